Background: an optimization exercise with open tools, aiming at small area, a short achievable clock period and few clock cycles per item. Do not read the settings as production practice.
At most, simulation tests tie the RTL to the original design; equivalence was not proved.
Order is by start time. A run may have started before the one above it ended, and the first run may already hold edits.
The series may have gaps, and a smaller design here may also do less where the tests do not look.
Only the layout flow was run in runs 5, 6, 9 and 10; the RTL was not checked for function there.
Power and IR drop assume default switching activity.

`run.sh`:
```
#!/bin/bash
# synth_recipe.tcl (not shown) runs the flow's synth.tcl, then flattens the netlist and writes it again
# the make line also repeats each setting of config.mk as NAME=value (left out here)
make -C /OpenROAD-flow-scripts/flow DESIGN_CONFIG=/design/flow/config.mk WORK_HOME=/design/flow/orfs CLKGATE_MAP_FILE= SYNTH_SCRIPT=/design/flow/synth_recipe.tcl finish
```
`config.mk`:
```
export PLATFORM = sky130hd
export DESIGN_NAME = pkt_match_top
export DESIGN_NICKNAME = pkt_match_top
export VERILOG_FILES = /design/flow/design.v
export SDC_FILE = /design/flow/constraint.sdc
export NUM_CORES = 4
export LEC_CHECK = 0
export CAP_MARGIN = 20
export CORE_MARGIN = 2
export CORE_UTILIZATION = 40
export SLEW_MARGIN = 20
```
`constraint.sdc`:
```
create_clock -name core_clock -period 4.5 [get_ports {clk_net}]
set_input_delay 0.9000 -clock core_clock [delete_from_list [all_inputs] [get_ports {clk_net}]]
set_output_delay 0.9000 -clock core_clock [all_outputs]
set_load 0.01 [all_outputs]
```
`design.v`:
```
package pkt_match_pkg;
  typedef logic [3-1:0]              len_t;
  typedef logic [4-1:0]         word_off_t;
  typedef logic [$clog2(8)-1:0] byte_off_t;
  typedef logic [4-1:0]              buf_id_t;
  typedef logic [8*8-1:0]       data_t;
  typedef logic [4*8-1:0]       type_val_t;
  typedef struct packed {
    logic  sop;
    logic  eop;
    len_t  length;
    data_t data;
  } pkt_word_t;
  typedef struct packed {
    pkt_word_t word;
    logic      hit;
    buf_id_t   buffer;
  } tagged_word_t;
  typedef struct packed {
    logic      valid;
    word_off_t word_off;
    data_t     value;
    buf_id_t   buffer;
  } sym_entry_t;
  typedef enum logic {
    IDLE      = 1'b0,
    IN_PACKET = 1'b1
  } match_state_t;
endpackage
module word_matcher
(
  input  logic                             clk_net,
  input  logic                             rst,
  input  logic                             in_vld,
  output logic                             in_rdy,
  input  pkt_match_pkg::pkt_word_t                        in_word,
  input  pkt_match_pkg::word_off_t                        type_word,
  input  pkt_match_pkg::byte_off_t                        type_off,
  input  pkt_match_pkg::type_val_t                        type_value,
  input  logic [4-1:0]                      sym_valid,
  input  logic [4*4-1:0]       sym_word,
  input  logic [4*8*8-1:0]     sym_value,
  input  logic [4*4-1:0]            sym_buffer,
  output logic                                            cq_push,
  output pkt_match_pkg::tagged_word_t                     cq_word,
  input  logic                                            cq_credit_ret
);
  localparam int        CRED_W  = $clog2(8 + 1);
  localparam pkt_match_pkg::word_off_t OFF_MAX = '1;
  logic                             accept;
  logic                             in_vld_r;
  pkt_match_pkg::pkt_word_t                        in_r;
  pkt_match_pkg::word_off_t                        type_word_r;
  pkt_match_pkg::byte_off_t                        type_off_r;
  pkt_match_pkg::type_val_t                        type_value_r;
  logic [4-1:0]                  sym_valid_r;
  logic [4*4-1:0]   sym_word_r;
  logic [4*8*8-1:0] sym_value_r;
  logic [4*4-1:0]        sym_buffer_r;
  pkt_match_pkg::match_state_t                     state_r;
  pkt_match_pkg::match_state_t                     state_nxt;
  pkt_match_pkg::word_off_t                        word_off_r;
  pkt_match_pkg::word_off_t                        cur_off;
  logic                             pkt_word;
  logic                             drop;
  logic                             type_seen_r;
  logic                             sym_seen_r;
  pkt_match_pkg::buf_id_t                          buf_r;
  logic [8-1:0]        valid_mask;
  logic [8-1:0]        type_pos;
  logic                             type_hit;
  logic                             sym_hit;
  pkt_match_pkg::buf_id_t                          sym_buf;
  logic                             type_acc;
  logic                             sym_acc;
  pkt_match_pkg::buf_id_t                          buf_acc;
  logic                             verdict;
  logic [CRED_W-1:0]                credits_r;
  assign in_rdy = (credits_r != '0);
  assign accept = in_vld & in_rdy;
  always_ff @(posedge clk_net) begin
    if (rst) begin
      in_vld_r <= 1'b0;
    end else begin
      in_vld_r <= accept;
    end
  end
  always_ff @(posedge clk_net) begin
    if (accept) begin
      in_r <= in_word;
    end
    if (accept && in_word.sop) begin
      type_word_r  <= type_word;
      type_off_r   <= type_off;
      type_value_r <= type_value;
      sym_valid_r  <= sym_valid;
      sym_word_r   <= sym_word;
      sym_value_r  <= sym_value;
      sym_buffer_r <= sym_buffer;
    end
  end
  always_comb begin
    pkt_word  = 1'b0;
    state_nxt = state_r;
    if (in_vld_r && (in_r.sop || state_r == pkt_match_pkg::IN_PACKET)) begin
      pkt_word  = 1'b1;
      state_nxt = in_r.eop ? pkt_match_pkg::IDLE : pkt_match_pkg::IN_PACKET;
    end
  end
  assign drop    = in_vld_r & ~pkt_word;
  assign cur_off = in_r.sop ? '0 : word_off_r;
  always_comb begin
    for (int i = 0; i < 8; i++) begin
      valid_mask[i] = (i <= int'(in_r.length));
    end
    type_pos = '0;
    for (int i = 0; i <= 4; i++) begin
      type_pos[i] = 1'b1;
      for (int j = 0; j < 4; j++) begin
        if (!valid_mask[i+j] || type_value_r[8*j +: 8] != in_r.data[8*(i+j) +: 8]) begin
          type_pos[i] = 1'b0;
        end
      end
    end
    type_hit = (cur_off == type_word_r) && (int'(type_off_r) <= 4) &&
               type_pos[type_off_r];
  end
  always_comb begin
    sym_hit = 1'b0;
    sym_buf = '0;
    for (int k = 0; k < 4; k++) begin
      if (sym_valid_r[k] && sym_word_r[k*4 +: 4] == cur_off &&
          in_r.length == 3'(8 - 1) &&
          in_r.data == sym_value_r[k*8*8 +: 8*8]) begin
        sym_hit = 1'b1;
        sym_buf = sym_buffer_r[k*4 +: 4];
      end
    end
  end
  assign type_acc = (~in_r.sop & type_seen_r) | type_hit;
  assign sym_acc  = (~in_r.sop & sym_seen_r) | sym_hit;
  assign buf_acc  = sym_hit ? sym_buf : buf_r;
  assign verdict  = in_r.eop & type_acc & sym_acc;
  assign cq_push        = pkt_word;
  assign cq_word.word   = in_r;
  assign cq_word.hit    = verdict;
  assign cq_word.buffer = verdict ? buf_acc : '0;
  always_ff @(posedge clk_net) begin
    if (rst) begin
      state_r     <= pkt_match_pkg::IDLE;
      word_off_r  <= '0;
      type_seen_r <= 1'b0;
      sym_seen_r  <= 1'b0;
    end else if (pkt_word) begin
      state_r     <= state_nxt;
      word_off_r  <= (cur_off == OFF_MAX) ? OFF_MAX : cur_off + 1'b1;
      type_seen_r <= type_acc;
      sym_seen_r  <= sym_acc;
    end
  end
  always_ff @(posedge clk_net) begin
    if (pkt_word) begin
      buf_r <= buf_acc;
    end
  end
  always_ff @(posedge clk_net) begin
    if (rst) begin
      credits_r <= CRED_W'(8);
    end else begin
      credits_r <= credits_r - CRED_W'(accept) + CRED_W'(cq_credit_ret) + CRED_W'(drop);
    end
  end
endmodule
module tag_fifo
(
  input  logic                        clk_net,
  input  logic                        rst,
  input  logic                        cq_push,
  input  pkt_match_pkg::tagged_word_t cq_word,
  output logic                        cq_credit_ret,
  output logic                        rd_not_empty,
  output pkt_match_pkg::tagged_word_t rd_head,
  input  logic                        rd_pop
);
  localparam int DEPTH = 8;
  localparam int PTR_W = (DEPTH > 1) ? $clog2(DEPTH) : 1;
  localparam int CNT_W = $clog2(DEPTH + 1);
  localparam int WORD_W = 2 + 3 + 8*8 + 1 + 4;
  logic [WORD_W-1:0]           mem [0:DEPTH-1];
  logic [PTR_W-1:0]            wr_ptr_r;
  logic [PTR_W-1:0]            rd_ptr_r;
  logic [CNT_W-1:0]            count_r;
  function automatic logic [PTR_W-1:0] ptr_inc(input logic [PTR_W-1:0] ptr);
    ptr_inc = (ptr == PTR_W'(DEPTH - 1)) ? '0 : ptr + 1'b1;
  endfunction
  always_ff @(posedge clk_net) begin
    if (cq_push) begin
      mem[wr_ptr_r] <= cq_word;
    end
  end
  always_ff @(posedge clk_net) begin
    if (rst) begin
      wr_ptr_r <= '0;
      rd_ptr_r <= '0;
      count_r  <= '0;
    end else begin
      if (cq_push) begin
        wr_ptr_r <= ptr_inc(wr_ptr_r);
      end
      if (rd_pop) begin
        rd_ptr_r <= ptr_inc(rd_ptr_r);
      end
      count_r <= count_r + CNT_W'(cq_push) - CNT_W'(rd_pop);
    end
  end
  assign rd_not_empty = (count_r != '0);
  assign rd_head      = mem[rd_ptr_r];
  assign cq_credit_ret = rd_pop;
endmodule
module egress_stage
(
  input  logic                        clk_net,
  input  logic                        rst,
  input  logic                        out_rdy,
  output logic                        out_vld,
  output pkt_match_pkg::tagged_word_t out_word,
  input  logic                        rd_not_empty,
  input  pkt_match_pkg::tagged_word_t rd_head,
  output logic                        rd_pop
);
  logic load;
  assign load   = rd_not_empty & (~out_vld | out_rdy);
  assign rd_pop = load;
  always_ff @(posedge clk_net) begin
    if (rst) begin
      out_vld <= 1'b0;
    end else if (load) begin
      out_vld <= 1'b1;
    end else if (out_rdy) begin
      out_vld <= 1'b0;
    end
  end
  always_ff @(posedge clk_net) begin
    if (load) begin
      out_word <= rd_head;
    end
  end
endmodule
module pkt_match_top
(
  input  logic                                        clk_net,
  input  logic                                        rst,
  input  logic                                        in_vld,
  output logic                                        in_rdy,
  input  logic                                        in_sop,
  input  logic                                        in_eop,
  input  logic [3-1:0]                        in_length,
  input  logic [8*8-1:0]                 in_data,
  input  logic [4-1:0]                   type_word,
  input  logic [$clog2(8)-1:0]           type_off,
  input  logic [4*8-1:0]                 type_value,
  input  logic [4-1:0]                  sym_valid,
  input  logic [4*4-1:0]   sym_word,
  input  logic [4*8*8-1:0] sym_value,
  input  logic [4*4-1:0]        sym_buffer,
  input  logic                                        out_rdy,
  output logic                                        out_vld,
  output logic                                        out_sop,
  output logic                                        out_eop,
  output logic [3-1:0]                        out_length,
  output logic [8*8-1:0]                 out_data,
  output logic                                        out_hit,
  output logic [4-1:0]                        out_buffer
);
  pkt_match_pkg::pkt_word_t                        in_word;
  pkt_match_pkg::tagged_word_t                     out_word;
  logic                        cq_push;
  pkt_match_pkg::tagged_word_t cq_word;
  logic                        cq_credit_ret;
  logic                        rd_not_empty;
  pkt_match_pkg::tagged_word_t rd_head;
  logic                        rd_pop;
  assign in_word.sop    = in_sop;
  assign in_word.eop    = in_eop;
  assign in_word.length = in_length;
  assign in_word.data   = in_data;
  word_matcher u_matcher (
    .clk_net    (clk_net),
    .rst        (rst),
    .in_vld     (in_vld),
    .in_rdy     (in_rdy),
    .in_word    (in_word),
    .type_word  (type_word),
    .type_off   (type_off),
    .type_value (type_value),
    .sym_valid  (sym_valid),
    .sym_word   (sym_word),
    .sym_value  (sym_value),
    .sym_buffer (sym_buffer),
    .cq_push       (cq_push),
    .cq_word       (cq_word),
    .cq_credit_ret (cq_credit_ret)
  );
  tag_fifo u_fifo (
    .clk_net (clk_net),
    .rst     (rst),
    .cq_push       (cq_push),
    .cq_word       (cq_word),
    .cq_credit_ret (cq_credit_ret),
    .rd_not_empty  (rd_not_empty),
    .rd_head       (rd_head),
    .rd_pop        (rd_pop)
  );
  egress_stage u_egress (
    .clk_net  (clk_net),
    .rst      (rst),
    .out_rdy  (out_rdy),
    .out_vld  (out_vld),
    .out_word (out_word),
    .rd_not_empty (rd_not_empty),
    .rd_head      (rd_head),
    .rd_pop       (rd_pop)
  );
  assign out_sop    = out_word.word.sop;
  assign out_eop    = out_word.word.eop;
  assign out_length = out_word.word.length;
  assign out_data   = out_word.word.data;
  assign out_hit    = out_word.hit;
  assign out_buffer = out_word.buffer;
endmodule
```
==> impl_metrics.ini, run 1 <==
[status]
status = timing/DRC/antenna clean

[timing]
max_slew.worst_pin.slew_ns = 1.09
finalHoldViolations = 0
finalClockSkew_ns = 0.0256
final.min_clock_period_ns = 4.18
slew_viol_final = 0
setup_viol = 0
maxClockFrequency_mhz = 239
holdWs_ns = 0.469
relSlewSlack = 0.274
rsz0062_at_grt = false
finalCritPeriodShare = 0.929

[synthesis]
synthArstFlopShare = 0
yosys.area_share.simple = 0.0395
synth_edf_count = 1070
ys_ff_latch = 1093
synth_xor_area_frac = 0.0751
netlist_area_um2 = 43800
postSynthCellCount = 2312
synth_ff_type = edfxtp_1
yosys.area_share.adder = 0.00538
synth.avg_cell_area_um2 = 18.9
synth_comb_area_leader = multiplexers
synth.mux.area_fraction = 0.0957
ys_top_cells_by_area = edfxtp_1 (73%), mux4_2 (7.6%), xor2_1 (4.4%), xnor2_1 (3.1%), mux2_2 (1.9%)
yosys_warnings = 3
yosysTopAreaCellShare = 0.734
synth_compound_area_frac = 0.0206
netlist-cell-type-count = 67
ys_seq_area_frac = 0.745
synth_nets = 2733
synth_area_leader_cell = edfxtp_1

[worst_setup_path]
critPathLaunchType = flop
r2r_slack_ns = 0.32
crit_path_end_kind = flop
path_max_fanout = 8
crit_type = flop to flop
required_ns = 4.92
crit_arrival_ns = 4.60

[drt]
wl_um = 145000
via_count = 24600
avgRoutedWirePerCell_um = 33.2
dr.pass1.iters = 5
drt-initial-drc-count = 2516
vias_per_cell = 5.61
drc = 0
ant_nets = 0

[placement]
portBuffers = 479
place.gp.congestion = 0.910
dpl.hpwl_um = 104000

[floorplan]
rows = 121
die_x_um = 335
initial_utilization = 0.403
ioPinCount = 480
fp.dieArea_um2 = 112000
core_area_um2 = 109000
fp.dieH_um = 335

[global_routing]
grt_usage = 0.258
grt_max_degree = 95
grt_pass1_vias = 24900
grt_overflow_total = 0
grt_antenna_before_repair = 3
grt_pass1_wl_um = 198000

[clocking]
clockBufferDepth = 3
cts_root_buf = clkbuf_16
htreeDepth = 3
clk_pin_slew_ns = 0.06
tritoncts = done
clock_latency_ns = 0.69
cts-resized-gates = 0
numCtsBuffers = 109
cts.sinks = 1093

[finish]
multi_input_area_um2 = 10400
layout_commonest_cell = edfxtp_1
final_cell_mix = edfxtp_1 (1,070), clkdlybuf4s50_1 (479), xor2_1 (218)
drive_gt1_frac = 0.177
fill_cells = 8819
area_growth_pct = 24.2
regArea_um2 = 32600
nets = 3295

[worst_hold_path]
hold_class = flop to flop

[flow_run]
drv_cap = 0

[power]
powerDensity_nw_per_um2 = 520
finalPower_mw = 28.3
vdd_drop_max_uv = 442
p_leak_nw = 17.5
## layout make-up
cell class,count,share of cell area
Antenna cell,2,0.0000921
Sequential cell,1093,0.600
Timing Repair Buffer,600,0.109
Multi-Input combinational cell,1016,0.192
Clock inverter,61,0.00932
Tap cell,1414,0.0325
Inverter,54,0.00373
Clock buffer,139,0.0530
## final timing paths
check / from / to / depth (start not counted)
worst max register to register: u_matcher.in_r[25] / u_fifo.mem[7][1] / 9
worst min register to register: u_matcher.sym_seen_r / u_matcher.sym_seen_r / 2
worst min-delay path: u_matcher.sym_seen_r / u_matcher.sym_seen_r / 2
worst max-delay path: u_matcher.in_r[25] / u_fifo.mem[7][1] / 9
## flip-flops by register name, summed over array words and instances (netlist names), 3 cells and up
register / count
u_matcher.credits_r: 4
u_matcher.type_word_r: 4
u_matcher.buf_r: 4
u_matcher.sym_word_r: 16
u_matcher.word_off_r: 4
u_matcher.type_off_r: 3
u_fifo.rd_ptr_r: 3
u_fifo.mem: 592
u_fifo.count_r: 4
u_matcher.in_r: 69
u_egress.out_word: 74
u_fifo.wr_ptr_r: 3
u_matcher.sym_value_r: 256
u_matcher.type_value_r: 32
u_matcher.sym_valid_r: 4
u_matcher.sym_buffer_r: 16
## worst max-delay path, cell delays in order (launching register included)
cell	delay [ns]
edfxtp_1	0.93
inv_1	0.22
a2111oi_0	0.67
nand4_1	0.25
nor4_1	0.45
buf_4	0.21
and2_1	0.23
nand3_1	0.11
a221o_1	0.37
a21oi_1	0.45
## cell families (layout without fill, tap and decap cells)
kind of cell	Yosys count	count (layout)
and+or+nand+nor	289	289
AOI/OAI and AO/OA	111	111
buffers and inverters	203	854
other	0	2
adders and majority gates	17	17
xor gates and xnor gates	375	375
DFF	1093	1093
muxes	224	224
## timing repair
action,CTS,global route
hold buffers,0,0
endpoints found under the setup margin,0,18
setup buffers,0,5
## per-layer routing
layer,wire length [µm],up-vias,global-route usage
met5,0,-,0
met4,4470,0,0.0821
met3,8950,183,0.0348
met2,69900,1132,0.420
met1,62000,13100,0.360
li1,-,10200,-
## synth_stat cells (all sizes together) (3+ instances only)
cell,count
a22oi,3
edfxtp,1070
nor4,62
or4,5
inv,54
nor2,34
nand2,20
a221o,3
a41oi,4
nand2b,18
nand3,12
and3,7
a21oi,22
a211oi,5
mux2,74
and2,4
nor3,14
o211ai,3
ha,14
nor2b,43
xor2,218
a21o,3
o221ai,6
nand4,50
mux4,148
o32ai,7
xnor2,157
a2111oi,11
buf,51
a221oi,6
a31oi,12
dfxtp,23
fa,3
o22ai,6
clkbuf,98
nor4bb,8
o2111ai,6
## metrics by stage
| stage | cell area, µm² | cells | TNS (ns) | util | setup WS (ns) |
|---|---|---|---|---|---|
| floorplan | 43800 | 2312 | -380.73 | - | -1.03 |
| global placement | 50900 | 4168 | 0 | 0.468 | 0.248 |
| detailed placement | 50900 | 4172 | 0 | 0.468 | 0.272 |
| CTS | 54300 | 4372 | 0 | 0.500 | 0.213 |
| global route | 54300 | 4377 | 0 | 0.500 | 0.186 |
| finish | 54400 | 4379 | 0 | 0.500 | 0.319 |
## power by group
group	internal [mW]	total, mW	switching [mW]
logic	3.03	5.99	2.96
clock network	4.92	8.73	3.81
registers	12.5	13.6	1.07
total	20.4	28.3	7.83
Testbench counts, summed over its fixed seeds: cycles 16,365, words 13,509.
==> inputs of run 2 (changes only) <==
==> design.v (replaced) <==
package pkt_match_pkg;
  typedef logic [3-1:0]              len_t;
  typedef logic [4-1:0]         word_off_t;
  typedef logic [$clog2(8)-1:0] byte_off_t;
  typedef logic [4-1:0]              buf_id_t;
  typedef logic [8*8-1:0]       data_t;
  typedef logic [4*8-1:0]       type_val_t;
  typedef struct packed {
    logic  sop;
    logic  eop;
    len_t  length;
    data_t data;
  } pkt_word_t;
  typedef struct packed {
    pkt_word_t word;
    logic      hit;
    buf_id_t   buffer;
  } tagged_word_t;
  typedef struct packed {
    logic      valid;
    word_off_t word_off;
    data_t     value;
    buf_id_t   buffer;
  } sym_entry_t;
  typedef enum logic {
    IDLE      = 1'b0,
    IN_PACKET = 1'b1
  } match_state_t;
endpackage
module word_matcher
(
  input  logic                                        clk_net,
  input  logic                                        rst,
  input  logic                                        accept,
  input  logic                                        in_sop,
  input  logic                                        in_eop,
  input  logic [3-1:0]                        in_length,
  input  logic [8*8-1:0]                 in_data,
  input  logic [4-1:0]                   type_word,
  input  logic [$clog2(8)-1:0]           type_off,
  input  logic [4*8-1:0]                 type_value,
  input  logic [4-1:0]                  sym_valid,
  input  logic [4*4-1:0]   sym_word,
  input  logic [4*8*8-1:0] sym_value,
  input  logic [4*4-1:0]        sym_buffer,
  output logic                                        rv,
  input  logic                                        mv,
  output logic                                        push,
  output logic [2+3+8*8+1+4-1:0] tword
);
  localparam int OFF_W = 4;
  localparam int DW    = 8*8;
  localparam int NS    = 4;
  localparam int BW    = 4;
  logic                     sop_r, eop_r;
  logic [3-1:0]     len_r;
  logic [DW-1:0]            data_r;
  logic [OFF_W-1:0]         type_word_r;
  logic [2:0]               type_off_r;
  logic [31:0]              type_value_r;
  logic [NS-1:0]            sym_valid_r;
  logic [NS*OFF_W-1:0]      sym_word_r;
  logic [NS*DW-1:0]         sym_value_r;
  logic [NS*BW-1:0]         sym_buffer_r;
  logic                     in_pkt_r;
  logic [OFF_W-1:0]         off_r;
  logic                     tseen_r, sseen_r;
  logic [BW-1:0]            buf_r;
  always_ff @(posedge clk_net) begin
    if (rst) begin
      rv <= 1'b0;
    end else if (accept) begin
      rv <= 1'b1;
    end else if (mv) begin
      rv <= 1'b0;
    end
  end
  always_ff @(posedge clk_net) begin
    if (accept) begin
      sop_r  <= in_sop;
      eop_r  <= in_eop;
      len_r  <= in_length;
      data_r <= in_data;
    end
    if (accept && in_sop) begin
      type_word_r  <= type_word;
      type_off_r   <= type_off;
      type_value_r <= type_value;
      sym_valid_r  <= sym_valid;
      sym_word_r   <= sym_word;
      sym_value_r  <= sym_value;
      sym_buffer_r <= sym_buffer;
    end
  end
  logic             pkt_word;
  logic [OFF_W-1:0] cur_off;
  logic [31:0]      tsel;
  logic             type_hit;
  logic             sym_hit;
  logic [BW-1:0]    sym_buf;
  logic             tacc, sacc, verdict;
  logic [BW-1:0]    bacc;
  assign pkt_word = sop_r | in_pkt_r;
  assign cur_off  = sop_r ? '0 : off_r;
  always_comb begin
    case (type_off_r)
      3'd0:    tsel = data_r[31:0];
      3'd1:    tsel = data_r[39:8];
      3'd2:    tsel = data_r[47:16];
      3'd3:    tsel = data_r[55:24];
      default: tsel = data_r[63:32];
    endcase
    type_hit = (cur_off == type_word_r) && (type_off_r <= 3'd4) &&
               ({1'b0, len_r} >= {1'b0, type_off_r} + 4'd3) && (tsel == type_value_r);
  end
  always_comb begin
    sym_hit = 1'b0;
    sym_buf = '0;
    for (int k = 0; k < NS; k++) begin
      if (sym_valid_r[k] && sym_word_r[k*OFF_W +: OFF_W] == cur_off && len_r == 3'd7 &&
          data_r == sym_value_r[k*DW +: DW]) begin
        sym_hit = 1'b1;
        sym_buf = sym_buffer_r[k*BW +: BW];
      end
    end
  end
  assign tacc    = (~sop_r & tseen_r) | type_hit;
  assign sacc    = (~sop_r & sseen_r) | sym_hit;
  assign bacc    = sym_hit ? sym_buf : buf_r;
  assign verdict = eop_r & tacc & sacc;
  assign push  = rv & pkt_word;
  assign tword = {sop_r, eop_r, len_r, data_r, verdict, verdict ? bacc : {BW{1'b0}}};
  always_ff @(posedge clk_net) begin
    if (rst) begin
      in_pkt_r <= 1'b0;
    end else if (mv && pkt_word) begin
      in_pkt_r <= ~eop_r;
    end
  end
  always_ff @(posedge clk_net) begin
    if (mv && pkt_word) begin
      off_r   <= (cur_off == '1) ? cur_off : cur_off + 1'b1;
      tseen_r <= tacc;
      sseen_r <= sacc;
      buf_r   <= bacc;
    end
  end
endmodule
module egress_stage
#(
  parameter int W = 2 + 3 + 8*8 + 1 + 4
)
(
  input  logic         clk_net,
  input  logic         rst,
  input  logic         out_rdy,
  output logic         out_vld,
  output logic [W-1:0] out_word,
  output logic         room,
  output logic         sk_vld,
  input  logic         push,
  input  logic [W-1:0] push_word
);
  logic [W-1:0] sk_word;
  logic         out_en;
  assign room   = ~sk_vld | out_rdy;
  assign out_en = ~out_vld | out_rdy;
  always_ff @(posedge clk_net) begin
    if (rst) begin
      out_vld <= 1'b0;
      sk_vld  <= 1'b0;
    end else begin
      if (out_en) begin
        out_vld <= sk_vld | push;
      end
      if (sk_vld) begin
        if (out_rdy) sk_vld <= push;
      end else begin
        sk_vld <= push & out_vld & ~out_rdy;
      end
    end
  end
  always_ff @(posedge clk_net) begin
    if (out_en) begin
      out_word <= sk_vld ? sk_word : push_word;
    end
    if (room) begin
      sk_word <= push_word;
    end
  end
endmodule
module pkt_match_top
(
  input  logic                                        clk_net,
  input  logic                                        rst,
  input  logic                                        in_vld,
  output logic                                        in_rdy,
  input  logic                                        in_sop,
  input  logic                                        in_eop,
  input  logic [3-1:0]                        in_length,
  input  logic [8*8-1:0]                 in_data,
  input  logic [4-1:0]                   type_word,
  input  logic [$clog2(8)-1:0]           type_off,
  input  logic [4*8-1:0]                 type_value,
  input  logic [4-1:0]                  sym_valid,
  input  logic [4*4-1:0]   sym_word,
  input  logic [4*8*8-1:0] sym_value,
  input  logic [4*4-1:0]        sym_buffer,
  input  logic                                        out_rdy,
  output logic                                        out_vld,
  output logic                                        out_sop,
  output logic                                        out_eop,
  output logic [3-1:0]                        out_length,
  output logic [8*8-1:0]                 out_data,
  output logic                                        out_hit,
  output logic [4-1:0]                        out_buffer
);
  localparam int W = 2 + 3 + 8*8 + 1 + 4;
  logic         rdy_r;
  logic         accept;
  logic         rv, mv, push, room, sk_vld;
  logic [W-1:0] tword, out_word;
  logic         rv_next, sk_next;
  assign in_rdy = rdy_r;
  assign accept = in_vld & rdy_r;
  assign mv     = rv & room;
  word_matcher u_matcher (
    .clk_net    (clk_net),
    .rst        (rst),
    .accept     (accept),
    .in_sop     (in_sop),
    .in_eop     (in_eop),
    .in_length  (in_length),
    .in_data    (in_data),
    .type_word  (type_word),
    .type_off   (type_off),
    .type_value (type_value),
    .sym_valid  (sym_valid),
    .sym_word   (sym_word),
    .sym_value  (sym_value),
    .sym_buffer (sym_buffer),
    .rv         (rv),
    .mv         (mv),
    .push       (push),
    .tword      (tword)
  );
  egress_stage #(.W(W)) u_egress (
    .clk_net   (clk_net),
    .rst       (rst),
    .out_rdy   (out_rdy),
    .out_vld   (out_vld),
    .out_word  (out_word),
    .room      (room),
    .sk_vld    (sk_vld),
    .push      (push & room),
    .push_word (tword)
  );
  assign rv_next = accept | (rv & ~room);
  assign sk_next = sk_vld ? (~out_rdy | push) : (push & out_vld & ~out_rdy);
  always_ff @(posedge clk_net) begin
    if (rst) begin
      rdy_r <= 1'b1;
    end else begin
      rdy_r <= ~(rv_next & sk_next);
    end
  end
  assign {out_sop, out_eop, out_length, out_data, out_hit, out_buffer} = out_word;
endmodule
==> run 2 against run 1 <==
Compared with the run above: routed wire length down 39%; sequential share of layout area down 6.1 points; count of clock-buffer cells in the layout down 71; still clean on timing, DRC and antenna.
==> impl_metrics.ini, run 2 <==
[global_routing]
grt_antenna_before_repair = 6
grt_usage = 0.288
grt_pass1_vias = 15600
grt_overflow_total = 0
grt_pass1_wl_um = 120000
grt_max_degree = 101

[timing]
setup_viol = 0
max_slew.worst_pin.slew_ns = 0.998
setup_tns_ns = 0
rsz0062_at_grt = false
maxClockFrequency_mhz = 249
finalCritPeriodShare = 0.891
finalClockSkew_ns = 0.0284
final.min_clock_period_ns = 4.01
slew_viol_final = 0
finalHoldViolations = 0
relSlewSlack = 0.329

[power]
internal_power_mw = 9.40
seq_power_share = 0.515
switching_share = 0.232
vdd_drop_max_uv = 371
p_leak_nw = 10.7
finalPower_mw = 12.2
power_frac_comb = 0.095
p_clk_frac = 0.390
powerDensity_nw_per_um2 = 391
power_switching_mw = 2.84

[worst_setup_path]
r2r_start = u_matcher.data_r[62]
required_ns = 4.87
reg2reg_depth = 10
worst-path-buf-inv = 1
crit_path_end_kind = flop
crit_path_max_incr_delay_ns = 0.88
slowest_stage = edfxtp_1
path_cells = xnor2_1 -> nand4_1 -> nor4_1 -> buf_4 -> nand3_1 -> or3_1 -> a311oi_1 -> o31ai_1 -> mux2i_1 -> o21ai_1
crit_arrival_ns = 4.38
critPathLaunchType = flop
critical-path-top-delay-family = simple AND/OR/NAND/NOR gates
path_max_fanout = 8
r2r-end = u_egress.out_word[1]
r2r_slack_ns = 0.49
crit_type = flop to flop

[flow_run]
drv_cap = 0

[synthesis]
yosys-top-cells-count = edfxtp_1 (558), xnor2_1 (156), xor2_1 (88)
yosys.area_share.adder = 0.00478
synth_comb_area_leader = XOR/XNOR gates
postSynthCellCount = 1519
synth_ff_type = edfxtp_1
synth.mux.area_fraction = 0.0222
synth_edf_count = 558
synth_compound_area_frac = 0.0757
synthArstFlopShare = 0
synth.avg_cell_area_um2 = 15.5
synth.most_common_cell = edfxtp_1
synth_xor_area_frac = 0.0907
synth_area_leader_cell = edfxtp_1
netlist_area_um2 = 23600
ys_ff_latch = 563
yosys_warnings = 3
ys_seq_area_frac = 0.716
synth_nets = 1932
ys_top_cells_by_area = edfxtp_1 (71%), xnor2_1 (5.8%), xor2_1 (3.3%), mux2_2 (2.0%), nand4_1 (1.2%)
yosysTopAreaCellShare = 0.711
netlist-cell-type-count = 68
yosys.area_share.simple = 0.0622

[placement]
dpl.hpwl_um = 66400
portBuffers = 479
place.gp.congestion = 0.878

[floorplan]
ioPinCount = 480
fp.dieArea_um2 = 60800
die_x_um = 247
core_area_um2 = 57900
initial_utilization = 0.407
fp.dieH_um = 247
rows = 88

[clocking]
ctsHoldBuffers = 0
cts.sinks = 563
post_cts_buffers = 0
clockBufferDepth = 3
tritoncts = done
htreeDepth = 2
cts-resized-gates = 0
clock_latency_ns = 0.63
clk_pin_slew_ns = 0.06
numCtsBuffers = 59
cts_root_buf = clkbuf_16

[finish]
final_cell_mix = edfxtp_1 (558), clkdlybuf4s50_1 (479), xnor2_1 (156)
fill_cells = 4833
layout_commonest_cell = edfxtp_1
largest_registers = u_matcher.sym_value_r (256), u_egress.out_word (74), u_egress.sk_word (74)
area_growth_pct = 32.9
nets = 2436
largest_register_ffs = 256
drive_gt1_frac = 0.0960
regMostFlops = u_matcher.sym_value_r

[drt]
vias_per_cell = 5.56
wl_um = 88500
avgRoutedWirePerCell_um = 31.2
dr.pass1.iters = 5
ant_nets = 0
drc = 0
drt-initial-drc-count = 1540
via_count = 15800

[worst_hold_path]
min_to = u_egress.sk_word[69]
hold_class = flop to flop
hold_start = u_matcher.len_r[0]
hold-path-cell-count = 0

[status]
status = timing/DRC/antenna clean
[run 2: changes by cell type after synthesis, sizes merged, moves of 32 or more]
| cell | previous run | this run |
|---|---|---|
| clkbuf | 98 | 58 |
| edfxtp | 1070 | 558 |
| mux2 | 74 | 42 |
| mux4 | 148 | 0 |
| nand2 | 20 | 53 |
| o21ai | 2 | 53 |
| xor2 | 218 | 88 |
[run 2: kinds of logic after synthesis]
| kind of cell | after synthesis |
|---|---|
| fa+ha+maj | 9 |
| flops | 563 |
| mux | 47 |
| simple gates | 250 |
| buf+inv | 163 |
| compound gates | 243 |
| xor+xnor | 244 |
[run 2: routing by layer]
metal / track usage / share of wire / vias to the layer above
li1: - / - / 6831
met1: 0.408 / 0.43 / 8070
met2: 0.465 / 0.48 / 779
met3: 0.0408 / 0.072 / 94
met4: 0.0781 / 0.023 / 4
met5: 0 / 0.00034 / -
[run 2: how the worst max path moves through the flow]
stage                                 start                        end  slack [ns]  cells past startpoint
floorplan                            in_sop  u_matcher.sym_buffer_r[0]        0.77                      1
global placement       u_matcher.data_r[62]       u_egress.out_word[3]        0.54                     10
detailed placement     u_matcher.data_r[62]       u_egress.out_word[2]        0.54                     10
CTS                    u_matcher.data_r[62]       u_egress.out_word[2]        0.53                     10
global route        u_matcher.type_off_r[1]       u_egress.out_word[3]        0.35                     11
finish                 u_matcher.data_r[62]       u_egress.out_word[1]        0.49                     10
[run 2: worst reg2reg max path: cells and delay by family, from the launching register on]
family                 cells  cell delay (ns)
AND/OR/NAND/NOR            4             1.63
flip-flops                 1             0.88
AO/OA/AOI/OAI              3             0.52
multiplexers               1             0.29
XOR/XNOR                   1             0.22
buffers and inverters      1             0.25
[run 2: power groups by stage]
stage | registers [mW] | logic [mW] | clock network (mW)
floorplan | 6.27 | 0.473 | 0
global placement | 6.40 | 1.16 | 0
detailed placement | 6.40 | 1.16 | 0
CTS | 6.30 | 1.17 | 4.85
global route | 6.31 | 1.23 | 5.05
finish | 6.30 | 1.16 | 4.78
[run 2: final cells by class]
cell class,count,area (µm²),share of cell area
diodes,3,7.51,0.000240
clock buffers,68,1530,0.0489
clock inverters,42,349,0.0112
inverters,66,249,0.00795
multi-input cells,793,6040,0.193
flip-flops and latches,563,16900,0.539
well taps,765,957,0.0306
repair buffers,540,5320,0.170
[run 2: stage by stage]
| step | std cells | hold WS, ns | cell area (µm²) | util | setup slack, ns |
|---|---|---|---|---|---|
| floorplan | 1519 | 0.421 | 23600 | - | 0.768 |
| global placement | 2727 | 0.458 | 29400 | 0.508 | 0.543 |
| detailed placement | 2727 | 0.479 | 29400 | 0.508 | 0.539 |
| CTS | 2837 | 0.493 | 31300 | 0.540 | 0.526 |
| global route | 2839 | 0.514 | 31300 | 0.541 | 0.347 |
| finish | 2840 | 0.499 | 31300 | 0.541 | 0.491 |
Testbench counts for the RTL of run 2, summed over its fixed seeds: cycles 17,517, words 13,509.
==> inputs of run 3 (changes only) <==
--- a/config.mk
+++ b/config.mk
@@ -6,6 +6,8 @@
 export NUM_CORES = 4
 export LEC_CHECK = 0
+export ABC_CLOCK_PERIOD_IN_PS = 2000
 export CAP_MARGIN = 20
 export CORE_MARGIN = 2
 export CORE_UTILIZATION = 40
+export SETUP_SLACK_MARGIN = 2.5
 export SLEW_MARGIN = 20
==> run 3 against run 2 <==
Compared with the run above: sequential cell count did not move; critical path type unchanged; clock skew fell by 0.0050 ns; via count rose by 7.9%; count of clock-buffer cells in the layout rose by 5; cell count rose by 6.2%; critical endpoint is now u_egress.out_word[3]; core utilization rose by 3.5 points.
==> impl_metrics.ini, run 3 <==
[status]
status = timing/DRC/antenna clean

[timing]
final.min_clock_period_ns = 3.28
setup_tns_ns = 0
max_slew.worst_pin.slew_ns = 0.805
finalHoldViolations = 0
holdWs_ns = 0.493
rsz0062_at_grt = true
finalClockSkew_ns = 0.0234
setup_viol = 0
relSlewSlack = 0.458
finalCritPeriodShare = 0.730
slew_viol_final = 0
maxClockFrequency_mhz = 304

[finish]
nets = 2616
drive_gt1_frac = 0.240
final_cell_mix = edfxtp_1 (558), clkdlybuf4s50_1 (402), buf_4 (190)
post-route-util = 0.575
largest_register_ffs = 256
finalInstanceArea_um2 = 33300
final_cells = 3015
area_growth_pct = 41.5
regMostFlops = u_matcher.sym_value_r
largest_registers = u_matcher.sym_value_r (256), u_egress.out_word (74), u_egress.sk_word (74)
layout_commonest_cell = edfxtp_1

[synthesis]
yosysTopAreaCellShare = 0.711
synth.most_common_cell = edfxtp_1
netlist-cell-type-count = 68
netlist_area_um2 = 23600
synth_xor_area_frac = 0.0907
yosys.area_share.adder = 0.00478
synth_ff_type = edfxtp_1
synth_edf_count = 558
synth_area_leader_cell = edfxtp_1
synth.avg_cell_area_um2 = 15.5
synth_compound_area_frac = 0.0757
postSynthCellCount = 1519
yosys-top-cells-count = edfxtp_1 (558), xnor2_1 (156), xor2_1 (88)
ys_top_cells_by_area = edfxtp_1 (71%), xnor2_1 (5.8%), xor2_1 (3.3%), mux2_2 (2.0%), nand4_1 (1.2%)
yosys.area_share.simple = 0.0622
ys_ff_latch = 563
ys_seq_area_frac = 0.716
synth.mux.area_fraction = 0.0222
synthArstFlopShare = 0
synth_comb_area_leader = XOR/XNOR gates
yosys_warnings = 3
synth_nets = 1932

[flow_run]
drv_cap = 0

[worst_setup_path]
crit_path_max_incr_delay_ns = 0.57
crit_path_end_kind = flop
r2r-end = u_egress.out_word[3]
r2r_slack_ns = 1.22
worst-path-buf-inv = 3
reg2reg_depth = 13
critPathLaunchType = flop
path_cells = buf_6 -> ha_4 -> buf_12 -> or4_4 -> nand2_8 -> a311o_1 -> o31ai_4 -> nor4_2 -> nand4_1 -> a211oi_4 -> buf_6 -> nand4_4 -> o21ai_2
slowest_stage = or4_4
path_max_fanout = 6
required_ns = 4.98
r2r_start = u_matcher.type_off_r[1]
cpMostUsedCell = buf_6
critical-path-top-delay-family = simple AND/OR/NAND/NOR gates
crit_type = flop to flop
crit_arrival_ns = 3.76

[global_routing]
grt_max_degree = 75
use_met2 = 0.495
grt_pass1_vias = 16600
grt_overflow_total = 0
grt_use_met1 = 0.433
grt_usage = 0.312
met3_usage = 0.0521
grt_antenna_before_repair = 6
grt.busiest_layer = met2
grt_pass1_wl_um = 129000

[clocking]
clock_latency_ns = 0.63
clk_pin_slew_ns = 0.07
cts_root_buf = clkbuf_16
tritoncts = done
cts.sinks = 563
htreeDepth = 2
numCtsBuffers = 57
clockBufferDepth = 3

[drt]
dr.pass1.iters = 5
drt-initial-drc-count = 1796
vias_per_cell = 5.65
ant_nets = 0
drc = 0
via_count = 17000
avgRoutedWirePerCell_um = 32.0
wl_um = 96500

[placement]
dp_cells = 2711
place_area_um2 = 29400
place.gp.congestion = 0.874
portBuffers = 479
dpl.hpwl_um = 66200

[worst_hold_path]
hold_class = flop to flop
hold-path-cell-count = 0
min_to = u_egress.sk_word[38]
hold_start = u_matcher.data_r[33]

[floorplan]
fp.dieH_um = 247
initial_utilization = 0.407
rows = 88
fp.dieArea_um2 = 60800
core_area_um2 = 57900
ioPinCount = 480
die_x_um = 247

[power]
vdd_drop_max_uv = 285
p_leak_nw = 11.9
powerDensity_nw_per_um2 = 368
[run 3: cell counts after synthesis]
Identical to the previous run, type by type.
[run 3: logic make-up (layout without fill, tap and decap cells)]
kind of cell               after synthesis  count (layout)
DFF                                    563             563
muxes                                   47              47
adders and majority gates                9               9
buffers and inverters                  163             889
and+or+nand+nor                        250             254
AOI/OAI and AO/OA                      243             243
other                                    0               1
xor gates and xnor gates               244             244
[run 3: metal layers]
layer / routed length, µm / share of wire / vias to the layer above
met5: 21 / 0.00022 / -
met4: 3740 / 0.039 / 4
met3: 8250 / 0.086 / 162
met2: 45200 / 0.47 / 989
met1: 39200 / 0.41 / 8674
li1: - / - / 7199
[run 3: cell type report]
| cell class | count | area (µm²) |
|---|---|---|
| fillers | 4645 | 24600 |
| flip-flops and latches | 563 | 16900 |
| repair buffers | 718 | 6770 |
| multi-input cells | 797 | 6680 |
| clock buffers | 73 | 1550 |
| well taps | 765 | 957 |
| inverters | 66 | 259 |
| clock inverters | 32 | 235 |
| diodes | 1 | 2.50 |
[run 3: what timing repair did]
action / CTS / global route
pin swaps: 36 / 28
gates resized for setup: 390 / 47
gates cloned: 7 / 3
hold buffers: 0 / 0
setup endpoints to repair: 592 / 246
setup buffers: 155 / 33
[run 3: where the power goes]
part	switching [mW]	internal, mW
registers	0.159	6.05
logic	0.730	0.737
clock network	2.05	2.54
[run 3: stage by stage]
| stage | power [mW] | setup slack (ns) |
|---|---|---|
| 6_report | 12.3 | 1.22 |
| 5_1_grt | 12.6 | 1.17 |
| 4_1_cts | 12.2 | 1.24 |
| 3_5_place_dp | 7.57 | 0.570 |
| 3_3_place_gp | 7.57 | 0.699 |
| 2_1_floorplan | 6.75 | 0.768 |
[run 3: worst max-delay path by stage]
| stage | endpoint | startpoint | depth (start not counted) |
|---|---|---|---|
| final | u_egress.out_word[3] | u_matcher.type_off_r[1] | 13 |
| after global routing | u_egress.out_word[0] | u_matcher.type_off_r[1] | 13 |
| after CTS | u_egress.out_word[0] | u_matcher.type_off_r[1] | 12 |
| after detailed placement | u_egress.out_word[0] | u_matcher.type_off_r[0] | 12 |
| after global placement | u_egress.out_word[2] | u_matcher.type_off_r[0] | 12 |
| after floorplan | u_matcher.sym_buffer_r[0] | in_sop | 1 |
==> inputs of run 4 (changes only) <==
--- a/config.mk
+++ b/config.mk
@@ -6,8 +6,7 @@
 export NUM_CORES = 4
 export LEC_CHECK = 0
-export ABC_CLOCK_PERIOD_IN_PS = 2000
 export CAP_MARGIN = 20
 export CORE_MARGIN = 2
 export CORE_UTILIZATION = 40
-export SETUP_SLACK_MARGIN = 2.5
+export SETUP_SLACK_MARGIN = 1.8
 export SLEW_MARGIN = 20
==> run 4 against run 3 <==
Compared with the run above: global-route usage shrank 1.0 points; area after synthesis is the same; count of clock-buffer cells in the layout shrank 3; sequential share of layout area shrank 0.50 points; still clean on timing, DRC and antenna; synthesized cell count is the same; sequential cell count is the same; via count shrank 1.2%; final area grew 0.97%; register-to-register slack gained 0.03 ns; worst setup slack gained 0.026 ns; clock power grew 5.7%; cell count is essentially flat.
==> impl_metrics.ini, run 4 <==
[synthesis]
synth_edf_count = 558
synth.most_common_cell = edfxtp_1
synth_ff_type = edfxtp_1
yosysTopAreaCellShare = 0.711
synth_area_leader_cell = edfxtp_1
netlist_area_um2 = 23600
ys_ff_latch = 563
ys_seq_area_frac = 0.716
synthArstFlopShare = 0
postSynthCellCount = 1519
yosys_warnings = 3
ys_top_cells_by_area = edfxtp_1 (71%), xnor2_1 (5.8%), xor2_1 (3.3%), mux2_2 (2.0%), nand4_1 (1.2%)
synth_nets = 1932
netlist-cell-type-count = 68
yosys-top-cells-count = edfxtp_1 (558), xnor2_1 (156), xor2_1 (88)
synth.avg_cell_area_um2 = 15.5

[floorplan]
fp.dieH_um = 247
core_area_um2 = 57900
initial_utilization = 0.407
ioPinCount = 480
fp.dieArea_um2 = 60800
die_x_um = 247
rows = 88

[worst_setup_path]
crit_path_end_kind = flop
reg2reg_depth = 14
r2r_start = u_matcher.type_off_r[0]
crit_arrival_ns = 3.74
critPathLaunchType = flop
slowest_stage = edfxtp_1
r2r_slack_ns = 1.24
crit_type = flop to flop
path_cells = buf_6 -> ha_4 -> buf_12 -> buf_4 -> a22o_1 -> a221oi_1 -> xnor2_1 -> nand4_1 -> a221oi_1 -> nand4_1 -> a211oi_2 -> buf_4 -> nand4_4 -> o21ai_1
path_max_fanout = 13
required_ns = 4.98
crit_path_start = u_matcher.type_off_r[0]
r2r-end = u_egress.out_word[2]
crit_path_max_incr_delay_ns = 0.48
critical_path.endpoint = u_egress.out_word[2]

[clocking]
clock_latency_ns = 0.63
htreeDepth = 2
tritoncts = done
clockBufferDepth = 3
cts_root_buf = clkbuf_16
ctsHoldBuffers = 0
clk_pin_slew_ns = 0.06
cts.sinks = 563
numCtsBuffers = 57

[timing]
final.min_clock_period_ns = 3.26
max_slew.worst_pin.slew_ns = 1.04
finalHoldViolations = 0
maxClockFrequency_mhz = 307
rsz0062_at_grt = true
setup_viol = 0
relSlewSlack = 0.306
finalClockSkew_ns = 0.0302
setup_tns_ns = 0
finalCritPeriodShare = 0.724
slew_viol_final = 0
layout_setup_ws_ns = 1.24

[drt]
ant_nets = 0
vias_per_cell = 5.59
avgRoutedWirePerCell_um = 31.3
drc = 0
drt-initial-drc-count = 1778
wl_um = 94300
dr.pass1.iters = 5
via_count = 16800

[flow_run]
drv_cap = 0

[finish]
finalInstanceArea_um2 = 33600
area_growth_pct = 42.9
largest_register_ffs = 256
regMostFlops = u_matcher.sym_value_r
drive_gt1_frac = 0.201
layout_commonest_cell = edfxtp_1
final_cell_mix = edfxtp_1 (558), clkdlybuf4s50_1 (479), buf_4 (187)
post-route-util = 0.581
nets = 2612
largest_registers = u_matcher.sym_value_r (256), u_egress.out_word (74), u_egress.sk_word (74)

[global_routing]
grt_usage = 0.301
grt_pass1_wl_um = 125000
grt_max_degree = 80
grt_overflow_total = 0
grt_antenna_before_repair = 9
grt_pass1_vias = 16600

[power]
seq_power_share = 0.495
switching_share = 0.232
p_leak_nw = 11.9
power_frac_comb = 0.118
vdd_drop_max_uv = 284
internal_power_mw = 9.64
power_switching_mw = 2.91
powerDensity_nw_per_um2 = 373
p_clk_frac = 0.387

[placement]
place_ws_ns = 0.716
place_area_um2 = 29400
place.gp.congestion = 0.915
dpl.hpwl_um = 66600
portBuffers = 479

[worst_hold_path]
hold_class = flop to flop

[status]
status = timing/DRC/antenna clean
==> run 4: area by class of cell <==
cell class | count | area, µm²
inverter | 66 | 255
multi-input combinational | 793 | 6620
timing repair inverter | 1 | 5.00
clock inverter | 37 | 399
tap | 765 | 957
antenna | 1 | 2.50
timing repair buffer | 717 | 7050
clock buffer | 70 | 1500
sequential | 563 | 16900
fill | 4616 | 24300
==> run 4: worst min path at each step <==
stage	endpoint	start	slack (ns)	cells past startpoint
3_3_place_gp	u_matcher.in_pkt_r	u_matcher.in_pkt_r	0.46	2
4_1_cts	u_egress.sk_word[65]	u_matcher.data_r[60]	0.49	0
3_5_place_dp	u_egress.sk_word[65]	u_matcher.data_r[60]	0.48	0
2_1_floorplan	u_egress.sk_word[17]	u_matcher.data_r[12]	0.42	0
5_1_grt	u_matcher.in_pkt_r	u_matcher.in_pkt_r	0.53	2
6_report	u_matcher.in_pkt_r	u_matcher.in_pkt_r	0.49	2
==> run 4: power by group through the flow <==
| stage | combinational (mW) | clock (mW) | sequential (mW) |
|---|---|---|---|
| 2_1_floorplan | 0.475 | 0 | 6.27 |
| 3_3_place_gp | 1.19 | 0 | 6.39 |
| 3_5_place_dp | 1.18 | 0 | 6.39 |
| 4_1_cts | 1.37 | 4.92 | 6.23 |
| 5_1_grt | 1.54 | 5.09 | 6.23 |
| 6_report | 1.48 | 4.85 | 6.21 |
==> run 4: critical path: cells and delay by family (launching register included) <==
| family | cells | cell delay [ns] |
|---|---|---|
| AOI/OAI and AO/OA | 5 | 1.15 |
| xor gates and xnor gates | 1 | 0.17 |
| and+or+nand+nor | 3 | 0.48 |
| adders and majority gates | 1 | 0.17 |
| DFF | 1 | 0.48 |
| buffers and inverters | 4 | 0.65 |
==> run 4: logic make-up after synthesis <==
logic type,synth area share
compound gates,0.0757
xor+xnor,0.0907
fa+ha+maj,0.00478
buf+inv,0.0287
flops,0.716
mux,0.0222
simple gates,0.0622
==> run 4: metrics by stage <==
step	total power, mW	hold WS, ns	cells
after floorplan	6.75	0.421	1519
after global placement	7.57	0.456	2724
after detailed placement	7.57	0.480	2724
after CTS	12.5	0.492	2939
after global routing	12.9	0.530	3013
final	12.5	0.494	3013
==> run 4: layer usage <==
layer	up-vias	global-route usage	routed length, µm
li1	7180	-	-
met1	8407	0.395	37100
met2	1024	0.465	43100
met3	210	0.0810	9180
met4	8	0.148	4860
met5	-	0	51
==> run 4: repair_timing <==
| item | CTS | global route |
|---|---|---|
| setup buffers | 105 | 70 |
| resized for setup | 44 | 82 |
| pin swaps | 22 | 33 |
| gates cloned | 3 | 3 |
| endpoints found under the setup margin | 64 | 64 |
==> inputs of run 5 (changes only) <==
--- a/design.v
+++ b/design.v
@@ -44,7 +44,9 @@
   input  logic [4*8*8-1:0] sym_value,
   input  logic [4*4-1:0]        sym_buffer,
-  output logic                                        rv,
-  input  logic                                        mv,
-  output logic                                        push,
+  output logic                                        av,
+  output logic                                        amv,
+  output logic                                        bv,
+  input  logic                                        bmv,
+  output logic                                        bload,
   output logic [2+3+8*8+1+4-1:0] tword
 );
@@ -57,5 +59,5 @@
   logic [DW-1:0]            data_r;
   logic [OFF_W-1:0]         type_word_r;
-  logic [2:0]               type_off_r;
+  logic [4:0]               toh_r;
   logic [31:0]              type_value_r;
   logic [NS-1:0]            sym_valid_r;
@@ -63,15 +65,19 @@
   logic [NS*DW-1:0]         sym_value_r;
   logic [NS*BW-1:0]         sym_buffer_r;
-  logic                     in_pkt_r;
-  logic [OFF_W-1:0]         off_r;
+  logic                     a_inpkt_r;
+  logic [OFF_W-1:0]         a_off_r;
+  logic                     pw_r;
+  logic                     ten_r;
+  logic [NS-1:0]            sen_r;
   logic                     tseen_r, sseen_r;
   logic [BW-1:0]            buf_r;
-  always_ff @(posedge clk_net) begin
-    if (rst) begin
-      rv <= 1'b0;
+  assign amv = av & (~pw_r | ~bv | bmv);
+  always_ff @(posedge clk_net) begin
+    if (rst) begin
+      av <= 1'b0;
     end else if (accept) begin
-      rv <= 1'b1;
-    end else if (mv) begin
-      rv <= 1'b0;
+      av <= 1'b1;
+    end else if (amv) begin
+      av <= 1'b0;
     end
   end
@@ -85,5 +91,5 @@
     if (accept && in_sop) begin
       type_word_r  <= type_word;
-      type_off_r   <= type_off;
+      for (int i = 0; i < 5; i++) toh_r[i] <= (type_off == 3'(i));
       type_value_r <= type_value;
       sym_valid_r  <= sym_valid;
@@ -93,24 +99,54 @@
     end
   end
-  logic             pkt_word;
-  logic [OFF_W-1:0] cur_off;
+  logic             a_pw;
+  logic [OFF_W-1:0] a_off;
+  logic             a_len7;
+  logic [OFF_W-1:0] a_tw;
+  logic [4:0]       a_toh;
+  logic             a_lenok;
+  logic [NS-1:0]    a_sen;
+  assign a_pw   = in_sop | a_inpkt_r;
+  assign a_off  = in_sop ? '0 : ((a_off_r == '1) ? a_off_r : a_off_r + 1'b1);
+  assign a_len7 = (in_length == 3'd7);
+  always_comb begin
+    for (int i = 0; i < 5; i++) a_toh[i] = in_sop ? (type_off == 3'(i)) : toh_r[i];
+    a_tw = in_sop ? type_word : type_word_r;
+    a_lenok = (a_toh[0] & (in_length[2] | (in_length[1] & in_length[0]))) |
+              (a_toh[1] & in_length[2]) |
+              (a_toh[2] & in_length[2] & (in_length[1] | in_length[0])) |
+              (a_toh[3] & in_length[2] & in_length[1]) |
+              (a_toh[4] & (&in_length));
+    for (int k = 0; k < NS; k++) begin
+      a_sen[k] = a_len7 & (in_sop ? (sym_valid[k] && sym_word[k*OFF_W +: OFF_W] == '0)
+                                  : (sym_valid_r[k] && sym_word_r[k*OFF_W +: OFF_W] == a_off));
+    end
+  end
+  always_ff @(posedge clk_net) begin
+    if (rst) begin
+      a_inpkt_r <= 1'b0;
+    end else if (accept && a_pw) begin
+      a_inpkt_r <= ~in_eop;
+    end
+  end
+  always_ff @(posedge clk_net) begin
+    if (accept) begin
+      pw_r  <= a_pw;
+      ten_r <= (a_tw == a_off) & a_lenok;
+      sen_r <= a_sen;
+    end
+    if (accept && a_pw) begin
+      a_off_r <= a_off;
+    end
+  end
   logic [31:0]      tsel;
   logic             type_hit;
   logic             sym_hit;
   logic [BW-1:0]    sym_buf;
-  logic             tacc, sacc, verdict;
-  logic [BW-1:0]    bacc;
-  assign pkt_word = sop_r | in_pkt_r;
-  assign cur_off  = sop_r ? '0 : off_r;
   always_comb begin
-    case (type_off_r)
-      3'd0:    tsel = data_r[31:0];
-      3'd1:    tsel = data_r[39:8];
-      3'd2:    tsel = data_r[47:16];
-      3'd3:    tsel = data_r[55:24];
-      default: tsel = data_r[63:32];
-    endcase
-    type_hit = (cur_off == type_word_r) && (type_off_r <= 3'd4) &&
-               ({1'b0, len_r} >= {1'b0, type_off_r} + 4'd3) && (tsel == type_value_r);
+    tsel = '0;
+    for (int i = 0; i < 5; i++) begin
+      tsel = tsel | ({32{toh_r[i]}} & data_r[8*i +: 32]);
+    end
+    type_hit = ten_r && (tsel == type_value_r);
   end
   always_comb begin
@@ -118,6 +154,5 @@
     sym_buf = '0;
     for (int k = 0; k < NS; k++) begin
-      if (sym_valid_r[k] && sym_word_r[k*OFF_W +: OFF_W] == cur_off && len_r == 3'd7 &&
-          data_r == sym_value_r[k*DW +: DW]) begin
+      if (sen_r[k] && data_r == sym_value_r[k*DW +: DW]) begin
         sym_hit = 1'b1;
         sym_buf = sym_buffer_r[k*BW +: BW];
@@ -125,20 +160,39 @@
     end
   end
-  assign tacc    = (~sop_r & tseen_r) | type_hit;
-  assign sacc    = (~sop_r & sseen_r) | sym_hit;
-  assign bacc    = sym_hit ? sym_buf : buf_r;
-  assign verdict = eop_r & tacc & sacc;
-  assign push  = rv & pkt_word;
-  assign tword = {sop_r, eop_r, len_r, data_r, verdict, verdict ? bacc : {BW{1'b0}}};
-  always_ff @(posedge clk_net) begin
-    if (rst) begin
-      in_pkt_r <= 1'b0;
-    end else if (mv && pkt_word) begin
-      in_pkt_r <= ~eop_r;
-    end
-  end
-  always_ff @(posedge clk_net) begin
-    if (mv && pkt_word) begin
-      off_r   <= (cur_off == '1) ? cur_off : cur_off + 1'b1;
+  logic                     b_sop, b_eop;
+  logic [3-1:0]     b_len;
+  logic [DW-1:0]            b_data;
+  logic                     b_th, b_sh;
+  logic [BW-1:0]            b_buf;
+  logic                     tacc, sacc, verdict;
+  logic [BW-1:0]            bacc;
+  assign bload = amv & pw_r;
+  always_ff @(posedge clk_net) begin
+    if (rst) begin
+      bv <= 1'b0;
+    end else if (bload) begin
+      bv <= 1'b1;
+    end else if (bmv) begin
+      bv <= 1'b0;
+    end
+  end
+  always_ff @(posedge clk_net) begin
+    if (bload) begin
+      b_sop  <= sop_r;
+      b_eop  <= eop_r;
+      b_len  <= len_r;
+      b_data <= data_r;
+      b_th   <= type_hit;
+      b_sh   <= sym_hit;
+      b_buf  <= sym_buf;
+    end
+  end
+  assign tacc    = (~b_sop & tseen_r) | b_th;
+  assign sacc    = (~b_sop & sseen_r) | b_sh;
+  assign bacc    = b_sh ? b_buf : buf_r;
+  assign verdict = b_eop & tacc & sacc;
+  assign tword = {b_sop, b_eop, b_len, b_data, verdict, verdict ? bacc : {BW{1'b0}}};
+  always_ff @(posedge clk_net) begin
+    if (bmv) begin
       tseen_r <= tacc;
       sseen_r <= sacc;
@@ -219,10 +273,10 @@
   logic         rdy_r;
   logic         accept;
-  logic         rv, mv, push, room, sk_vld;
+  logic         av, amv, bv, bmv, bload, room, sk_vld;
   logic [W-1:0] tword, out_word;
-  logic         rv_next, sk_next;
+  logic         av_next, bv_next, sk_next;
   assign in_rdy = rdy_r;
   assign accept = in_vld & rdy_r;
-  assign mv     = rv & room;
+  assign bmv    = bv & room;
   word_matcher u_matcher (
     .clk_net    (clk_net),
@@ -240,7 +294,9 @@
     .sym_value  (sym_value),
     .sym_buffer (sym_buffer),
-    .rv         (rv),
-    .mv         (mv),
-    .push       (push),
+    .av         (av),
+    .amv        (amv),
+    .bv         (bv),
+    .bmv        (bmv),
+    .bload      (bload),
     .tword      (tword)
   );
@@ -253,14 +309,15 @@
     .room      (room),
     .sk_vld    (sk_vld),
-    .push      (push & room),
+    .push      (bmv),
     .push_word (tword)
   );
-  assign rv_next = accept | (rv & ~room);
-  assign sk_next = sk_vld ? (~out_rdy | push) : (push & out_vld & ~out_rdy);
+  assign av_next = accept | (av & ~amv);
+  assign bv_next = bload | (bv & ~bmv);
+  assign sk_next = sk_vld ? (~out_rdy | bmv) : (bmv & out_vld & ~out_rdy);
   always_ff @(posedge clk_net) begin
     if (rst) begin
       rdy_r <= 1'b1;
     end else begin
-      rdy_r <= ~(rv_next & sk_next);
+      rdy_r <= ~(av_next & bv_next & sk_next);
     end
   end
--- a/config.mk
+++ b/config.mk
@@ -6,7 +6,8 @@
 export NUM_CORES = 4
 export LEC_CHECK = 0
+export ABC_CLOCK_PERIOD_IN_PS = 2000
 export CAP_MARGIN = 20
 export CORE_MARGIN = 2
 export CORE_UTILIZATION = 40
-export SETUP_SLACK_MARGIN = 1.8
+export SETUP_SLACK_MARGIN = 2.5
 export SLEW_MARGIN = 20
==> run 5 against run 4 <==
Compared with the run above: first-iteration DRC count grew 3.4%; clock skew down 0.0017 ns; maximum frequency increased by 16%; largest cell class unchanged; via count is 0.60% lower; cell count rose by 1.6%; worst hold slack worse by 0.071 ns; sequential cell count increased by 84; final area up 5.0%; sequential power up 14%; critical path type unchanged; routed wire length grew 1.9%; global-route usage shrank 1.4 points.
==> impl_metrics.ini, run 5 <==
[power]
powerDensity_nw_per_um2 = 391
vdd_drop_max_uv = 230
p_leak_nw = 12.5
finalPower_mw = 13.8

[synthesis]
netlist_area_um2 = 25600
synth.avg_cell_area_um2 = 17.0
yosysTopAreaCellShare = 0.751
ys_top_cells_by_area = edfxtp_1 (75%), xnor2_1 (4.2%), xor2_1 (4.0%), mux2_2 (3.4%), a222oi_1 (1.3%)
synth.most_common_cell = edfxtp_1
postSynthCellCount = 1508
ys_ff_latch = 647
yosys-top-cells-count = edfxtp_1 (641), xnor2_1 (124), xor2_1 (118)
ys_seq_area_frac = 0.755
netlist-cell-type-count = 63
yosys_warnings = 3
synth_ff_type = edfxtp_1
synthArstFlopShare = 0
synth_area_leader_cell = edfxtp_1
synth_nets = 1913
synth_edf_count = 641

[placement]
place.gp.congestion = 0.927
place_ws_ns = 1.16
portBuffers = 479
place_area_um2 = 31600
dpl.hpwl_um = 65600

[flow_run]
drv_cap = 0

[clocking]
cts_root_buf = clkbuf_16
htreeDepth = 3
numCtsBuffers = 67
ctsHoldBuffers = 0
cts.sinks = 647
clock_latency_ns = 0.62
clk_pin_slew_ns = 0.06
clockBufferDepth = 3
tritoncts = done

[timing]
maxClockFrequency_mhz = 355
rsz0062_at_grt = true
slew_viol_final = 0
layout_setup_ws_ns = 1.69
finalHoldViolations = 0
finalClockSkew_ns = 0.0286
max_slew.worst_pin.slew_ns = 0.838
setup_viol = 0
setup_tns_ns = 0
final.min_clock_period_ns = 2.81
finalCritPeriodShare = 0.625
relSlewSlack = 0.442

[worst_setup_path]
cpMostUsedCell = nand3_1
slowest_stage = edfxtp_1
r2r_slack_ns = 1.69
r2r-end = u_matcher.b_buf[2]
r2r_start = u_matcher.data_r[60]
path_max_fanout = 6
required_ns = 4.95
crit_arrival_ns = 3.27
critPathLaunchType = flop
path_cells = xnor2_1 -> nand3_1 -> nor3_1 -> nand3_1 -> or3_1 -> o211a_1 -> o31ai_2
crit_path_max_incr_delay_ns = 0.63
crit_type = flop to flop
crit_path_end_kind = flop
reg2reg_depth = 7

[drt]
vias_per_cell = 5.47
drc = 0
drt-initial-drc-count = 1839
ant_nets = 0
wl_um = 96100
via_count = 16700
dr.pass1.iters = 8
avgRoutedWirePerCell_um = 31.4

[finish]
largest_register_ffs = 256
nets = 2565
area_growth_pct = 37.7
largest_registers = u_matcher.sym_value_r (256), u_egress.out_word (74), u_egress.sk_word (74)
drive_gt1_frac = 0.231
post-route-util = 0.559
fill_cells = 4954
layout_commonest_cell = edfxtp_1
final_cell_mix = edfxtp_1 (641), clkdlybuf4s50_1 (400), buf_4 (139)
regMostFlops = u_matcher.sym_value_r
finalInstanceArea_um2 = 35300

[worst_hold_path]
min_to = u_matcher.b_sop
hold-path-cell-count = 0
hold_class = flop to flop
hold_start = u_matcher.sop_r

[global_routing]
grt_overflow_total = 0
grt_antenna_before_repair = 8
grt_pass1_vias = 16700
grt_pass1_wl_um = 130000
grt_usage = 0.288
grt_max_degree = 75

[floorplan]
rows = 92
core_area_um2 = 63200
initial_utilization = 0.406
fp.dieArea_um2 = 66100
ioPinCount = 480
die_x_um = 257
fp.dieH_um = 257

[status]
status = timing/DRC/antenna clean
run 5: cell types whose count changed after synthesis, sizes merged, moves of 14 or more:
cell / change
edfxtp: +83
o21ai: -47
mux2: +35
xnor2: -32
a222oi: +31
xor2: +30
a22o: -29
inv: -24
buf: -23
a221oi: -22
clkbuf: +17
nor2: -15
a31oi: -14
run 5: worst max-delay path: cells and delay by family (launching register included):
| kind | cells | cell delay, ns |
|---|---|---|
| compound gates | 2 | 0.43 |
| xor+xnor | 1 | 0.38 |
| flops | 1 | 0.63 |
| simple gates | 4 | 1.20 |
run 5: worst max-delay path by stage:
stage,slack [ns],startpoint,endpoint,cells after the start
2_1_floorplan,0.62,in_sop,u_matcher.sym_buffer_r[0],2
3_3_place_gp,1.10,u_matcher.data_r[31],u_matcher.b_buf[0],7
3_5_place_dp,1.16,u_matcher.data_r[33],u_matcher.b_buf[1],6
4_1_cts,1.73,u_matcher.data_r[23],u_matcher.b_buf[2],9
5_1_grt,1.67,u_matcher.data_r[23],u_matcher.b_buf[2],9
6_report,1.69,u_matcher.data_r[60],u_matcher.b_buf[2],7
run 5: power breakdown:
part / total (mW) / internal [mW] / switching, mW
Clock: 5.46 / 3.12 / 2.33
Sequential: 7.08 / 6.89 / 0.189
Combinational: 1.27 / 0.670 / 0.601
Total: 13.8 / 10.7 / 3.12
run 5: stage by stage:
stage | cells | hold WS, ns
2_1_floorplan | 1508 | 0.400
4_1_cts | 3039 | 0.421
3_3_place_gp | 2777 | 0.402
6_report | 3060 | 0.423
5_1_grt | 3056 | 0.428
3_5_place_dp | 2777 | 0.407
run 5: layout make-up:
class / count / area (µm²) / area share
clock inverters: 39 / 382 / 0.0108
inverters: 42 / 170 / 0.00482
well taps: 846 / 1060 / 0.0300
diodes: 6 / 15.0 / 0.000425
multi-input cells: 733 / 6200 / 0.176
flip-flops and latches: 647 / 19400 / 0.549
clock buffers: 78 / 1740 / 0.0492
repair buffers: 669 / 6380 / 0.181
run 5: logic make-up (layout without fill, tap and decap cells):
logic type | after synthesis | after routing | synth area share
flip-flops | 647 | 647 | 0.755
AND/OR/NAND/NOR | 260 | 265 | 0.0589
XOR/XNOR | 242 | 242 | 0.0827
AO/OA/AOI/OAI | 145 | 145 | 0.0467
buffers and inverters | 133 | 828 | 0.0209
multiplexers | 79 | 79 | 0.0346
adder cells (fa/ha/maj) | 2 | 2 | 0.000878
other | 0 | 6 | 0
run 5: per-layer routing:
layer / up-vias / share of wire / GRT usage
li1: 7114 / - / -
met1: 8446 / 0.41 / 0.391
met2: 995 / 0.47 / 0.460
met3: 167 / 0.092 / 0.0664
met4: 6 / 0.032 / 0.0921
met5: - / 0.00043 / 0
run 5: repair_timing:
action,4_1_cts,5_1_grt
gates cloned,8,0
pin swaps,36,29
setup buffers,137,15
resized for setup,372,30
endpoints found under the setup margin,597,162
==> inputs of run 6 (changes only) <==
--- a/design.v
+++ b/design.v
@@ -141,6 +141,4 @@
   logic [31:0]      tsel;
   logic             type_hit;
-  logic             sym_hit;
-  logic [BW-1:0]    sym_buf;
   always_comb begin
     tsel = '0;
@@ -150,12 +148,8 @@
     type_hit = ten_r && (tsel == type_value_r);
   end
+  logic [NS-1:0]    sym_hits;
   always_comb begin
-    sym_hit = 1'b0;
-    sym_buf = '0;
     for (int k = 0; k < NS; k++) begin
-      if (sen_r[k] && data_r == sym_value_r[k*DW +: DW]) begin
-        sym_hit = 1'b1;
-        sym_buf = sym_buffer_r[k*BW +: BW];
-      end
+      sym_hits[k] = sen_r[k] && data_r == sym_value_r[k*DW +: DW];
     end
   end
@@ -163,5 +157,8 @@
   logic [3-1:0]     b_len;
   logic [DW-1:0]            b_data;
-  logic                     b_th, b_sh;
+  logic                     b_th;
+  logic [NS-1:0]            b_hits;
+  logic [NS*BW-1:0]         b_sbuf;
+  logic                     b_sh;
   logic [BW-1:0]            b_buf;
   logic                     tacc, sacc, verdict;
@@ -184,6 +181,16 @@
       b_data <= data_r;
       b_th   <= type_hit;
-      b_sh   <= sym_hit;
-      b_buf  <= sym_buf;
+      b_hits <= sym_hits;
+      b_sbuf <= sym_buffer_r;
+    end
+  end
+  always_comb begin
+    b_sh  = 1'b0;
+    b_buf = '0;
+    for (int k = 0; k < NS; k++) begin
+      if (b_hits[k]) begin
+        b_sh  = 1'b1;
+        b_buf = b_sbuf[k*BW +: BW];
+      end
     end
   end
==> run 6 against run 5 <==
Compared with the run above: clock skew shrank 0.0066 ns; worst setup slack gained 0.22 ns; non-clock buffer count shrank 1; critical path depth shrank 1; highest routed layer unchanged.
==> impl_metrics.ini, run 6 <==
[power]
seq_power_share = 0.508
powerDensity_nw_per_um2 = 397
power_switching_mw = 3.12
power_frac_comb = 0.090
p_leak_nw = 12.7
finalPower_mw = 14.2
switching_share = 0.220
vdd_drop_max_uv = 243
internal_power_mw = 11.1
p_clk_frac = 0.401

[finish]
largest_register_ffs = 256
drive_gt1_frac = 0.233
layout_commonest_cell = edfxtp_1
final_cell_mix = edfxtp_1 (656), clkdlybuf4s50_1 (401), xor2_1 (142)
nets = 2550
area_growth_pct = 38.0
regMostFlops = u_matcher.sym_value_r
finalInstanceArea_um2 = 35700
largest_registers = u_matcher.sym_value_r (256), u_egress.out_word (74), u_egress.sk_word (74)

[global_routing]
grt_pass1_vias = 16500
grt_overflow_total = 0
grt_pass1_wl_um = 126000
grt_max_degree = 82
grt_usage = 0.274
grt_antenna_before_repair = 8

[drt]
drc = 0
ant_nets = 0
via_count = 16700
wl_um = 93300
dr.pass1.iters = 9
drt-initial-drc-count = 1799
avgRoutedWirePerCell_um = 30.5
vias_per_cell = 5.47

[floorplan]
core_area_um2 = 64100
rows = 93
fp.dieH_um = 258
ioPinCount = 480
initial_utilization = 0.403
fp.dieArea_um2 = 66700
die_x_um = 258

[worst_setup_path]
slowest_stage = edfxtp_1
path_cells = xor2_1 -> a21o_1 -> a2111oi_4 -> nand4_1 -> or4_4 -> nor4_4
r2r_slack_ns = 1.91
path_max_fanout = 2
worst-path-buf-inv = 0
crit_path_max_incr_delay_ns = 0.57
crit_type = flop to flop
crit_arrival_ns = 2.96
required_ns = 4.87
critPathLaunchType = flop
crit_path_end_kind = flop
critical-path-top-delay-family = simple AND/OR/NAND/NOR gates
r2r_start = u_matcher.data_r[7]
reg2reg_depth = 6
r2r-end = u_matcher.b_hits[1]

[worst_hold_path]
min_to = u_matcher.b_len[1]
hold_class = flop to flop
hold_start = u_matcher.len_r[1]
hold-path-cell-count = 0

[clocking]
numCtsBuffers = 69
tritoncts = done
cts.sinks = 662
clk_pin_slew_ns = 0.06
clockBufferDepth = 3
clock_latency_ns = 0.61
cts_root_buf = clkbuf_16
ctsHoldBuffers = 0
htreeDepth = 3

[timing]
setup_tns_ns = 0
final.min_clock_period_ns = 2.59
holdWs_ns = 0.417
finalCritPeriodShare = 0.576
setup_viol = 0
rsz0062_at_grt = true
maxClockFrequency_mhz = 386
finalHoldViolations = 0
max_slew.worst_pin.slew_ns = 0.866
slew_viol_final = 0
relSlewSlack = 0.423
finalClockSkew_ns = 0.0220

[synthesis]
synth.most_common_cell = edfxtp_1
postSynthCellCount = 1494
ys_seq_area_frac = 0.767
netlist-cell-type-count = 52
yosys_warnings = 3
yosysTopAreaCellShare = 0.762
yosys-top-cells-count = edfxtp_1 (656), xor2_1 (143), xnor2_1 (94)
ys_ff_latch = 662
ys_top_cells_by_area = edfxtp_1 (76%), xor2_1 (4.8%), xnor2_1 (3.2%), mux2_2 (3.2%), a222oi_1 (1.3%)
synth_nets = 1899
synth_area_leader_cell = edfxtp_1
synth_edf_count = 656
synthArstFlopShare = 0
synth_ff_type = edfxtp_1
netlist_area_um2 = 25800
synth.avg_cell_area_um2 = 17.3

[flow_run]
drv_cap = 0

[placement]
place_area_um2 = 31700
portBuffers = 479
dpl.hpwl_um = 61800
place.gp.congestion = 0.906

[status]
status = timing/DRC/antenna clean
-- run 6: cell types whose count changed in the layout (fill, tap and decap cells not counted), moves of 7 or more --
cell       previous run  this run
xnor2_1             119        90
nor2b_1              19         4
o2111ai_1            12         2
o22ai_1               6        22
nand2_1              45        37
inv_1                39        49
xor2_1              117       142
edfxtp_1            641       656
a221oi_1              0        11
buf_12               27        19
clkbuf_16            67        74
nand2b_1             37         7
-- run 6: kinds of logic after synthesis --
logic type / Yosys count / synth area share
AND/OR/NAND/NOR: 205 / 0.0458
AO/OA/AOI/OAI: 168 / 0.0518
multiplexers: 74 / 0.0327
buffers and inverters: 146 / 0.0219
XOR/XNOR: 237 / 0.0803
adder cells (fa/ha/maj): 2 / 0.000871
flip-flops: 662 / 0.767
-- run 6: area by class of cell --
type                    count  area, µm²
repair buffers            668       6340
multi-input cells         688       5940
fillers                  5038      28400
clock buffers              84       1870
diodes                      6       15.0
clock inverters            36        370
flip-flops and latches    662      19800
well taps                 855       1070
inverters                  56        240
-- run 6: stage by stage --
step / setup slack [ns] / std cells / util
floorplan: 0.647 / 1494 / -
global placement: 0.824 / 2761 / 0.494
detailed placement: 0.809 / 2761 / 0.494
CTS: 1.91 / 3015 / 0.549
global route: 1.92 / 3054 / 0.556
finish: 1.91 / 3055 / 0.556
-- run 6: metal layers --
| layer | routed length, µm | GRT usage | up-vias | share of wire |
|---|---|---|---|---|
| met5 | 22 | 0 | - | 0.00024 |
| met4 | 2840 | 0.0930 | 4 | 0.030 |
| met3 | 8080 | 0.0525 | 171 | 0.087 |
| met2 | 43800 | 0.435 | 945 | 0.47 |
| met1 | 38600 | 0.381 | 8459 | 0.41 |
| li1 | - | - | 7117 | - |
-- run 6: worst max path at each step --
stage,start,endpoint,slack (ns),cells past startpoint
6_report,u_matcher.data_r[7],u_matcher.b_hits[1],1.91,6
5_1_grt,u_matcher.data_r[7],u_matcher.b_hits[1],1.92,6
3_5_place_dp,u_matcher.data_r[14],u_matcher.b_hits[1],0.81,6
2_1_floorplan,in_sop,u_matcher.sym_buffer_r[0],0.65,2
3_3_place_gp,u_matcher.data_r[14],u_matcher.b_hits[1],0.82,6
4_1_cts,u_matcher.data_r[7],u_matcher.b_hits[1],1.91,6
-- run 6: repair_timing --
action                                  4_1_cts  5_1_grt
setup buffers                               129       32
cloned                                        5        2
hold endpoints to repair                      0        0
pin swaps                                    37       40
endpoints found under the setup margin      596      280
gates resized for setup                     394       33
-- run 6: power groups by stage --
stage	logic (mW)	registers [mW]	clock network [mW]
6_report	1.28	7.21	5.69
5_1_grt	1.34	7.22	5.99
4_1_cts	1.20	7.22	5.77
3_5_place_dp	0.954	7.44	0
3_3_place_gp	0.953	7.43	0
2_1_floorplan	0.405	7.27	0
==> inputs of run 7 (changes only) <==
--- a/design.v
+++ b/design.v
@@ -33,4 +33,5 @@
   input  logic                                        rst,
   input  logic                                        accept,
+  input  logic                                        a_load,
   input  logic                                        in_sop,
   input  logic                                        in_eop,
@@ -48,4 +49,5 @@
   output logic                                        bv,
   input  logic                                        bmv,
+  input  logic                                        b_free,
   output logic                                        bload,
   output logic [2+3+8*8+1+4-1:0] tword
@@ -83,5 +85,5 @@
   end
   always_ff @(posedge clk_net) begin
-    if (accept) begin
+    if (a_load) begin
       sop_r  <= in_sop;
       eop_r  <= in_eop;
@@ -130,5 +132,5 @@
   end
   always_ff @(posedge clk_net) begin
-    if (accept) begin
+    if (a_load) begin
       pw_r  <= a_pw;
       ten_r <= (a_tw == a_off) & a_lenok;
@@ -140,5 +142,5 @@
   end
   logic [31:0]      tsel;
-  logic             type_hit;
+  logic [1:0]       type_eq;
   always_comb begin
     tsel = '0;
@@ -146,10 +148,15 @@
       tsel = tsel | ({32{toh_r[i]}} & data_r[8*i +: 32]);
     end
-    type_hit = ten_r && (tsel == type_value_r);
+    for (int h = 0; h < 2; h++) begin
+      type_eq[h] = (tsel[16*h +: 16] == type_value_r[16*h +: 16]);
+    end
   end
-  logic [NS-1:0]    sym_hits;
+  localparam int NC = DW / 16;
+  logic [NS*NC-1:0] sym_eq;
   always_comb begin
     for (int k = 0; k < NS; k++) begin
-      sym_hits[k] = sen_r[k] && data_r == sym_value_r[k*DW +: DW];
+      for (int c = 0; c < NC; c++) begin
+        sym_eq[k*NC + c] = (data_r[16*c +: 16] == sym_value_r[k*DW + 16*c +: 16]);
+      end
     end
   end
@@ -157,4 +164,8 @@
   logic [3-1:0]     b_len;
   logic [DW-1:0]            b_data;
+  logic                     b_ten;
+  logic [1:0]               b_teq;
+  logic [NS-1:0]            b_sen;
+  logic [NS*NC-1:0]         b_eq;
   logic                     b_th;
   logic [NS-1:0]            b_hits;
@@ -175,15 +186,21 @@
   end
   always_ff @(posedge clk_net) begin
-    if (bload) begin
+    if (b_free) begin
       b_sop  <= sop_r;
       b_eop  <= eop_r;
       b_len  <= len_r;
       b_data <= data_r;
-      b_th   <= type_hit;
-      b_hits <= sym_hits;
+      b_ten  <= ten_r;
+      b_teq  <= type_eq;
+      b_sen  <= sen_r;
+      b_eq   <= sym_eq;
       b_sbuf <= sym_buffer_r;
     end
   end
   always_comb begin
+    b_th = b_ten & (&b_teq);
+    for (int k = 0; k < NS; k++) b_hits[k] = b_sen[k] & (&b_eq[k*NC +: NC]);
+  end
+  always_comb begin
     b_sh  = 1'b0;
     b_buf = '0;
@@ -242,8 +259,10 @@
     end
   end
+  logic [W-1:0] out_next;
+  assign out_next = ({W{out_en & sk_vld}} & sk_word) |
+                    ({W{out_en & ~sk_vld}} & push_word) |
+                    ({W{~out_en}} & out_word);
   always_ff @(posedge clk_net) begin
-    if (out_en) begin
-      out_word <= sk_vld ? sk_word : push_word;
-    end
+    out_word <= out_next;
     if (room) begin
       sk_word <= push_word;
@@ -282,6 +301,7 @@
   logic         av, amv, bv, bmv, bload, room, sk_vld;
   logic [W-1:0] tword, out_word;
-  logic         av_next, bv_next, sk_next;
-  assign in_rdy = rdy_r;
+  logic         av_next, bv_next, sk_next, ov_next;
+  logic         rdy_port_r;
+  assign in_rdy = rdy_port_r;
   assign accept = in_vld & rdy_r;
   assign bmv    = bv & room;
@@ -290,4 +310,5 @@
     .rst        (rst),
     .accept     (accept),
+    .a_load     (rdy_r),
     .in_sop     (in_sop),
     .in_eop     (in_eop),
@@ -305,4 +326,5 @@
     .bv         (bv),
     .bmv        (bmv),
+    .b_free     (~bv | room),
     .bload      (bload),
     .tword      (tword)
@@ -321,10 +343,13 @@
   assign av_next = accept | (av & ~amv);
   assign bv_next = bload | (bv & ~bmv);
+  assign ov_next = (~out_vld | out_rdy) ? (sk_vld | bmv) : 1'b1;
   assign sk_next = sk_vld ? (~out_rdy | bmv) : (bmv & out_vld & ~out_rdy);
   always_ff @(posedge clk_net) begin
     if (rst) begin
-      rdy_r <= 1'b1;
+      rdy_r      <= 1'b1;
+      rdy_port_r <= 1'b1;
     end else begin
-      rdy_r <= ~(av_next & bv_next & sk_next);
+      rdy_r      <= ~(av_next & bv_next & sk_next);
+      rdy_port_r <= ~(av_next & bv_next & sk_next & ov_next);
     end
   end
==> flow/run.sh (new file) <==
#!/bin/bash
cp standard.sh standard_sh.txt
cp synth_recipe.tcl synth_recipe_tcl.txt
export BUFFER_PORTS_ARGS="-buffer_cell sky130_fd_sc_hd__buf_2"
bash standard.sh > standard.log 2>&1
==> standard.sh (new file) <==
#!/bin/bash
# synth_recipe.tcl (not shown) runs the flow's synth.tcl, then flattens the netlist and writes it again
# the make line also repeats each setting of config.mk as NAME=value (left out here)
make -C /OpenROAD-flow-scripts/flow DESIGN_CONFIG=/design/flow/config.mk WORK_HOME=/design/flow/orfs CLKGATE_MAP_FILE= SYNTH_SCRIPT=/design/flow/synth_recipe.tcl "${@:-finish}"
--- a/config.mk
+++ b/config.mk
@@ -6,8 +6,9 @@
 export NUM_CORES = 4
 export LEC_CHECK = 0
-export ABC_CLOCK_PERIOD_IN_PS = 2000
 export CAP_MARGIN = 20
 export CORE_MARGIN = 2
-export CORE_UTILIZATION = 40
+export CORE_UTILIZATION = 60
+export CTS_CLUSTER_DIAMETER = 100
+export CTS_CLUSTER_SIZE = 25
 export SETUP_SLACK_MARGIN = 2.5
 export SLEW_MARGIN = 20
removed: run.sh
==> run 7 against run 6 <==
Compared with the run above: still clean on timing, DRC and antenna; count of clock-buffer cells in the layout down 39; synthesized cell count grew 10%; core utilization up 19 points; sequential cell count is 19 higher; worst setup slack improved by 0.44 ns; power decreased by 19%; die area fell by 32%; global-route usage rose by 3.1 points; cell count down 8.2%; clock power is 45% lower; largest cell class unchanged; largest power group unchanged.
==> impl_metrics.ini, run 7 <==
[worst_setup_path]
path_max_fanout = 6
slowest_stage = edfxtp_1
crit_type = flop to flop
crit_arrival_ns = 2.63
crit_path_max_incr_delay_ns = 0.47
crit_path_end_kind = flop
required_ns = 4.98
critPathLaunchType = flop
path_cells = ha_4 -> buf_4 -> and3b_2 -> nor3_4 -> buf_12 -> xor2_1 -> or4_4 -> o21ai_2

[power]
internal_power_mw = 8.96
seq_power_share = 0.644
powerDensity_nw_per_um2 = 358
p_leak_nw = 11.5
vdd_drop_max_uv = 345
p_clk_frac = 0.274
power_switching_mw = 2.52
switching_share = 0.219
power_frac_comb = 0.083

[synthesis]
synth.avg_cell_area_um2 = 15.9
synth_area_leader_cell = edfxtp_1
yosys-top-cells-count = edfxtp_1 (600), xnor2_1 (295), nand2_1 (114)
netlist_area_um2 = 26200
ys_seq_area_frac = 0.748
yosysTopAreaCellShare = 0.686
synth_edf_count = 600
netlist-cell-type-count = 47
ys_top_cells_by_area = edfxtp_1 (69%), xnor2_1 (9.8%), dfxtp_1 (6.2%), mux2i_1 (2.7%), nand4_1 (1.7%)
ys_ff_latch = 681
yosys_warnings = 3
postSynthCellCount = 1646
synth_ff_type = edfxtp_1
synth.most_common_cell = edfxtp_1
synthArstFlopShare = 0
synth_nets = 2051

[timing]
rsz0062_at_grt = true
max_slew.worst_pin.slew_ns = 0.912
maxClockFrequency_mhz = 466
setup_viol = 0
slew_viol_final = 0
finalHoldViolations = 0
final.min_clock_period_ns = 2.15
finalClockSkew_ns = 0.0238
holdWs_ns = 0.428
relSlewSlack = 0.389
finalCritPeriodShare = 0.477

[clocking]
ctsHoldBuffers = 0
clock_latency_ns = 0.63
tritoncts = done
clockBufferDepth = 3
htreeDepth = 1
cts_root_buf = clkbuf_16
numCtsBuffers = 31
cts.sinks = 681
clk_pin_slew_ns = 0.10

[finish]
fill_cells = 2689
largest_registers = u_matcher.sym_value_r (256), u_egress.out_word (74), u_egress.sk_word (74)
layout_commonest_cell = edfxtp_1
regMostFlops = u_matcher.sym_value_r
area_growth_pct = 22.3
post-route-util = 0.743
final_cell_mix = edfxtp_1 (600), buf_2 (403), xnor2_1 (291)
drive_gt1_frac = 0.352
largest_register_ffs = 256
nets = 2589
finalInstanceArea_um2 = 32100

[global_routing]
grt_max_degree = 201
use_met2 = 0.473
grt_antenna_before_repair = 29
met3_usage = 0.0590
grt.busiest_layer = met2
grt_use_met1 = 0.436
grt_usage = 0.305
grt_pass1_vias = 15500
grt_pass1_wl_um = 98400
grt_overflow_total = 0

[drt]
via_count = 16300
avgRoutedWirePerCell_um = 25.6
dr.pass1.iters = 9
ant_nets = 0
vias_per_cell = 5.82
drc = 0
drt-initial-drc-count = 1904
wl_um = 71800

[floorplan]
fp.dieArea_um2 = 45400
fp.dieH_um = 213
die_x_um = 213
core_area_um2 = 43200
initial_utilization = 0.608
ioPinCount = 480
rows = 76

[placement]
place.gp.congestion = 0.848
portBuffers = 479
dpl.hpwl_um = 48800
place_area_um2 = 29100

[worst_hold_path]
hold_class = flop to flop

[flow_run]
drv_cap = 0

[status]
status = timing/DRC/antenna clean
[run 7: changes by cell type in the layout (fill, tap and decap cells not counted), moves of 45 or more]
cell | before | now
xor2_1 | 142 | 13
dfxtp_2 | 1 | 70
mux2i_1 | 0 | 71
buf_6 | 22 | 84
edfxtp_1 | 656 | 600
clkdlybuf4s50_1 | 401 | 0
mux2_2 | 72 | 0
inv_1 | 49 | 4
nand2_1 | 37 | 113
o21ai_0 | 7 | 73
xnor2_1 | 90 | 291
buf_2 | 73 | 403
[run 7: layout make-up]
type,count,area [µm²],area share
Antenna cell,20,50.0,0.00156
Tap cell,585,732,0.0228
Inverter,6,31.3,0.000975
Timing Repair inverter,1,7.51,0.000234
Timing Repair Buffer,613,4200,0.131
Multi-Input combinational cell,850,6450,0.201
Clock inverter,3,33.8,0.00105
Sequential cell,681,19800,0.616
Clock buffer,45,828,0.0258
[run 7: worst max-delay path: cells and delay by family, from the launching register on]
kind,cells,cell delay [ns]
AO/OA/AOI/OAI,1,0.14
adder cells (fa/ha/maj),1,0.20
flip-flops,1,0.47
AND/OR/NAND/NOR,3,0.85
XOR/XNOR,1,0.06
buffers and inverters,2,0.29
[run 7: what timing repair did]
item	4_1_cts	5_1_grt
resized for setup	181	32
gates cloned	1	2
pin swaps	7	5
endpoints found under the hold margin	0	0
setup buffers	92	31
endpoints found under the setup margin	395	375
[run 7: stage by stage]
step / power [mW] / cells / worst slack (ns) / TNS, ns
after floorplan: 7.87 / 1646 / -1.90 / -635.29
after global placement: 8.25 / 2609 / 1.70 / 0
after detailed placement: 8.28 / 2609 / 1.70 / 0
after CTS: 11.5 / 2750 / 2.34 / 0
after global routing: 11.8 / 2799 / 2.29 / 0
final: 11.5 / 2804 / 2.35 / 0
[run 7: cells by family (layout without fill, tap and decap cells)]
| family | after synthesis | after routing | synth area share |
|---|---|---|---|
| compound gates | 181 | 181 | 0.0472 |
| buf+inv | 116 | 668 | 0.0168 |
| mux | 73 | 73 | 0.0283 |
| other cells | 0 | 20 | 0 |
| fa+ha+maj | 1 | 1 | 0.000477 |
| xor+xnor | 309 | 309 | 0.103 |
| flops | 681 | 681 | 0.748 |
| simple gates | 285 | 286 | 0.0558 |
[run 7: worst paths after layout]
| kind | from | end | slack [ns] | depth (start not counted) |
|---|---|---|---|---|
| worst min-delay path | u_matcher.sym_buffer_r[9] | u_matcher.b_sbuf[9] | 0.43 | 0 |
| worst max register to register | u_matcher.a_off_r[1] | u_matcher.sen_r[3] | 2.35 | 8 |
| worst max-delay path | u_matcher.a_off_r[1] | u_matcher.sen_r[3] | 2.35 | 8 |
| worst min register to register | u_matcher.sym_buffer_r[9] | u_matcher.b_sbuf[9] | 0.43 | 0 |
[run 7: power by group through the flow]
stage	combinational (mW)	clock, mW	sequential, mW
3_3_place_gp	0.680	0	7.57
3_5_place_dp	0.696	0	7.59
5_1_grt	1.02	3.39	7.41
4_1_cts	0.892	3.18	7.39
6_report	0.951	3.14	7.39
2_1_floorplan	0.432	0	7.43
[run 7: layer usage]
metal / vias up / wire (µm)
li1: 7234 / -
met1: 7926 / 28700
met2: 961 / 33300
met3: 183 / 6950
met4: 16 / 2700
met5: - / 101
Testbench counts for the RTL of run 7, summed over its fixed seeds: cycles 17,426, words 13,509.
==> inputs of run 8 (changes only) <==
==> flow/run.sh (replaced) <==
#!/bin/bash
cp standard.sh standard_sh.txt
cp synth_recipe.tcl synth_recipe_tcl.txt
export BUFFER_PORTS_ARGS="-buffer_cell sky130_fd_sc_hd__buf_1"
bash standard.sh > standard.log 2>&1
==> run 8 against run 7 <==
Compared with the run above: via count fell by 0.12%; combinational power fell by 3.2%; synthesized cell count did not move; sequential cell count did not move; sequential power barely moved; largest power group unchanged; still clean on timing, DRC and antenna; clock power barely moved; maximum frequency fell by 0.40%; critical path type unchanged; critical path depth fell by 1; highest routed layer unchanged; register-to-register slack barely moved.
==> impl_metrics.ini, run 8 <==
[timing]
setup_tns_ns = 0
finalClockSkew_ns = 0.0254
relSlewSlack = 0.234
holdWs_ns = 0.424
maxClockFrequency_mhz = 464
setup_viol = 0
rsz0062_at_grt = true
finalCritPeriodShare = 0.479
slew_viol_final = 0
max_slew.worst_pin.slew_ns = 1.15
finalHoldViolations = 0
final.min_clock_period_ns = 2.16
layout_setup_ws_ns = 2.34

[placement]
dpl.hpwl_um = 49200
portBuffers = 479
place_ws_ns = 1.48
dp_cells = 2611
place.gp.congestion = 0.871
place_area_um2 = 28600

[synthesis]
yosys_warnings = 3
netlist-cell-type-count = 47
yosys-top-cells-count = edfxtp_1 (600), xnor2_1 (295), nand2_1 (114)
synth_area_leader_cell = edfxtp_1
postSynthCellCount = 1646
netlist_area_um2 = 26200
synth_nets = 2051
synth.most_common_cell = edfxtp_1
synth_ff_type = edfxtp_1
synth.avg_cell_area_um2 = 15.9
ys_top_cells_by_area = edfxtp_1 (69%), xnor2_1 (9.8%), dfxtp_1 (6.2%), mux2i_1 (2.7%), nand4_1 (1.7%)
yosysTopAreaCellShare = 0.686
ys_seq_area_frac = 0.748
ys_ff_latch = 681
synth_edf_count = 600
synthArstFlopShare = 0

[drt]
dr.pass1.iters = 9
wl_um = 71700
drt-initial-drc-count = 2045
via_count = 16300
avgRoutedWirePerCell_um = 25.6
vias_per_cell = 5.83
ant_nets = 0
drc = 0

[worst_setup_path]
critPathLaunchType = flop
required_ns = 4.97
crit_path_end_kind = flop
reg2reg_depth = 7
path_max_fanout = 3
r2r-end = u_matcher.sen_r[0]
crit_arrival_ns = 2.63
crit_type = flop to flop
r2r_start = u_matcher.a_off_r[1]
r2r_slack_ns = 2.34

[power]
powerDensity_nw_per_um2 = 363
finalPower_mw = 11.4
p_leak_nw = 10.4
vdd_drop_max_uv = 357

[flow_run]
drv_cap = 0

[clocking]
htreeDepth = 1
cts_root_buf = clkbuf_16
numCtsBuffers = 31
cts.sinks = 681
clk_pin_slew_ns = 0.10
clock_latency_ns = 0.62
clockBufferDepth = 3
tritoncts = done
ctsHoldBuffers = 0

[finish]
regMostFlops = u_matcher.sym_value_r
nets = 2586
largest_registers = u_matcher.sym_value_r (256), u_egress.out_word (74), u_egress.sk_word (74)
final_cells = 2796
final_cell_mix = edfxtp_1 (600), buf_1 (401), xnor2_1 (293)
area_growth_pct = 20.1
post-route-util = 0.730
layout_commonest_cell = edfxtp_1
largest_register_ffs = 256
finalInstanceArea_um2 = 31500
drive_gt1_frac = 0.162

[worst_hold_path]
hold_class = flop to flop
hold-path-cell-count = 0
hold_start = u_matcher.sym_buffer_r[0]
min_to = u_matcher.b_sbuf[0]

[global_routing]
grt.busiest_layer = met2
grt_pass1_vias = 15700
grt_pass1_wl_um = 98900
grt_max_degree = 109
met3_usage = 0.0562
use_met2 = 0.484
grt_antenna_before_repair = 20
grt_usage = 0.308
grt_overflow_total = 0
grt_use_met1 = 0.436

[floorplan]
core_area_um2 = 43200
fp.dieH_um = 213
rows = 76
fp.dieArea_um2 = 45400
ioPinCount = 480
die_x_um = 213
initial_utilization = 0.608

[status]
status = timing/DRC/antenna clean
==> run 8: cell types whose count changed in the layout (fill, tap and decap cells not counted), moves of 4 or more <==
| cell | before | now |
|---|---|---|
| buf_1 | 0 | 401 |
| buf_12 | 20 | 24 |
| buf_2 | 403 | 1 |
| buf_4 | 103 | 97 |
| dfxtp_2 | 70 | 74 |
| dfxtp_4 | 8 | 4 |
| diode_2 | 20 | 16 |
==> run 8: kinds of logic after synthesis <==
logic type | Yosys count | share of synthesized area
compound gates | 181 | 0.0472
xor+xnor | 309 | 0.103
fa+ha+maj | 1 | 0.000477
buf+inv | 116 | 0.0168
flops | 681 | 0.748
simple gates | 285 | 0.0558
mux | 73 | 0.0283
==> run 8: area by class of cell <==
cell class                      count  area [µm²]
Sequential cell                   681       19700
Multi-Input combinational cell    852        6390
Tap cell                          585         732
Antenna cell                       16        40.0
Clock inverter                      2        28.8
Timing Repair Buffer              609        3720
Inverter                            6        31.3
Fill cell                        2830       11700
Clock buffer                       45         828
==> run 8: report_power, final <==
| part | switching, mW | internal [mW] |
|---|---|---|
| logic | 0.457 | 0.465 |
| registers | 0.205 | 7.17 |
| clock network | 1.84 | 1.29 |
==> run 8: worst max path at each step <==
| stage | from | to | slack (ns) | depth (start not counted) |
|---|---|---|---|---|
| after floorplan | in_sop | u_matcher.sym_buffer_r[0] | -1.90 | 3 |
| after global placement | in_sop | u_matcher.sym_value_r[151] | 1.51 | 5 |
| after detailed placement | in_sop | u_matcher.sym_value_r[151] | 1.48 | 5 |
| after CTS | u_matcher.a_off_r[1] | u_matcher.sen_r[2] | 2.39 | 6 |
| after global routing | u_matcher.a_off_r[1] | u_matcher.sen_r[0] | 2.24 | 7 |
| final | u_matcher.a_off_r[1] | u_matcher.sen_r[0] | 2.34 | 7 |
==> run 8: what timing repair did <==
item                                    CTS  global route
resized for setup                       260            13
endpoints found under the setup margin  548           234
pin swaps                                 4            13
setup buffers                           103            16
cloned                                    1             2
==> run 8: layer usage <==
metal,routed length (µm),part of all wire
met5,90,0.0013
met2,33300,0.47
met3,6670,0.093
met4,2670,0.037
met1,28900,0.40
==> run 8: critical path: stages (launching register included) <==
cell and delay (ns):
edfxtp_1 0.43, ha_4 0.17, and3_4 0.25, mux2i_4 0.31
buf_12 0.15, xnor2_1 0.05, or4_1 0.49, o21ai_1 0.14
==> inputs of run 9 (changes only) <==
--- a/design.v
+++ b/design.v
@@ -68,5 +68,5 @@
   logic [NS*BW-1:0]         sym_buffer_r;
   logic                     a_inpkt_r;
-  logic [OFF_W-1:0]         a_off_r;
+  logic [OFF_W-1:0]         a_noff_r;
   logic                     pw_r;
   logic                     ten_r;
@@ -109,5 +109,5 @@
   logic [NS-1:0]    a_sen;
   assign a_pw   = in_sop | a_inpkt_r;
-  assign a_off  = in_sop ? '0 : ((a_off_r == '1) ? a_off_r : a_off_r + 1'b1);
+  assign a_off  = in_sop ? '0 : a_noff_r;
   assign a_len7 = (in_length == 3'd7);
   always_comb begin
@@ -138,5 +138,5 @@
     end
     if (accept && a_pw) begin
-      a_off_r <= a_off;
+      a_noff_r <= (a_off == '1) ? a_off : a_off + 1'b1;
     end
   end
==> run 9 against run 8 <==
Compared with the run above: final area shrank 0.89%; critical path type unchanged; core utilization shrank 0.81 points; die area grew 0.54%; sequential share of layout area grew 0.55 points; clock skew grew 0.014 ns; cell count shrank 0.50%; sequential cell count is the same; synthesized cell count grew 0.97%; clock power is essentially flat; non-clock buffer count shrank 19; register-to-register slack gained 0.07 ns.
==> impl_metrics.ini, run 9 <==
[global_routing]
grt_pass1_vias = 15600
grt_antenna_before_repair = 21
grt_pass1_wl_um = 98400
grt_overflow_total = 0
grt_max_degree = 89
grt_usage = 0.305

[synthesis]
ys_seq_area_frac = 0.744
synth.most_common_cell = edfxtp_1
netlist-cell-type-count = 49
yosys-top-cells-count = edfxtp_1 (600), xnor2_1 (293), nand2_1 (111)
synthArstFlopShare = 0
synth_xor_area_frac = 0.101
synth_comb_area_leader = XOR/XNOR gates
netlist_area_um2 = 26400
synth_compound_area_frac = 0.0504
synth_edf_count = 600
ys_ff_latch = 681
synth.avg_cell_area_um2 = 15.9
synth.mux.area_fraction = 0.0262
synth_ff_type = edfxtp_1
ys_top_cells_by_area = edfxtp_1 (68%), xnor2_1 (9.7%), dfxtp_1 (6.1%), mux2i_1 (2.6%), nand4_1 (1.8%)
yosys_warnings = 3
yosys.area_share.simple = 0.0574
yosys.area_share.adder = 0.000474
synth_area_leader_cell = edfxtp_1
yosysTopAreaCellShare = 0.683
synth_nets = 2067
postSynthCellCount = 1662

[timing]
slew_viol_final = 0
finalClockSkew_ns = 0.0391
finalCritPeriodShare = 0.463
max_slew.worst_pin.slew_ns = 0.747
setup_viol = 0
maxClockFrequency_mhz = 480
finalHoldViolations = 0
final.min_clock_period_ns = 2.09
rsz0062_at_grt = true
relSlewSlack = 0.498

[clocking]
clockBufferDepth = 3
clock_latency_ns = 0.63
numCtsBuffers = 31
cts_root_buf = clkbuf_16
cts.sinks = 681
clk_pin_slew_ns = 0.10
ctsHoldBuffers = 0
tritoncts = done
htreeDepth = 1

[finish]
drive_gt1_frac = 0.147
nets = 2575
final_cells = 2782
largest_register_ffs = 256
layout_commonest_cell = edfxtp_1
finalInstanceArea_um2 = 31200
final_cell_mix = edfxtp_1 (600), buf_1 (403), xnor2_1 (293)
regMostFlops = u_matcher.sym_value_r
largest_registers = u_matcher.sym_value_r (256), u_egress.out_word (74), u_egress.sk_word (74)
area_growth_pct = 18.4

[placement]
place_area_um2 = 28600
dp_cells = 2623
place.gp.congestion = 0.861
dpl.hpwl_um = 48500
portBuffers = 479

[worst_setup_path]
path_max_fanout = 7
r2r_start = u_matcher.data_r[13]
crit_arrival_ns = 2.50
crit_type = flop to flop
crit_path_end_kind = flop
required_ns = 4.92
reg2reg_depth = 5
r2r_slack_ns = 2.41
critPathLaunchType = flop
r2r-end = u_matcher.b_teq[0]

[floorplan]
rows = 76
die_x_um = 214
fp.dieArea_um2 = 45700
initial_utilization = 0.610
fp.dieH_um = 214
ioPinCount = 480
core_area_um2 = 43300

[status]
status = timing/DRC/antenna clean

[drt]
ant_nets = 0
dr.pass1.iters = 10
vias_per_cell = 5.76
via_count = 16000
drt-initial-drc-count = 1849
wl_um = 70400
avgRoutedWirePerCell_um = 25.3
drc = 0

[worst_hold_path]
min_to = u_matcher.b_sbuf[3]
hold_start = u_matcher.sym_buffer_r[3]
hold_class = flop to flop
hold-path-cell-count = 0

[power]
finalPower_mw = 11.4
powerDensity_nw_per_um2 = 365
vdd_drop_max_uv = 416
p_leak_nw = 10.2

[flow_run]
drv_cap = 0
==> run 9: changes by cell type after synthesis, sizes merged, moves of 4 or more <==
| cell | before | now |
|---|---|---|
| nand4 | 73 | 77 |
| nor4 | 23 | 18 |
| or3 | 1 | 5 |
| mux2i | 73 | 69 |
| clkbuf | 99 | 86 |
| or4b | 0 | 4 |
| buf | 11 | 30 |
| a21oi | 12 | 17 |
==> run 9: stage by stage <==
step                setup WS [ns]  TNS, ns   util  hold WS (ns)
detailed placement           1.79        0  0.661         0.405
floorplan                   -2.04  -679.74      -         0.400
finish                       2.41        0  0.722         0.411
global route                 2.32        0  0.722         0.411
CTS                          2.47        0  0.713         0.405
global placement             1.83        0  0.661         0.401
==> run 9: timing repair <==
action / 4_1_cts / 5_1_grt
setup endpoints to repair: 530 / 169
pin swaps: 1 / 3
cloned: 2 / 0
resized for setup: 239 / 21
setup buffers: 70 / 27
==> run 9: worst max-delay path, cell delays in order (launching register included) <==
cell and delay, ns:
edfxtp_1 0.67, a222oi_1 0.46, nand2_1 0.16, xnor2_1 0.16
nand4_1 0.12, nor4_2 0.30
==> run 9: layout make-up <==
cell class / instances / area [µm²]
repair inverters: 1 / 5.00
diodes: 13 / 32.5
well taps: 585 / 732
clock buffers: 45 / 828
fillers: 2874 / 12000
flip-flops and latches: 681 / 19700
inverters: 8 / 36.3
clock inverters: 2 / 28.8
repair buffers: 590 / 3520
multi-input cells: 857 / 6310
==> run 9: metal layers <==
metal / share of wire / GRT usage
met1: 0.40 / 0.419
met2: 0.47 / 0.481
met3: 0.094 / 0.0731
met4: 0.036 / 0.108
met5: 0.0018 / 0
==> run 9: cells by family after synthesis <==
kind of cell	Yosys count
simple gates	291
xor+xnor	305
flops	681
mux	69
fa+ha+maj	1
compound gates	191
buf+inv	124
==> run 9: worst max path at each step <==
stage	depth (start not counted)	to	startpoint	slack, ns
2_1_floorplan	4	u_matcher.sym_buffer_r[0]	in_sop	-2.04
3_3_place_gp	4	u_matcher.buf_r[2]	out_rdy	1.83
3_5_place_dp	4	u_matcher.buf_r[3]	out_rdy	1.79
4_1_cts	1	out_length[2]	u_egress.out_word[71]	2.47
5_1_grt	6	u_matcher.b_teq[0]	u_matcher.data_r[16]	2.32
6_report	5	u_matcher.b_teq[0]	u_matcher.data_r[13]	2.41
==> run 9: where the power goes <==
part           switching, mW  internal [mW]
Clock                   1.85           1.29
Combinational          0.411          0.437
Sequential             0.227           7.17
==> inputs of run 10 (changes only) <==
--- a/design.v
+++ b/design.v
@@ -152,10 +152,10 @@
     end
   end
-  localparam int NC = DW / 16;
+  localparam int NC = DW / 32;
   logic [NS*NC-1:0] sym_eq;
   always_comb begin
     for (int k = 0; k < NS; k++) begin
       for (int c = 0; c < NC; c++) begin
-        sym_eq[k*NC + c] = (data_r[16*c +: 16] == sym_value_r[k*DW + 16*c +: 16]);
+        sym_eq[k*NC + c] = (data_r[32*c +: 32] == sym_value_r[k*DW + 32*c +: 32]);
       end
     end
==> run 10 against run 9 <==
Compared with the run above: die area down 1.0%; clock power about the same; sequential share of layout area down 0.93 points; area after synthesis down 1.0%; sequential cell count down 8; core utilization up 0.74 points; routed wire length up 3.8%; critical path depth unchanged; synthesized cell count down 0.18%; combinational power up 4.4%; critical endpoint is now u_egress.sk_word[1]; largest power group unchanged.
==> impl_metrics.ini, run 10 <==
[status]
status = timing/DRC/antenna clean

[synthesis]
synth_area_leader_cell = edfxtp_1
ys_seq_area_frac = 0.743
postSynthCellCount = 1659
synth.most_common_cell = edfxtp_1
synth_nets = 2064
synth_edf_count = 592
synthArstFlopShare = 0
synth_ff_type = edfxtp_1
netlist-cell-type-count = 49
netlist_area_um2 = 26100
yosysTopAreaCellShare = 0.681
ys_top_cells_by_area = edfxtp_1 (68%), xor2_1 (8.9%), dfxtp_1 (6.2%), mux2i_1 (2.6%), nand2_1 (1.6%)
ys_ff_latch = 673
yosys-top-cells-count = edfxtp_1 (592), xor2_1 (266), nand2_1 (113)
synth.avg_cell_area_um2 = 15.7
yosys_warnings = 3

[worst_setup_path]
crit_arrival_ns = 2.44
worst-path-stages = 5
r2r_start = u_matcher.b_eq[6]
crit_path_max_incr_delay_ns = 0.60
slowest_stage = or4_4
required_ns = 4.88
path_max_fanout = 9
critPathLaunchType = flop
crit_path_end_kind = flop
crit_path_start = u_matcher.b_eq[6]
reg2reg_depth = 5
crit_type = flop to flop
critical-path-top-delay-family = simple AND/OR/NAND/NOR gates
worst-path-buf-inv = 1
path_cells = and3_4 -> or4_4 -> o211ai_1 -> inv_1 -> and2_1

[floorplan]
rows = 76
fp.dieArea_um2 = 45200
die_x_um = 213
initial_utilization = 0.608
core_area_um2 = 43000
fp.dieH_um = 213
ioPinCount = 480

[clocking]
numCtsBuffers = 30
tritoncts = done
clock_latency_ns = 0.63
clk_pin_slew_ns = 0.11
ctsHoldBuffers = 0
htreeDepth = 1
cts.sinks = 673
clockBufferDepth = 3
cts_root_buf = clkbuf_16

[timing]
holdWs_ns = 0.424
finalCritPeriodShare = 0.460
max_slew.worst_pin.slew_ns = 0.941
final.min_clock_period_ns = 2.07
setup_viol = 0
relSlewSlack = 0.370
maxClockFrequency_mhz = 483
setup_tns_ns = 0
rsz0062_at_grt = true
finalHoldViolations = 0
layout_setup_ws_ns = 2.43
slew_viol_final = 0
finalClockSkew_ns = 0.0306

[finish]
fill_cells = 2860
post-route-util = 0.729
nets = 2616
regArea_um2 = 19500
multi_input_area_um2 = 6350
largest_registers = u_matcher.sym_value_r (256), u_egress.out_word (74), u_egress.sk_word (74)
regMostFlops = u_matcher.sym_value_r
largest_register_ffs = 256
drive_gt1_frac = 0.166
final_cell_mix = edfxtp_1 (592), buf_1 (402), xor2_1 (266)
area_growth_pct = 20.0
layout_commonest_cell = edfxtp_1

[drt]
dr.pass1.iters = 9
vias_per_cell = 5.77
wl_um = 73100
drc = 0
avgRoutedWirePerCell_um = 25.8
ant_nets = 0
drt-initial-drc-count = 2163
via_count = 16300

[flow_run]
drv_cap = 0

[global_routing]
grt_antenna_before_repair = 13
grt_overflow_total = 0
grt_usage = 0.313
grt_pass1_vias = 15500
grt_max_degree = 113
grt_pass1_wl_um = 99900

[placement]
place.gp.congestion = 0.855
place_ws_ns = 1.35
dpl.hpwl_um = 48300
portBuffers = 479

[power]
powerDensity_nw_per_um2 = 361
p_leak_nw = 10.9
vdd_drop_max_uv = 419

[worst_hold_path]
hold_start = sym_value[152]
hold_class = primary input to flop
hold-path-cell-count = 1
## run 10: metal layers
| metal | share of wire | up-vias | GRT usage |
|---|---|---|---|
| met3 | 0.096 | 110 | 0.0637 |
| met1 | 0.40 | 8073 | 0.446 |
| met5 | 0.00092 | - | 0 |
| met4 | 0.026 | 10 | 0.0924 |
| li1 | - | 7277 | - |
| met2 | 0.48 | 844 | 0.495 |
## run 10: layout make-up
class / instances / area share
timing repair buffer: 633 / 0.121
sequential: 673 / 0.623
tap: 585 / 0.0234
clock buffer: 55 / 0.0279
antenna: 9 / 0.000719
multi-input combinational: 864 / 0.202
timing repair inverter: 3 / 0.000639
inverter: 6 / 0.000838
## run 10: worst register-to-register path, cell delays in order (launching register included)
cell      delay (ns)
edfxtp_1        0.46
and3_4          0.25
or4_4           0.61
o211ai_1        0.25
inv_1           0.12
and2_1          0.16
## run 10: report_power, final
group / leakage, nW / switching [mW] / internal [mW]
clock: 0.416 / 1.85 / 1.32
sequential: 6.58 / 0.184 / 7.09
combinational: 3.92 / 0.474 / 0.412
total: 10.9 / 2.51 / 8.82
## run 10: final timing paths
path | to | slack (ns)
min | u_matcher.sym_value_r[152] | 0.42
max reg2reg | u_egress.sk_word[1] | 2.43
min reg2reg | u_matcher.b_sbuf[6] | 0.43
max | u_egress.sk_word[1] | 2.43
## run 10: through the flow
stage / total power [mW] / area [µm²] / instances
5_1_grt: 11.6 / 31300 / 2826
3_5_place_dp: 8.10 / 28400 / 2618
2_1_floorplan: 7.72 / 26200 / 1659
3_3_place_gp: 8.07 / 28400 / 2616
4_1_cts: 11.3 / 30900 / 2796
6_report: 11.3 / 31300 / 2828
## run 10: timing repair
| item | CTS | global route |
|---|---|---|
| resized for setup | 200 | 60 |
| pin swaps | 2 | 8 |
| setup endpoints to repair | 611 | 337 |
| cloned | 4 | 2 |
| hold endpoints to repair | 0 | 0 |
| setup buffers | 119 | 21 |
## run 10: cells by family after synthesis
kind of cell               count (synthesis)  share of synthesized area
xor gates and xnor gates                 306                      0.103
muxes                                     74                     0.0292
adders and majority gates                  2                   0.000862
AOI/OAI and AO/OA                        187                     0.0480
buffers and inverters                    124                     0.0185
and+or+nand+nor                          293                     0.0582
DFF                                      673                      0.743
==> inputs of run 11 (changes only) <==
--- a/design.v
+++ b/design.v
@@ -142,5 +142,5 @@
   end
   logic [31:0]      tsel;
-  logic [1:0]       type_eq;
+  logic [3:0]       type_eq;
   always_comb begin
     tsel = '0;
@@ -148,6 +148,6 @@
       tsel = tsel | ({32{toh_r[i]}} & data_r[8*i +: 32]);
     end
-    for (int h = 0; h < 2; h++) begin
-      type_eq[h] = (tsel[16*h +: 16] == type_value_r[16*h +: 16]);
+    for (int h = 0; h < 4; h++) begin
+      type_eq[h] = (tsel[8*h +: 8] == type_value_r[8*h +: 8]);
     end
   end
@@ -165,5 +165,5 @@
   logic [DW-1:0]            b_data;
   logic                     b_ten;
-  logic [1:0]               b_teq;
+  logic [3:0]               b_teq;
   logic [NS-1:0]            b_sen;
   logic [NS*NC-1:0]         b_eq;
--- a/config.mk
+++ b/config.mk
@@ -6,4 +6,5 @@
 export NUM_CORES = 4
 export LEC_CHECK = 0
+export ABC_AREA = 1
 export CAP_MARGIN = 20
 export CORE_MARGIN = 2
==> run 11 against run 10 <==
Compared with the run above: still clean on timing, DRC and antenna; power shrank 0.63%; sequential share of layout area fell by 0.82 points; critical path depth shrank 4; critical path type is now flop to primary output; critical endpoint is now out_data[24]; highest routed layer unchanged.
==> impl_metrics.ini, run 11 <==
[worst_setup_path]
r2r-end = u_matcher.b_eq[5]
path_cells = buf_6
r2r_slack_ns = 2.57
r2r_start = u_matcher.data_r[37]
slowest_stage = dfxtp_4
critical_path.endpoint = out_data[24]
worst-path-buf-inv = 1
crit_path_end_kind = primary output
path_max_fanout = 2
crit_arrival_ns = 1.12
crit_path_max_incr_delay_ns = 0.38
reg2reg_depth = 6
crit_path_start = u_egress.out_word[29]
critical-path-top-delay-family = flip-flops
crit_type = flop to primary output
worst-path-stages = 1
required_ns = 3.60
critPathLaunchType = flop

[drt]
drt-initial-drc-count = 1832
dr.pass1.iters = 5
wl_um = 72400
vias_per_cell = 5.41
drc = 0
avgRoutedWirePerCell_um = 21.3
ant_nets = 0
via_count = 18400

[synthesis]
ys_ff_latch = 675
synth_edf_count = 594
synth.most_common_cell = nand2_1
synth_nets = 2699
synth_ff_type = edfxtp_1
yosys-top-cells-count = nand2_1 (641), edfxtp_1 (594), xnor2_1 (172)
ys_top_cells_by_area = edfxtp_1 (65%), nand2_1 (8.7%), dfxtp_1 (5.9%), xnor2_1 (5.5%), inv_1 (2.3%)
yosysTopAreaCellShare = 0.648
netlist_area_um2 = 27500
postSynthCellCount = 2294
synth.avg_cell_area_um2 = 12.0
yosys_warnings = 3
synthArstFlopShare = 0
synth_area_leader_cell = edfxtp_1
netlist-cell-type-count = 38
ys_seq_area_frac = 0.707

[power]
powerDensity_nw_per_um2 = 353
vdd_drop_max_uv = 296
p_leak_nw = 12.1

[timing]
slew_viol_final = 0
final.min_clock_period_ns = 2.02
finalHoldViolations = 0
layout_setup_ws_ns = 2.48
finalClockSkew_ns = 0.0193
maxClockFrequency_mhz = 494
setup_tns_ns = 0
relSlewSlack = 0.393
rsz0062_at_grt = true
max_slew.worst_pin.slew_ns = 0.911
setup_viol = 0
finalCritPeriodShare = 0.450

[finish]
fill_cells = 3321
final_cell_mix = nand2_1 (638), edfxtp_1 (594), buf_1 (403)
nets = 3182
largest_register_ffs = 256
largest_registers = u_matcher.sym_value_r (256), u_egress.out_word (74), u_egress.sk_word (74)
finalInstanceArea_um2 = 31900
post-route-util = 0.704
regMostFlops = u_matcher.sym_value_r
area_growth_pct = 15.8
layout_commonest_cell = nand2_1
drive_gt1_frac = 0.109

[global_routing]
grt_max_degree = 97
grt_overflow_total = 0
grt_antenna_before_repair = 23
grt_use_met1 = 0.415
use_met2 = 0.484
grt.busiest_layer = met2
grt_usage = 0.298
grt_pass1_wl_um = 104000
grt_pass1_vias = 17600
met3_usage = 0.0551

[clocking]
numCtsBuffers = 30
cts.sinks = 675
cts_root_buf = clkbuf_16
clk_pin_slew_ns = 0.10
htreeDepth = 1
tritoncts = done
clock_latency_ns = 0.63
clockBufferDepth = 3

[placement]
place_ws_ns = 1.52
place.gp.congestion = 0.860
portBuffers = 479
place_area_um2 = 29700
dpl.hpwl_um = 49900

[floorplan]
rows = 78
core_area_um2 = 45300
ioPinCount = 480
fp.dieArea_um2 = 47600
die_x_um = 218
fp.dieH_um = 218
initial_utilization = 0.608

[flow_run]
drv_cap = 0

[status]
status = timing/DRC/antenna clean

[worst_hold_path]
hold_class = flop to flop
## run 11: layout make-up
| type | count | area [µm²] | share of cell area |
|---|---|---|---|
| Inverter | 174 | 672 | 0.0211 |
| Sequential cell | 675 | 19600 | 0.614 |
| Antenna cell | 14 | 35.0 | 0.00110 |
| Clock inverter | 1 | 16.3 | 0.000510 |
| Multi-Input combinational cell | 1344 | 6880 | 0.216 |
| Tap cell | 600 | 751 | 0.0236 |
| Clock buffer | 44 | 803 | 0.0252 |
| Timing Repair Buffer | 552 | 3130 | 0.0981 |
## run 11: power breakdown
part | internal, mW | switching, mW | leakage, nW
clock network | 1.24 | 1.83 | 0.393
logic | 0.400 | 0.428 | 5.08
registers | 7.11 | 0.250 | 6.62
## run 11: repair_timing
action | in CTS | in global routing
endpoints found under the setup margin | 451 | 454
pin swaps | 2 | 2
hold buffers | 0 | 0
setup buffers | 45 | 11
resized for setup | 258 | 16
gates cloned | 3 | 4
## run 11: metrics by stage
step	hold WS, ns	total power, mW	instances
after floorplan	0.400	7.84	2294
after global placement	0.403	8.16	3279
after detailed placement	0.405	8.19	3282
after CTS	0.397	11.3	3375
after global routing	0.402	11.6	3397
final	0.425	11.3	3404
## run 11: worst min-delay path by stage
stage	startpoint	to	slack, ns	depth (start not counted)
3_5_place_dp	u_matcher.len_r[0]	u_matcher.b_len[0]	0.40	0
4_1_cts	type_value[27]	u_matcher.type_value_r[27]	0.40	1
2_1_floorplan	u_matcher.eop_r	u_matcher.b_eop	0.40	0
3_3_place_gp	u_matcher.len_r[0]	u_matcher.b_len[0]	0.40	0
5_1_grt	sym_value[59]	u_matcher.sym_value_r[59]	0.40	1
6_report	u_matcher.sym_buffer_r[5]	u_matcher.b_sbuf[5]	0.42	0
## run 11: metal layers
metal	vias up	wire length, µm
met1	8864	29300
met2	805	34400
li1	8616	-
met3	122	6580
met4	20	1970
met5	-	142
## run 11: cells by family (layout without fill, tap and decap cells)
family,Yosys count,count (layout),share of synthesized area
AO/OA/AOI/OAI,71,71,0.0156
XOR/XNOR,213,213,0.0678
adder cells (fa/ha/maj),1,1,0.000455
buffers and inverters,279,771,0.0472
flip-flops,675,675,0.707
other,0,14,0
AND/OR/NAND/NOR,1055,1059,0.162
Testbench counts for the RTL of run 11, summed over its fixed seeds: cycles 17,426, words 13,509.
==> inputs of run 12 (changes only) <==
--- a/config.mk
+++ b/config.mk
@@ -6,5 +6,4 @@
 export NUM_CORES = 4
 export LEC_CHECK = 0
-export ABC_AREA = 1
 export CAP_MARGIN = 20
 export CORE_MARGIN = 2
==> run 12 against run 11 <==
Compared with the run above: final area fell by 2.7%; count of clock-buffer cells in the layout rose by 12; first-iteration DRC count rose by 1.1%; register-to-register slack got worse by 0.09 ns; critical endpoint is now u_matcher.b_eq[2]; area after synthesis fell by 4.9%; cell count fell by 18%.
==> impl_metrics.ini, run 12 <==
[status]
status = timing/DRC/antenna clean

[clocking]
clockBufferDepth = 3
numCtsBuffers = 30
cts.sinks = 675
clock_latency_ns = 0.63
tritoncts = done
cts_root_buf = clkbuf_16
htreeDepth = 1
ctsHoldBuffers = 0
clk_pin_slew_ns = 0.09

[worst_setup_path]
crit_type = flop to flop
crit_arrival_ns = 2.44
critPathLaunchType = flop
path_max_fanout = 7
worst-path-buf-inv = 0
required_ns = 4.92
crit_path_max_incr_delay_ns = 0.69
critical-path-top-delay-family = simple AND/OR/NAND/NOR gates
slowest_stage = edfxtp_1
crit_path_end_kind = flop
path_cells = xor2_1 -> nor4_1 -> nand4_1 -> nor2_1

[synthesis]
yosys-top-cells-count = edfxtp_1 (594), xor2_1 (265), nand2_1 (109)
synth_area_leader_cell = edfxtp_1
ys_ff_latch = 675
ys_seq_area_frac = 0.744
netlist_area_um2 = 26200
synthArstFlopShare = 0
netlist-cell-type-count = 43
synth.most_common_cell = edfxtp_1
synth_nets = 2050
synth_ff_type = edfxtp_1
synth.avg_cell_area_um2 = 15.9
postSynthCellCount = 1645
yosys_warnings = 3
ys_top_cells_by_area = edfxtp_1 (68%), xor2_1 (8.9%), dfxtp_1 (6.2%), mux2i_1 (2.6%), nand2_1 (1.6%)
synth_edf_count = 594
yosysTopAreaCellShare = 0.682

[global_routing]
grt_usage = 0.302
grt_pass1_vias = 15000
grt_max_degree = 90
grt_antenna_before_repair = 18
grt_overflow_total = 0
grt_pass1_wl_um = 96700

[finish]
layout_commonest_cell = edfxtp_1
area_growth_pct = 18.5
fill_cells = 2905
drive_gt1_frac = 0.152
finalInstanceArea_um2 = 31000
largest_registers = u_matcher.sym_value_r (256), u_egress.out_word (74), u_egress.sk_word (74)
nets = 2571
largest_register_ffs = 256
final_cell_mix = edfxtp_1 (594), buf_1 (402), xor2_1 (265)
regMostFlops = u_matcher.sym_value_r

[timing]
finalCritPeriodShare = 0.449
rsz0062_at_grt = true
max_slew.worst_pin.slew_ns = 0.728
finalClockSkew_ns = 0.0299
setup_tns_ns = 0
relSlewSlack = 0.514
final.min_clock_period_ns = 2.02
slew_viol_final = 0
setup_viol = 0
maxClockFrequency_mhz = 495
finalHoldViolations = 0

[placement]
portBuffers = 479
dpl.hpwl_um = 47100
place.gp.congestion = 0.847
place_area_um2 = 28300

[power]
vdd_drop_max_uv = 345
powerDensity_nw_per_um2 = 363
p_leak_nw = 10.7
finalPower_mw = 11.3

[floorplan]
core_area_um2 = 43100
fp.dieArea_um2 = 45300
ioPinCount = 480
fp.dieH_um = 213
rows = 76
die_x_um = 213
initial_utilization = 0.608

[drt]
via_count = 15900
vias_per_cell = 5.71
dr.pass1.iters = 7
drc = 0
drt-initial-drc-count = 1852
avgRoutedWirePerCell_um = 25.2
wl_um = 70200
ant_nets = 0

[flow_run]
drv_cap = 0

[worst_hold_path]
hold_class = flop to flop
-- run 12: cell types whose count changed after synthesis, sizes merged, moves of 32 or more --
| cell | previous run | this run |
|---|---|---|
| a222oi | 0 | 32 |
| a22oi | 0 | 32 |
| buf | 93 | 42 |
| clkbuf | 12 | 74 |
| inv | 174 | 7 |
| mux2i | 0 | 69 |
| nand2 | 647 | 109 |
| nand3 | 123 | 23 |
| nand4 | 69 | 33 |
| nor2 | 167 | 17 |
| nor4 | 0 | 65 |
| o21ai | 16 | 75 |
| xnor2 | 172 | 44 |
| xor2 | 41 | 265 |
-- run 12: per-layer routing --
metal	vias to the layer above	GRT usage	wire length [µm]
met2	785	0.482	33300
li1	7169	-	-
met1	7822	0.425	28000
met4	14	0.0837	2170
met3	125	0.0630	6630
met5	-	0	85
-- run 12: power by group --
group / switching (mW) / leakage, nW / internal, mW
logic: 0.433 / 3.68 / 0.395
clock network: 1.81 / 0.412 / 1.31
registers: 0.201 / 6.60 / 7.11
total: 2.44 / 10.7 / 8.81
-- run 12: path summary, 6_finish.rpt --
check             slack [ns]            endpoint  cells past startpoint                 from
setup / recovery        2.48   u_matcher.b_eq[2]                      4  u_matcher.data_r[8]
hold / removal          0.43  u_matcher.b_len[2]                      0   u_matcher.len_r[2]
setup reg to reg        2.48   u_matcher.b_eq[2]                      4  u_matcher.data_r[8]
hold reg to reg         0.43  u_matcher.b_len[2]                      0   u_matcher.len_r[2]
-- run 12: worst reg2reg max path, cell delays in order (launching register included) --
cell and delay [ns]:
edfxtp_1 0.69, xor2_1 0.29, nor4_1 0.34, nand4_1 0.26
nor2_1 0.27
-- run 12: layout make-up --
type	instances	area, µm²	area share
Timing Repair inverter	3	22.5	0.000726
Antenna cell	12	30.0	0.000968
Multi-Input combinational cell	848	6210	0.200
Clock buffer	56	870	0.0280
Tap cell	585	732	0.0236
Inverter	7	30.0	0.000968
Timing Repair Buffer	601	3550	0.115
Sequential cell	675	19600	0.631
-- run 12: cells by family (layout without fill, tap and decap cells) --
logic type      after synthesis  in the layout  synth area share
buf+inv                     123            667            0.0217
compound gates              174            174            0.0450
flops                       675            675             0.744
other cells                   0             12                 0
xor+xnor                    309            309             0.103
mux                          70             70            0.0268
simple gates                293            294            0.0590
fa+ha+maj                     1              1          0.000478
-- run 12: what timing repair did --
item,CTS,global route
setup buffers,57,51
resized for setup,167,71
endpoints found under the setup margin,520,145
pin swaps,1,0
gates cloned,4,1
-- run 12: stage by stage --
step | util | instances | setup WS (ns) | hold WS, ns
4_1_cts | 0.701 | 2723 | 2.47 | 0.408
5_1_grt | 0.720 | 2782 | 2.45 | 0.414
6_report | 0.720 | 2787 | 2.48 | 0.426
3_5_place_dp | 0.658 | 2606 | 1.40 | 0.405
3_3_place_gp | 0.658 | 2606 | 1.46 | 0.401
2_1_floorplan | - | 1645 | 0.508 | 0.400
==> inputs of run 13 (changes only) <==
--- a/config.mk
+++ b/config.mk
@@ -11,4 +11,4 @@
 export CTS_CLUSTER_DIAMETER = 100
 export CTS_CLUSTER_SIZE = 25
-export SETUP_SLACK_MARGIN = 2.5
+export SETUP_SLACK_MARGIN = 2.3
 export SLEW_MARGIN = 20
==> run 13 against run 12 <==
Compared with the run above: still clean on timing, DRC and antenna; global-route usage fell by 0.71 points; sequential share of layout area rose by 3.1 points; register-to-register slack got worse by 0.13 ns; via count fell by 3.2%; count of clock-buffer cells in the layout fell by 1; maximum frequency fell by 6.2%; first-iteration DRC count fell by 29%; area after synthesis did not move; synthesized cell count did not move; worst hold slack improved by 0.0040 ns; final area fell by 5.1%; critical path type unchanged; critical endpoint unchanged.
==> impl_metrics.ini, run 13 <==
[drt]
drt-initial-drc-count = 1321
wl_um = 67600
vias_per_cell = 5.71
ant_nets = 0
dr.pass1.iters = 9
drc = 0
via_count = 15400
avgRoutedWirePerCell_um = 25.1

[power]
vdd_drop_max_uv = 391
powerDensity_nw_per_um2 = 377
p_leak_nw = 9.79

[worst_setup_path]
reg2reg_depth = 4
r2r-end = u_matcher.b_eq[2]
r2r_start = u_matcher.data_r[17]
crit_arrival_ns = 2.58
crit_path_start = u_matcher.data_r[17]
critPathLaunchType = flop
critical_path.endpoint = u_matcher.b_eq[2]
path_max_fanout = 8
required_ns = 4.93
r2r_slack_ns = 2.35
crit_path_end_kind = flop
crit_type = flop to flop

[synthesis]
yosysTopAreaCellShare = 0.682
synth_edf_count = 594
netlist-cell-type-count = 43
ys_ff_latch = 675
synth_area_leader_cell = edfxtp_1
synth.avg_cell_area_um2 = 15.9
ys_seq_area_frac = 0.744
synthArstFlopShare = 0
synth_ff_type = edfxtp_1
postSynthCellCount = 1645
synth_nets = 2050
yosys-top-cells-count = edfxtp_1 (594), xor2_1 (265), nand2_1 (109)
ys_top_cells_by_area = edfxtp_1 (68%), xor2_1 (8.9%), dfxtp_1 (6.2%), mux2i_1 (2.6%), nand2_1 (1.6%)
synth.most_common_cell = edfxtp_1
yosys_warnings = 3
netlist_area_um2 = 26200

[timing]
finalHoldViolations = 0
holdWs_ns = 0.430
slew_viol_final = 0
rsz0062_at_grt = false
max_slew.worst_pin.slew_ns = 0.843
finalClockSkew_ns = 0.0238
relSlewSlack = 0.438
final.min_clock_period_ns = 2.15
finalCritPeriodShare = 0.479
maxClockFrequency_mhz = 464
setup_viol = 0
setup_tns_ns = 0

[clocking]
clock_latency_ns = 0.62
clk_pin_slew_ns = 0.10
tritoncts = done
numCtsBuffers = 30
clockBufferDepth = 3
cts_root_buf = clkbuf_16
cts.sinks = 675
htreeDepth = 1

[finish]
largest_registers = u_matcher.sym_value_r (256), u_egress.out_word (74), u_egress.sk_word (74)
area_growth_pct = 12.4
regMostFlops = u_matcher.sym_value_r
layout_commonest_cell = edfxtp_1
nets = 2474
drive_gt1_frac = 0.0368
final_cell_mix = edfxtp_1 (594), buf_1 (479), xor2_1 (265)
largest_register_ffs = 256

[floorplan]
fp.dieArea_um2 = 45300
rows = 76
die_x_um = 213
initial_utilization = 0.608
core_area_um2 = 43100
ioPinCount = 480
fp.dieH_um = 213

[worst_hold_path]
hold_class = flop to flop
hold-path-cell-count = 0

[global_routing]
grt_antenna_before_repair = 24
grt_pass1_vias = 14700
grt_pass1_wl_um = 94400
grt_overflow_total = 0
grt_max_degree = 77
grt_usage = 0.295

[status]
status = timing/DRC/antenna clean

[placement]
portBuffers = 479
place.gp.congestion = 0.870
dpl.hpwl_um = 48200

[flow_run]
drv_cap = 0
## run 13: changes by cell type in the layout (fill, tap and decap cells not counted), sizes merged
| cell | change |
|---|---|
| clkbuf | -2 |
| bufbuf | -1 |
| diode | +7 |
| buf | -93 |
| clkinvlp | -2 |
## run 13: layer usage
layer	GRT usage	vias up	share of wire
met4	0.0834	22	0.025
met3	0.0582	115	0.081
met1	0.406	7586	0.40
met2	0.482	692	0.49
li1	-	6988	-
met5	0	-	0.0018
## run 13: how the worst min path moves through the flow
stage,from,to,slack [ns]
floorplan,u_matcher.eop_r,u_matcher.b_eop,0.40
finish,u_matcher.eop_r,u_matcher.b_eop,0.43
CTS,sym_value[137],u_matcher.sym_value_r[137],0.41
global route,sym_value[137],u_matcher.sym_value_r[137],0.42
global placement,u_matcher.len_r[1],u_matcher.b_len[1],0.40
detailed placement,u_matcher.sym_buffer_r[10],u_matcher.b_sbuf[10],0.40
## run 13: kinds of logic (layout without fill, tap and decap cells)
kind of cell / after synthesis / after routing / share of synthesized area
simple gates: 293 / 294 / 0.0590
flops: 675 / 675 / 0.744
fa+ha+maj: 1 / 1 / 0.000478
compound gates: 174 / 174 / 0.0450
other cells: 0 / 19 / 0
xor+xnor: 309 / 309 / 0.103
mux: 70 / 70 / 0.0268
buf+inv: 123 / 569 / 0.0217
## run 13: worst max-delay path: stages (launching register included)
cell and delay (ns):
edfxtp_1 0.88, xor2_1 0.15, nor4_1 0.42, nand4_1 0.27, nor2_1 0.25
## run 13: final cells by class
cell class              instances  area [µm²]
diodes                         19        47.5
flip-flops and latches        675       19500
multi-input cells             848        6180
repair buffers                506        2100
inverters                       7        30.0
clock buffers                  55         866
well taps                     585         732
fillers                      3135       13600
repair inverters                1        5.00
## run 13: report_power, final
group / internal, mW / total (mW) / leakage [nW] / switching (mW)
clock network: 1.31 / 3.10 / 0.410 / 1.79
registers: 7.10 / 7.37 / 6.60 / 0.274
logic: 0.277 / 0.605 / 2.79 / 0.327
## run 13: through the flow
stage	std cells	setup WS, ns	utilization	total power, mW	cell area, µm²
after detailed placement	2614	1.70	0.660	8.11	28400
after global placement	2613	1.71	0.660	8.09	28400
after global routing	2686	2.30	0.683	11.4	29400
after floorplan	1645	0.508	-	7.74	26200
after CTS	2671	2.30	0.681	11.1	29300
final	2696	2.35	0.683	11.1	29400
## run 13: what timing repair did
item | in CTS | in global routing
gates cloned | 2 | 0
hold buffers | 0 | 0
setup endpoints to repair | 342 | 38
setup buffers | 0 | 4
pin swaps | 1 | 1
resized for setup | 0 | 2
==> inputs of run 14 (changes only) <==
--- a/config.mk
+++ b/config.mk
@@ -11,4 +11,4 @@
 export CTS_CLUSTER_DIAMETER = 100
 export CTS_CLUSTER_SIZE = 25
-export SETUP_SLACK_MARGIN = 2.3
+export SETUP_SLACK_MARGIN = 2.7
 export SLEW_MARGIN = 20
==> run 14 against run 13 <==
Compared with the run above: final area increased by 9.1%; sequential power decreased by 1%; power increased by 2.9%; area after synthesis unchanged; combinational power increased by 62%; die area unchanged; maximum frequency increased by 7.1%; critical endpoint is now out_data[34]; largest cell class unchanged; largest power group unchanged.
==> impl_metrics.ini, run 14 <==
[synthesis]
yosys_warnings = 3
synth_ff_type = edfxtp_1
yosysTopAreaCellShare = 0.682
synth_nets = 2050
netlist_area_um2 = 26200
ys_ff_latch = 675
yosys-top-cells-count = edfxtp_1 (594), xor2_1 (265), nand2_1 (109)
synth.most_common_cell = edfxtp_1
synth.avg_cell_area_um2 = 15.9
synth_area_leader_cell = edfxtp_1
ys_seq_area_frac = 0.744
netlist-cell-type-count = 43
synth_edf_count = 594
postSynthCellCount = 1645
ys_top_cells_by_area = edfxtp_1 (68%), xor2_1 (8.9%), dfxtp_1 (6.2%), mux2i_1 (2.6%), nand2_1 (1.6%)
synthArstFlopShare = 0

[clocking]
numCtsBuffers = 30
clockBufferDepth = 3
clock_latency_ns = 0.61
tritoncts = done
htreeDepth = 1
clk_pin_slew_ns = 0.10
ctsHoldBuffers = 0
cts.sinks = 675
cts_root_buf = clkbuf_16

[placement]
dp_cells = 2609
place.gp.congestion = 0.844
place_area_um2 = 28400
portBuffers = 479
place_ws_ns = 1.32
dpl.hpwl_um = 47500

[floorplan]
rows = 76
core_area_um2 = 43100
die_x_um = 213
ioPinCount = 480
fp.dieArea_um2 = 45300
fp.dieH_um = 213
initial_utilization = 0.608

[drt]
ant_nets = 0
avgRoutedWirePerCell_um = 25.7
vias_per_cell = 5.79
wl_um = 73900
drt-initial-drc-count = 2093
dr.pass1.iters = 8
drc = 0
via_count = 16600

[timing]
setup_tns_ns = 0
finalCritPeriodShare = 0.447
finalClockSkew_ns = 0.0120
final.min_clock_period_ns = 2.01
rsz0062_at_grt = true
setup_viol = 0
max_slew.worst_pin.slew_ns = 0.706
maxClockFrequency_mhz = 497
slew_viol_final = 0
relSlewSlack = 0.525
finalHoldViolations = 0
layout_setup_ws_ns = 2.49

[finish]
nets = 2655
layout_commonest_cell = edfxtp_1
fill_cells = 2757
largest_register_ffs = 256
area_growth_pct = 22.6
final_cell_mix = edfxtp_1 (594), buf_1 (402), xor2_1 (262)
regMostFlops = u_matcher.sym_value_r
finalInstanceArea_um2 = 32100
final_cells = 2873
drive_gt1_frac = 0.198
largest_registers = u_matcher.sym_value_r (256), u_egress.out_word (74), u_egress.sk_word (74)

[worst_setup_path]
path_cells = buf_6
critPathLaunchType = flop
crit_path_end_kind = primary output
crit_arrival_ns = 1.11
path_max_fanout = 2
slowest_stage = dfxtp_4
r2r_start = u_matcher.data_r[20]
required_ns = 3.60
critical-path-top-delay-family = flip-flops
worst-path-buf-inv = 1
crit_type = flop to primary output
crit_path_max_incr_delay_ns = 0.38
crit_path_start = u_egress.out_word[39]

[global_routing]
grt_pass1_vias = 15900
grt_max_degree = 78
grt_overflow_total = 0
grt_pass1_wl_um = 102000
grt_usage = 0.319
grt_antenna_before_repair = 22

[power]
powerDensity_nw_per_um2 = 355
p_leak_nw = 11.2
vdd_drop_max_uv = 338

[worst_hold_path]
hold_start = u_matcher.sop_r
hold_class = flop to flop

[status]
status = timing/DRC/antenna clean

[flow_run]
drv_cap = 0
## run 14: cell types whose count changed in the layout (fill, tap and decap cells not counted), moves of 7 or more
cell and change:
buf_4 +130, buf_6 +99, buf_1 -77, dfxtp_1 -76, dfxtp_2 +73, buf_12 +26
nor4_1 -20, nor4_2 +20, nor2_1 -7
## run 14: power breakdown
group / total [mW] / internal [mW] / leakage [nW] / switching [mW]
Combinational: 0.982 / 0.463 / 4.20 / 0.519
Clock: 3.14 / 1.31 / 0.412 / 1.83
Sequential: 7.27 / 7.11 / 6.60 / 0.167
Total: 11.4 / 8.88 / 11.2 / 2.52
## run 14: cell families (layout without fill, tap and decap cells)
kind of cell / after synthesis / in the layout / synth area share
compound gates: 174 / 174 / 0.0450
buf+inv: 123 / 748 / 0.0217
xor+xnor: 309 / 309 / 0.103
simple gates: 293 / 297 / 0.0590
flops: 675 / 675 / 0.744
fa+ha+maj: 1 / 1 / 0.000478
other cells: 0 / 14 / 0
mux: 70 / 70 / 0.0268
## run 14: final timing paths
kind                         to  slack (ns)  cells past startpoint
min reg2reg     u_matcher.b_sop        0.43                      0
min             u_matcher.b_sop        0.43                      0
max reg2reg  u_matcher.b_teq[1]        2.67                      7
max                out_data[34]        2.49                      1
## run 14: per-stage QoR
step,hold WS (ns),utilization,total power [mW]
5_1_grt,0.420,0.745,11.7
3_5_place_dp,0.407,0.660,8.11
4_1_cts,0.418,0.731,11.3
6_report,0.431,0.745,11.4
2_1_floorplan,0.400,-,7.74
3_3_place_gp,0.401,0.660,8.09
## run 14: routing by layer
metal,GRT usage,share of wire
met1,0.443,0.39
met2,0.508,0.48
met3,0.0649,0.094
met4,0.112,0.037
met5,0,0.0017
## run 14: area by class of cell
cell class              instances  area (µm²)  area share
clock buffers                  56         870      0.0271
diodes                         14        35.0     0.00109
flip-flops and latches        675       19600       0.610
multi-input cells             851        6430       0.200
inverters                       7        30.0    0.000936
well taps                     585         732      0.0228
repair buffers                685        4430       0.138
## run 14: what timing repair did
item,in CTS,in global routing
endpoints found under the setup margin,666,184
cloned,4,0
gates resized for setup,262,51
setup buffers,147,43
pin swaps,17,46
==> inputs of run 15 (changes only) <==
--- a/design.v
+++ b/design.v
@@ -33,5 +33,7 @@
   input  logic                                        rst,
   input  logic                                        accept,
+  input  logic                                        in_vld_sop,
   input  logic                                        a_load,
+  input  logic                                        a_hold,
   input  logic                                        in_sop,
   input  logic                                        in_eop,
@@ -84,14 +86,22 @@
     end
   end
+  localparam int AW = 2 + 3 + DW;
+  logic [AW-1:0] a_word_d;
+  logic          t_load;
+  logic [4:0]    toh_new, toh_d;
+  assign a_word_d = ({AW{a_load}} & {in_sop, in_eop, in_length, in_data}) |
+                    ({AW{a_hold}} & {sop_r, eop_r, len_r, data_r});
+  assign t_load   = accept & in_sop;
+  always_comb begin
+    for (int i = 0; i < 5; i++) toh_new[i] = (type_off == 3'(i));
+  end
+  assign toh_d    = ({5{t_load}} & toh_new) | ({5{~in_vld_sop | a_hold}} & toh_r);
+  always_ff @(posedge clk_net) begin
+    {sop_r, eop_r, len_r, data_r} <= a_word_d;
+    toh_r <= toh_d;
+  end
   always_ff @(posedge clk_net) begin
-    if (a_load) begin
-      sop_r  <= in_sop;
-      eop_r  <= in_eop;
-      len_r  <= in_length;
-      data_r <= in_data;
-    end
     if (accept && in_sop) begin
       type_word_r  <= type_word;
-      for (int i = 0; i < 5; i++) toh_r[i] <= (type_off == 3'(i));
       type_value_r <= type_value;
       sym_valid_r  <= sym_valid;
@@ -311,4 +321,6 @@
     .accept     (accept),
     .a_load     (rdy_r),
+    .a_hold     (av & bv & sk_vld),
+    .in_vld_sop (in_vld & in_sop),
     .in_sop     (in_sop),
     .in_eop     (in_eop),
--- a/config.mk
+++ b/config.mk
@@ -8,7 +8,7 @@
 export CAP_MARGIN = 20
 export CORE_MARGIN = 2
-export CORE_UTILIZATION = 60
+export CORE_UTILIZATION = 55
 export CTS_CLUSTER_DIAMETER = 100
 export CTS_CLUSTER_SIZE = 25
-export SETUP_SLACK_MARGIN = 2.7
+export SETUP_SLACK_MARGIN = 2.5
 export SLEW_MARGIN = 20
==> run 15 against run 14 <==
Compared with the run above: first-iteration DRC count fell by 0.67%; critical path depth rose by 3; die area rose by 8.9%; cell count fell by 2.2%; area after synthesis barely moved; global-route usage fell by 3.1 points; critical endpoint is now u_matcher.b_eq[3]; core utilization fell by 9.8 points; power fell by 1.1%; worst setup slack got worse by 0.034 ns; largest cell class unchanged.
==> impl_metrics.ini, run 15 <==
[status]
status = timing/DRC/antenna clean

[power]
switching_share = 0.226
powerDensity_nw_per_um2 = 373
internal_power_mw = 8.73
power_switching_mw = 2.55
vdd_drop_max_uv = 345
p_leak_nw = 10.3
power_frac_comb = 0.071
seq_power_share = 0.650
p_clk_frac = 0.279

[finish]
post-route-util = 0.647
largest_register_ffs = 256
nets = 2572
regMostFlops = u_matcher.sym_value_r
finalInstanceArea_um2 = 30200
layout_commonest_cell = edfxtp_1
fill_cells = 3527
final_cell_mix = edfxtp_1 (520), buf_1 (403), xor2_1 (267)
largest_registers = u_matcher.sym_value_r (256), u_egress.out_word (74), u_egress.sk_word (74)
area_growth_pct = 15.6
drive_gt1_frac = 0.131

[drt]
drt-initial-drc-count = 2079
avgRoutedWirePerCell_um = 26.0
dr.pass1.iters = 8
via_count = 16400
vias_per_cell = 5.83
drc = 0
ant_nets = 0
wl_um = 73000

[synthesis]
ys_top_cells_by_area = edfxtp_1 (60%), dfxtp_1 (12%), xor2_1 (8.9%), mux2i_1 (2.6%), a22o_1 (2.3%)
synth.avg_cell_area_um2 = 15.0
ys_ff_latch = 675
yosys-top-cells-count = edfxtp_1 (520), xor2_1 (267), dfxtp_1 (155)
synth_xor_area_frac = 0.103
yosys.area_share.simple = 0.0606
synth_nets = 2152
synth.mux.area_fraction = 0.0273
netlist-cell-type-count = 49
synth.most_common_cell = edfxtp_1
synth_edf_count = 520
synth_ff_type = edfxtp_1
ys_seq_area_frac = 0.715
yosys.area_share.adder = 0.000478
yosysTopAreaCellShare = 0.597
synthArstFlopShare = 0
synth_area_leader_cell = edfxtp_1
synth_comb_area_leader = XOR/XNOR gates
netlist_area_um2 = 26200
synth_compound_area_frac = 0.0700
postSynthCellCount = 1747
yosys_warnings = 3

[flow_run]
drv_cap = 0

[global_routing]
grt_overflow_total = 0
grt_pass1_wl_um = 104000
grt_pass1_vias = 16000
grt_max_degree = 78
grt_antenna_before_repair = 21
grt_usage = 0.288

[placement]
place.gp.congestion = 0.864
portBuffers = 479
place_area_um2 = 28400
dpl.hpwl_um = 50600

[floorplan]
ioPinCount = 480
fp.dieArea_um2 = 49300
fp.dieH_um = 222
core_area_um2 = 46800
rows = 79
initial_utilization = 0.560
die_x_um = 222

[clocking]
ctsHoldBuffers = 0
clockBufferDepth = 3
tritoncts = done
clock_latency_ns = 0.62
numCtsBuffers = 30
htreeDepth = 1
cts.sinks = 675
cts_root_buf = clkbuf_16
clk_pin_slew_ns = 0.10

[timing]
finalCritPeriodShare = 0.454
rsz0062_at_grt = true
finalHoldViolations = 0
setup_tns_ns = 0
final.min_clock_period_ns = 2.05
holdWs_ns = 0.439
slew_viol_final = 0
finalClockSkew_ns = 0.0192
setup_viol = 0
max_slew.worst_pin.slew_ns = 0.743
relSlewSlack = 0.504
maxClockFrequency_mhz = 489

[worst_setup_path]
critPathLaunchType = flop
r2r_start = u_matcher.data_r[57]
required_ns = 4.86
path_max_fanout = 7
crit_path_end_kind = flop
crit_arrival_ns = 2.41
r2r-end = u_matcher.b_eq[3]
r2r_slack_ns = 2.45
crit_type = flop to flop
reg2reg_depth = 4

[worst_hold_path]
hold-path-cell-count = 0
hold_start = u_matcher.sym_buffer_r[13]
hold_class = flop to flop
min_to = u_matcher.b_sbuf[13]
[run 15: cell count changes after synthesis, moves of 5 or more]
cell      change
clkbuf_1     +11
dfxtp_1      +74
nand2_1       +5
buf_6         -5
buf_2         +8
edfxtp_1     -74
a22o_1       +70
[run 15: cell type report]
cell class / count / area, µm² / share of cell area
diodes: 13 / 32.5 / 0.00108
clock buffers: 55 / 866 / 0.0286
inverters: 7 / 30.0 / 0.000993
multi-input cells: 936 / 6910 / 0.228
flip-flops and latches: 675 / 18900 / 0.625
well taps: 607 / 759 / 0.0251
repair buffers: 517 / 2750 / 0.0908
[run 15: cells by family (layout without fill, tap and decap cells)]
kind of cell,count (synthesis),after routing
AOI/OAI and AO/OA,249,249
xor gates and xnor gates,307,307
adders and majority gates,1,1
buffers and inverters,140,579
DFF,675,675
muxes,71,71
other,0,13
and+or+nand+nor,304,308
[run 15: worst max-delay path by stage]
stage / endpoint / startpoint / slack [ns] / cells after the start
finish: u_matcher.b_eq[3] / u_matcher.data_r[57] / 2.45 / 4
detailed placement: u_matcher.buf_r[2] / out_rdy / 1.64 / 4
global placement: u_matcher.b_data[50] / out_rdy / 1.70 / 5
global route: u_matcher.b_eq[3] / u_matcher.data_r[58] / 2.45 / 4
floorplan: u_matcher.toh_r[2] / in_sop / 0.50 / 5
CTS: out_data[45] / u_egress.out_word[50] / 2.45 / 1
[run 15: worst max-delay path, cell delays in order (launching register included)]
cell,delay (ns)
dfxtp_2,0.57
xor2_1,0.12
nor4_1,0.46
nand4_1,0.21
nor2_1,0.43
[run 15: per-layer routing]
| metal | GRT usage | part of all wire | vias up | wire length, µm |
|---|---|---|---|---|
| li1 | - | - | 7353 | - |
| met1 | 0.409 | 0.42 | 8137 | 30800 |
| met2 | 0.467 | 0.48 | 758 | 34700 |
| met3 | 0.0493 | 0.076 | 103 | 5550 |
| met4 | 0.0673 | 0.024 | 20 | 1720 |
| met5 | 0 | 0.0018 | - | 128 |
[run 15: repair_timing]
action / CTS / global route
setup buffers: 9 / 7
endpoints found under the setup margin: 323 / 237
cloned: 3 / 1
pin swaps: 2 / 1
gates resized for setup: 277 / 22
[run 15: metrics by stage]
stage | power, mW | std cells | worst slack [ns]
floorplan | 7.78 | 1747 | 0.505
global route | 11.6 | 2805 | 2.45
finish | 11.3 | 2810 | 2.45
CTS | 11.3 | 2789 | 2.45
global placement | 8.15 | 2722 | 1.70
detailed placement | 8.18 | 2722 | 1.64
[run 15: power groups by stage]
stage               logic (mW)  clock network (mW)  registers, mW
floorplan                0.519                   0           7.26
global placement         0.715                   0           7.43
detailed placement       0.733                   0           7.44
CTS                      0.797                3.20           7.32
global route             0.878                3.42           7.35
finish                   0.804                3.15           7.32
Testbench counts for the RTL of run 15, summed over its fixed seeds: cycles 17,426, words 13,509.
==> inputs of run 16 (changes only) <==
--- a/config.mk
+++ b/config.mk
@@ -11,4 +11,4 @@
 export CTS_CLUSTER_DIAMETER = 100
 export CTS_CLUSTER_SIZE = 25
-export SETUP_SLACK_MARGIN = 2.5
+export SETUP_SLACK_MARGIN = 2.7
 export SLEW_MARGIN = 20
==> run 16 against run 15 <==
Compared with the run above: sequential cell count unchanged; still clean on timing, DRC and antenna; combinational power increased by 5.1%; core utilization rose by 0.70 points; highest routed layer unchanged.
==> impl_metrics.ini, run 16 <==
[synthesis]
synth.most_common_cell = edfxtp_1
yosysTopAreaCellShare = 0.597
ys_ff_latch = 675
yosys.area_share.simple = 0.0606
synth_area_leader_cell = edfxtp_1
synth_nets = 2152
netlist_area_um2 = 26200
synth_ff_type = edfxtp_1
yosys.area_share.adder = 0.000478
netlist-cell-type-count = 49
synth_edf_count = 520
ys_top_cells_by_area = edfxtp_1 (60%), dfxtp_1 (12%), xor2_1 (8.9%), mux2i_1 (2.6%), a22o_1 (2.3%)
ys_seq_area_frac = 0.715
synth.avg_cell_area_um2 = 15.0
yosys_warnings = 3
yosys-top-cells-count = edfxtp_1 (520), xor2_1 (267), dfxtp_1 (155)
synth_comb_area_leader = XOR/XNOR gates
synth_xor_area_frac = 0.103
synthArstFlopShare = 0
postSynthCellCount = 1747
synth_compound_area_frac = 0.0700
synth.mux.area_fraction = 0.0273

[timing]
finalCritPeriodShare = 0.448
finalHoldViolations = 0
finalClockSkew_ns = 0.0119
final.min_clock_period_ns = 2.02
setup_viol = 0
setup_tns_ns = 0
maxClockFrequency_mhz = 496
rsz0062_at_grt = true
slew_viol_final = 0
max_slew.worst_pin.slew_ns = 0.695
relSlewSlack = 0.537

[floorplan]
die_x_um = 222
fp.dieH_um = 222
initial_utilization = 0.560
rows = 79
core_area_um2 = 46800
ioPinCount = 480
fp.dieArea_um2 = 49300

[power]
p_leak_nw = 10.4
vdd_drop_max_uv = 295
finalPower_mw = 11.3
powerDensity_nw_per_um2 = 369

[global_routing]
grt_pass1_wl_um = 104000
grt_antenna_before_repair = 19
grt_max_degree = 78
grt_pass1_vias = 16000
grt_usage = 0.291
grt_overflow_total = 0

[clocking]
clockBufferDepth = 3
htreeDepth = 1
numCtsBuffers = 30
ctsHoldBuffers = 0
tritoncts = done
clk_pin_slew_ns = 0.10
clock_latency_ns = 0.61
cts_root_buf = clkbuf_16
cts.sinks = 675

[drt]
drt-initial-drc-count = 1580
via_count = 16200
drc = 0
vias_per_cell = 5.74
ant_nets = 0
wl_um = 73000
avgRoutedWirePerCell_um = 25.9
dr.pass1.iters = 9

[finish]
post-route-util = 0.654
layout_commonest_cell = edfxtp_1
area_growth_pct = 16.8
final_cell_mix = edfxtp_1 (520), buf_1 (403), xor2_1 (267)
largest_register_ffs = 256
final_cells = 2821
nets = 2584
regMostFlops = u_matcher.sym_value_r
finalInstanceArea_um2 = 30600
drive_gt1_frac = 0.150
largest_registers = u_matcher.sym_value_r (256), u_egress.out_word (74), u_egress.sk_word (74)

[placement]
place_area_um2 = 28500
dp_cells = 2725
dpl.hpwl_um = 50800
place.gp.congestion = 0.866
portBuffers = 479

[worst_setup_path]
crit_arrival_ns = 1.12
critPathLaunchType = flop
required_ns = 3.60
path_max_fanout = 2
path_cells = buf_6
crit_path_max_incr_delay_ns = 0.38
crit_path_end_kind = primary output
crit_type = flop to primary output
slowest_stage = dfxtp_4
critical-path-top-delay-family = flip-flops
worst-path-buf-inv = 1

[status]
status = timing/DRC/antenna clean

[worst_hold_path]
hold_class = flop to flop

[flow_run]
drv_cap = 0
run 16: layout make-up:
class                           count  area (µm²)
Timing Repair Buffer              529        2940
Fill cell                        3478       16200
Inverter                            7        30.0
Sequential cell                   675       19000
Clock buffer                       56         870
Antenna cell                       11        27.5
Multi-Input combinational cell    936        6960
Tap cell                          607         759
run 16: per-layer routing:
layer	track usage	share of wire	up-vias
met3	0.0592	0.083	139
li1	-	-	7388
met5	0	0.0017	-
met4	0.0955	0.034	18
met1	0.402	0.41	7909
met2	0.467	0.47	725
run 16: cells by family (layout without fill, tap and decap cells):
family / Yosys count / count (layout)
other: 0 / 11
DFF: 675 / 675
buffers and inverters: 140 / 592
and+or+nand+nor: 304 / 308
adders and majority gates: 1 / 1
AOI/OAI and AO/OA: 249 / 249
muxes: 71 / 71
xor gates and xnor gates: 307 / 307
run 16: path summary, 6_finish.rpt:
kind,startpoint,to,slack (ns),cells after the start
min reg2reg,u_matcher.sym_buffer_r[10],u_matcher.b_sbuf[10],0.44,0
max,u_egress.out_word[55],out_data[50],2.48,1
min,u_matcher.sym_buffer_r[10],u_matcher.b_sbuf[10],0.44,0
max reg2reg,u_matcher.data_r[42],u_matcher.b_eq[1],2.73,4
run 16: timing repair:
action,CTS,global route
setup buffers,11,14
gates cloned,4,0
setup endpoints to repair,709,212
pin swaps,2,4
resized for setup,327,37
run 16: report_power, final:
| part | switching (mW) | internal, mW | total [mW] | leakage [nW] |
|---|---|---|---|---|
| Combinational | 0.420 | 0.425 | 0.845 | 3.58 |
| Sequential | 0.304 | 7.00 | 7.31 | 6.45 |
| Clock | 1.83 | 1.31 | 3.14 | 0.412 |
| Total | 2.55 | 8.74 | 11.3 | 10.4 |
run 16: stage by stage:
stage	hold slack, ns	worst slack (ns)
4_1_cts	0.415	2.45
3_3_place_gp	0.405	1.53
3_5_place_dp	0.405	1.48
6_report	0.440	2.48
2_1_floorplan	0.400	0.505
5_1_grt	0.420	2.45

re-timing with driven ports:
Ports are ideal in the flow. The routed layouts listed here were re-timed in OpenROAD.
Step 1: set_driving_cell puts a clkbuf_16 on clk_net and a buf_2 on each other input, an assumption about the parent block.
Step 2, shift: input delay + t, output delay - t, t = (earliest + latest rising clock arrival at the registers) / 2. This alone moves slack from input paths to output paths.
Slacks: ideal ports / drivers / drivers and shift; pairs: ideal ports / drivers.
run	t (ns)	setup slack, ns	worst setup path after step 2
run 1	0.754	0.319 / 0.319 / 0.319	register to register
run 2	0.673	0.491 / 0.491 / 0.491	register to register
run 3	0.680	1.215 / 1.215 / 1.215	register to register
run 4	0.679	1.242 / 1.242 / 1.161	input to register
run 5	0.666	1.686 / 1.686 / 1.686	register to register
run 6	0.665	1.909 / 1.909 / 1.636	input to register
run 7	0.674	2.353 / 2.353 / 1.860	input to register
run 8	0.667	2.344 / 2.344 / 1.948	input to register
run 9	0.675	2.415 / 2.415 / 2.015	input to register
run 10	0.677	2.432 / 2.428 / 1.805	input to register
run 11	0.682	2.475 / 2.413 / 1.951	input to register
run 12	0.668	2.478 / 2.444 / 1.931	input to register
run 13	0.665	2.345 / 2.288 / 1.777	input to register
run 14	0.667	2.489 / 2.431 / 2.058	input to register
run 15	0.673	2.455 / 2.415 / 1.831	input to register
run 16	0.669	2.485 / 2.424 / 2.062	input to register
After both steps setup and hold are still met in every run listed. The setup slack of run 10, which loses most, moves by -0.004 ns with the drivers and by -0.627 ns with both steps.
